Source: an optimization exercise on an open RTL-to-GDS flow (aim: small area, a short achievable clock period and few clock cycles per item). Production flows keep margins and buffers that such runs may drop. Where RTL was checked, it was by simulation tests only, not by an equivalence proof against the original. Order is by start time. A run may have started before the one above it ended, and the first run may already hold edits. Not every run is shown, and edits may drop behaviour that the tests do not exercise. The RTL of runs 3 and 6 was laid out without a check of its function.

File: design.v
package pdee_pkg;
  localparam int STACK_DEPTH_DEF = 64;
  localparam int DATA_W          = 32;
  localparam int CHAR_W          = 8;
  localparam int DEPTH_FIELD_W   = 7;
  localparam int STATUS_W        = 3;
  localparam logic [CHAR_W-1:0] CH_PLUS  = 8'h2B;
  localparam logic [CHAR_W-1:0] CH_MINUS = 8'h2D;
  localparam logic [CHAR_W-1:0] CH_STAR  = 8'h2A;
  localparam logic [CHAR_W-1:0] CH_SLASH = 8'h2F;
  localparam logic [CHAR_W-1:0] CH_ZERO  = 8'h30;
  localparam logic [CHAR_W-1:0] CH_NINE  = 8'h39;
  typedef enum logic [STATUS_W-1:0] {
    ST_OK        = 3'd0,
    ST_IGNORED   = 3'd1,
    ST_OVERFLOW  = 3'd2,
    ST_UNDERFLOW = 3'd3,
    ST_DIVZERO   = 3'd4
  } pdee_status_t;
  typedef enum logic [1:0] {
    KIND_NONE,
    KIND_PUSH,
    KIND_POP
  } pdee_kind_t;
  typedef enum logic [1:0] {
    RES_ZERO,
    RES_DIGIT,
    RES_ALU,
    RES_DIV
  } pdee_res_src_t;
  typedef enum logic [2:0] {
    S_IDLE,
    S_DECODE,
    S_EXEC,
    S_DIV,
    S_WB
  } pdee_state_t;
  typedef struct packed {
    logic          load_in;
    logic          res_load;
    pdee_res_src_t res_src;
    pdee_status_t  status;
    pdee_kind_t    kind;
    logic          div_start;
    logic          commit;
  } pdee_cmd_t;
  typedef struct packed {
    logic is_digit;
    logic is_op;
    logic is_div;
    logic full;
    logic short_stack;
    logic b_zero;
    logic div_done;
    logic out_free;
  } pdee_stat_t;
endpackage
import pdee_pkg::*;
module pdee_divider
(
  input  logic              clk,
  input  logic              rst,
  input  logic              start,
  input  logic [DATA_W-1:0] dividend,
  input  logic [DATA_W-1:0] divisor,
  output logic              done,
  output logic [DATA_W-1:0] quotient
);
  localparam int SW = $clog2(DATA_W);
  logic              busy;
  logic [SW-1:0]     step;
  logic [DATA_W:0]   rem;
  logic [DATA_W-1:0] quo;
  logic [DATA_W-1:0] mag_b;
  logic              neg;
  logic [DATA_W:0]   shifted;
  logic [DATA_W:0]   diff;
  assign shifted  = {rem[DATA_W-1:0], quo[DATA_W-1]};
  assign diff     = shifted - {1'b0, mag_b};
  assign quotient = neg ? (~quo + 1'b1) : quo;
  always_ff @(posedge clk) begin
    if (rst) begin
      busy <= 1'b0;
      done <= 1'b0;
      step <= '0;
    end else begin
      done <= 1'b0;
      if (start) begin
        busy <= 1'b1;
        step <= '0;
      end else if (busy) begin
        step <= step + 1'b1;
        if (step == SW'(DATA_W - 1)) begin
          busy <= 1'b0;
          done <= 1'b1;
        end
      end
    end
  end
  always_ff @(posedge clk) begin
    if (start) begin
      neg   <= dividend[DATA_W-1] ^ divisor[DATA_W-1];
      quo   <= dividend[DATA_W-1] ? (~dividend + 1'b1) : dividend;
      mag_b <= divisor[DATA_W-1] ? (~divisor + 1'b1) : divisor;
      rem   <= '0;
    end else if (busy) begin
      if (!diff[DATA_W]) begin
        rem <= diff;
        quo <= {quo[DATA_W-2:0], 1'b1};
      end else begin
        rem <= shifted;
        quo <= {quo[DATA_W-2:0], 1'b0};
      end
    end
  end
endmodule
import pdee_pkg::*;
module pdee_ctrl
(
  input  logic       clk,
  input  logic       rst,
  input  logic       in_valid,
  output logic       in_ready,
  input  pdee_pkg::pdee_stat_t stat,
  output pdee_pkg::pdee_cmd_t  cmd
);
  pdee_pkg::pdee_state_t state;
  pdee_pkg::pdee_state_t state_next;
  always_ff @(posedge clk) begin
    if (rst) begin
      state <= S_IDLE;
    end else begin
      state <= state_next;
    end
  end
  always_comb begin
    state_next    = state;
    in_ready      = 1'b0;
    cmd.load_in   = 1'b0;
    cmd.res_load  = 1'b0;
    cmd.res_src   = RES_ZERO;
    cmd.status    = ST_OK;
    cmd.kind      = KIND_NONE;
    cmd.div_start = 1'b0;
    cmd.commit    = 1'b0;
    unique case (state)
      S_IDLE: begin
        in_ready = 1'b1;
        if (in_valid) begin
          cmd.load_in = 1'b1;
          state_next  = S_DECODE;
        end
      end
      S_DECODE: begin
        priority if (stat.is_digit) begin
          cmd.res_load = 1'b1;
          if (stat.full) begin
            cmd.status = ST_OVERFLOW;
          end else begin
            cmd.res_src = RES_DIGIT;
            cmd.kind    = KIND_PUSH;
          end
          state_next = S_WB;
        end else if (stat.is_op) begin
          if (stat.short_stack) begin
            cmd.res_load = 1'b1;
            cmd.status   = ST_UNDERFLOW;
            state_next   = S_WB;
          end else begin
            state_next = S_EXEC;
          end
        end else begin
          cmd.res_load = 1'b1;
          cmd.status   = ST_IGNORED;
          state_next   = S_WB;
        end
      end
      S_EXEC: begin
        if (stat.is_div) begin
          if (stat.b_zero) begin
            cmd.res_load = 1'b1;
            cmd.status   = ST_DIVZERO;
            cmd.kind     = KIND_POP;
            state_next   = S_WB;
          end else begin
            cmd.div_start = 1'b1;
            state_next    = S_DIV;
          end
        end else begin
          cmd.res_load = 1'b1;
          cmd.res_src  = RES_ALU;
          cmd.kind     = KIND_POP;
          state_next   = S_WB;
        end
      end
      S_DIV: begin
        if (stat.div_done) begin
          cmd.res_load = 1'b1;
          cmd.res_src  = RES_DIV;
          cmd.kind     = KIND_POP;
          state_next   = S_WB;
        end
      end
      S_WB: begin
        if (stat.out_free) begin
          cmd.commit = 1'b1;
          state_next = S_IDLE;
        end
      end
      default: begin
        state_next = S_IDLE;
      end
    endcase
  end
endmodule
import pdee_pkg::*;
module pdee_datapath
#(
  parameter int STACK_DEPTH = STACK_DEPTH_DEF
) (
  input  logic                     clk,
  input  logic                     rst,
  input  logic [CHAR_W-1:0]        in_character,
  input  logic                     in_clear_first,
  input  pdee_pkg::pdee_cmd_t      cmd,
  output pdee_pkg::pdee_stat_t     stat,
  input  logic                     out_ready,
  output logic                     out_valid,
  output logic [DATA_W-1:0]        out_top_value,
  output logic [DEPTH_FIELD_W-1:0] out_depth,
  output logic [STATUS_W-1:0]      out_status
);
  localparam int CW = $clog2(STACK_DEPTH + 1);
  localparam int AW = $clog2(STACK_DEPTH);
  logic [DATA_W-1:0] mem [STACK_DEPTH];
  logic [CHAR_W-1:0] ch_q;
  logic              clr_q;
  logic [CW-1:0]     cnt;
  logic [DATA_W-1:0] top;
  logic [DATA_W-1:0] a_q;
  logic [DATA_W-1:0] res;
  pdee_pkg::pdee_status_t      status_q;
  pdee_pkg::pdee_kind_t        kind_q;
  logic [CW-1:0]     eff_cnt;
  logic [CW-1:0]     cnt_m1;
  logic [CW-1:0]     cnt_m2;
  logic [CHAR_W-1:0] digit_val;
  logic [DATA_W-1:0] prod;
  logic [DATA_W-1:0] alu;
  logic              div_done;
  logic [DATA_W-1:0] div_q;
  logic [CW-1:0]     cnt_next;
  logic [DATA_W-1:0] top_next;
  assign eff_cnt   = clr_q ? '0 : cnt;
  assign cnt_m1    = eff_cnt - CW'(1);
  assign cnt_m2    = eff_cnt - CW'(2);
  assign digit_val = ch_q - CH_ZERO;
  assign prod      = a_q * top;
  always_comb begin
    unique case (ch_q)
      CH_PLUS:  alu = a_q + top;
      CH_MINUS: alu = a_q - top;
      CH_STAR:  alu = prod;
      default:  alu = '0;
    endcase
  end
  assign stat.is_digit    = (ch_q >= CH_ZERO) && (ch_q <= CH_NINE);
  assign stat.is_op       = (ch_q == CH_PLUS) || (ch_q == CH_MINUS) ||
                            (ch_q == CH_STAR) || (ch_q == CH_SLASH);
  assign stat.is_div      = (ch_q == CH_SLASH);
  assign stat.full        = eff_cnt >= CW'(STACK_DEPTH);
  assign stat.short_stack = eff_cnt < CW'(2);
  assign stat.b_zero      = (top == '0);
  assign stat.div_done    = div_done;
  assign stat.out_free    = !out_valid || out_ready;
  pdee_divider u_div (
    .clk      (clk),
    .rst      (rst),
    .start    (cmd.div_start),
    .dividend (a_q),
    .divisor  (top),
    .done     (div_done),
    .quotient (div_q)
  );
  always_ff @(posedge clk) begin
    a_q <= mem[cnt_m2[AW-1:0]];
  end
  always_ff @(posedge clk) begin
    if (cmd.commit && kind_q == KIND_PUSH && eff_cnt != '0) begin
      mem[cnt_m1[AW-1:0]] <= top;
    end
  end
  always_ff @(posedge clk) begin
    if (cmd.load_in) begin
      ch_q  <= in_character;
      clr_q <= in_clear_first;
    end
    if (cmd.res_load) begin
      unique case (cmd.res_src)
        RES_ZERO:  res <= '0;
        RES_DIGIT: res <= {{(DATA_W - CHAR_W){1'b0}}, digit_val};
        RES_ALU:   res <= alu;
        RES_DIV:   res <= div_q;
        default:   res <= '0;
      endcase
      status_q <= cmd.status;
      kind_q   <= cmd.kind;
    end
  end
  always_comb begin
    unique case (kind_q)
      KIND_PUSH: begin
        cnt_next = eff_cnt + CW'(1);
        top_next = res;
      end
      KIND_POP: begin
        cnt_next = cnt_m1;
        top_next = res;
      end
      default: begin
        cnt_next = eff_cnt;
        top_next = top;
      end
    endcase
  end
  always_ff @(posedge clk) begin
    if (rst) begin
      cnt       <= '0;
      out_valid <= 1'b0;
    end else if (cmd.commit) begin
      cnt       <= cnt_next;
      out_valid <= 1'b1;
    end else if (out_ready) begin
      out_valid <= 1'b0;
    end
  end
  always_ff @(posedge clk) begin
    if (cmd.commit) begin
      top           <= top_next;
      out_top_value <= (cnt_next == '0) ? '0 : top_next;
      out_depth     <= DEPTH_FIELD_W'(cnt_next);
      out_status    <= status_q;
    end
  end
endmodule
import pdee_pkg::*;
module pdee_top
(
  input  logic                     clk,
  input  logic                     rst,
  input  logic                     in_valid,
  output logic                     in_ready,
  input  logic [CHAR_W-1:0]        in_char,
  input  logic                     in_clear_first,
  output logic                     out_valid,
  input  logic                     out_ready,
  output logic [DATA_W-1:0]        out_top,
  output logic [DEPTH_FIELD_W-1:0] out_depth,
  output logic [STATUS_W-1:0]      out_status
);
  pdee_pkg::pdee_cmd_t  cmd;
  pdee_pkg::pdee_stat_t stat;
  pdee_ctrl u_ctrl (
    .clk      (clk),
    .rst      (rst),
    .in_valid (in_valid),
    .in_ready (in_ready),
    .stat     (stat),
    .cmd      (cmd)
  );
  pdee_datapath #(
    .STACK_DEPTH (STACK_DEPTH_DEF)
  ) u_dp (
    .clk            (clk),
    .rst            (rst),
    .in_character   (in_char),
    .in_clear_first (in_clear_first),
    .cmd            (cmd),
    .stat           (stat),
    .out_ready      (out_ready),
    .out_valid      (out_valid),
    .out_top_value  (out_top),
    .out_depth      (out_depth),
    .out_status     (out_status)
  );
endmodule
File: constraint.sdc
create_clock -name core_clock -period 10.0 [get_ports {clk}]
set_input_delay 2.0000 -clock core_clock [delete_from_list [all_inputs] [get_ports {clk}]]
set_output_delay 2.0000 -clock core_clock [all_outputs]
set_load 0.01 [all_outputs]
File: run.sh
#!/bin/bash
# synth_recipe.tcl (not shown) runs the flow's synth.tcl, then flattens the netlist and writes it again
# the make line also repeats each setting of config.mk as NAME=value (left out here)
make -C /OpenROAD-flow-scripts/flow DESIGN_CONFIG=/design/flow/config.mk WORK_HOME=/design/flow/orfs CLKGATE_MAP_FILE= SYNTH_SCRIPT=/design/flow/synth_recipe.tcl finish
File: config.mk
export PLATFORM = sky130hd
export DESIGN_NAME = pdee_top
export DESIGN_NICKNAME = pdee_top
export VERILOG_FILES = /design/flow/design.v
export SDC_FILE = /design/flow/constraint.sdc
export NUM_CORES = 4
export LEC_CHECK = 0
export CAP_MARGIN = 20
export CORE_MARGIN = 2
export CORE_UTILIZATION = 40
export SLEW_MARGIN = 20
==> results of run 1 <==
worst paths after layout:
| check | startpoint | endpoint | slack [ns] | depth (start not counted) |
|---|---|---|---|---|
| min reg2reg | u_dp.status_q[2]$_DFFE_PP_ | u_dp.out_status[2]$_DFFE_PP_ | 0.43 | 0 |
| min | u_dp.status_q[2]$_DFFE_PP_ | u_dp.out_status[2]$_DFFE_PP_ | 0.43 | 0 |
| max | u_dp.top[7]$_DFFE_PP_ | u_dp.res[31]$_DFFE_PP_ | 1.74 | 21 |
| max reg2reg | u_dp.top[7]$_DFFE_PP_ | u_dp.res[31]$_DFFE_PP_ | 1.74 | 21 |
metal layers:
metal / global-route usage [%] / part of all wire [%] / vias up
met2: 36.9 / 46 / 2984
met5: 0 / 0.029 / -
met3: 5.82 / 9.3 / 621
met1: 30.8 / 40 / 34700
li1: - / - / 28500
met4: 8.72 / 4.1 / 16
logic make-up (layout without fill, tap and decap cells):
logic type               after synthesis  in the layout
flip-flops                          2315           2315
AND/OR/NAND/NOR                     1877           1877
AO/OA/AOI/OAI                       1063           1063
buffers and inverters                932           1186
adder cells (fa/ha/maj)              611            611
multiplexers                         587            587
XOR/XNOR                             261            261
other                                  0             14
stage by stage:
stage / cells / cell area [µm²] / hold slack (ns)
final: 11600 / 125000 / 0.426
after global routing: 11600 / 125000 / 0.442
after CTS: 11600 / 124000 / 0.426
after detailed placement: 11200 / 117000 / 0.406
after global placement: 11200 / 117000 / 0.409
after floorplan: 7646 / 111000 / 0.400
layout make-up:
cell class,instances,area (µm²)
Sequential cell,2315,68700
Inverter,455,1720
Timing Repair Buffer,291,2570
Antenna cell,14,35.0
Multi-Input combinational cell,4399,39100
Fill cell,24200,151000
Clock inverter,135,1360
Clock buffer,305,6390
Tap cell,3705,4640
layout by cell type (no fill, tap or decap), types with 21 or more instances in the layout:
master	count
fa_1	410
clkbuf_16	245
o211ai_1	129
o31ai_1	36
nor2_1	294
mux2_2	33
a311oi_1	80
nand3_1	95
a31oi_1	42
nor3_1	98
mux4_2	256
o21ai_0	145
o41a_1	32
buf_4	216
o221ai_1	199
edfxtp_1	2233
nand2b_1	37
clkbuf_1	57
dfxtp_1	80
mux2i_1	298
clkdlybuf4s50_1	56
xor2_1	117
nand2_1	843
o21a_1	21
bufinv_16	22
and2_1	312
clkinv_1	49
or3_1	25
a21oi_1	204
inv_1	453
clkinv_2	34
nor2_4	66
xnor2_1	141
a21o_1	34
ha_1	199
a22oi_1	23
critical path, stage by stage (launching register included):
cell       delay (ns)
edfxtp_1         0.98
buf_4            0.73
and2_1           0.25
fa_1             0.44
fa_1             0.49
fa_1             0.51
inv_1            0.05
fa_1             0.47
inv_1            0.05
fa_1             0.49
fa_1             0.57
fa_1             0.44
fa_1             0.45
ha_1             0.34
and3_1           0.21
o2111ai_1        0.11
nand3_1          0.11
or4_1            0.47
a31o_2           0.28
a31oi_1          0.24
xnor2_1          0.18
o21ai_1          0.09
flip-flops by register name, summed over array words and instances, names as in the netlist, 2 cells and up:
| register | flops |
|---|---|
| u_dp.out_status | 3 |
| u_dp.kind_q | 2 |
| u_dp.u_div.rem | 32 |
| u_dp.u_div.step | 5 |
| u_dp.res | 32 |
| u_dp.out_top_value | 32 |
| u_dp.ch_q | 8 |
| u_dp.u_div.quo | 32 |
| u_dp.cnt | 7 |
| u_dp.top | 32 |
| u_dp.u_div.mag_b | 32 |
| u_dp.a_q | 32 |
| u_dp.out_depth | 7 |
| u_dp.status_q | 3 |
| u_dp.mem | 2048 |
| u_ctrl.state | 3 |
==> flow_summary.json, run 1 <==
{
  "status": "complete, no violations",
  "cp.required_ns": 10.57,
  "htree_levels": 4,
  "clk_pin_slew_ns": 0.06,
  "synth_comb_area_leader": "adder cells",
  "yosysTopAreaCell": "edfxtp_1",
  "dp_slack_ns": 1.68,
  "yosysSeqAreaShare_pct": 62.1,
  "synthCells": 7646,
  "ys_seq_elements": 2315,
  "num_rows": 193,
  "grt_pass1_vias": 67700,
  "yosysWarnings": 3,
  "drt_iter0_markers": 6947,
  "synth_compound_area_share_pct": 6.89,
  "wl_per_cell_um": 28.3,
  "cts_resized": 0,
  "start_kind": "flop",
  "hp-class": "reg2reg",
  "ys.flop_type": "edfxtp_1",
  "synthMuxAreaShare_pct": 8.25,
  "die-area_um2": 281000,
  "grt_first_pass_wirelength_um": 477000,
  "criticalPathCategory": "reg2reg",
  "ant_nets": 0,
  "min_period_over_period_pct": 82.6,
  "dp_hpwl_um": 199000,
  "final_util_pct": 45.2,
  "die_h_um": 530,
  "grt_max_degree": 126,
  "hold_viol": 0,
  "area_growth_pct": 12.6,
  "synth_area_leaders": "edfxtp_1 61%, fa_1 7.4%, mux4_2 5.2%",
  "synth_top_area_share_pct": 60.6,
  "ys_types": 85,
  "drv_slew": 0,
  "rsz0062_at_grt": "no",
  "drive_above_1_share_pct": 12.5,
  "avgSynthCellArea_um2": 14.5,
  "antenna_found_initial": 29,
  "gp_congestion": 0.940,
  "netlist_area_um2": 111000,
  "clock-skew-final_ns": 0.110,
  "cts_root_buffer": "clkbuf_16",
  "grt_overflow": 0,
  "drv_cap": 0,
  "cts_hold_buf": 0,
  "grt_use_total_pct": 23.2,
  "post-cts-setup-buffers": 0,
  "async_flop_share_pct": 0,
  "synth_xor_area_share_pct": 2.08,
  "yosys.area_share.simple_pct": 7.78,
  "clockBufferDepth": 4,
  "final_nets": 8331,
  "synthAdderAreaFrac_pct": 9.70,
  "start_util_pct": 40.1,
  "synth_most_common_cell": "edfxtp_1",
  "drt-total-wl_um": 329000,
  "io_buffers": 56,
  "die_x_um": 530,
  "boundaryPins": 57,
  "worstPathArrival_ns": 8.84,
  "core_um2": 276000,
  "crit_path_end_kind": "flop",
  "worst_pin_slew_ns": 1.38,
  "numCtsBuffers": 245,
  "crit_fanout": 72,
  "cts_sinks": 2315,
  "num_vias": 66800,
  "setup_viol": 0,
  "cts_tree": "built",
  "dr.pass1.iters": 6,
  "layout_setup_ws_ns": 1.74,
  "route.detailed.drc": 0,
  "tns_ns": 0,
  "fin_crit_ns": 8.26,
  "clk_latency_ns": 0.94,
  "synth_common_cells": "2233 x edfxtp_1, 843 x nand2_1, 454 x inv_1",
  "relSlewSlack_pct": 7.67,
  "clock.fmax_mhz": 121,
  "synth_edf_count": 2233,
  "synth_fp_nets": 8270,
  "vias_per_cell": 5.75
}
Testbench counts, summed over its fixed seeds: cycles 23,331, items 4,800.
Power of run 1 is not shown: the default activity estimate is doubtful for this run.
==> run 2, diff against run 1 <==
==> design.v (replaced) <==
package pdee_pkg;
  localparam int STACK_DEPTH   = 64;
  localparam int DATA_W        = 32;
  localparam int CHAR_W        = 8;
  localparam int DEPTH_FIELD_W = 7;
  localparam int STATUS_W      = 3;
  localparam int FAST_N = 14;
  localparam int RING_N = STACK_DEPTH - 2 - FAST_N;
  localparam logic [STATUS_W-1:0] ST_OK        = 3'd0;
  localparam logic [STATUS_W-1:0] ST_IGNORED   = 3'd1;
  localparam logic [STATUS_W-1:0] ST_OVERFLOW  = 3'd2;
  localparam logic [STATUS_W-1:0] ST_UNDERFLOW = 3'd3;
  localparam logic [STATUS_W-1:0] ST_DIVZERO   = 3'd4;
  typedef struct packed {
    logic       clr;
    logic       dig;
    logic       add;
    logic       sub;
    logic       mul;
    logic       div;
    logic [3:0] val;
  } pdee_chr_t;
  localparam logic [2:0] S_IDLE = 3'd0;   
  localparam logic [2:0] S_MNEG = 3'd1;   
  localparam logic [2:0] S_MUL  = 3'd2;   
  localparam logic [2:0] S_DNEG = 3'd3;   
  localparam logic [2:0] S_DIV  = 3'd4;   
  localparam logic [2:0] S_DFIX = 3'd5;   
endpackage
module pdee_nibdiv
(
  input  logic [3:0] rem_in,    
  input  logic [3:0] num,       
  input  logic [3:0] div,       
  output logic [3:0] rem_out,
  output logic [3:0] quo
);
  always_comb begin
    logic [4:0] t;
    logic [3:0] r;
    r = rem_in;
    for (int i = 3; i >= 0; i--) begin
      t = {r, num[i]};
      if (t >= {1'b0, div}) begin
        t      = t - {1'b0, div};
        quo[i] = 1'b1;
      end else begin
        quo[i] = 1'b0;
      end
      r = t[3:0];
    end
    rem_out = r;
  end
endmodule
module pdee_inbuf
(
  input  logic                        clk,
  input  logic                        rst,
  input  logic                        in_valid,
  output logic                        in_ready,
  input  logic [pdee_pkg::CHAR_W-1:0] in_char,
  input  logic                        in_clear_first,
  input  logic                        consume,    
  output logic                        hv,         
  output pdee_pkg::pdee_chr_t         hc          
);
  logic                sv;
  pdee_pkg::pdee_chr_t sc;
  pdee_pkg::pdee_chr_t ic;
  logic                acc;
  logic                free_h;
  always_comb begin
    ic.clr = in_clear_first;
    ic.dig = (in_char[7:4] == 4'h3) && (in_char[3:0] <= 4'd9);
    ic.add = (in_char == 8'h2B);
    ic.sub = (in_char == 8'h2D);
    ic.mul = (in_char == 8'h2A);
    ic.div = (in_char == 8'h2F);
    ic.val = in_char[3:0];
  end
  assign acc    = in_valid && in_ready;
  assign free_h = !hv || consume;
  always_ff @(posedge clk) begin
    if (rst) begin
      hv       <= 1'b0;
      sv       <= 1'b0;
      in_ready <= 1'b1;
    end else begin
      if (free_h) begin
        hv <= sv || acc;
        sv <= 1'b0;
      end else if (acc) begin
        sv <= 1'b1;
      end
      in_ready <= free_h || !(sv || acc);
    end
  end
  always_ff @(posedge clk) begin
    if (free_h) begin
      hc <= sv ? sc : ic;
    end
    if (!free_h && acc) begin
      sc <= ic;
    end
  end
endmodule
module pdee_stackmem
(
  input  logic                        clk,
  input  logic                        rst,
  input  logic [pdee_pkg::FAST_N-1:0] fast_we,    
  input  logic                        ring_we,
  input  logic [pdee_pkg::DATA_W-1:0] wdata,
  input  logic [6:0]                  rd_addr,    
  output logic [pdee_pkg::DATA_W-1:0] rd_fast,
  output logic [pdee_pkg::DATA_W-1:0] rd_ring,
  output logic [5:0]                  phase
);
  localparam int DW = pdee_pkg::DATA_W;
  localparam int FN = pdee_pkg::FAST_N;
  localparam int RN = pdee_pkg::RING_N;
  logic [DW-1:0] fast [FN];
  logic [DW-1:0] ring [RN];
  always_ff @(posedge clk) begin
    for (int i = 0; i < FN; i++) begin
      if (fast_we[i]) fast[i] <= wdata;
    end
  end
  always_comb begin
    rd_fast = '0;
    for (int i = 0; i < FN; i++) begin
      rd_fast = rd_fast | (fast[i] & {DW{rd_addr == 7'(i)}});
    end
  end
  always_ff @(posedge clk) begin
    for (int i = 0; i < RN - 1; i++) begin
      ring[i] <= ring[i+1];
    end
    ring[RN-1] <= ring_we ? wdata : ring[0];
  end
  assign rd_ring = ring[0];
  always_ff @(posedge clk) begin
    if (rst || phase == 6'(RN - 1)) begin
      phase <= '0;
    end else begin
      phase <= phase + 6'd1;
    end
  end
endmodule
module pdee_top
(
  input  logic                               clk,
  input  logic                               rst,
  input  logic                               in_valid,
  output logic                               in_ready,
  input  logic [pdee_pkg::CHAR_W-1:0]        in_char,
  input  logic                               in_clear_first,
  output logic                               out_valid,
  input  logic                               out_ready,
  output logic [pdee_pkg::DATA_W-1:0]        out_top,
  output logic [pdee_pkg::DEPTH_FIELD_W-1:0] out_depth,
  output logic [pdee_pkg::STATUS_W-1:0]      out_status
);
  localparam int DW = pdee_pkg::DATA_W;
  localparam int FN = pdee_pkg::FAST_N;
  logic                hv;
  pdee_pkg::pdee_chr_t hc;
  logic                consume;
  pdee_inbuf u_in (
    .clk            (clk),
    .rst            (rst),
    .in_valid       (in_valid),
    .in_ready       (in_ready),
    .in_char        (in_char),
    .in_clear_first (in_clear_first),
    .consume        (consume),
    .hv             (hv),
    .hc             (hc)
  );
  logic [DW-1:0] T;
  logic [DW-1:0] N;
  logic [DW-1:0] A;
  logic [6:0]    cnt;
  logic [2:0]    st;
  logic [2:0]    state;
  logic [5:0]    k;
  logic          sgn;
  assign out_top    = T;
  assign out_depth  = cnt;
  assign out_status = st;
  logic [FN-1:0] fast_we;
  logic          ring_we;
  logic [DW-1:0] rd_fast;
  logic [DW-1:0] rd_ring;
  logic [5:0]    phase;
  pdee_stackmem u_mem (
    .clk     (clk),
    .rst     (rst),
    .fast_we (fast_we),
    .ring_we (ring_we),
    .wdata   (N),
    .rd_addr (cnt - 7'd3),
    .rd_fast (rd_fast),
    .rd_ring (rd_ring),
    .phase   (phase)
  );
  logic          push_deep;
  logic          pop_deep;
  logic          push_ok;
  logic          pop_ok;
  logic [DW-1:0] memrd;
  assign push_deep = (cnt >= 7'(FN + 2));
  assign pop_deep  = (cnt >= 7'(FN + 3));
  assign push_ok   = hc.clr || !push_deep || (7'(phase) == cnt - 7'(FN + 2));
  assign pop_ok    = !pop_deep  || (7'(phase) == cnt - 7'(FN + 3));
  assign memrd     = pop_deep ? rd_ring : rd_fast;
  logic idle;
  logic is_op;
  logic full;
  logic under;
  logic t_small4;    
  logic t_zero;
  logic n_small;     
  logic t_small;     
  assign idle     = (state == pdee_pkg::S_IDLE);
  assign is_op    = hc.add || hc.sub || hc.mul || hc.div;
  assign full     = !hc.clr && (cnt == 7'd64);
  assign under    = hc.clr || (cnt < 7'd2);
  assign t_small4 = (T[31:4] == '0);
  assign t_zero   = (T == '0);
  assign n_small  = (N[31:4] == '0) || ((N[31:4] == '1) && (N[3:0] != '0));
  assign t_small  = t_small4 || ((T[31:4] == '1) && (T[3:0] != '0));
  logic          in_div;
  logic [DW-1:0] add_x;
  logic          add_sub;
  logic [DW:0]   add_s;
  assign in_div  = (state == pdee_pkg::S_DIV);
  assign add_x   = in_div ? {A[DW-2:0], N[DW-1]} : N;
  assign add_sub = in_div || hc.sub;
  assign add_s   = {1'b0, add_x} + {1'b0, T ^ {DW{add_sub}}} + {{DW{1'b0}}, add_sub};
  logic          in_mul;
  logic [DW-1:0] mac;
  assign in_mul = (state == pdee_pkg::S_MUL);
  assign mac    = (N & {DW{T[0]}}) + ({N[DW-2:0], 1'b0} & {DW{T[1]}}) +
                  ({N[DW-3:0], 2'b0} & {DW{T[2]}}) +
                  (in_mul ? A : ({N[DW-4:0], 3'b0} & {DW{T[3]}}));
  logic [3:0]    n_mag4;
  logic [3:0]    t_mag4;
  logic [3:0]    fq;
  logic [3:0]    fr_unused;
  logic [4:0]    fq5;
  logic [DW-1:0] fdiv;
  assign n_mag4 = N[31] ? (4'd0 - N[3:0]) : N[3:0];
  assign t_mag4 = T[31] ? (4'd0 - T[3:0]) : T[3:0];
  pdee_nibdiv u_fdiv (
    .rem_in  (4'd0),
    .num     (n_mag4),
    .div     (t_mag4),
    .rem_out (fr_unused),
    .quo     (fq)
  );
  assign fq5  = (N[31] ^ T[31]) ? (5'd0 - {1'b0, fq}) : {1'b0, fq};
  assign fdiv = t_small ? {{(DW-5){fq5[4]}}, fq5} : '0;
  logic [3:0] nr;
  logic [3:0] nq;
  pdee_nibdiv u_ndiv (
    .rem_in  (A[3:0]),
    .num     (N[31:28]),
    .div     (T[3:0]),
    .rem_out (nr),
    .quo     (nq)
  );
  logic          neg_n_s;
  logic [DW-1:0] neg_n;
  logic [DW-1:0] neg_t;
  assign neg_n_s = (state == pdee_pkg::S_DFIX) ? sgn :
                   ((state == pdee_pkg::S_MNEG) || N[31]);
  assign neg_n   = (N ^ {DW{neg_n_s}}) + DW'(neg_n_s);
  assign neg_t   = (T ^ {DW{T[31]}}) + DW'(T[31]);
  logic out_free;
  logic go;
  assign out_free = !out_valid || out_ready;
  assign go       = hv && idle && out_free;
  logic do_push;      
  logic do_pop;       
  logic do_mslow;     
  logic do_dslow;     
  logic ok_now;       
  logic commit_idle;
  assign do_push  = hc.dig && !full;
  assign do_mslow = hc.mul && !under && !t_small4;
  assign do_dslow = hc.div && !under && !t_zero && !n_small;
  assign do_pop   = is_op && !under && !do_mslow && !do_dslow;
  assign ok_now   = do_push ? push_ok : (do_pop ? pop_ok : 1'b1);
  assign commit_idle = go && ok_now && !do_mslow && !do_dslow;
  logic mul_last;
  logic commit_mul;
  logic commit_div;
  assign mul_last   = (T[31:3] == '0);
  assign commit_mul = in_mul && mul_last && pop_ok;
  assign commit_div = (state == pdee_pkg::S_DFIX) && pop_ok;
  assign consume    = commit_idle || commit_mul || commit_div;
  logic wr_req;
  assign wr_req  = hv && idle && hc.dig && !hc.clr && (cnt >= 7'd2) && (cnt != 7'd64);
  assign ring_we = wr_req && push_deep && push_ok;
  always_comb begin
    for (int i = 0; i < FN; i++) begin
      fast_we[i] = wr_req && (cnt == 7'(i + 2));
    end
  end
  logic          a_zero;
  logic          dv_skip16;
  logic          dv_nib;
  logic          dv_skip4;
  logic [5:0]    k_next;
  assign a_zero    = (A == '0);
  assign dv_skip16 = a_zero && (N[31:16] == '0) && (k >= 6'd16);
  assign dv_nib    = !dv_skip16 && t_small4;
  assign dv_skip4  = !dv_skip16 && !dv_nib && a_zero && (N[31:28] == '0) && (k >= 6'd4);
  assign k_next    = k - (dv_skip16 ? 6'd16 : ((dv_nib || dv_skip4) ? 6'd4 : 6'd1));
  logic [DW-1:0] op_res;
  always_comb begin
    if (hc.mul)      op_res = mac;
    else if (hc.div) op_res = t_zero ? '0 : fdiv;
    else             op_res = add_s[DW-1:0];
  end
  always_ff @(posedge clk) begin
    if (rst) begin
      state     <= pdee_pkg::S_IDLE;
      cnt       <= '0;
      T         <= '0;
      out_valid <= 1'b0;
    end else begin
      if (consume) begin
        out_valid <= 1'b1;
      end else if (out_ready) begin
        out_valid <= 1'b0;
      end
      unique case (state)
        pdee_pkg::S_IDLE: begin
          if (commit_idle) begin
            if (hc.dig) begin
              if (full) begin
                st <= pdee_pkg::ST_OVERFLOW;
              end else begin
                st  <= pdee_pkg::ST_OK;
                T   <= {28'd0, hc.val};
                N   <= T;
                cnt <= (hc.clr ? 7'd0 : cnt) + 7'd1;
              end
            end else if (is_op) begin
              if (under) begin
                st <= pdee_pkg::ST_UNDERFLOW;
                if (hc.clr) begin
                  T   <= '0;
                  cnt <= '0;
                end
              end else begin
                st  <= (hc.div && t_zero) ? pdee_pkg::ST_DIVZERO : pdee_pkg::ST_OK;
                T   <= op_res;
                N   <= memrd;
                cnt <= cnt - 7'd1;
              end
            end else begin
              st <= pdee_pkg::ST_IGNORED;
              if (hc.clr) begin
                T   <= '0;
                cnt <= '0;
              end
            end
          end else if (go && do_mslow) begin
            if (T[31]) begin
              state <= pdee_pkg::S_MNEG;
            end else begin
              A     <= mac;
              N     <= {N[DW-5:0], 4'd0};
              T     <= {4'd0, T[DW-1:4]};
              state <= pdee_pkg::S_MUL;
            end
          end else if (go && do_dslow) begin
            sgn   <= N[31] ^ T[31];
            state <= pdee_pkg::S_DNEG;
          end
        end
        pdee_pkg::S_MNEG: begin
          N     <= neg_n;
          T     <= neg_t;
          A     <= '0;
          state <= pdee_pkg::S_MUL;
        end
        pdee_pkg::S_MUL: begin
          if (commit_mul) begin
            st    <= pdee_pkg::ST_OK;
            T     <= mac;
            N     <= memrd;
            cnt   <= cnt - 7'd1;
            state <= pdee_pkg::S_IDLE;
          end else begin
            A <= mac;
            N <= {N[DW-4:0], 3'd0};
            T <= {3'd0, T[DW-1:3]};
          end
        end
        pdee_pkg::S_DNEG: begin
          N     <= neg_n;
          T     <= neg_t;
          A     <= '0;
          k     <= 6'd32;
          state <= pdee_pkg::S_DIV;
        end
        pdee_pkg::S_DIV: begin
          if (dv_skip16) begin
            N <= {N[15:0], 16'd0};
          end else if (dv_nib) begin
            A <= {28'd0, nr};
            N <= {N[DW-5:0], nq};
          end else if (dv_skip4) begin
            N <= {N[DW-5:0], 4'd0};
          end else begin
            A <= add_s[DW] ? add_s[DW-1:0] : add_x;
            N <= {N[DW-2:0], add_s[DW]};
          end
          k <= k_next;
          if (k_next == 6'd0) begin
            state <= pdee_pkg::S_DFIX;
          end
        end
        pdee_pkg::S_DFIX: begin
          if (commit_div) begin
            st    <= pdee_pkg::ST_OK;
            T     <= neg_n;
            N     <= memrd;
            cnt   <= cnt - 7'd1;
            state <= pdee_pkg::S_IDLE;
          end
        end
        default: begin
          state <= pdee_pkg::S_IDLE;
        end
      endcase
    end
  end
endmodule
==> run 2 against run 1 <==
  * Die area is 38% lower
  * Clock skew is 0.035 ns lower
  * Critical path depth is 16 higher
  * Sequential share of layout area is 6.1 points higher
  * Register-to-register slack worse by 0.19 ns
  * Maximum frequency is 2.2% lower
  * Routed wire length is 44% lower
  * Non-clock buffer count is 97 lower
  * Critical path type unchanged
  * Largest cell class unchanged
  * Highest routed layer unchanged
==> flow_summary.json, run 2 <==
{
  "synthAdderAreaFrac_pct": 4.71,
  "cp.required_ns": 10.72,
  "synth_area_leaders": "dfxtp_1 47%, edfxtp_1 24%, ha_1 2.7%",
  "slowest_stage": "xnor2_1",
  "layout_setup_ws_ns": 1.55,
  "start_kind": "flop",
  "cts_hold_buf": 0,
  "drv_slew": 0,
  "cts_resized": 0,
  "grt_max_degree": 50,
  "status": "complete, no violations",
  "drive_above_1_share_pct": 11.1,
  "num_vias": 42200,
  "final_nets": 5543,
  "synth_common_cells": "1588 x dfxtp_1, 542 x edfxtp_1, 421 x nand2_1",
  "relSlewSlack_pct": 25.5,
  "post-cts-setup-buffers": 0,
  "synth_most_common_cell": "dfxtp_1",
  "netlist_area_um2": 68000,
  "wl_per_cell_um": 23.9,
  "grt_overflow": 0,
  "cts_tree": "built",
  "core_um2": 169000,
  "avgSynthCellArea_um2": 13.1,
  "placed_cells": 7334,
  "die_h_um": 416,
  "numCtsBuffers": 196,
  "fin_cells": 7709,
  "cts_root_buffer": "clkbuf_16",
  "io_buffers": 56,
  "tns_ns": 0,
  "die_x_um": 416,
  "vias_per_cell": 5.47,
  "cp_common_cell": "ha_1",
  "yosys.area_share.simple_pct": 7.66,
  "clock.fmax_mhz": 118,
  "synth_top_area_share_pct": 46.7,
  "antenna_found_initial": 9,
  "seqCellArea_um2": 48100,
  "crit_fanout": 26,
  "reg_top3": "u_mem.ring (1536), u_mem.fast (448)",
  "synth_comb_area_leader": "compound AO/OA/AOI/OAI gates",
  "synth_fp_nets": 5409,
  "synth_xor_area_share_pct": 2.55,
  "synth_compound_area_share_pct": 10.6,
  "multiInputGateArea_um2": 18700,
  "fin_crit_ns": 8.45,
  "yosysWarnings": 6,
  "grt_first_pass_wirelength_um": 271000,
  "yosysSeqAreaShare_pct": 70.7,
  "cpPeakStageDelay_ns": 0.57,
  "clockBufferDepth": 3,
  "dr.pass1.iters": 10,
  "dp_hpwl_um": 116000,
  "final_common_cell": "dfxtp_1",
  "htree_levels": 4,
  "synthMuxAreaShare_pct": 1.58,
  "worst_pin_slew_ns": 1.12,
  "crit_path_end_kind": "flop",
  "num-fill-cells": 15000,
  "rsz0062_at_grt": "no",
  "boundaryPins": 57,
  "final_cell_mix": "1587 x dfxtp_1, 542 x edfxtp_1, 420 x nand2_1",
  "setup_viol": 0,
  "start_util_pct": 40.2,
  "criticalPathCategory": "reg2reg",
  "ys.flop_type": "dfxtp_1",
  "ys_types": 99,
  "synthCells": 5180,
  "route.detailed.drc": 0,
  "ant_nets": 0,
  "synth_edf_count": 542,
  "dp_slack_ns": 1.59,
  "min_period_over_period_pct": 84.5,
  "largest_reg_flops": 1536,
  "area_growth_pct": 15.5,
  "drt-total-wl_um": 184000,
  "num_rows": 151,
  "yosysTopAreaCell": "dfxtp_1",
  "drv_cap": 0,
  "async_flop_share_pct": 0,
  "hp-class": "reg2reg",
  "die-area_um2": 173000,
  "grt_pass1_vias": 40800,
  "cts_sinks": 2130,
  "hold_viol": 0,
  "drt_iter0_markers": 5073,
  "clk_pin_slew_ns": 0.07,
  "ys_seq_elements": 2130,
  "clock-skew-final_ns": 0.0755,
  "worstPathArrival_ns": 9.17,
  "clk_latency_ns": 0.85,
  "grt_use_total_pct": 20.9,
  "gp_congestion": 0.981
}
[run 2: logic make-up after synthesis]
family | count (synthesis)
DFF | 2130
and+or+nand+nor | 1108
AOI/OAI and AO/OA | 1041
buffers and inverters | 386
adders and majority gates | 216
xor gates and xnor gates | 198
muxes | 101
[run 2: final cells by class]
class                   instances  area share (%)
flip-flops and latches       2130            61.2
multi-input cells            2664            23.8
clock buffers                 271            7.28
well taps                    2218            3.53
repair buffers                194            2.03
clock inverters                99            1.56
inverters                     128           0.612
diodes                          5          0.0159
[run 2: final timing paths]
path / startpoint / endpoint / slack [ns] / cells past startpoint
max: N[1]$_DFFE_PP_ / T[18]$_SDFFE_PP0P_ / 1.55 / 37
max reg2reg: N[1]$_DFFE_PP_ / T[18]$_SDFFE_PP0P_ / 1.55 / 37
min: u_mem.ring[43][12]$_DFF_P_ / u_mem.ring[42][12]$_DFF_P_ / 0.27 / 0
min reg2reg: u_mem.ring[43][12]$_DFF_P_ / u_mem.ring[42][12]$_DFF_P_ / 0.27 / 0
[run 2: metal layers]
layer / up-vias / global-route usage (%) / wire length, µm
met5: - / 0 / 13
met4: 2 / 9.55 / 8780
met3: 570 / 4.61 / 16900
met2: 2090 / 31.3 / 79200
met1: 20700 / 28.9 / 79200
li1: 18900 / - / -
[run 2: stage by stage]
stage          hold slack, ns  utilization (%)  area, µm²
2_1_floorplan           0.310                -      68000
6_report                0.274             46.4      78500
3_5_place_dp            0.312             42.3      71600
3_3_place_gp            0.310             42.3      71500
5_1_grt                 0.278             46.4      78500
4_1_cts                 0.260             46.4      78500
[run 2: critical path, delay by kind of cell, from the launching register on]
family                     cells  cell delay (ns)
AOI/OAI and AO/OA             18             3.63
adders and majority gates      6             1.46
and+or+nand+nor                6             1.11
muxes                          2             0.77
xor gates and xnor gates       1             0.57
buffers and inverters          4             0.48
DFF                            1             0.32
Testbench counts for the RTL of run 2, summed over its fixed seeds: cycles 5,187, items 4,800.
Power of run 2 is not shown: the default activity estimate is doubtful for this run.
==> run 3, diff against run 2 <==
--- a/design.v
+++ b/design.v
@@ -27,30 +27,57 @@
   localparam logic [2:0] S_DIV  = 3'd4;   
   localparam logic [2:0] S_DFIX = 3'd5;   
 endpackage
-module pdee_nibdiv
+module pdee_div2
 (
   input  logic [3:0] rem_in,    
-  input  logic [3:0] num,       
+  input  logic [1:0] num,       
   input  logic [3:0] div,       
   output logic [3:0] rem_out,
-  output logic [3:0] quo
+  output logic [1:0] quo
 );
-  always_comb begin
-    logic [4:0] t;
-    logic [3:0] r;
-    r = rem_in;
-    for (int i = 3; i >= 0; i--) begin
-      t = {r, num[i]};
-      if (t >= {1'b0, div}) begin
-        t      = t - {1'b0, div};
-        quo[i] = 1'b1;
-      end else begin
-        quo[i] = 1'b0;
-      end
-      r = t[3:0];
-    end
-    rem_out = r;
-  end
+  logic [4:0] t1;
+  logic [4:0] d1;
+  logic [3:0] r1;
+  logic [4:0] t0;
+  logic [4:0] d0;
+  assign t1      = {rem_in, num[1]};
+  assign d1      = t1 - {1'b0, div};
+  assign quo[1]  = (t1 >= {1'b0, div});
+  assign r1      = quo[1] ? d1[3:0] : t1[3:0];
+  assign t0      = {r1, num[0]};
+  assign d0      = t0 - {1'b0, div};
+  assign quo[0]  = (t0 >= {1'b0, div});
+  assign rem_out = quo[0] ? d0[3:0] : t0[3:0];
+endmodule
+module pdee_sdivtab
+(
+  input  logic [4:0] a,
+  input  logic [4:0] b,
+  output logic [4:0] q
+);
+  localparam logic [5119:0] TAB = {
+    256'h08000000000000000000000000000000000003e0104000000000000000000000,
+    256'h0000000000007fc018420000000000000000000000000000000fffa020821000,
+    256'h00000000000000000000000001fffb8028821080000000000000000000000000,
+    256'h3ffffb6030c41084000000000000000000000007ffff774038c4108420000000,
+    256'h00000000000000ffffff772041042084210000000000000000001fffffef7300,
+    256'h4906208421080000000000000003ffffffeef2e0514621042108400000000000,
+    256'h007ffffffdeeeec05946210421084200000000000ffffffffdeeeea061883108,
+    256'h2108421000000001ffffffffbdde6a8069883108210842108000003fffffffff,
+    256'hbdde6a6071c8310841084210840007fffffffff7bdde664079ca318841084210,
+    256'h8420fffffffffff7bbdde6200000000000000000000000000000000000000000,
+    256'h8e77defbdfffffffffe008421084211086329de09679df7bdffffffffc000042,
+    256'h1084211084321dc09eb9df7bffffffff8000000210842108843219a0a6b9df7b,
+    256'hfffffff0000000001084210884321980aefbef7ffffffe000000000000842108,
+    256'h44219560b6fbef7fffffc000000000000004210844219540bf3beffffff80000,
+    256'h000000000000210842219120c73defffff000000000000000000010842211100,
+    256'hcf7dffffe0000000000000000000000842110ce0d77dfffc0000000000000000,
+    256'h0000000042110cc0dfbfff80000000000000000000000000021088a0e7bff000,
+    256'h00000000000000000000000000108880effe0000000000000000000000000000,
+    256'h00008460f7c0000000000000000000000000000000000440f800000000000000,
+    256'h0000000000000000000000200000000000000000000000000000000000000000
+  };
+  assign q = TAB[{a, b} * 5 +: 5];
 endmodule
 module pdee_inbuf
 (
@@ -244,28 +271,19 @@
   assign mac    = (N & {DW{T[0]}}) + ({N[DW-2:0], 1'b0} & {DW{T[1]}}) +
                   ({N[DW-3:0], 2'b0} & {DW{T[2]}}) +
                   (in_mul ? A : ({N[DW-4:0], 3'b0} & {DW{T[3]}}));
-  logic [3:0]    n_mag4;
-  logic [3:0]    t_mag4;
-  logic [3:0]    fq;
-  logic [3:0]    fr_unused;
   logic [4:0]    fq5;
   logic [DW-1:0] fdiv;
-  assign n_mag4 = N[31] ? (4'd0 - N[3:0]) : N[3:0];
-  assign t_mag4 = T[31] ? (4'd0 - T[3:0]) : T[3:0];
-  pdee_nibdiv u_fdiv (
-    .rem_in  (4'd0),
-    .num     (n_mag4),
-    .div     (t_mag4),
-    .rem_out (fr_unused),
-    .quo     (fq)
+  pdee_sdivtab u_fdiv (
+    .a (N[4:0]),
+    .b (T[4:0]),
+    .q (fq5)
   );
-  assign fq5  = (N[31] ^ T[31]) ? (5'd0 - {1'b0, fq}) : {1'b0, fq};
   assign fdiv = t_small ? {{(DW-5){fq5[4]}}, fq5} : '0;
   logic [3:0] nr;
-  logic [3:0] nq;
-  pdee_nibdiv u_ndiv (
+  logic [1:0] nq;
+  pdee_div2 u_ndiv (
     .rem_in  (A[3:0]),
-    .num     (N[31:28]),
+    .num     (N[31:30]),
     .div     (T[3:0]),
     .rem_out (nr),
     .quo     (nq)
@@ -315,9 +333,9 @@
   logic [5:0]    k_next;
   assign a_zero    = (A == '0);
   assign dv_skip16 = a_zero && (N[31:16] == '0) && (k >= 6'd16);
-  assign dv_nib    = !dv_skip16 && t_small4;
-  assign dv_skip4  = !dv_skip16 && !dv_nib && a_zero && (N[31:28] == '0) && (k >= 6'd4);
-  assign k_next    = k - (dv_skip16 ? 6'd16 : ((dv_nib || dv_skip4) ? 6'd4 : 6'd1));
+  assign dv_skip4  = !dv_skip16 && a_zero && (N[31:28] == '0) && (k >= 6'd4);
+  assign dv_nib    = !dv_skip16 && !dv_skip4 && t_small4;
+  assign k_next    = k - (dv_skip16 ? 6'd16 : (dv_skip4 ? 6'd4 : (dv_nib ? 6'd2 : 6'd1)));
   logic [DW-1:0] op_res;
   always_comb begin
     if (hc.mul)      op_res = mac;
@@ -411,11 +429,11 @@
         pdee_pkg::S_DIV: begin
           if (dv_skip16) begin
             N <= {N[15:0], 16'd0};
-          end else if (dv_nib) begin
-            A <= {28'd0, nr};
-            N <= {N[DW-5:0], nq};
           end else if (dv_skip4) begin
             N <= {N[DW-5:0], 4'd0};
+          end else if (dv_nib) begin
+            A <= {28'd0, nr};
+            N <= {N[DW-3:0], nq};
           end else begin
             A <= add_s[DW] ? add_s[DW-1:0] : add_x;
             N <= {N[DW-2:0], add_s[DW]};
--- a/config.mk
+++ b/config.mk
@@ -8,4 +8,5 @@
 export CAP_MARGIN = 20
 export CORE_MARGIN = 2
 export CORE_UTILIZATION = 40
+export SETUP_SLACK_MARGIN = 5
 export SLEW_MARGIN = 20
==> run 3 against run 2 <==
  * Still clean on timing, DRC and antenna
  * Utilization increased by 0.25 points
  * Design area increased by 4.6%
  * Count of clock-buffer cells in the layout increased by 10
  * Worst setup slack improved by 3.6 ns
  * Sequential share of layout area decreased by 2.7 points
  * Clock skew decreased by 0.024 ns
  * Die area increased by 4.1%
  * Maximum frequency increased by 72%
  * Register-to-register slack improved by 3.6 ns
  * Synthesized cell count increased by 9.0%
  * Non-clock buffer count increased by 81
  * Routed wire length increased by 17%
  * Largest cell class unchanged
==> flow_summary.json, run 3 <==
{
  "die_h_um": 425,
  "die-area_um2": 180000,
  "grt_use_total_pct": 23.1,
  "htree_levels": 4,
  "dp_hpwl_um": 134000,
  "drive_above_1_share_pct": 12.4,
  "final_nets": 5991,
  "boundaryPins": 57,
  "cpPeakStageDelay_ns": 0.80,
  "start_kind": "flop",
  "grt_first_pass_wirelength_um": 310000,
  "yosysWarnings": 5,
  "dr.pass1.iters": 9,
  "numCtsBuffers": 198,
  "largest_reg_flops": 1536,
  "crit_path_end_kind": "flop",
  "synth_edf_count": 542,
  "ys.flop_type": "dfxtp_1",
  "setup_viol": 0,
  "ys_types": 107,
  "fin_crit_ns": 4.90,
  "num-fill-cells": 15700,
  "avgSynthCellArea_um2": 12.5,
  "start_util_pct": 40.2,
  "grt_max_degree": 62,
  "min_period_over_period_pct": 49.0,
  "synthCells": 5646,
  "yosysSeqAreaShare_pct": 67.9,
  "die_x_um": 425,
  "crit_fanout": 45,
  "gp_congestion": 0.981,
  "drt_iter0_markers": 6221,
  "status": "complete, no violations",
  "vias_per_cell": 5.68,
  "clk_pin_slew_ns": 0.06,
  "drv_cap": 0,
  "hold_viol": 0,
  "cp_cell_sequence": "buf_6, buf_4, and2_1, buf_4, a41oi_1, nor4b_1, a221o_1, o311ai_2, buf_4, a2111oi_4, o21ai_1, o211a_1, a221oi_1",
  "cts_root_buffer": "clkbuf_16",
  "ys_seq_elements": 2130,
  "synth_area_leaders": "dfxtp_1 45%, edfxtp_1 23%, nand2_1 2.7%",
  "route.detailed.drc": 0,
  "num_vias": 47100,
  "clock.fmax_mhz": 204,
  "cts_tree": "built",
  "async_flop_share_pct": 0,
  "synth_common_cells": "1588 x dfxtp_1, 542 x edfxtp_1, 511 x nand2_1",
  "clk_latency_ns": 0.84,
  "core_um2": 176000,
  "hp-class": "reg2reg",
  "synth_top_area_share_pct": 44.9,
  "antenna_found_initial": 8,
  "slowest_stage": "a2111oi_4",
  "num_rows": 154,
  "grt_pass1_vias": 45200,
  "final_cell_mix": "1579 x dfxtp_1, 542 x edfxtp_1, 507 x nand2_1",
  "cp.required_ns": 10.71,
  "worst_pin_slew_ns": 1.18,
  "worstPathArrival_ns": 5.61,
  "grt_overflow": 0,
  "drv_slew": 0,
  "criticalPathCategory": "reg2reg",
  "wl_per_cell_um": 25.9,
  "synth_fp_nets": 5853,
  "netlist_area_um2": 70800,
  "clock-skew-final_ns": 0.0516,
  "relSlewSlack_pct": 21.4,
  "rsz0062_at_grt": "yes",
  "cp_common_cell": "buf_4",
  "reg_top3": "u_mem.ring (1536), u_mem.fast (448)",
  "whs_ns": 0.301,
  "area_growth_pct": 16.0,
  "clockBufferDepth": 3,
  "synth_most_common_cell": "dfxtp_1",
  "tns_ns": 0,
  "yosysTopAreaCell": "dfxtp_1",
  "final_common_cell": "dfxtp_1",
  "ant_nets": 0,
  "io_buffers": 56,
  "drt-total-wl_um": 215000,
  "cts_sinks": 2130
}
[run 3: cell count changes after synthesis, moves of 21 or more]
cell,before,now
nand2_1,421,511
buf_2,26,75
a211oi_1,37,68
nand3_1,92,122
a22oi_1,101,128
o21a_1,6,32
and3_1,25,50
a31oi_1,32,53
[run 3: cell families (layout without fill, tap and decap cells)]
logic type               after synthesis  in the layout  share of synthesized area, %
buffers and inverters                477            779                          2.73
AND/OR/NAND/NOR                     1345           1345                          9.29
AO/OA/AOI/OAI                       1233           1233                          12.4
flip-flops                          2130           2130                          67.9
adder cells (fa/ha/maj)              194            194                          4.11
multiplexers                          88             88                          1.34
other                                  0              4                             0
XOR/XNOR                             179            179                          2.21
[run 3: area by class of cell]
class,instances,area [µm²],area share [%]
sequential,2130,48100,58.5
tap,2340,2930,3.56
timing repair buffer,275,2540,3.10
clock buffer,281,5700,6.94
antenna,4,10.0,0.0122
clock inverter,83,1000,1.22
inverter,140,533,0.649
multi-input combinational,3039,21300,26.0
[run 3: per-stage QoR]
| step | util, % | instance area [µm²] | cells | setup slack, ns |
|---|---|---|---|---|
| floorplan | - | 70900 | 5646 | 5.00 |
| global placement | 42.3 | 74300 | 7863 | 4.18 |
| detailed placement | 42.3 | 74400 | 7864 | 4.15 |
| CTS | 46.3 | 81500 | 8251 | 5.01 |
| global route | 46.7 | 82100 | 8288 | 4.96 |
| finish | 46.7 | 82100 | 8292 | 5.10 |
[run 3: per-layer routing]
layer  vias to the layer above  GRT usage [%]  wire [µm]
li1                      20800              -          -
met1                     23100           32.2      91400
met2                      2596           34.1      90700
met3                       608           5.21      21000
met4                         2           11.3      11400
met5                         -              0         14
[run 3: timing repair]
action / CTS / global route
resized for setup: 39 / 54
cloned: 3 / 5
hold buffers: 0 / 0
setup buffers: 20 / 32
endpoints found under the setup margin: 87 / 157
pin swaps: 11 / 19
[run 3: final timing paths]
| check | startpoint | end | slack (ns) | cells after the start |
|---|---|---|---|---|
| hold / removal | u_mem.ring[17][31]$_DFF_P_ | u_mem.ring[16][31]$_DFF_P_ | 0.30 | 0 |
| hold reg to reg | u_mem.ring[17][31]$_DFF_P_ | u_mem.ring[16][31]$_DFF_P_ | 0.30 | 0 |
| setup / recovery | T[3]$_SDFFE_PP0P_ | T[18]$_SDFFE_PP0P_ | 5.10 | 13 |
| setup reg to reg | T[3]$_SDFFE_PP0P_ | T[18]$_SDFFE_PP0P_ | 5.10 | 13 |
[run 3: critical path: cells and delay by family, from the launching register on]
| kind | cells | cell delay [ns] |
|---|---|---|
| AO/OA/AOI/OAI | 7 | 2.27 |
| flip-flops | 1 | 0.49 |
| AND/OR/NAND/NOR | 2 | 0.65 |
| buffers and inverters | 4 | 1.30 |
Power of run 3 is not shown: the default activity estimate is doubtful for this run.
==> run 4, diff against run 3 <==
==> design.v (replaced) <==
package pdee_pkg;
  localparam int STACK_DEPTH   = 64;
  localparam int DATA_W        = 32;
  localparam int CHAR_W        = 8;
  localparam int DEPTH_FIELD_W = 7;
  localparam int STATUS_W      = 3;
  localparam int FAST_N = 14;
  localparam int RING_N = STACK_DEPTH - 2 - FAST_N;
  localparam logic [STATUS_W-1:0] ST_OK        = 3'd0;
  localparam logic [STATUS_W-1:0] ST_IGNORED   = 3'd1;
  localparam logic [STATUS_W-1:0] ST_OVERFLOW  = 3'd2;
  localparam logic [STATUS_W-1:0] ST_UNDERFLOW = 3'd3;
  localparam logic [STATUS_W-1:0] ST_DIVZERO   = 3'd4;
  typedef struct packed {
    logic       clr;
    logic       dig;
    logic       add;
    logic       sub;
    logic       mul;
    logic       div;
    logic [3:0] val;
  } pdee_chr_t;
  localparam logic [2:0] S_IDLE = 3'd0;   
  localparam logic [2:0] S_MUL  = 3'd1;   
  localparam logic [2:0] S_DIV  = 3'd2;   
  localparam logic [2:0] S_DFIX = 3'd3;   
endpackage
module pdee_div2
(
  input  logic [3:0] rem_in,    
  input  logic [1:0] num,       
  input  logic [3:0] div,       
  output logic [3:0] rem_out,
  output logic [1:0] quo
);
  logic [4:0] t1;
  logic [4:0] d1;
  logic [3:0] r1;
  logic [4:0] t0;
  logic [4:0] d0;
  assign t1      = {rem_in, num[1]};
  assign d1      = t1 - {1'b0, div};
  assign quo[1]  = (t1 >= {1'b0, div});
  assign r1      = quo[1] ? d1[3:0] : t1[3:0];
  assign t0      = {r1, num[0]};
  assign d0      = t0 - {1'b0, div};
  assign quo[0]  = (t0 >= {1'b0, div});
  assign rem_out = quo[0] ? d0[3:0] : t0[3:0];
endmodule
module pdee_udivtab
(
  input  logic [3:0] a,
  input  logic [3:0] b,
  output logic [3:0] q
);
  localparam logic [1023:0] TAB = {
    256'h11111111223357f001111111222347e000111111122346d000011111122346c0,
    256'h00001111112235b000000111112235a000000011111234900000000111122480,
    256'h0000000011112370000000000111236000000000001112500000000000011240,
    256'h0000000000001130000000000000012000000000000000100000000000000000
  };
  assign q = TAB[{a, b} * 4 +: 4];
endmodule
module pdee_inbuf
(
  input  logic                        clk,
  input  logic                        rst,
  input  logic                        in_valid,
  output logic                        in_ready,
  input  logic [pdee_pkg::CHAR_W-1:0] in_char,
  input  logic                        in_clear_first,
  input  logic                        consume,    
  output logic                        hv,         
  output pdee_pkg::pdee_chr_t         hc          
);
  logic                sv;
  pdee_pkg::pdee_chr_t sc;
  pdee_pkg::pdee_chr_t ic;
  logic                acc;
  logic                free_h;
  always_comb begin
    ic.clr = in_clear_first;
    ic.dig = (in_char[7:4] == 4'h3) && (in_char[3:0] <= 4'd9);
    ic.add = (in_char == 8'h2B);
    ic.sub = (in_char == 8'h2D);
    ic.mul = (in_char == 8'h2A);
    ic.div = (in_char == 8'h2F);
    ic.val = in_char[3:0];
  end
  assign acc    = in_valid && in_ready;
  assign free_h = !hv || consume;
  always_ff @(posedge clk) begin
    if (rst) begin
      hv       <= 1'b0;
      sv       <= 1'b0;
      in_ready <= 1'b1;
    end else begin
      if (free_h) begin
        hv <= sv || acc;
        sv <= 1'b0;
      end else if (acc) begin
        sv <= 1'b1;
      end
      in_ready <= free_h || !(sv || acc);
    end
  end
  always_ff @(posedge clk) begin
    if (free_h) begin
      hc <= sv ? sc : ic;
    end
    if (!free_h && acc) begin
      sc <= ic;
    end
  end
endmodule
module pdee_stackmem
(
  input  logic                        clk,
  input  logic                        rst,
  input  logic [pdee_pkg::FAST_N-1:0] fast_we,    
  input  logic                        ring_we,
  input  logic [pdee_pkg::DATA_W-1:0] wdata,
  input  logic [6:0]                  rd_addr,    
  output logic [pdee_pkg::DATA_W-1:0] rd_fast,
  output logic [pdee_pkg::DATA_W-1:0] rd_ring,
  output logic [5:0]                  phase
);
  localparam int DW = pdee_pkg::DATA_W;
  localparam int FN = pdee_pkg::FAST_N;
  localparam int RN = pdee_pkg::RING_N;
  logic [DW-1:0] fast [FN];
  logic [DW-1:0] ring [RN];
  always_ff @(posedge clk) begin
    for (int i = 0; i < FN; i++) begin
      if (fast_we[i]) fast[i] <= wdata;
    end
  end
  always_comb begin
    rd_fast = '0;
    for (int i = 0; i < FN; i++) begin
      rd_fast = rd_fast | (fast[i] & {DW{rd_addr == 7'(i)}});
    end
  end
  always_ff @(posedge clk) begin
    for (int i = 0; i < RN - 1; i++) begin
      ring[i] <= ring[i+1];
    end
    ring[RN-1] <= ring_we ? wdata : ring[0];
  end
  assign rd_ring = ring[0];
  always_ff @(posedge clk) begin
    if (rst || phase == 6'(RN - 1)) begin
      phase <= '0;
    end else begin
      phase <= phase + 6'd1;
    end
  end
endmodule
module pdee_top
(
  input  logic                               clk,
  input  logic                               rst,
  input  logic                               in_valid,
  output logic                               in_ready,
  input  logic [pdee_pkg::CHAR_W-1:0]        in_char,
  input  logic                               in_clear_first,
  output logic                               out_valid,
  input  logic                               out_ready,
  output logic [pdee_pkg::DATA_W-1:0]        out_top,
  output logic [pdee_pkg::DEPTH_FIELD_W-1:0] out_depth,
  output logic [pdee_pkg::STATUS_W-1:0]      out_status
);
  localparam int DW = pdee_pkg::DATA_W;
  localparam int FN = pdee_pkg::FAST_N;
  localparam int RN = pdee_pkg::RING_N;
  function automatic logic [2:0] booth(input logic [2:0] b);
    logic one;
    logic two;
    logic neg;
    one  = b[1] ^ b[0];
    two  = (b == 3'b100) || (b == 3'b011);
    neg  = b[2] && !(b[1] && b[0]);
    booth = {neg, two, one};
  endfunction
  function automatic logic [DW-1:0] brow(input logic [2:0] d, input logic [DW-1:0] x);
    brow = ((x & {DW{d[0]}}) | ({x[DW-2:0], 1'b0} & {DW{d[1]}})) ^ {DW{d[2]}};
  endfunction
  logic                hv;
  pdee_pkg::pdee_chr_t hc;
  logic                consume;
  pdee_inbuf u_in (
    .clk            (clk),
    .rst            (rst),
    .in_valid       (in_valid),
    .in_ready       (in_ready),
    .in_char        (in_char),
    .in_clear_first (in_clear_first),
    .consume        (consume),
    .hv             (hv),
    .hc             (hc)
  );
  logic [DW-1:0] T;
  logic [DW-1:0] N;
  logic [DW-1:0] A;       
  logic [6:0]    cnt;
  logic [2:0]    st;
  logic [2:0]    state;
  logic [5:0]    k;
  logic          sgn;
  logic          bp;      
  logic          f_lt2;     
  logic          f_full;    
  logic          f_pdeep;   
  logic          f_odeep;   
  logic          m_push;    
  logic          m_pop;     
  assign out_top    = T;
  assign out_depth  = cnt;
  assign out_status = st;
  logic [FN-1:0] fast_we;
  logic          ring_we;
  logic [DW-1:0] rd_fast;
  logic [DW-1:0] rd_ring;
  logic [5:0]    phase;
  pdee_stackmem u_mem (
    .clk     (clk),
    .rst     (rst),
    .fast_we (fast_we),
    .ring_we (ring_we),
    .wdata   (N),
    .rd_addr (cnt - 7'd3),
    .rd_fast (rd_fast),
    .rd_ring (rd_ring),
    .phase   (phase)
  );
  logic          push_ok;
  logic          pop_ok;
  logic [DW-1:0] memrd;
  assign push_ok = hc.clr || !f_pdeep || m_push;
  assign pop_ok  = !f_odeep || m_pop;
  assign memrd   = f_odeep ? rd_ring : rd_fast;
  logic idle;
  logic in_mul;
  logic in_div;
  logic is_op;
  logic full;
  logic under;
  logic t_small4;    
  logic t_mfast;     
  logic t_small;     
  logic t_zero;
  logic n_small;     
  assign idle     = (state == pdee_pkg::S_IDLE);
  assign in_mul   = (state == pdee_pkg::S_MUL);
  assign in_div   = (state == pdee_pkg::S_DIV);
  assign is_op    = hc.add || hc.sub || hc.mul || hc.div;
  assign full     = !hc.clr && f_full;
  assign under    = hc.clr || f_lt2;
  assign t_small4 = (T[31:4] == '0);
  assign t_mfast  = t_small4 || (T[31:3] == '1);
  assign t_small  = t_small4 || ((T[31:4] == '1) && (T[3:0] != '0));
  assign t_zero   = t_small4 && (T[3:0] == '0);
  assign n_small  = (N[31:4] == '0) || ((N[31:4] == '1) && (N[3:0] != '0));
  logic          bmode;    
  logic [2:0]    bd0;
  logic [2:0]    bd1;
  logic          take2;
  logic [DW-1:0] r0;
  logic [DW-1:0] r1;
  logic [DW-1:0] r2;
  logic [DW-1:0] cs_s;
  logic [DW-1:0] cs_c;
  assign bmode = (idle && (hc.mul || hc.div)) || in_mul || (state == pdee_pkg::S_DFIX);
  always_comb begin
    if (idle && hc.div) begin
      bd0 = {N[31], 1'b0, 1'b1};
      bd1 = 3'b000;
    end else if (state == pdee_pkg::S_DFIX) begin
      bd0 = {sgn, 1'b0, 1'b1};
      bd1 = 3'b000;
    end else begin
      bd0 = booth({T[1:0], in_mul && bp});
      bd1 = booth(T[3:1]);
    end
  end
  assign take2 = idle && hc.mul && T[3] && !T[4];
  assign r0    = brow(bd0, N);
  assign r1    = brow(bd1, {N[DW-3:0], 2'b00});
  assign r2    = in_mul ? A : (take2 ? {N[DW-5:0], 4'd0} : '0);
  assign cs_s  = r0 ^ r1 ^ r2;
  assign cs_c  = {((r0[DW-2:0] & r1[DW-2:0]) | (r0[DW-2:0] & r2[DW-2:0]) |
                   (r1[DW-2:0] & r2[DW-2:0])), bd0[2]};
  logic          ts;
  logic [DW-1:0] shA;
  logic [DW-1:0] ax;
  logic [DW-1:0] ay;
  logic          aci;
  logic [DW:0]   as;
  assign shA = {A[DW-2:0], N[DW-1]};
  assign ts  = in_div ? !T[31] : hc.sub;
  always_comb begin
    if (bmode) begin
      ax  = cs_s;
      ay  = cs_c;
      aci = bd1[2];
    end else begin
      ax  = in_div ? shA : N;
      ay  = T ^ {DW{ts}};
      aci = ts;
    end
  end
  assign as = {1'b0, ax} + {1'b0, ay} + {{DW{1'b0}}, aci};
  logic [3:0]    n_mag4;
  logic [3:0]    t_mag4;
  logic [3:0]    fq;
  logic [4:0]    fq5;
  logic [DW-1:0] fdiv;
  assign n_mag4 = N[31] ? (4'd0 - N[3:0]) : N[3:0];
  assign t_mag4 = T[31] ? (4'd0 - T[3:0]) : T[3:0];
  pdee_udivtab u_fdiv (
    .a (n_mag4),
    .b (t_mag4),
    .q (fq)
  );
  assign fq5  = (N[31] ^ T[31]) ? (5'd0 - {1'b0, fq}) : {1'b0, fq};
  assign fdiv = t_small ? {{(DW-5){fq5[4]}}, fq5} : '0;
  logic [3:0] nr;
  logic [1:0] nq;
  pdee_div2 u_ndiv (
    .rem_in  (A[3:0]),
    .num     (N[31:30]),
    .div     (t_mag4),
    .rem_out (nr),
    .quo     (nq)
  );
  logic out_free;
  logic go;
  assign out_free = !out_valid || out_ready;
  assign go       = hv && idle && out_free;
  logic do_push;      
  logic do_pop;       
  logic do_mslow;     
  logic do_dslow;     
  logic ok_now;       
  logic commit_idle;
  assign do_push  = hc.dig && !full;
  assign do_mslow = hc.mul && !under && !t_mfast;
  assign do_dslow = hc.div && !under && !t_zero && !n_small;
  assign do_pop   = is_op && !under && !do_mslow && !do_dslow;
  assign ok_now   = do_push ? push_ok : (do_pop ? pop_ok : 1'b1);
  assign commit_idle = go && ok_now && !do_mslow && !do_dslow;
  logic mul_last;
  logic commit_mul;
  logic commit_div;
  assign mul_last   = (T[31:3] == '0) || (T[31:3] == '1);
  assign commit_mul = in_mul && mul_last && pop_ok;
  assign commit_div = (state == pdee_pkg::S_DFIX) && pop_ok;
  assign consume    = commit_idle || commit_mul || commit_div;
  logic wr_req;
  assign wr_req  = hv && idle && hc.dig && !hc.clr && !f_lt2 && !f_full;
  assign ring_we = wr_req && f_pdeep && m_push;
  always_comb begin
    for (int i = 0; i < FN; i++) begin
      fast_we[i] = wr_req && (cnt == 7'(i + 2));
    end
  end
  logic          a_zero;
  logic          dv_skip16;
  logic          dv_skip8;
  logic          dv_skip4;
  logic          dv_nib;
  logic [5:0]    k_next;
  assign a_zero    = (A == '0);
  assign dv_skip16 = a_zero && (N[31:16] == '0) && (k >= 6'd16);
  assign dv_skip8  = !dv_skip16 && a_zero && (N[31:24] == '0) && (k >= 6'd8);
  assign dv_skip4  = !dv_skip16 && !dv_skip8 && a_zero && (N[31:28] == '0) && (k >= 6'd4);
  assign dv_nib    = !dv_skip16 && !dv_skip8 && !dv_skip4 && t_small;
  assign k_next    = k - (dv_skip16 ? 6'd16 : (dv_skip8 ? 6'd8 : (dv_skip4 ? 6'd4 :
                         (dv_nib ? 6'd2 : 6'd1))));
  logic [6:0] cnt_next;
  logic [5:0] phase_next;
  always_comb begin
    cnt_next = cnt;
    if (commit_idle) begin
      if (do_push)      cnt_next = (hc.clr ? 7'd0 : cnt) + 7'd1;
      else if (do_pop)  cnt_next = cnt - 7'd1;
      else if (hc.clr)  cnt_next = 7'd0;
    end else if (commit_mul || commit_div) begin
      cnt_next = cnt - 7'd1;
    end
    if (rst) cnt_next = 7'd0;
  end
  assign phase_next = (rst || phase == 6'(RN - 1)) ? 6'd0 : phase + 6'd1;
  always_ff @(posedge clk) begin
    cnt     <= cnt_next;
    f_lt2   <= (cnt_next < 7'd2);
    f_full  <= (cnt_next == 7'd64);
    f_pdeep <= (cnt_next >= 7'(FN + 2));
    f_odeep <= (cnt_next >= 7'(FN + 3));
    m_push  <= (7'(phase_next) == cnt_next - 7'(FN + 2));
    m_pop   <= (7'(phase_next) == cnt_next - 7'(FN + 3));
  end
  always_ff @(posedge clk) begin
    if (rst) begin
      state     <= pdee_pkg::S_IDLE;
      T         <= '0;
      A         <= '0;
      out_valid <= 1'b0;
    end else begin
      if (consume) begin
        out_valid <= 1'b1;
      end else if (out_ready) begin
        out_valid <= 1'b0;
      end
      unique case (state)
        pdee_pkg::S_IDLE: begin
          if (commit_idle) begin
            if (hc.dig) begin
              if (full) begin
                st <= pdee_pkg::ST_OVERFLOW;
              end else begin
                st <= pdee_pkg::ST_OK;
                T  <= {28'd0, hc.val};
                N  <= T;
              end
            end else if (is_op) begin
              if (under) begin
                st <= pdee_pkg::ST_UNDERFLOW;
                if (hc.clr) T <= '0;
              end else begin
                st <= (hc.div && t_zero) ? pdee_pkg::ST_DIVZERO : pdee_pkg::ST_OK;
                T  <= hc.div ? fdiv : as[DW-1:0];
                N  <= memrd;
              end
            end else begin
              st <= pdee_pkg::ST_IGNORED;
              if (hc.clr) T <= '0;
            end
          end else if (go && do_mslow) begin
            A     <= as[DW-1:0];
            N     <= {N[DW-5:0], 4'd0};
            T     <= {{4{T[DW-1]}}, T[DW-1:4]};
            bp    <= T[3] && T[4];
            state <= pdee_pkg::S_MUL;
          end else if (go && do_dslow) begin
            N     <= as[DW-1:0];
            sgn   <= N[31] ^ T[31];
            k     <= 6'd32;
            state <= pdee_pkg::S_DIV;
          end
        end
        pdee_pkg::S_MUL: begin
          if (commit_mul) begin
            st    <= pdee_pkg::ST_OK;
            T     <= as[DW-1:0];
            N     <= memrd;
            A     <= '0;
            state <= pdee_pkg::S_IDLE;
          end else begin
            A  <= as[DW-1:0];
            N  <= {N[DW-5:0], 4'd0};
            T  <= {{4{T[DW-1]}}, T[DW-1:4]};
            bp <= T[3];
          end
        end
        pdee_pkg::S_DIV: begin
          if (dv_skip16) begin
            N <= {N[15:0], 16'd0};
          end else if (dv_skip8) begin
            N <= {N[23:0], 8'd0};
          end else if (dv_skip4) begin
            N <= {N[DW-5:0], 4'd0};
          end else if (dv_nib) begin
            A <= {28'd0, nr};
            N <= {N[DW-3:0], nq};
          end else begin
            A <= as[DW] ? as[DW-1:0] : shA;
            N <= {N[DW-2:0], as[DW]};
          end
          k <= k_next;
          if (k_next == 6'd0) begin
            state <= pdee_pkg::S_DFIX;
          end
        end
        pdee_pkg::S_DFIX: begin
          if (commit_div) begin
            st    <= pdee_pkg::ST_OK;
            T     <= as[DW-1:0];
            N     <= memrd;
            A     <= '0;
            state <= pdee_pkg::S_IDLE;
          end
        end
        default: begin
          state <= pdee_pkg::S_IDLE;
        end
      endcase
    end
  end
endmodule
==> run 4 against run 3 <==
  * Critical path type unchanged
  * Critical endpoint is now A[4]$_SDFFE_PP0P_
  * Synthesized cell count shrank 13%
  * First-iteration DRC count shrank 23%
  * Still clean on timing, DRC and antenna
  * Area after synthesis shrank 8.1%
  * Maximum frequency shrank 11%
  * Sequential share of layout area grew 3.4 points
  * Design area shrank 5.8%
==> flow_summary.json, run 4 <==
{
  "grt_use_total_pct": 19.4,
  "status": "complete, no violations",
  "clockBufferDepth": 3,
  "worst_pin_slew_ns": 1.27,
  "synth_fp_nets": 5011,
  "htree_levels": 4,
  "yosys.area_share.simple_pct": 6.99,
  "dp_slack_ns": 3.03,
  "criticalPathCategory": "reg2reg",
  "dr.pass1.iters": 9,
  "clk_latency_ns": 0.83,
  "num_vias": 40200,
  "grt_pass1_vias": 38800,
  "drt_iter0_markers": 4791,
  "drt-total-wl_um": 166000,
  "final_nets": 5189,
  "synthAdderAreaFrac_pct": 2.38,
  "num_rows": 147,
  "fin_crit_ns": 5.53,
  "final_cell_mix": "1618 x dfxtp_1, 511 x edfxtp_1, 298 x nand2_1",
  "setup_viol": 0,
  "core_um2": 161000,
  "synth_top_area_share_pct": 50.0,
  "grt.busiest_layer": "met2",
  "rsz0062_at_grt": "yes",
  "synth_comb_area_leader": "compound AO/OA/AOI/OAI gates",
  "reg_top3": "u_mem.ring (1536), u_mem.fast (448)",
  "async_flop_share_pct": 0,
  "synth_area_leaders": "dfxtp_1 50%, edfxtp_1 24%, a22oi_1 3.0%",
  "drive_above_1_share_pct": 16.1,
  "largest_reg_flops": 1536,
  "start_util_pct": 40.4,
  "dp_hpwl_um": 93300,
  "ant_nets": 0,
  "hold_viol": 0,
  "hp-class": "reg2reg",
  "grtUsageMet3_pct": 4.62,
  "final_util_pct": 48.1,
  "layout_setup_ws_ns": 4.47,
  "gp_congestion": 0.922,
  "synth_most_common_cell": "dfxtp_1",
  "crit_path_end_kind": "flop",
  "avgSynthCellArea_um2": 13.3,
  "ys.flop_type": "dfxtp_1",
  "ys_seq_elements": 2136,
  "cts_root_buffer": "clkbuf_16",
  "drv_cap": 0,
  "synth_common_cells": "1625 x dfxtp_1, 511 x edfxtp_1, 308 x nand2_1",
  "yosysWarnings": 5,
  "antenna_found_initial": 5,
  "grt.met1_usage_pct": 27.5,
  "clock-skew-final_ns": 0.0885,
  "relSlewSlack_pct": 15.0,
  "wl_per_cell_um": 22.4,
  "clock.fmax_mhz": 181,
  "area_growth_pct": 18.9,
  "grt_overflow": 0,
  "die-area_um2": 166000,
  "start_kind": "flop",
  "min_period_over_period_pct": 55.3,
  "boundaryPins": 57,
  "synthMuxAreaShare_pct": 1.31,
  "clk_pin_slew_ns": 0.07,
  "synth_xor_area_share_pct": 1.98,
  "tns_ns": 0,
  "io_buffers": 56,
  "synth_edf_count": 511,
  "yosysSeqAreaShare_pct": 73.6,
  "whs_ns": 0.282,
  "grt_max_degree": 73,
  "vias_per_cell": 5.43,
  "ys_types": 96,
  "synth_compound_area_share_pct": 11.4,
  "final_common_cell": "dfxtp_1",
  "met2_usage_pct": 28.2,
  "crit_fanout": 14,
  "yosysTopAreaCell": "dfxtp_1",
  "cts_tree": "built",
  "drv_slew": 0,
  "route.detailed.drc": 0,
  "cts_sinks": 2136,
  "die_h_um": 407,
  "worstPathArrival_ns": 6.12,
  "die_x_um": 407,
  "synthCells": 4896,
  "grt_first_pass_wirelength_um": 247000,
  "numCtsBuffers": 190,
  "cp.required_ns": 10.59,
  "netlist_area_um2": 65000
}
-- run 4: changes by cell type after synthesis, sizes merged, moves of 58 or more --
| cell | change |
|---|---|
| nand2 | -203 |
| a22oi | +130 |
| a21oi | +65 |
| ha | -64 |
| o22ai | -59 |
| inv | -58 |
-- run 4: logic make-up after synthesis --
kind of cell | after synthesis
compound gates | 1088
xor+xnor | 147
fa+ha+maj | 102
buf+inv | 383
flops | 2136
mux | 78
simple gates | 962
-- run 4: area by class of cell --
class | instances | area (µm²)
Sequential cell | 2136 | 47900
Fill cell | 13900 | 83600
Multi-Input combinational cell | 2381 | 17000
Timing Repair Buffer | 281 | 2710
Clock buffer | 271 | 5670
Tap cell | 2160 | 2700
Timing Repair inverter | 1 | 6.26
Antenna cell | 1 | 2.50
Inverter | 83 | 347
Clock inverter | 83 | 990
-- run 4: metal layers --
metal | share of wire [%] | wire length [µm]
met5 | 0.0078 | 13
met4 | 4.4 | 7250
met3 | 11 | 17900
met2 | 42 | 69700
met1 | 43 | 71000
-- run 4: per-stage QoR --
step / std cells / cell area (µm²)
after floorplan: 4896 / 65400
after global placement: 6930 / 68300
after detailed placement: 6930 / 68300
after CTS: 7367 / 76600
after global routing: 7396 / 77300
final: 7397 / 77300
-- run 4: final timing paths --
path              cells after the start                          to                  startpoint  slack [ns]
hold reg to reg                       0  u_mem.ring[27][24]$_DFF_P_  u_mem.ring[28][24]$_DFF_P_        0.28
setup / recovery                     24           A[4]$_SDFFE_PP0P_       state[0]$_SDFFE_PP0P_        4.47
hold / removal                        0  u_mem.ring[27][24]$_DFF_P_  u_mem.ring[28][24]$_DFF_P_        0.28
setup reg to reg                     24           A[4]$_SDFFE_PP0P_       state[0]$_SDFFE_PP0P_        4.47
-- run 4: critical path, cell delays in order (launching register included) --
cell,delay [ns]
dfxtp_4,0.39
inv_8,0.08
buf_4,0.14
nand2_2,0.13
o21ai_4,0.28
buf_6,0.17
nor2_4,0.05
buf_12,0.13
bufbuf_16,0.29
a22oi_1,0.23
xnor2_1,0.17
fa_1,0.45
a21oi_1,0.22
ha_4,0.27
a21o_1,0.23
a21o_1,0.20
a21o_1,0.21
a2111o_1,0.41
a31oi_4,0.25
o221ai_4,0.21
nand3_4,0.16
buf_4,0.15
nand2_4,0.08
a221oi_2,0.34
nor3_1,0.10
-- run 4: what timing repair did --
item / in CTS / in global routing
pin swaps: 58 / 37
setup buffers: 72 / 25
hold buffers: 0 / 0
gates resized for setup: 158 / 84
setup endpoints to repair: 109 / 86
hold endpoints to repair: 0 / 0
gates cloned: 11 / 4
Testbench counts for the RTL of run 4, summed over its fixed seeds: cycles 5,119, items 4,800.
Power of run 4 is not shown: the default activity estimate is doubtful for this run.
==> run 5, diff against run 4 <==
==> flow/run.sh (new file) <==
#!/bin/bash
set -euo pipefail
sed -e 's/SETUP_SLACK_MARGIN=[0-9.]*/SETUP_SLACK_MARGIN=7/' standard.sh > standard_margin.sh
bash standard_margin.sh > standard_margin.log 2>&1
==> standard.sh (new file) <==
#!/bin/bash
# synth_recipe.tcl (not shown) runs the flow's synth.tcl, then flattens the netlist and writes it again
# the make line also repeats each setting of config.mk as NAME=value (left out here)
make -C /OpenROAD-flow-scripts/flow DESIGN_CONFIG=/design/flow/config.mk WORK_HOME=/design/flow/orfs CLKGATE_MAP_FILE= SYNTH_SCRIPT=/design/flow/synth_recipe.tcl "${@:-finish}"
removed: run.sh
==> run 5 against run 4 <==
  * Still clean on timing, DRC and antenna
  * Clock skew decreased by 0.014 ns
  * Die area unchanged
  * Sequential share of layout area decreased by 3.4 points
  * Synthesized cell count unchanged
  * Via count increased by 5.1%
  * Non-clock buffer count increased by 300
  * Largest cell class unchanged
==> flow_summary.json, run 5 <==
{
  "gp_congestion": 0.907,
  "grt_use_total_pct": 20.3,
  "synth_common_cells": "1625 x dfxtp_1, 511 x edfxtp_1, 308 x nand2_1",
  "synth_top_area_share_pct": 50.0,
  "start_util_pct": 40.4,
  "start_kind": "flop",
  "die_x_um": 407,
  "cts_tree": "built",
  "final_common_cell": "dfxtp_1",
  "htree_levels": 4,
  "synthCells": 4896,
  "criticalPathCategory": "reg2reg",
  "final_cell_mix": "1582 x dfxtp_1, 511 x edfxtp_1, 313 x buf_4",
  "vias_per_cell": 5.48,
  "ys.flop_type": "dfxtp_1",
  "relSlewSlack_pct": 29.8,
  "min_period_over_period_pct": 54.5,
  "crit_path_end_kind": "flop",
  "antenna_found_initial": 5,
  "rsz0062_at_grt": "yes",
  "ys_types": 96,
  "grt_first_pass_wirelength_um": 257000,
  "synth_most_common_cell": "dfxtp_1",
  "synth_edf_count": 511,
  "cpPeakStageDelay_ns": 0.54,
  "slowest_stage": "fa_1",
  "drv_cap": 0,
  "ys_seq_elements": 2136,
  "status": "complete, no violations",
  "drt-total-wl_um": 178000,
  "wl_per_cell_um": 23.1,
  "yosysSeqAreaShare_pct": 73.6,
  "drv_slew": 0,
  "avgSynthCellArea_um2": 13.3,
  "largest_reg_flops": 1536,
  "yosysWarnings": 5,
  "dr.pass1.iters": 13,
  "num_rows": 147,
  "worst_pin_slew_ns": 1.05,
  "drt_iter0_markers": 4726,
  "worstPathArrival_ns": 5.98,
  "crit_fanout": 5,
  "cts_hold_buf": 0,
  "clk_latency_ns": 0.84,
  "drive_above_1_share_pct": 24.4,
  "die-area_um2": 166000,
  "hp-class": "reg2reg",
  "cts_sinks": 2136,
  "async_flop_share_pct": 0,
  "area_growth_pct": 26.2,
  "reg_top3": "u_mem.ring (1536), u_mem.fast (448)",
  "core_um2": 161000,
  "synth_area_leaders": "dfxtp_1 50%, edfxtp_1 24%, a22oi_1 3.0%",
  "dp_hpwl_um": 94500,
  "netlist_area_um2": 65000,
  "clock.fmax_mhz": 184,
  "synth_fp_nets": 5011,
  "fin_crit_ns": 5.45,
  "final_util_pct": 51.0,
  "grt_pass1_vias": 40200,
  "setup_viol": 0,
  "grt_max_degree": 73,
  "num_vias": 42200,
  "boundaryPins": 57,
  "clock-skew-final_ns": 0.0747,
  "ant_nets": 0,
  "numCtsBuffers": 191,
  "yosysTopAreaCell": "dfxtp_1",
  "clockBufferDepth": 3,
  "tns_ns": 0,
  "cp.required_ns": 10.53,
  "clk_pin_slew_ns": 0.07,
  "grt_overflow": 0,
  "die_h_um": 407,
  "io_buffers": 56,
  "final_nets": 5495,
  "hold_viol": 0,
  "route.detailed.drc": 0,
  "cts_root_buffer": "clkbuf_16"
}
[run 5: cell counts after synthesis]
Identical to the previous run, type by type.
[run 5: per-stage QoR]
stage / hold WS, ns / cells / setup WS [ns] / cell area, µm²
after CTS: 0.288 / 7568 / 4.65 / 79900
final: 0.286 / 7710 / 4.55 / 82100
after floorplan: 0.310 / 4896 / 4.52 / 66100
after global placement: 0.310 / 6925 / 3.11 / 68800
after global routing: 0.295 / 7705 / 4.41 / 82100
after detailed placement: 0.312 / 6925 / 3.04 / 68800
[run 5: timing repair]
action	CTS	global route
endpoints found under the setup margin	660	676
gates resized for setup	669	210
setup buffers	264	126
cloned	22	10
pin swaps	137	101
[run 5: final cells by class]
type | instances | area, µm²
clock inverter | 93 | 1170
clock buffer | 264 | 5400
inverter | 83 | 385
timing repair buffer | 581 | 6170
sequential | 2136 | 48000
tap | 2160 | 2700
fill | 13400 | 78800
multi-input combinational | 2386 | 18200
antenna | 6 | 15.0
timing repair inverter | 1 | 6.26
[run 5: path summary, 6_finish.rpt]
path / depth (start not counted) / startpoint / slack [ns] / end
setup / recovery: 28 / state[0]$_SDFFE_PP0P_ / 4.55 / N[0]$_DFFE_PP_
hold / removal: 0 / u_mem.ring[33][7]$_DFF_P_ / 0.29 / u_mem.ring[32][7]$_DFF_P_
setup reg to reg: 28 / state[0]$_SDFFE_PP0P_ / 4.55 / N[0]$_DFFE_PP_
hold reg to reg: 0 / u_mem.ring[33][7]$_DFF_P_ / 0.29 / u_mem.ring[32][7]$_DFF_P_
[run 5: logic make-up after synthesis]
group,Yosys count,synth area share (%)
AOI/OAI and AO/OA,1088,11.4
muxes,78,1.31
DFF,2136,73.6
adders and majority gates,102,2.38
xor gates and xnor gates,147,1.98
and+or+nand+nor,962,6.99
buffers and inverters,383,2.35
[run 5: per-layer routing]
metal	global-route usage (%)	share of wire (%)	vias up
li1	-	-	18600
met1	27.2	40	20400
met2	29.4	41	2531
met3	6.27	12	730
met4	10.6	6.0	2
met5	0	0.0073	-
[run 5: worst max-delay path: cells and delay by family, from the launching register on]
kind / cells / cell delay (ns)
AOI/OAI and AO/OA: 12 / 2.33
adders and majority gates: 4 / 1.28
buffers and inverters: 6 / 0.59
and+or+nand+nor: 5 / 0.47
DFF: 1 / 0.38
xor gates and xnor gates: 1 / 0.16
Power of run 5 is not shown: the default activity estimate is doubtful for this run.
==> run 6, diff against run 5 <==
--- a/design.v
+++ b/design.v
@@ -207,6 +207,7 @@
   logic [2:0]    state;
   logic [5:0]    k;
   logic          sgn;
+  logic          rs;      
   logic          bp;      
   logic          f_lt2;     
   logic          f_full;    
@@ -257,39 +258,24 @@
   assign full     = !hc.clr && f_full;
   assign under    = hc.clr || f_lt2;
   assign t_small4 = (T[31:4] == '0);
-  assign t_mfast  = t_small4 || (T[31:3] == '1);
+  assign t_mfast  = (T[31:3] == '0);
   assign t_small  = t_small4 || ((T[31:4] == '1) && (T[3:0] != '0));
   assign t_zero   = t_small4 && (T[3:0] == '0);
   assign n_small  = (N[31:4] == '0) || ((N[31:4] == '1) && (N[3:0] != '0));
-  logic          bmode;    
+  logic          ymode;    
   logic [2:0]    bd0;
   logic [2:0]    bd1;
-  logic          take2;
   logic [DW-1:0] r0;
   logic [DW-1:0] r1;
-  logic [DW-1:0] r2;
-  logic [DW-1:0] cs_s;
-  logic [DW-1:0] cs_c;
-  assign bmode = (idle && (hc.mul || hc.div)) || in_mul || (state == pdee_pkg::S_DFIX);
+  assign ymode = (idle && (hc.mul || hc.div)) || in_mul || (state == pdee_pkg::S_DFIX);
   always_comb begin
-    if (idle && hc.div) begin
-      bd0 = {N[31], 1'b0, 1'b1};
-      bd1 = 3'b000;
-    end else if (state == pdee_pkg::S_DFIX) begin
-      bd0 = {sgn, 1'b0, 1'b1};
-      bd1 = 3'b000;
-    end else begin
-      bd0 = booth({T[1:0], in_mul && bp});
-      bd1 = booth(T[3:1]);
-    end
+    if (idle && hc.div)                 bd0 = {N[31], 1'b0, 1'b1};
+    else if (state == pdee_pkg::S_DFIX) bd0 = {sgn, 1'b0, 1'b1};
+    else                                bd0 = booth({T[1:0], in_mul && bp});
   end
-  assign take2 = idle && hc.mul && T[3] && !T[4];
-  assign r0    = brow(bd0, N);
-  assign r1    = brow(bd1, {N[DW-3:0], 2'b00});
-  assign r2    = in_mul ? A : (take2 ? {N[DW-5:0], 4'd0} : '0);
-  assign cs_s  = r0 ^ r1 ^ r2;
-  assign cs_c  = {((r0[DW-2:0] & r1[DW-2:0]) | (r0[DW-2:0] & r2[DW-2:0]) |
-                   (r1[DW-2:0] & r2[DW-2:0])), bd0[2]};
+  assign bd1 = booth({1'b0, T[2:1]});
+  assign r0  = brow(bd0, N);
+  assign r1  = brow(bd1, {N[DW-3:0], 2'b00});
   logic          ts;
   logic [DW-1:0] shA;
   logic [DW-1:0] ax;
@@ -297,18 +283,16 @@
   logic          aci;
   logic [DW:0]   as;
   assign shA = {A[DW-2:0], N[DW-1]};
-  assign ts  = in_div ? !T[31] : hc.sub;
+  assign ts  = in_div ? (rs ? T[31] : !T[31]) : hc.sub;
   always_comb begin
-    if (bmode) begin
-      ax  = cs_s;
-      ay  = cs_c;
-      aci = bd1[2];
-    end else begin
-      ax  = in_div ? shA : N;
-      ay  = T ^ {DW{ts}};
-      aci = ts;
-    end
+    if (idle && hc.mul)       ax = r1;
+    else if (idle && !hc.div) ax = N;
+    else if (in_div)          ax = rs ? A : shA;
+    else if (in_mul)          ax = A;
+    else                      ax = '0;
   end
+  assign ay  = ymode ? r0 : (T ^ {DW{ts}});
+  assign aci = ymode ? bd0[2] : ts;
   assign as = {1'b0, ax} + {1'b0, ay} + {{DW{1'b0}}, aci};
   logic [3:0]    n_mag4;
   logic [3:0]    t_mag4;
@@ -352,7 +336,7 @@
   logic mul_last;
   logic commit_mul;
   logic commit_div;
-  assign mul_last   = (T[31:3] == '0) || (T[31:3] == '1);
+  assign mul_last   = (T[31:1] == '0) || (T[31:1] == '1);
   assign commit_mul = in_mul && mul_last && pop_ok;
   assign commit_div = (state == pdee_pkg::S_DFIX) && pop_ok;
   assign consume    = commit_idle || commit_mul || commit_div;
@@ -438,13 +422,14 @@
             end
           end else if (go && do_mslow) begin
             A     <= as[DW-1:0];
-            N     <= {N[DW-5:0], 4'd0};
-            T     <= {{4{T[DW-1]}}, T[DW-1:4]};
-            bp    <= T[3] && T[4];
+            N     <= {N[DW-4:0], 3'd0};
+            T     <= {{3{T[DW-1]}}, T[DW-1:3]};
+            bp    <= 1'b0;
             state <= pdee_pkg::S_MUL;
           end else if (go && do_dslow) begin
             N     <= as[DW-1:0];
             sgn   <= N[31] ^ T[31];
+            rs    <= 1'b0;
             k     <= 6'd32;
             state <= pdee_pkg::S_DIV;
           end
@@ -458,13 +443,16 @@
             state <= pdee_pkg::S_IDLE;
           end else begin
             A  <= as[DW-1:0];
-            N  <= {N[DW-5:0], 4'd0};
-            T  <= {{4{T[DW-1]}}, T[DW-1:4]};
-            bp <= T[3];
+            N  <= {N[DW-3:0], 2'd0};
+            T  <= {{2{T[DW-1]}}, T[DW-1:2]};
+            bp <= T[1];
           end
         end
         pdee_pkg::S_DIV: begin
-          if (dv_skip16) begin
+          if (rs) begin
+            A  <= as[DW-1:0];
+            rs <= 1'b0;
+          end else if (dv_skip16) begin
             N <= {N[15:0], 16'd0};
           end else if (dv_skip8) begin
             N <= {N[23:0], 8'd0};
@@ -474,12 +462,15 @@
             A <= {28'd0, nr};
             N <= {N[DW-3:0], nq};
           end else begin
-            A <= as[DW] ? as[DW-1:0] : shA;
-            N <= {N[DW-2:0], as[DW]};
+            A  <= as[DW-1:0];
+            N  <= {N[DW-2:0], as[DW]};
+            rs <= !as[DW];
           end
-          k <= k_next;
-          if (k_next == 6'd0) begin
-            state <= pdee_pkg::S_DFIX;
+          if (!rs) begin
+            k <= k_next;
+            if (k_next == 6'd0) begin
+              state <= pdee_pkg::S_DFIX;
+            end
           end
         end
         pdee_pkg::S_DFIX: begin
==> run.sh (new file) <==
#!/bin/bash
# synth_recipe.tcl (not shown) runs the flow's synth.tcl, then flattens the netlist and writes it again
# the make line also repeats each setting of config.mk as NAME=value (left out here)
make -C /OpenROAD-flow-scripts/flow DESIGN_CONFIG=/design/flow/config.mk WORK_HOME=/design/flow/orfs CLKGATE_MAP_FILE= SYNTH_SCRIPT=/design/flow/synth_recipe.tcl finish
--- a/config.mk
+++ b/config.mk
@@ -7,6 +7,7 @@
 export LEC_CHECK = 0
 export CAP_MARGIN = 20
 export CORE_MARGIN = 2
-export CORE_UTILIZATION = 40
+export CORE_UTILIZATION = 60
+export CTS_BUF_LIST = sky130_fd_sc_hd__clkbuf_8
 export SETUP_SLACK_MARGIN = 5
 export SLEW_MARGIN = 20
removed: flow/run.sh
removed: standard.sh
==> run 6 against run 5 <==
  * Clock skew fell by 0.010 ns
  * Via count fell by 6.6%
  * Still clean on timing, DRC and antenna
  * Sequential share of layout area rose by 6.5 points
==> flow_summary.json, run 6 <==
{
  "async_flop_share_pct": 0,
  "grt_max_degree": 66,
  "design_area_um2": 73700,
  "seqCellArea_um2": 47900,
  "yosysTopAreaCell": "dfxtp_1",
  "yosysSeqAreaShare_pct": 75.2,
  "clock-skew-final_ns": 0.0646,
  "drt_iter0_markers": 4933,
  "grt_overflow": 0,
  "num_vias": 39400,
  "r2r_start": "state[0]$_SDFFE_PP0P_",
  "drv_cap": 0,
  "cp.required_ns": 10.68,
  "worstPathArrival_ns": 5.66,
  "ys_types": 98,
  "num_rows": 119,
  "hp-class": "reg2reg",
  "cts_tree": "built",
  "synth_area_leaders": "dfxtp_1 51%, edfxtp_1 24%, a22oi_1 3.0%",
  "vias_per_cell": 5.97,
  "criticalPathCategory": "reg2reg",
  "crit_path_end_kind": "flop",
  "route.detailed.drc": 0,
  "tns_ns": 0,
  "setup_viol": 0,
  "dr.max_layer_used": "met4",
  "start_kind": "flop",
  "clk_latency_ns": 0.96,
  "rrSetupSlack_ns": 5.01,
  "grt_pass1_vias": 38200,
  "dp_slack_ns": 3.06,
  "io_buffers": 56,
  "gp_congestion": 0.957,
  "hold_depth": 0,
  "die-area_um2": 109000,
  "synth_common_cells": "1625 x dfxtp_1, 512 x edfxtp_1, 274 x a21oi_1",
  "drv_slew": 0,
  "num-fill-cells": 7354,
  "grt_first_pass_wirelength_um": 237000,
  "numCtsBuffers": 325,
  "worst_pin_slew_ns": 1.15,
  "die_h_um": 330,
  "antenna_found_initial": 4,
  "synth_top_area_share_pct": 51.1,
  "largest_reg_flops": 1536,
  "place_area_um2": 66000,
  "synth_fp_nets": 4784,
  "min_period_over_period_pct": 49.9,
  "multiInputGateArea_um2": 15400,
  "boundaryPins": 57,
  "die_x_um": 330,
  "grt_use_total_pct": 29.0,
  "hold_end": "u_mem.ring[36][29]$_DFF_P_",
  "relSlewSlack_pct": 23.1,
  "start_util_pct": 60.5,
  "avgSynthCellArea_um2": 13.6,
  "ys.flop_type": "dfxtp_1",
  "layout_setup_ws_ns": 5.01,
  "cts_sinks": 2137,
  "clockBufferDepth": 4,
  "clock.fmax_mhz": 201,
  "whs_ns": 0.271,
  "core_um2": 105000,
  "htree_levels": 5,
  "r2r-end": "N[0]$_DFFE_PP_",
  "fin_crit_ns": 4.99,
  "area_growth_pct": 15.7,
  "worstHoldStart": "u_mem.ring[37][29]$_DFF_P_",
  "dp_hpwl_um": 90400,
  "synth_edf_count": 512,
  "clk_pin_slew_ns": 0.08,
  "yosysWarnings": 5,
  "ys_seq_elements": 2137,
  "final_nets": 5065,
  "reg_top3": "u_mem.ring (1536), u_mem.fast (448)",
  "synthCells": 4700,
  "met1_length_um": 66200,
  "dr.pass1.iters": 10,
  "final_common_cell": "dfxtp_1",
  "wl_met2_um": 68500,
  "drt-total-wl_um": 159000,
  "r2r_cells": 25,
  "crit_fanout": 6,
  "status": "complete, no violations",
  "hold_viol": 0,
  "cts_hold_buf": 0,
  "cts_root_buffer": "clkbuf_8",
  "rsz0062_at_grt": "yes",
  "ant_nets": 0,
  "met3WireLength_um": 16500,
  "netlist_area_um2": 63700,
  "synth_most_common_cell": "dfxtp_1",
  "wl_per_cell_um": 24.1,
  "drive_above_1_share_pct": 16.6,
  "final_cell_mix": "1621 x dfxtp_1, 512 x edfxtp_1, 395 x clkbuf_8"
}
-- run 6: through the flow --
stage / util, % / instances
floorplan: - / 4700
global placement: 62.7 / 5977
detailed placement: 62.7 / 5977
CTS: 69.5 / 6582
global route: 70.0 / 6603
finish: 70.0 / 6603
-- run 6: what timing repair did --
item	4_1_cts	5_1_grt
pin swaps	28	50
endpoints found under the setup margin	102	62
gates cloned	9	0
gates resized for setup	80	98
setup buffers	39	18
-- run 6: worst max-delay path: stages (launching register included) --
cell	delay [ns]
dfxtp_4	0.35
buf_12	0.13
clkinv_8	0.04
buf_12	0.13
nor2_4	0.04
nand2_2	0.09
inv_2	0.06
ha_4	0.15
nand2b_4	0.15
a211oi_4	0.25
a21oi_4	0.07
bufbuf_16	0.28
xnor2_1	0.14
a21oi_1	0.08
ha_1	0.36
and3_4	0.18
a31o_2	0.25
or3_1	0.35
o221ai_2	0.24
and3_4	0.27
o31ai_4	0.09
nand4_1	0.21
a31oi_4	0.15
a31oi_4	0.25
a221oi_2	0.09
or3_1	0.37
-- run 6: cells by family (layout without fill, tap and decap cells) --
kind of cell	after synthesis	in the layout	synth area share [%]
flops	2137	2137	75.2
compound gates	1087	1087	11.7
simple gates	857	860	6.42
buf+inv	341	849	2.16
xor+xnor	125	125	1.72
mux	82	82	1.40
fa+ha+maj	71	71	1.45
other cells	0	1	0
-- run 6: worst max path at each step --
stage	start	endpoint	slack [ns]	cells past startpoint
floorplan	state[1]$_SDFFE_PP0P_	N[0]$_DFFE_PP_	5.04	23
global placement	state[0]$_SDFFE_PP0P_	N[22]$_DFFE_PP_	3.14	27
detailed placement	state[0]$_SDFFE_PP0P_	N[22]$_DFFE_PP_	3.06	27
CTS	state[0]$_SDFFE_PP0P_	N[0]$_DFFE_PP_	5.00	28
global route	state[0]$_SDFFE_PP0P_	N[0]$_DFFE_PP_	4.80	27
finish	state[0]$_SDFFE_PP0P_	N[0]$_DFFE_PP_	5.01	25
-- run 6: area by class of cell --
| type | instances | area share (%) |
|---|---|---|
| Antenna cell | 1 | 0.00339 |
| Clock inverter | 163 | 1.19 |
| Timing Repair inverter | 1 | 0.00679 |
| Sequential cell | 2137 | 65.0 |
| Tap cell | 1391 | 2.36 |
| Inverter | 61 | 0.355 |
| Clock buffer | 394 | 7.35 |
| Timing Repair Buffer | 230 | 2.90 |
| Multi-Input combinational cell | 2225 | 20.8 |
-- run 6: metal layers --
metal	up-vias	global-route usage (%)
li1	17700	-
met1	18900	40.3
met2	2279	42.7
met3	580	7.10
met4	0	14.9
met5	-	0
Power of run 6 is not shown: the default activity estimate is doubtful for this run.
==> run 7, diff against run 6 <==
--- a/design.v
+++ b/design.v
@@ -20,10 +20,10 @@
     logic       div;
     logic [3:0] val;
   } pdee_chr_t;
-  localparam logic [2:0] S_IDLE = 3'd0;   
-  localparam logic [2:0] S_MUL  = 3'd1;   
-  localparam logic [2:0] S_DIV  = 3'd2;   
-  localparam logic [2:0] S_DFIX = 3'd3;   
+  localparam logic [3:0] S_IDLE = 4'b0001;   
+  localparam logic [3:0] S_MUL  = 4'b0010;   
+  localparam logic [3:0] S_DIV  = 4'b0100;   
+  localparam logic [3:0] S_DFIX = 4'b1000;   
 endpackage
 module pdee_div2
 (
@@ -204,11 +204,15 @@
   logic [DW-1:0] A;       
   logic [6:0]    cnt;
   logic [2:0]    st;
-  logic [2:0]    state;
+  logic [3:0]    state;   
   logic [5:0]    k;
   logic          sgn;
   logic          rs;      
+  logic          az;      
   logic          bp;      
+  logic [2:0]    bq0;     
+  logic [2:0]    bq1;     
+  logic          tpush;   
   logic          f_lt2;     
   logic          f_full;    
   logic          f_pdeep;   
@@ -243,6 +247,7 @@
   logic idle;
   logic in_mul;
   logic in_div;
+  logic in_dfix;
   logic is_op;
   logic full;
   logic under;
@@ -251,9 +256,10 @@
   logic t_small;     
   logic t_zero;
   logic n_small;     
-  assign idle     = (state == pdee_pkg::S_IDLE);
-  assign in_mul   = (state == pdee_pkg::S_MUL);
-  assign in_div   = (state == pdee_pkg::S_DIV);
+  assign idle     = state[0];
+  assign in_mul   = state[1];
+  assign in_div   = state[2];
+  assign in_dfix  = state[3];
   assign is_op    = hc.add || hc.sub || hc.mul || hc.div;
   assign full     = !hc.clr && f_full;
   assign under    = hc.clr || f_lt2;
@@ -262,38 +268,30 @@
   assign t_small  = t_small4 || ((T[31:4] == '1) && (T[3:0] != '0));
   assign t_zero   = t_small4 && (T[3:0] == '0);
   assign n_small  = (N[31:4] == '0) || ((N[31:4] == '1) && (N[3:0] != '0));
-  logic          ymode;    
-  logic [2:0]    bd0;
-  logic [2:0]    bd1;
-  logic [DW-1:0] r0;
-  logic [DW-1:0] r1;
-  assign ymode = (idle && (hc.mul || hc.div)) || in_mul || (state == pdee_pkg::S_DFIX);
-  always_comb begin
-    if (idle && hc.div)                 bd0 = {N[31], 1'b0, 1'b1};
-    else if (state == pdee_pkg::S_DFIX) bd0 = {sgn, 1'b0, 1'b1};
-    else                                bd0 = booth({T[1:0], in_mul && bp});
-  end
-  assign bd1 = booth({1'b0, T[2:1]});
-  assign r0  = brow(bd0, N);
-  assign r1  = brow(bd1, {N[DW-3:0], 2'b00});
-  logic          ts;
+  logic [DW-1:0] afx;
+  logic [DW-1:0] afy;
+  logic [DW-1:0] af;
+  assign afx = hc.mul ? brow(bq1, {N[DW-3:0], 2'b00}) : N;
+  assign afy = hc.mul ? brow(bq0, N) : (T ^ {DW{hc.sub}});
+  logic [DW:0] af_w;
+  assign af_w = {afx, 1'b1} + {afy, (hc.mul ? bq0[2] : hc.sub)};
+  assign af   = af_w[DW:1];
+  logic [2:0]    bds;
+  logic          ts;      
   logic [DW-1:0] shA;
-  logic [DW-1:0] ax;
-  logic [DW-1:0] ay;
-  logic          aci;
+  logic [DW-1:0] asx;
+  logic [DW-1:0] asy;
+  logic          asc;
   logic [DW:0]   as;
+  assign bds = ({3{in_mul}} & bq0) | ({3{idle}} & {N[31], 1'b0, 1'b1}) |
+               ({3{in_dfix}} & {sgn, 1'b0, 1'b1});
   assign shA = {A[DW-2:0], N[DW-1]};
-  assign ts  = in_div ? (rs ? T[31] : !T[31]) : hc.sub;
-  always_comb begin
-    if (idle && hc.mul)       ax = r1;
-    else if (idle && !hc.div) ax = N;
-    else if (in_div)          ax = rs ? A : shA;
-    else if (in_mul)          ax = A;
-    else                      ax = '0;
-  end
-  assign ay  = ymode ? r0 : (T ^ {DW{ts}});
-  assign aci = ymode ? bd0[2] : ts;
-  assign as = {1'b0, ax} + {1'b0, ay} + {{DW{1'b0}}, aci};
+  assign asx = ({DW{in_mul || (in_div && rs)}} & A) | ({DW{in_div && !rs}} & shA);
+  assign asy = in_div ? (T ^ {DW{ts}}) : brow(bds, N);
+  assign asc = in_div ? ts : bds[2];
+  logic [DW+1:0] as_w;
+  assign as_w = {1'b0, asx, 1'b1} + {1'b0, asy, asc};
+  assign as   = as_w[DW+1:1];
   logic [3:0]    n_mag4;
   logic [3:0]    t_mag4;
   logic [3:0]    fq;
@@ -310,10 +308,14 @@
   assign fdiv = t_small ? {{(DW-5){fq5[4]}}, fq5} : '0;
   logic [3:0] nr;
   logic [1:0] nq;
+  logic [3:0] t_mag4_q;
+  always_ff @(posedge clk) begin
+    t_mag4_q <= t_mag4;
+  end
   pdee_div2 u_ndiv (
     .rem_in  (A[3:0]),
     .num     (N[31:30]),
-    .div     (t_mag4),
+    .div     (t_mag4_q),
     .rem_out (nr),
     .quo     (nq)
   );
@@ -328,7 +330,7 @@
   logic ok_now;       
   logic commit_idle;
   assign do_push  = hc.dig && !full;
-  assign do_mslow = hc.mul && !under && !t_mfast;
+  assign do_mslow = hc.mul && !under && !t_mfast && !tpush;
   assign do_dslow = hc.div && !under && !t_zero && !n_small;
   assign do_pop   = is_op && !under && !do_mslow && !do_dslow;
   assign ok_now   = do_push ? push_ok : (do_pop ? pop_ok : 1'b1);
@@ -338,7 +340,7 @@
   logic commit_div;
   assign mul_last   = (T[31:1] == '0) || (T[31:1] == '1);
   assign commit_mul = in_mul && mul_last && pop_ok;
-  assign commit_div = (state == pdee_pkg::S_DFIX) && pop_ok;
+  assign commit_div = in_dfix && pop_ok;
   assign consume    = commit_idle || commit_mul || commit_div;
   logic wr_req;
   assign wr_req  = hv && idle && hc.dig && !hc.clr && !f_lt2 && !f_full;
@@ -348,19 +350,24 @@
       fast_we[i] = wr_req && (cnt == 7'(i + 2));
     end
   end
-  logic          a_zero;
+  logic          k_last;
+  logic          dv_skip24;
   logic          dv_skip16;
   logic          dv_skip8;
   logic          dv_skip4;
   logic          dv_nib;
   logic [5:0]    k_next;
-  assign a_zero    = (A == '0);
-  assign dv_skip16 = a_zero && (N[31:16] == '0) && (k >= 6'd16);
-  assign dv_skip8  = !dv_skip16 && a_zero && (N[31:24] == '0) && (k >= 6'd8);
-  assign dv_skip4  = !dv_skip16 && !dv_skip8 && a_zero && (N[31:28] == '0) && (k >= 6'd4);
-  assign dv_nib    = !dv_skip16 && !dv_skip8 && !dv_skip4 && t_small;
-  assign k_next    = k - (dv_skip16 ? 6'd16 : (dv_skip8 ? 6'd8 : (dv_skip4 ? 6'd4 :
-                         (dv_nib ? 6'd2 : 6'd1))));
+  assign dv_skip24 = az && (N[31:8] == '0) && (k >= 6'd24);
+  assign dv_skip16 = !dv_skip24 && az && (N[31:16] == '0) && (k >= 6'd16);
+  assign dv_skip8  = !dv_skip24 && !dv_skip16 && az && (N[31:24] == '0) && (k >= 6'd8);
+  assign dv_skip4  = !dv_skip24 && !dv_skip16 && !dv_skip8 && az && (N[31:28] == '0) &&
+                     (k >= 6'd4);
+  assign dv_nib    = !dv_skip24 && !dv_skip16 && !dv_skip8 && !dv_skip4 && t_small;
+  assign k_next    = k - (dv_skip24 ? 6'd24 : (dv_skip16 ? 6'd16 : (dv_skip8 ? 6'd8 :
+                         (dv_skip4 ? 6'd4 : (dv_nib ? 6'd2 : 6'd1)))));
+  assign k_last    = dv_skip24 ? (k == 6'd24) : (dv_skip16 ? (k == 6'd16) :
+                     (dv_skip8 ? (k == 6'd8) : (dv_skip4 ? (k == 6'd4) :
+                     (dv_nib ? (k == 6'd2) : (k == 6'd1)))));
   logic [6:0] cnt_next;
   logic [5:0] phase_next;
   always_comb begin
@@ -384,10 +391,73 @@
     m_push  <= (7'(phase_next) == cnt_next - 7'(FN + 2));
     m_pop   <= (7'(phase_next) == cnt_next - 7'(FN + 3));
   end
+  logic [DW-1:0] T_d;
+  logic          bp_d;
+  logic          tp_d;
+  always_comb begin
+    T_d  = T;
+    bp_d = bp;
+    tp_d = tpush;
+    if (rst) begin
+      T_d  = '0;
+      bp_d = 1'b0;
+      tp_d = 1'b0;
+    end else begin
+      if (idle) begin
+          if (commit_idle) begin
+            if (hc.dig) begin
+              if (!full) begin
+                T_d  = {28'd0, hc.val};
+                tp_d = 1'b1;
+              end
+            end else if (is_op) begin
+              if (!under) begin
+                T_d  = hc.div ? fdiv : af;
+                tp_d = 1'b0;
+              end else if (hc.clr) begin
+                T_d  = '0;
+                tp_d = 1'b0;
+              end
+            end else if (hc.clr) begin
+              T_d  = '0;
+              tp_d = 1'b0;
+            end
+          end else if (go && do_mslow) begin
+            T_d  = {{3{T[DW-1]}}, T[DW-1:3]};
+            bp_d = 1'b0;
+          end
+      end else if (in_mul) begin
+          tp_d = 1'b0;
+          if (commit_mul) begin
+            T_d  = as[DW-1:0];
+            bp_d = 1'b0;
+          end else begin
+            T_d  = {{2{T[DW-1]}}, T[DW-1:2]};
+            bp_d = T[1];
+          end
+      end else if (in_dfix) begin
+          tp_d = 1'b0;
+          if (commit_div) T_d = as[DW-1:0];
+      end
+    end
+  end
+  always_ff @(posedge clk) begin
+    T     <= T_d;
+    bp    <= bp_d;
+    tpush <= tp_d;
+    bq0   <= booth({T_d[1:0], bp_d});
+    bq1   <= (tp_d && T_d[3]) ? 3'b010 : booth({1'b0, T_d[2:1]});
+  end
+  always_ff @(posedge clk) begin
+    if (!in_div || rs) begin
+      ts <= !T[31];
+    end else if (!dv_skip24 && !dv_skip16 && !dv_skip8 && !dv_skip4 && !dv_nib) begin
+      ts <= as[DW] ? !T[31] : T[31];
+    end
+  end
   always_ff @(posedge clk) begin
     if (rst) begin
       state     <= pdee_pkg::S_IDLE;
-      T         <= '0;
       A         <= '0;
       out_valid <= 1'b0;
     end else begin
@@ -396,62 +466,53 @@
       end else if (out_ready) begin
         out_valid <= 1'b0;
       end
-      unique case (state)
-        pdee_pkg::S_IDLE: begin
+      if (idle) begin
           if (commit_idle) begin
             if (hc.dig) begin
               if (full) begin
                 st <= pdee_pkg::ST_OVERFLOW;
               end else begin
                 st <= pdee_pkg::ST_OK;
-                T  <= {28'd0, hc.val};
                 N  <= T;
               end
             end else if (is_op) begin
               if (under) begin
                 st <= pdee_pkg::ST_UNDERFLOW;
-                if (hc.clr) T <= '0;
               end else begin
                 st <= (hc.div && t_zero) ? pdee_pkg::ST_DIVZERO : pdee_pkg::ST_OK;
-                T  <= hc.div ? fdiv : as[DW-1:0];
                 N  <= memrd;
               end
             end else begin
               st <= pdee_pkg::ST_IGNORED;
-              if (hc.clr) T <= '0;
             end
           end else if (go && do_mslow) begin
-            A     <= as[DW-1:0];
+            A     <= af;
             N     <= {N[DW-4:0], 3'd0};
-            T     <= {{3{T[DW-1]}}, T[DW-1:3]};
-            bp    <= 1'b0;
             state <= pdee_pkg::S_MUL;
           end else if (go && do_dslow) begin
             N     <= as[DW-1:0];
             sgn   <= N[31] ^ T[31];
             rs    <= 1'b0;
+            az    <= 1'b1;
             k     <= 6'd32;
             state <= pdee_pkg::S_DIV;
           end
-        end
-        pdee_pkg::S_MUL: begin
+      end else if (in_mul) begin
           if (commit_mul) begin
             st    <= pdee_pkg::ST_OK;
-            T     <= as[DW-1:0];
             N     <= memrd;
             A     <= '0;
             state <= pdee_pkg::S_IDLE;
           end else begin
             A  <= as[DW-1:0];
             N  <= {N[DW-3:0], 2'd0};
-            T  <= {{2{T[DW-1]}}, T[DW-1:2]};
-            bp <= T[1];
           end
-        end
-        pdee_pkg::S_DIV: begin
+      end else if (in_div) begin
           if (rs) begin
             A  <= as[DW-1:0];
             rs <= 1'b0;
+          end else if (dv_skip24) begin
+            N <= {N[7:0], 24'd0};
           end else if (dv_skip16) begin
             N <= {N[15:0], 16'd0};
           end else if (dv_skip8) begin
@@ -459,33 +520,31 @@
           end else if (dv_skip4) begin
             N <= {N[DW-5:0], 4'd0};
           end else if (dv_nib) begin
-            A <= {28'd0, nr};
-            N <= {N[DW-3:0], nq};
+            A  <= {28'd0, nr};
+            N  <= {N[DW-3:0], nq};
+            az <= 1'b0;
           end else begin
             A  <= as[DW-1:0];
             N  <= {N[DW-2:0], as[DW]};
             rs <= !as[DW];
+            az <= 1'b0;
           end
           if (!rs) begin
             k <= k_next;
-            if (k_next == 6'd0) begin
+            if (k_last) begin
               state <= pdee_pkg::S_DFIX;
             end
           end
-        end
-        pdee_pkg::S_DFIX: begin
+      end else if (in_dfix) begin
           if (commit_div) begin
             st    <= pdee_pkg::ST_OK;
-            T     <= as[DW-1:0];
             N     <= memrd;
             A     <= '0;
             state <= pdee_pkg::S_IDLE;
           end
-        end
-        default: begin
-          state <= pdee_pkg::S_IDLE;
-        end
-      endcase
+      end else begin
+        state <= pdee_pkg::S_IDLE;
+      end
     end
   end
 endmodule
--- a/config.mk
+++ b/config.mk
@@ -7,7 +7,8 @@
 export LEC_CHECK = 0
 export CAP_MARGIN = 20
 export CORE_MARGIN = 2
-export CORE_UTILIZATION = 60
-export CTS_BUF_LIST = sky130_fd_sc_hd__clkbuf_8
+export CORE_UTILIZATION = 65
+export CTS_CLUSTER_DIAMETER = 100
+export CTS_CLUSTER_SIZE = 20
 export SETUP_SLACK_MARGIN = 5
 export SLEW_MARGIN = 20
==> run 7 against run 6 <==
  * Still clean
  * Non-clock buffer count decreased by 48
  * Maximum frequency rose by 1.5%
  * Area after synthesis increased by 4.6%
  * Final cell count down 1.6%
  * Design area decreased by 1.6%
  * First-iteration DRC count grew 19%
  * Critical path depth decreased by 16
  * Die area fell by 3.4%
==> flow_summary.json, run 7 <==
{
  "clock.fmax_mhz": 204,
  "avgSynthCellArea_um2": 13.1,
  "final_nets": 5193,
  "ys_seq_elements": 2151,
  "vias_per_cell": 6.37,
  "final_cell_mix": "1632 x dfxtp_1, 513 x edfxtp_1, 283 x nand2_1",
  "reg_top3": "u_mem.ring (1536), u_mem.fast (448)",
  "cpPeakStageDelay_ns": 0.79,
  "core_um2": 102000,
  "yosysTopAreaCell": "dfxtp_1",
  "setup_viol": 0,
  "drive_above_1_share_pct": 8.54,
  "cts_hold_buf": 0,
  "synth_most_common_cell": "dfxtp_1",
  "crit_path_end_kind": "flop",
  "grt_pass1_vias": 39500,
  "die_h_um": 324,
  "grt_overflow": 0,
  "cp.required_ns": 10.48,
  "antenna_found_initial": 3,
  "crit_family": "simple AND/OR/NAND/NOR gates",
  "start_util_pct": 65.5,
  "fin_cells": 6496,
  "netlist_area_um2": 66600,
  "rsz0062_at_grt": "no",
  "tns_ns": 0,
  "worst_pin_slew_ns": 1.18,
  "drt-total-wl_um": 176000,
  "placed_cells": 6313,
  "grt_first_pass_wirelength_um": 256000,
  "cts_tree": "built",
  "cp_cell_sequence": "or4_4, or4_4, or4_4, a21o_1, nand2_1, o21ai_0, a211oi_1, o21ai_0, o21a_1",
  "ys_types": 88,
  "ys.flop_type": "dfxtp_1",
  "min_period_over_period_pct": 49.1,
  "num_rows": 117,
  "cts_sinks": 2151,
  "yosysSeqAreaShare_pct": 72.3,
  "crit_fanout": 10,
  "grt_use_total_pct": 33.1,
  "hold_viol": 0,
  "cp_num_buf_inv": 0,
  "slowest_stage": "a211oi_1",
  "synth_edf_count": 513,
  "gp_congestion": 1.02,
  "synth_fp_nets": 5218,
  "start_kind": "flop",
  "final_common_cell": "dfxtp_1",
  "area_growth_pct": 8.85,
  "synth_common_cells": "1638 x dfxtp_1, 513 x edfxtp_1, 288 x clkbuf_1",
  "route.detailed.drc": 0,
  "ant_nets": 0,
  "rrSetupSlack_ns": 5.09,
  "htree_levels": 3,
  "diodes": 0,
  "clk_pin_slew_ns": 0.11,
  "clock-skew-final_ns": 0.0781,
  "grt_max_degree": 67,
  "status": "complete, no violations",
  "worstPathArrival_ns": 5.39,
  "criticalPathCategory": "reg2reg",
  "cp_common_cell": "or4_4",
  "num_vias": 41400,
  "cts_root_buffer": "clkbuf_16",
  "async_flop_share_pct": 0,
  "boundaryPins": 57,
  "wl_per_cell_um": 27.0,
  "clk_latency_ns": 0.78,
  "relSlewSlack_pct": 20.8,
  "drv_cap": 0,
  "yosysWarnings": 5,
  "dr.pass1.iters": 11,
  "synth_top_area_share_pct": 49.2,
  "dp_hpwl_um": 103000,
  "synthCells": 5103,
  "io_buffers": 56,
  "clockBufferDepth": 3,
  "largest_reg_flops": 1536,
  "drt_iter0_markers": 5848,
  "fin_crit_ns": 4.91,
  "hp-class": "reg2reg",
  "synth_area_leaders": "dfxtp_1 49%, edfxtp_1 23%, a22oi_1 2.8%",
  "drv_slew": 0,
  "numCtsBuffers": 118,
  "die-area_um2": 105000,
  "die_x_um": 324
}
run 7: cell count changes in the layout (fill, tap and decap cells not counted), sizes merged, moves of 40 or more:
cell and change:
clkinv -44, clkbuf -236, nand2 +40, inv -77, buf -43, a22o +47
xor2 +81
run 7: final cells by class:
class / count / area [µm²]
Sequential cell: 2151 / 48200
Fill cell: 6652 / 29200
Tap cell: 1368 / 1710
Multi-Input combinational cell: 2551 / 17400
Clock buffer: 158 / 3110
Inverter: 74 / 282
Timing Repair Buffer: 182 / 1600
Clock inverter: 12 / 248
run 7: worst paths after layout:
check | startpoint | end | cells past startpoint
min | u_mem.ring[16][13]$_DFF_P_ | u_mem.ring[15][13]$_DFF_P_ | 0
max reg2reg | T[18]$_SDFFE_PP0P_ | N[30]$_DFFE_PP_ | 9
min reg2reg | u_mem.ring[16][13]$_DFF_P_ | u_mem.ring[15][13]$_DFF_P_ | 0
max | T[18]$_SDFFE_PP0P_ | N[30]$_DFFE_PP_ | 9
run 7: what timing repair did:
action                                  4_1_cts  5_1_grt
cloned                                        0        3
pin swaps                                     2       10
setup buffers                                 2        8
endpoints found under the setup margin       53       72
gates resized for setup                      20       49
run 7: logic make-up after synthesis:
| group | after synthesis | synth area share, % |
|---|---|---|
| AO/OA/AOI/OAI | 1209 | 12.5 |
| XOR/XNOR | 202 | 2.67 |
| adder cells (fa/ha/maj) | 102 | 1.97 |
| buffers and inverters | 403 | 2.32 |
| flip-flops | 2151 | 72.3 |
| multiplexers | 86 | 1.43 |
| AND/OR/NAND/NOR | 950 | 6.73 |
run 7: stage by stage:
stage                     utilization, %  setup WS, ns  hold WS [ns]  area, µm²
after floorplan                        -          5.11         0.310      66700
after global placement              67.5          4.21         0.310      68700
after detailed placement            67.5          4.28         0.312      68700
after CTS                           71.0          5.00         0.295      72200
after global routing                71.3          4.98         0.278      72500
final                               71.3          5.09         0.290      72500
run 7: metal layers:
metal	up-vias	track usage (%)	part of all wire, %
li1	18300	-	-
met1	19800	45.1	40
met2	2610	50.0	43
met3	605	8.58	11
met4	2	15.6	5.6
met5	-	0	0.0074
Testbench counts for the RTL of run 7, summed over its fixed seeds: cycles 5,266, items 4,800.
Power of run 7 is not shown: the default activity estimate is doubtful for this run.
==> run 8, diff against run 7 <==
--- a/design.v
+++ b/design.v
@@ -256,6 +256,7 @@
   logic t_small;     
   logic t_zero;
   logic n_small;     
+  logic n_byte;      
   assign idle     = state[0];
   assign in_mul   = state[1];
   assign in_div   = state[2];
@@ -268,6 +269,7 @@
   assign t_small  = t_small4 || ((T[31:4] == '1) && (T[3:0] != '0));
   assign t_zero   = t_small4 && (T[3:0] == '0);
   assign n_small  = (N[31:4] == '0) || ((N[31:4] == '1) && (N[3:0] != '0));
+  assign n_byte   = (N[31:8] == '0) || ((N[31:8] == '1) && (N[7:0] != '0));
   logic [DW-1:0] afx;
   logic [DW-1:0] afy;
   logic [DW-1:0] af;
@@ -490,11 +492,11 @@
             N     <= {N[DW-4:0], 3'd0};
             state <= pdee_pkg::S_MUL;
           end else if (go && do_dslow) begin
-            N     <= as[DW-1:0];
+            N     <= n_byte ? {as[7:0], 24'd0} : as[DW-1:0];
+            k     <= n_byte ? 6'd8 : 6'd32;
             sgn   <= N[31] ^ T[31];
             rs    <= 1'b0;
             az    <= 1'b1;
-            k     <= 6'd32;
             state <= pdee_pkg::S_DIV;
           end
       end else if (in_mul) begin
==> flow/run.sh (new file) <==
#!/bin/bash
set -euo pipefail
sed -e 's/SETUP_SLACK_MARGIN=[0-9.]*/SETUP_SLACK_MARGIN=6.5/' standard.sh > standard_margin.sh
bash standard_margin.sh > standard_margin.log 2>&1
==> standard.sh (new file) <==
#!/bin/bash
# synth_recipe.tcl (not shown) runs the flow's synth.tcl, then flattens the netlist and writes it again
# the make line also repeats each setting of config.mk as NAME=value (left out here)
make -C /OpenROAD-flow-scripts/flow DESIGN_CONFIG=/design/flow/config.mk WORK_HOME=/design/flow/orfs CLKGATE_MAP_FILE= SYNTH_SCRIPT=/design/flow/synth_recipe.tcl "${@:-finish}"
--- a/config.mk
+++ b/config.mk
@@ -7,7 +7,7 @@
 export LEC_CHECK = 0
 export CAP_MARGIN = 20
 export CORE_MARGIN = 2
-export CORE_UTILIZATION = 65
+export CORE_UTILIZATION = 60
 export CTS_CLUSTER_DIAMETER = 100
 export CTS_CLUSTER_SIZE = 20
 export SETUP_SLACK_MARGIN = 5
removed: run.sh
==> run 8 against run 7 <==
  * Utilization grew 1.1 points
  * Routed wire length grew 7.5%
  * Non-clock buffer count grew 418
  * First-iteration DRC count grew 2.7%
  * Critical path depth grew 10
  * Final cell count grew 8.9%
  * Synthesized cell count grew 0.31%
  * Area after synthesis grew 0.16%
==> flow_summary.json, run 8 <==
{
  "yosysWarnings": 5,
  "cp_common_cell": "a21oi_1",
  "route.detailed.drc": 0,
  "ys_seq_elements": 2151,
  "vias_per_cell": 6.28,
  "netlist_area_um2": 66700,
  "synth_fp_nets": 5234,
  "final_common_cell": "dfxtp_1",
  "hold_viol": 0,
  "hp-class": "reg2reg",
  "crit_fanout": 5,
  "numCtsBuffers": 119,
  "core_um2": 111000,
  "drt-total-wl_um": 189000,
  "gp_congestion": 0.994,
  "dp_hpwl_um": 101000,
  "fin_crit_ns": 4.55,
  "clock-skew-final_ns": 0.0650,
  "cts_tree": "built",
  "relSlewSlack_pct": 26.4,
  "synth_area_leaders": "dfxtp_1 49%, edfxtp_1 23%, a22oi_1 2.9%",
  "synth_top_area_share_pct": 49.1,
  "die_h_um": 338,
  "largest_reg_flops": 1536,
  "min_period_over_period_pct": 45.5,
  "start_util_pct": 60.4,
  "num_vias": 44400,
  "setup_viol": 0,
  "grt_first_pass_wirelength_um": 269000,
  "htree_levels": 3,
  "wl_per_cell_um": 26.7,
  "final_nets": 5641,
  "ant_nets": 0,
  "cp_cell_sequence": "buf_12, a222oi_1, buf_4, buf_6, buf_6, and2_4, a21oi_1, mux2_4, ha_4, nand3_4, nor4_2, inv_1, o211ai_1, o2111ai_2, a31oi_4, a21oi_4, o41ai_2, a21oi_1, a21oi_1",
  "synth_common_cells": "1638 x dfxtp_1, 513 x edfxtp_1, 281 x nor2_1",
  "yosysSeqAreaShare_pct": 72.2,
  "drv_cap": 0,
  "grt_overflow": 0,
  "criticalPathCategory": "reg2reg",
  "num_rows": 122,
  "antenna_found_initial": 5,
  "drv_slew": 0,
  "synth_most_common_cell": "dfxtp_1",
  "area_growth_pct": 19.9,
  "start_kind": "flop",
  "clock.fmax_mhz": 220,
  "tns_ns": 0,
  "design_area_um2": 80000,
  "synth_edf_count": 513,
  "die-area_um2": 114000,
  "clk_pin_slew_ns": 0.10,
  "avgSynthCellArea_um2": 13.0,
  "final_cell_mix": "1592 x dfxtp_1, 513 x edfxtp_1, 377 x buf_4",
  "status": "complete, no violations",
  "boundaryPins": 57,
  "cts_hold_buf": 0,
  "synthCells": 5119,
  "cts_sinks": 2151,
  "io_buffers": 56,
  "cp.required_ns": 10.59,
  "reg_top3": "u_mem.ring (1536), u_mem.fast (448)",
  "clk_latency_ns": 0.78,
  "ys.flop_type": "dfxtp_1",
  "async_flop_share_pct": 0,
  "clockBufferDepth": 3,
  "cpPeakStageDelay_ns": 0.48,
  "drive_above_1_share_pct": 22.9,
  "dr.pass1.iters": 10,
  "grt_max_degree": 59,
  "place_area_um2": 69500,
  "grt_pass1_vias": 41400,
  "worstPathArrival_ns": 5.14,
  "ys_types": 88,
  "yosysTopAreaCell": "dfxtp_1",
  "rsz0062_at_grt": "yes",
  "cts_root_buffer": "clkbuf_16",
  "whs_ns": 0.303,
  "grt_use_total_pct": 31.8,
  "worst_pin_slew_ns": 1.10,
  "crit_path_end_kind": "flop",
  "final_util_pct": 72.4,
  "die_x_um": 338,
  "drt_iter0_markers": 6007,
  "slowest_stage": "o41ai_2"
}
## run 8: changes by cell type after synthesis, sizes merged, moves of 9 or more
cell and change:
a21o -15, a221o -14, a222oi +23, a31oi +11, buf +21, clkbuf -27, nand3 +10, nor4b -11
o211ai +18, o21ai -9, or3 +9
## run 8: final timing paths
kind                            depth (start not counted)                  startpoint                         end  slack [ns]
worst max-delay path                                   19              bq0[2]$_DFF_P_             N[30]$_DFFE_PP_        5.45
worst min-delay path                                    0  u_mem.ring[34][30]$_DFF_P_  u_mem.ring[33][30]$_DFF_P_        0.30
worst max register to register                         19              bq0[2]$_DFF_P_             N[30]$_DFFE_PP_        5.45
worst min register to register                          0  u_mem.ring[34][30]$_DFF_P_  u_mem.ring[33][30]$_DFF_P_        0.30
## run 8: kinds of logic after synthesis
group	after synthesis	synth area share, %
simple gates	954	6.73
mux	84	1.38
compound gates	1219	12.7
xor+xnor	200	2.62
fa+ha+maj	102	1.97
flops	2151	72.2
buf+inv	409	2.42
## run 8: metal layers
| layer | up-vias | global-route usage (%) | share of wire [%] |
|---|---|---|---|
| li1 | 19300 | - | - |
| met1 | 21200 | 43.3 | 39 |
| met2 | 2992 | 46.5 | 42 |
| met3 | 852 | 8.86 | 12 |
| met4 | 8 | 16.6 | 6.8 |
| met5 | - | 0.723 | 0.041 |
## run 8: worst max-delay path: cells and delay by family (launching register included)
| kind | cells | cell delay [ns] |
|---|---|---|
| buffers and inverters | 5 | 0.71 |
| flip-flops | 1 | 0.36 |
| multiplexers | 1 | 0.28 |
| adder cells (fa/ha/maj) | 1 | 0.31 |
| AND/OR/NAND/NOR | 3 | 0.54 |
| AO/OA/AOI/OAI | 9 | 2.18 |
## run 8: area by class of cell
cell class / instances / area, µm²
antenna: 6 / 15.0
multi-input combinational: 2566 / 20000
clock buffer: 163 / 3170
timing repair inverter: 2 / 12.5
fill: 7377 / 30500
sequential: 2151 / 48300
inverter: 86 / 382
timing repair buffer: 600 / 6020
clock inverter: 11 / 229
tap: 1488 / 1860
## run 8: what timing repair did
item                       in CTS  in global routing
pin swaps                     129                159
setup endpoints to repair     447                160
setup buffers                 278                117
cloned                         18                 11
resized for setup             645                264
## run 8: metrics by stage
stage | instances | setup slack [ns]
finish | 7073 | 5.45
global route | 7067 | 5.31
CTS | 6939 | 5.65
detailed placement | 6469 | 4.48
global placement | 6469 | 4.55
floorplan | 5119 | 5.76
Testbench counts for the RTL of run 8, summed over its fixed seeds: cycles 5,244, items 4,800.
Power of run 8 is not shown: the default activity estimate is doubtful for this run.
==> run 9, diff against run 8 <==
==> flow/run.sh (replaced) <==
#!/bin/bash
set -euo pipefail
sed -e 's/SETUP_SLACK_MARGIN=[0-9.]*/SETUP_SLACK_MARGIN=6/' standard.sh > standard_margin.sh
bash standard_margin.sh > standard_margin.log 2>&1
==> run 9 against run 8 <==
  * Utilization fell by 3.1 points
  * Global-route usage fell by 1.1 points
  * Design area is 4.3% lower
  * Critical endpoint is now N[0]$_DFFE_PP_
  * Still clean on timing, DRC and antenna
==> flow_summary.json, run 9 <==
{
  "status": "complete, no violations",
  "grt_use_total_pct": 30.7,
  "die_x_um": 338,
  "grt_pass1_vias": 40200,
  "drv_slew": 0,
  "tns_ns": 0,
  "numCtsBuffers": 119,
  "synth_area_leaders": "dfxtp_1 49%, edfxtp_1 23%, a22oi_1 2.9%",
  "met2_usage_pct": 44.9,
  "synth_fp_nets": 5234,
  "synth_xor_area_share_pct": 2.62,
  "yosysTopAreaCell": "dfxtp_1",
  "grtUsageMet3_pct": 8.10,
  "wl_per_cell_um": 26.1,
  "yosysWarnings": 5,
  "clock-skew-final_ns": 0.0612,
  "min_period_over_period_pct": 45.8,
  "relSlewSlack_pct": 22.9,
  "start_kind": "flop",
  "route.detailed.drc": 0,
  "grt_max_degree": 112,
  "gp_congestion": 0.984,
  "synth_edf_count": 513,
  "place_area_um2": 69300,
  "start_util_pct": 60.4,
  "grt.busiest_layer": "met2",
  "cts_sinks": 2151,
  "reg_top3": "u_mem.ring (1536), u_mem.fast (448)",
  "num_vias": 42500,
  "io_buffers": 56,
  "synth_compound_area_share_pct": 12.7,
  "cts_tree": "built",
  "async_flop_share_pct": 0,
  "boundaryPins": 57,
  "synthCells": 5119,
  "ant_nets": 0,
  "multiInputGateArea_um2": 19200,
  "fin_crit_ns": 4.58,
  "synth_most_common_cell": "dfxtp_1",
  "grt_overflow": 0,
  "die_h_um": 338,
  "seqCellArea_um2": 48300,
  "clk_pin_slew_ns": 0.09,
  "synth_common_cells": "1638 x dfxtp_1, 513 x edfxtp_1, 281 x nor2_1",
  "vias_per_cell": 6.21,
  "rsz0062_at_grt": "yes",
  "crit_fanout": 6,
  "hp-class": "reg2reg",
  "synthMuxAreaShare_pct": 1.38,
  "ys_seq_elements": 2151,
  "crit_path_end_kind": "flop",
  "clockBufferDepth": 3,
  "cts_root_buffer": "clkbuf_16",
  "hold_viol": 0,
  "dp_hpwl_um": 101000,
  "drv_cap": 0,
  "largest_reg_flops": 1536,
  "synth_comb_area_leader": "compound AO/OA/AOI/OAI gates",
  "ys.flop_type": "dfxtp_1",
  "drt_iter0_markers": 5450,
  "clk_latency_ns": 0.78,
  "ys_types": 88,
  "clock.fmax_mhz": 218,
  "core_um2": 111000,
  "area_growth_pct": 14.8,
  "synthAdderAreaFrac_pct": 1.97,
  "worstPathArrival_ns": 5.03,
  "final_cell_mix": "1602 x dfxtp_1, 513 x edfxtp_1, 263 x nand2_1",
  "netlist_area_um2": 66700,
  "yosys.area_share.simple_pct": 6.73,
  "avgSynthCellArea_um2": 13.0,
  "rrSetupSlack_ns": 5.42,
  "grt_first_pass_wirelength_um": 259000,
  "synth_top_area_share_pct": 49.1,
  "die-area_um2": 114000,
  "cp.required_ns": 10.45,
  "yosysSeqAreaShare_pct": 72.2,
  "final_common_cell": "dfxtp_1",
  "criticalPathCategory": "reg2reg",
  "design_area_um2": 76600,
  "num-fill-cells": 7896,
  "final_nets": 5420,
  "drive_above_1_share_pct": 17.0,
  "setup_viol": 0,
  "drt-total-wl_um": 179000,
  "num_rows": 122,
  "antenna_found_initial": 4,
  "htree_levels": 3,
  "dr.pass1.iters": 14,
  "grt.met1_usage_pct": 42.1,
  "worst_pin_slew_ns": 1.16
}
## run 9: cell counts after synthesis
No cell type changed its count.
## run 9: kinds of logic after synthesis
kind of cell / Yosys count
simple gates: 954
mux: 84
compound gates: 1219
flops: 2151
fa+ha+maj: 102
buf+inv: 409
xor+xnor: 200
## run 9: path summary, 6_finish.rpt
check,startpoint,to,depth (start not counted)
worst max-delay path,state[1]$_SDFFE_PP0P_,N[0]$_DFFE_PP_,21
worst min-delay path,u_mem.ring[47][10]$_DFF_P_,u_mem.ring[46][10]$_DFF_P_,0
worst max register to register,state[1]$_SDFFE_PP0P_,N[0]$_DFFE_PP_,21
worst min register to register,u_mem.ring[47][10]$_DFF_P_,u_mem.ring[46][10]$_DFF_P_,0
## run 9: stage by stage
step	setup slack, ns	hold WS [ns]	utilization [%]	instances
after detailed placement	4.32	0.312	62.7	6461
final	5.42	0.300	69.3	6845
after global routing	5.34	0.284	69.3	6845
after CTS	5.66	0.281	67.6	6749
after floorplan	5.76	0.310	-	5119
after global placement	4.44	0.310	62.7	6461
## run 9: area by class of cell
cell class	count	share of cell area, %
well taps	1488	2.43
repair buffers	383	4.59
repair inverters	2	0.0163
clock inverters	14	0.318
flip-flops and latches	2151	63.0
multi-input cells	2562	25.0
clock buffers	158	4.11
diodes	1	0.00327
inverters	86	0.451
## run 9: metal layers
layer  up-vias  wire length, µm
li1      18900                -
met1     20600            72900
met2      2388            75800
met3       666            19300
met4         2            10900
met5         -               27
## run 9: worst max-delay path: stages (launching register included)
cell and delay (ns):
dfxtp_4 0.36, buf_6 0.12, a222oi_1 0.33, buf_4 0.19, buf_12 0.10, buf_16 0.12, and2_4 0.19, a21oi_2 0.04
mux2_4 0.29, ha_4 0.28, buf_12 0.14, a21oi_4 0.15, o21ai_4 0.09, a31oi_1 0.16, o211ai_1 0.17, o2111ai_2 0.34
a31oi_4 0.18, a21oi_4 0.25, nor3_2 0.06, a2111o_1 0.41, mux2i_1 0.21, o311ai_1 0.12
## run 9: timing repair
action	4_1_cts	5_1_grt
setup endpoints to repair	194	116
pin swaps	65	142
cloned	9	1
setup buffers	107	94
hold buffers	0	0
gates resized for setup	245	256
Power of run 9 is not shown: the default activity estimate is doubtful for this run.
==> run 10, diff against run 9 <==
==> flow/run.sh (replaced) <==
#!/bin/bash
set -euo pipefail
sed -e 's/SETUP_SLACK_MARGIN=[0-9.]*/SETUP_SLACK_MARGIN=6.5/' standard.sh > standard_margin.sh
bash standard_margin.sh > standard_margin.log 2>&1
--- a/config.mk
+++ b/config.mk
@@ -12,3 +12,4 @@
 export CTS_CLUSTER_SIZE = 20
 export SETUP_SLACK_MARGIN = 5
 export SLEW_MARGIN = 20
+export TNS_END_PERCENT = 10
==> run 10 against run 9 <==
  * Still clean on timing, DRC and antenna
  * Design area shrank 0.75%
  * Die area is the same
  * Maximum frequency grew 1.2%
  * Sequential share of layout area grew 0.43 points
  * Utilization shrank 0.52 points
  * Area after synthesis is the same
==> flow_summary.json, run 10 <==
{
  "met1_length_um": 71300,
  "min_period_over_period_pct": 45.2,
  "largest_reg_flops": 1536,
  "wl_per_cell_um": 25.8,
  "async_flop_share_pct": 0,
  "status": "complete, no violations",
  "final_common_cell": "dfxtp_1",
  "multiInputGateArea_um2": 18900,
  "grt_max_degree": 66,
  "htree_levels": 3,
  "clockBufferDepth": 3,
  "start_kind": "flop",
  "crit_fanout": 34,
  "yosysSeqAreaShare_pct": 72.2,
  "rrSetupSlack_ns": 5.48,
  "clk_pin_slew_ns": 0.10,
  "synth_most_common_cell": "dfxtp_1",
  "yosysWarnings": 5,
  "start_util_pct": 60.4,
  "clock.fmax_mhz": 221,
  "synth_top_area_share_pct": 49.1,
  "dr.pass1.iters": 7,
  "numCtsBuffers": 119,
  "ys_seq_elements": 2151,
  "dr.max_layer_used": "met4",
  "cp.required_ns": 10.46,
  "worst_pin_slew_ns": 1.13,
  "cts_sinks": 2151,
  "final_nets": 5391,
  "r2r_start": "state[2]$_SDFFE_PP0P_",
  "rsz0062_at_grt": "yes",
  "drv_slew": 0,
  "cts_tree": "built",
  "synth_fp_nets": 5234,
  "clk_latency_ns": 0.77,
  "dp_hpwl_um": 101000,
  "ys_types": 88,
  "hold_depth": 0,
  "area_growth_pct": 13.9,
  "antenna_found_initial": 4,
  "io_buffers": 56,
  "worstPathArrival_ns": 4.99,
  "cts_hold_buf": 0,
  "synth_edf_count": 513,
  "cts_root_buffer": "clkbuf_16",
  "ys.flop_type": "dfxtp_1",
  "die_x_um": 338,
  "worstHoldStart": "u_mem.ring[9][22]$_DFF_P_",
  "relSlewSlack_pct": 24.7,
  "r2r_cells": 19,
  "ant_nets": 0,
  "num-fill-cells": 7926,
  "synth_area_leaders": "dfxtp_1 49%, edfxtp_1 23%, a22oi_1 2.9%",
  "grt_use_total_pct": 30.1,
  "netlist_area_um2": 66700,
  "final_cell_mix": "1605 x dfxtp_1, 513 x edfxtp_1, 267 x nand2_1",
  "seqCellArea_um2": 48300,
  "synthCells": 5119,
  "reg_top3": "u_mem.ring (1536), u_mem.fast (448)",
  "hp-class": "reg2reg",
  "wl_met2_um": 75100,
  "gp_congestion": 0.998,
  "tns_ns": 0,
  "vias_per_cell": 6.20,
  "die_h_um": 338,
  "num_vias": 42200,
  "route.detailed.drc": 0,
  "crit_path_end_kind": "flop",
  "boundaryPins": 57,
  "criticalPathCategory": "reg2reg",
  "grt_overflow": 0,
  "yosysTopAreaCell": "dfxtp_1",
  "core_um2": 111000,
  "grt_first_pass_wirelength_um": 255000,
  "met3WireLength_um": 19600,
  "die-area_um2": 114000,
  "num_rows": 122,
  "hold_viol": 0,
  "clock-skew-final_ns": 0.0597,
  "r2r-end": "ts$_DFFE_PP_",
  "fin_crit_ns": 4.52,
  "drive_above_1_share_pct": 16.0,
  "drt_iter0_markers": 5098,
  "drv_cap": 0,
  "avgSynthCellArea_um2": 13.0,
  "drt-total-wl_um": 176000,
  "synth_common_cells": "1638 x dfxtp_1, 513 x edfxtp_1, 281 x nor2_1",
  "hold_end": "u_mem.ring[8][22]$_DFF_P_",
  "grt_pass1_vias": 39900,
  "setup_viol": 0
}
run 10: cell counts after synthesis:
No cell type changed its count.
run 10: cell families after synthesis:
logic type / after synthesis / synth area share (%)
AO/OA/AOI/OAI: 1219 / 12.7
buffers and inverters: 409 / 2.42
AND/OR/NAND/NOR: 954 / 6.73
adder cells (fa/ha/maj): 102 / 1.97
XOR/XNOR: 200 / 2.62
multiplexers: 84 / 1.38
flip-flops: 2151 / 72.2
run 10: metal layers:
metal | global-route usage (%) | vias up
met1 | 41.2 | 20400
met5 | 0 | -
met3 | 7.86 | 634
met4 | 14.0 | 0
met2 | 45.1 | 2445
li1 | - | 18800
run 10: worst max-delay path by stage:
| stage | from | end | cells after the start |
|---|---|---|---|
| 2_1_floorplan | out_ready | f_odeep$_DFF_P_ | 10 |
| 3_5_place_dp | bq0[2]$_DFF_P_ | N[0]$_DFFE_PP_ | 18 |
| 6_report | state[2]$_SDFFE_PP0P_ | ts$_DFFE_PP_ | 19 |
| 4_1_cts | bq0[2]$_DFF_P_ | A[30]$_SDFFE_PP0P_ | 19 |
| 5_1_grt | bq0[2]$_DFF_P_ | N[30]$_DFFE_PP_ | 19 |
| 3_3_place_gp | bq0[2]$_DFF_P_ | N[0]$_DFFE_PP_ | 18 |
run 10: timing repair:
| item | CTS | global route |
|---|---|---|
| gates cloned | 4 | 4 |
| pin swaps | 68 | 88 |
| resized for setup | 226 | 206 |
| setup buffers | 97 | 76 |
| endpoints found under the setup margin | 616 | 646 |
run 10: area by class of cell:
cell class	count	share of cell area, %
clock inverter	13	0.397
timing repair buffer	356	4.23
multi-input combinational	2561	24.9
sequential	2151	63.5
tap	1488	2.45
timing repair inverter	1	0.00658
clock buffer	158	4.11
inverter	86	0.448
antenna	1	0.00329
run 10: through the flow:
stage          worst slack (ns)  instances  hold slack (ns)  util (%)  cell area [µm²]
3_5_place_dp               4.12       6461            0.312      62.6            69100
5_1_grt                    5.29       6814            0.299      68.8            76000
3_3_place_gp               4.24       6461            0.310      62.6            69100
4_1_cts                    5.58       6733            0.294      67.4            74500
6_report                   5.48       6815            0.307      68.8            76000
2_1_floorplan              5.75       5119            0.310         -            66900
run 10: worst max-delay path, stage by stage (launching register included):
cell and delay, ns:
dfxtp_1 0.34, clkinv_1 0.21, buf_6 0.27, nor2_4 0.21, buf_4 0.40, a22o_1 0.23, ha_1 0.27, nand4_1 0.19
buf_4 0.17, nor2_1 0.04, a31oi_1 0.15, o211ai_1 0.21, o2111ai_4 0.31, a31oi_4 0.17, a21oi_4 0.19, nor3_2 0.06
a2111o_1 0.43, buf_4 0.16, nor2_2 0.08, xnor2_1 0.08
Power of run 10 is not shown: the default activity estimate is doubtful for this run.
==> run 11, diff against run 10 <==
==> flow/run.sh (replaced) <==
#!/bin/bash
set -euo pipefail
sed -e 's/SETUP_SLACK_MARGIN=[0-9.]*/SETUP_SLACK_MARGIN=6/' standard.sh > standard_margin.sh
bash standard_margin.sh > standard_margin.log 2>&1
==> run 11 against run 10 <==
  * Still clean on timing, DRC and antenna
  * Synthesized cell count unchanged
  * Count of clock-buffer cells in the layout unchanged
  * Utilization decreased by 1.2 points
  * First-iteration DRC count fell by 2.8%
  * Worst setup slack got worse by 0.11 ns
  * Non-clock buffer count shrank 61
  * Hold slack worse by 0.00076 ns
  * Flip-flop and latch count unchanged
  * Clock skew grew 0.00058 ns
  * Critical endpoint unchanged
  * Largest cell class unchanged
==> flow_summary.json, run 11 <==
{
  "status": "complete, no violations",
  "setup_viol": 0,
  "ys_seq_elements": 2151,
  "drive_above_1_share_pct": 13.2,
  "final_nets": 5330,
  "criticalPathCategory": "reg2reg",
  "ys.flop_type": "dfxtp_1",
  "hp-class": "reg2reg",
  "numCtsBuffers": 119,
  "drt-total-wl_um": 173000,
  "start_util_pct": 60.4,
  "synth_xor_area_share_pct": 2.62,
  "synth_area_leaders": "dfxtp_1 49%, edfxtp_1 23%, a22oi_1 2.9%",
  "synth_top_area_share_pct": 49.1,
  "cts_hold_buf": 0,
  "grt_first_pass_wirelength_um": 253000,
  "drv_cap": 0,
  "rrSetupSlack_ns": 5.37,
  "io_buffers": 56,
  "htree_levels": 3,
  "gp_congestion": 0.998,
  "cp_common_cell": "buf_4",
  "yosysTopAreaCell": "dfxtp_1",
  "avgSynthCellArea_um2": 13.0,
  "relSlewSlack_pct": 17.4,
  "synth_edf_count": 513,
  "clock-skew-final_ns": 0.0603,
  "area_growth_pct": 12.0,
  "cp.required_ns": 10.47,
  "die_x_um": 338,
  "grt_use_total_pct": 29.9,
  "antenna_found_initial": 5,
  "crit_path_end_kind": "flop",
  "final_util_pct": 67.6,
  "cts_sinks": 2151,
  "crit_fanout": 34,
  "cts_root_buffer": "clkbuf_16",
  "min_period_over_period_pct": 46.3,
  "async_flop_share_pct": 0,
  "num_rows": 122,
  "grt_pass1_vias": 39600,
  "cp_num_buf_inv": 5,
  "clockBufferDepth": 3,
  "final_cell_mix": "1610 x dfxtp_1, 513 x edfxtp_1, 276 x nand2_1",
  "netlist_area_um2": 66700,
  "worstPathArrival_ns": 5.10,
  "slowest_stage": "a2111o_1",
  "clk_pin_slew_ns": 0.09,
  "final_common_cell": "dfxtp_1",
  "cts_tree": "built",
  "clk_latency_ns": 0.77,
  "route.detailed.drc": 0,
  "synth_fp_nets": 5234,
  "synthCells": 5119,
  "clock.fmax_mhz": 216,
  "wl_per_cell_um": 25.6,
  "fin_crit_ns": 4.63,
  "grt_max_degree": 66,
  "crit_family": "compound AO/OA/AOI/OAI gates",
  "cp_cell_sequence": "clkinv_1, buf_6, nor2_4, buf_4, a22o_1, ha_1, nand4_1, buf_4, a21oi_1, o21ai_0, o211ai_1, o2111ai_4, a31oi_4, a21oi_4, nor3_2, a2111o_1, buf_4, nor2_2, xnor2_1",
  "synth_comb_area_leader": "compound AO/OA/AOI/OAI gates",
  "rsz0062_at_grt": "yes",
  "ys_types": 88,
  "synthMuxAreaShare_pct": 1.38,
  "yosys.area_share.simple_pct": 6.73,
  "worst_pin_slew_ns": 1.23,
  "start_kind": "flop",
  "cpPeakStageDelay_ns": 0.44,
  "synth_common_cells": "1638 x dfxtp_1, 513 x edfxtp_1, 281 x nor2_1",
  "dp_slack_ns": 4.12,
  "boundaryPins": 57,
  "dr.pass1.iters": 9,
  "dp_hpwl_um": 101000,
  "drv_slew": 0,
  "num_vias": 41800,
  "hold_viol": 0,
  "ant_nets": 0,
  "vias_per_cell": 6.19,
  "grt_overflow": 0,
  "largest_reg_flops": 1536,
  "die-area_um2": 114000,
  "core_um2": 111000,
  "drt_iter0_markers": 4957,
  "tns_ns": 0,
  "synth_most_common_cell": "dfxtp_1",
  "die_h_um": 338,
  "synth_compound_area_share_pct": 12.7,
  "reg_top3": "u_mem.ring (1536), u_mem.fast (448)",
  "synthAdderAreaFrac_pct": 1.97,
  "layout_setup_ws_ns": 5.37,
  "yosysSeqAreaShare_pct": 72.2,
  "yosysWarnings": 5
}
run 11: final cells by class:
type	count	area, µm²
Sequential cell	2151	48300
Fill cell	8067	35800
Multi-Input combinational cell	2561	18300
Clock buffer	158	3120
Timing Repair Buffer	295	2560
Tap cell	1488	1860
Inverter	86	340
Clock inverter	13	302
Timing Repair inverter	1	5.00
Antenna cell	2	5.00
run 11: worst reg2reg max path, delay by kind of cell (launching register included):
| kind | cells | cell delay [ns] |
|---|---|---|
| compound gates | 8 | 1.87 |
| buf+inv | 5 | 1.25 |
| simple gates | 4 | 0.55 |
| fa+ha+maj | 1 | 0.27 |
| xor+xnor | 1 | 0.08 |
| flops | 1 | 0.34 |
run 11: cells by family after synthesis:
group	after synthesis
adder cells (fa/ha/maj)	102
AO/OA/AOI/OAI	1219
AND/OR/NAND/NOR	954
flip-flops	2151
multiplexers	84
XOR/XNOR	200
buffers and inverters	409
run 11: routing by layer:
metal / GRT usage, % / part of all wire, % / up-vias
li1: - / - / 18700
met1: 40.7 / 41 / 20200
met2: 44.8 / 43 / 2387
met3: 7.93 / 11 / 570
met4: 13.8 / 5.1 / 0
met5: 0 / 0 / -
run 11: what timing repair did:
| action | in CTS | in global routing |
|---|---|---|
| endpoints found under the setup margin | 209 | 188 |
| gates cloned | 3 | 2 |
| pin swaps | 42 | 42 |
| setup buffers | 68 | 47 |
| gates resized for setup | 137 | 128 |
run 11: per-stage QoR:
step                hold WS, ns  cell area [µm²]  instances
floorplan                 0.310            66900       5119
global placement          0.310            69100       6461
detailed placement        0.312            69100       6461
CTS                       0.294            73800       6703
global route              0.299            74800       6753
finish                    0.306            74800       6755
run 11: worst paths after layout:
path,startpoint,to,cells past startpoint
max,state[2]$_SDFFE_PP0P_,ts$_DFFE_PP_,19
max reg2reg,state[2]$_SDFFE_PP0P_,ts$_DFFE_PP_,19
min,u_mem.ring[9][22]$_DFF_P_,u_mem.ring[8][22]$_DFF_P_,0
min reg2reg,u_mem.ring[9][22]$_DFF_P_,u_mem.ring[8][22]$_DFF_P_,0
Power of run 11 is not shown: the default activity estimate is doubtful for this run.

re-timing with driven ports:
The flow's constraints put no driver on any port. The routed layouts listed below were extracted and timed again, unchanged, in two steps. Step 1 sets driving cells, clkbuf_16 on the clock port and buf_2 on the other inputs (assumed; they add their load-dependent delay and slew). Step 2 times the ports against the registers' clock, not the clock port: input delays grow and output delays shrink by t, the midpoint of the rising clock arrivals with the driver on. Three values: ideal ports, drivers, drivers and shift; two values: the first two.
run	shift t [ns]	setup WS [ns]	worst hold slack (ns)	clock arrival spread, ns
run 1	0.970	1.736 / 1.736 / 1.736	0.426 / 0.426 / 0.426	0.117 / 0.118
run 2	0.894	1.548 / 1.548 / 1.548	0.274 / 0.274 / 0.274	0.075 / 0.076
run 3	0.895	5.098 / 5.098 / 4.525	0.301 / 0.301 / 0.301	0.063 / 0.063
run 4	0.872	4.467 / 4.467 / 4.440	0.282 / 0.282 / 0.282	0.091 / 0.092
run 5	0.893	4.551 / 4.551 / 4.551	0.286 / 0.286 / 0.286	0.075 / 0.075
run 6	0.998	5.014 / 5.014 / 4.439	0.271 / 0.271 / 0.271	0.083 / 0.083
run 7	0.822	5.090 / 5.090 / 4.473	0.290 / 0.290 / 0.290	0.081 / 0.081
run 8	0.829	5.449 / 5.449 / 5.345	0.303 / 0.303 / 0.303	0.066 / 0.066
run 9	0.828	5.422 / 5.422 / 5.081	0.300 / 0.300 / 0.300	0.062 / 0.062
run 10	0.819	5.476 / 5.476 / 5.184	0.307 / 0.307 / 0.307	0.060 / 0.059
run 11	0.816	5.369 / 5.369 / 4.744	0.306 / 0.306 / 0.306	0.061 / 0.060
After both steps every run listed still meets setup and hold. The setup slack of run 11, which loses most, moves by 0.000 ns with the drivers and by -0.625 ns with both steps.
